This is an optimization exercise on Yosys and OpenROAD, whose aim is small area, a short achievable clock period and few clock cycles, not a production implementation.
In this exercise RTL edits were held to simulation tests only and were not proved equivalent to the original.
Order is by start time. A run may have started before the one above it ended, and the first run may already hold edits.
Some runs may be left out. An edit can pass the tests and still lose a function that they never use.
Power figures rest on the tool's default switching activity, not on a simulated workload.

`design/flow/run.sh`:
```
#!/bin/bash
# synth_recipe.tcl (not shown) runs the flow's synth.tcl, then flattens the netlist and writes it again
# the make line also repeats each setting of config.mk as NAME=value (left out here)
make -C /OpenROAD-flow-scripts/flow DESIGN_CONFIG=/design/flow/config.mk WORK_HOME=/design/flow/orfs CLKGATE_MAP_FILE= SYNTH_SCRIPT=/design/flow/synth_recipe.tcl finish
```
`design/flow/design.v`:
```
package bpa_pkg;
  localparam int unsigned KIND_W    = 3;
  localparam int unsigned IDX_W     = 12;
  localparam int unsigned CNT_W     = 13;
  localparam int unsigned PAGE_W    = 14;    
  localparam int unsigned WORD_W    = 32;    
  localparam int unsigned WORD_BITS = 5;     
  localparam int unsigned ROW_W     = PAGE_W - WORD_BITS;
  localparam int unsigned APB_AW    = 3;
  localparam int unsigned APB_DW    = 32;
  localparam logic [CNT_W-1:0] CNT_MAX     = '1;
  localparam int unsigned      TOTAL_RST   = 32'h1000;
  localparam int unsigned      STORE_LIMIT = 8192;
  localparam logic REG_TOTAL_PAGES = 1'b0;
  typedef enum logic [KIND_W-1:0] {
    KIND_ALLOC     = 3'd0,
    KIND_FREE      = 3'd1,
    KIND_LOCK      = 3'd2,
    KIND_RESERVE   = 3'd3,
    KIND_UNRESERVE = 3'd4
  } kind_e;
  typedef enum logic [5:0] {
    S_CLEAR = 6'b000001,
    S_IDLE  = 6'b000010,
    S_PREP  = 6'b000100,
    S_READ  = 6'b001000,
    S_MOD   = 6'b010000,
    S_DONE  = 6'b100000
  } state_e;
  typedef struct packed {
    logic load_item;
    logic prep;
    logic rd;
    logic modify;
    logic clr;
    logic out_load;
  } bpa_cmd_t;
  typedef struct packed {
    logic empty;       
    logic finish;      
    logic clr_last;    
  } bpa_stat_t;
endpackage
import bpa_pkg::*;
module bpa_ctrl
(
  input  logic      clk_i,
  input  logic      rst_ni,
  input  logic      in_valid_i,
  output logic      in_ready_o,
  output logic      out_valid_o,
  input  logic      out_ready_i,
  input  logic      cfg_wr_i,
  input  bpa_pkg::bpa_stat_t stat_i,
  output bpa_pkg::bpa_cmd_t  cmd_o
);
  bpa_pkg::state_e state_q, state_d;
  logic   out_valid_q, out_valid_d;
  logic   accept;
  logic   out_free;
  assign in_ready_o  = (state_q == S_IDLE);
  assign accept      = in_valid_i & in_ready_o;
  assign out_free    = ~out_valid_q | out_ready_i;
  assign out_valid_o = out_valid_q;
  always_comb begin
    cmd_o           = '0;
    cmd_o.load_item = accept;
    cmd_o.prep      = (state_q == S_PREP);
    cmd_o.rd        = (state_q == S_READ);
    cmd_o.modify    = (state_q == S_MOD);
    cmd_o.clr       = (state_q == S_CLEAR);
    cmd_o.out_load  = (state_q == S_DONE) & out_free;
  end
  always_comb begin
    state_d = state_q;
    case (state_q)
      S_CLEAR: begin
        if (stat_i.clr_last) state_d = S_IDLE;
      end
      S_IDLE: begin
        if (accept) state_d = S_PREP;
      end
      S_PREP: begin
        state_d = stat_i.empty ? S_DONE : S_READ;
      end
      S_READ: begin
        state_d = S_MOD;
      end
      S_MOD: begin
        state_d = stat_i.finish ? S_DONE : S_READ;
      end
      S_DONE: begin
        if (out_free) state_d = S_IDLE;
      end
      default: begin
        state_d = S_CLEAR;
      end
    endcase
    if (cfg_wr_i) state_d = S_CLEAR;
  end
  always_comb begin
    out_valid_d = out_valid_q;
    if (cmd_o.out_load) begin
      out_valid_d = 1'b1;
    end else if (out_ready_i) begin
      out_valid_d = 1'b0;
    end
  end
  always_ff @(posedge clk_i or negedge rst_ni) begin
    if (!rst_ni) begin
      state_q     <= S_CLEAR;
      out_valid_q <= 1'b0;
    end else begin
      state_q     <= state_d;
      out_valid_q <= out_valid_d;
    end
  end
endmodule
import bpa_pkg::*;
module bpa_dp
#(
  parameter int unsigned MAX_PAGES = 4096
) (
  input  logic              clk_i,
  input  logic              rst_ni,
  input  bpa_pkg::bpa_cmd_t          cmd_i,
  output bpa_pkg::bpa_stat_t         stat_o,
  input  logic              cfg_wr_i,
  input  logic [CNT_W-1:0]  cfg_wdata_i,
  output logic [CNT_W-1:0]  total_o,
  input  logic [KIND_W-1:0] kind_i,
  input  logic [IDX_W-1:0]  page_index_i,
  input  logic [CNT_W-1:0]  page_count_i,
  output logic [IDX_W-1:0]  alloc_page_o,
  output logic              alloc_ok_o,
  output logic [CNT_W-1:0]  free_pages_o,
  output logic [CNT_W-1:0]  used_pages_o,
  output logic [CNT_W-1:0]  reserved_pages_o
);
  function automatic logic [WORD_BITS-1:0] lowest_set(input logic [WORD_W-1:0] v);
    logic [WORD_BITS-1:0] r;
    r = '0;
    for (int i = WORD_W - 1; i >= 0; i--) begin
      if (v[i]) begin
        r = WORD_BITS'(i);
      end
    end
    lowest_set = r;
  endfunction
  function automatic logic [CNT_W-1:0] sat_add(input logic [CNT_W-1:0] c,
                                               input logic [WORD_BITS:0] n);
    logic [CNT_W:0] s;
    s = {1'b0, c} + (CNT_W + 1)'(n);
    sat_add = (s > {1'b0, CNT_MAX}) ? CNT_MAX : s[CNT_W-1:0];
  endfunction
  function automatic logic [CNT_W-1:0] sat_sub(input logic [CNT_W-1:0] c,
                                               input logic [WORD_BITS:0] n);
    sat_sub = (c > CNT_W'(n)) ? (c - CNT_W'(n)) : '0;
  endfunction
  localparam int unsigned STORE_PAGES = (MAX_PAGES > STORE_LIMIT) ? STORE_LIMIT : MAX_PAGES;
  localparam int unsigned ROWS        = (STORE_PAGES + WORD_W - 1) / WORD_W;
  localparam int unsigned RAW         = (ROWS > 1) ? $clog2(ROWS) : 1;
  localparam int unsigned LIM_CAP     = (MAX_PAGES > 8191) ? 8191 : MAX_PAGES;
  localparam int unsigned FREE_RST    = (MAX_PAGES < TOTAL_RST) ? MAX_PAGES : TOTAL_RST;
  localparam logic [CNT_W-1:0] LIM_MAX = CNT_W'(LIM_CAP);
  localparam logic [WORD_W-1:0] ONES   = '1;
  logic [WORD_W-1:0] page_mem_q [ROWS];
  logic [WORD_W-1:0] rdata_q;
  logic              mem_we;
  logic [RAW-1:0]    mem_waddr;
  logic [WORD_W-1:0] mem_wdata;
  logic [CNT_W-1:0] total_q, hint_q, free_q, used_q, rsv_q;
  logic [RAW-1:0]   clr_row_q;
  logic [KIND_W-1:0]    kind_q;
  logic [IDX_W-1:0]     first_q;
  logic [PAGE_W-1:0]    end_q;
  logic [ROW_W-1:0]     row_q, first_row_q, last_row_q;
  logic [WORD_BITS-1:0] lo_bit_q, hi_bit_q;
  logic [IDX_W-1:0]     page_q;
  logic                 ok_q;
  logic [IDX_W-1:0] out_page_q;
  logic             out_ok_q;
  logic [CNT_W-1:0] out_free_q, out_used_q, out_rsv_q;
  logic [CNT_W-1:0]  lim, lim_m1, new_lim;
  logic [PAGE_W-1:0] stop_w, stop_m1;
  logic              is_alloc, is_run, is_set;
  assign lim     = (total_q > LIM_MAX) ? LIM_MAX : total_q;
  assign new_lim = (cfg_wdata_i > LIM_MAX) ? LIM_MAX : cfg_wdata_i;
  assign lim_m1  = lim - CNT_W'(1);
  assign stop_w  = (end_q > PAGE_W'(lim)) ? PAGE_W'(lim) : end_q;
  assign stop_m1 = stop_w - PAGE_W'(1);
  assign is_alloc = (kind_q == KIND_ALLOC);
  assign is_run   = (kind_q == KIND_FREE) || (kind_q == KIND_LOCK) ||
                    (kind_q == KIND_RESERVE) || (kind_q == KIND_UNRESERVE);
  assign is_set   = (kind_q == KIND_LOCK) || (kind_q == KIND_RESERVE);
  logic [WORD_W-1:0]    lo_mask, hi_mask, row_mask, alloc_cand, chg, new_row;
  logic [WORD_BITS-1:0] low_bit;
  logic [WORD_BITS:0]   n_chg;
  logic [PAGE_W-1:0]    hit_page;
  logic                 found, last_row;
  always_comb begin
    lo_mask    = (row_q == first_row_q) ? (ONES << lo_bit_q) : ONES;
    hi_mask    = (row_q == last_row_q) ?
                 (ONES >> (WORD_BITS'(WORD_W - 1) - hi_bit_q)) : ONES;
    row_mask   = lo_mask & hi_mask;
    alloc_cand = ~rdata_q & row_mask;
    chg        = row_mask & (is_set ? ~rdata_q : rdata_q);
    low_bit    = lowest_set(is_alloc ? alloc_cand : chg);
    found      = |alloc_cand;
    n_chg      = (WORD_BITS + 1)'($countones(chg));
    hit_page   = {row_q, low_bit};
    last_row   = (row_q == last_row_q);
    if (is_alloc) begin
      new_row = rdata_q | (ONES[WORD_W-1:0] & (WORD_W'(1) << low_bit));
    end else if (is_set) begin
      new_row = rdata_q | chg;
    end else begin
      new_row = rdata_q & ~chg;
    end
  end
  always_comb begin
    stat_o.empty    = is_alloc ? (hint_q >= lim) :
                      (is_run ? (stop_w <= PAGE_W'(first_q)) : 1'b1);
    stat_o.finish   = last_row | (is_alloc & found);
    stat_o.clr_last = (clr_row_q == RAW'(ROWS - 1));
  end
  always_comb begin
    mem_we    = 1'b0;
    mem_waddr = RAW'(row_q);
    mem_wdata = new_row;
    if (cmd_i.clr) begin
      mem_we    = 1'b1;
      mem_waddr = clr_row_q;
      mem_wdata = '0;
    end else if (cmd_i.modify) begin
      mem_we    = is_alloc ? found : 1'b1;
    end
  end
  always_ff @(posedge clk_i) begin
    if (mem_we) begin
      page_mem_q[mem_waddr] <= mem_wdata;
    end
    if (cmd_i.rd) begin
      rdata_q <= page_mem_q[RAW'(row_q)];
    end
  end
  always_ff @(posedge clk_i) begin
    if (cmd_i.load_item) begin
      kind_q  <= kind_i;
      first_q <= page_index_i;
      end_q   <= PAGE_W'(page_index_i) + PAGE_W'(page_count_i);
    end
    if (cmd_i.prep) begin
      page_q <= '0;
      ok_q   <= is_run;
      if (is_alloc) begin
        row_q       <= ROW_W'(hint_q >> WORD_BITS);
        first_row_q <= ROW_W'(hint_q >> WORD_BITS);
        last_row_q  <= ROW_W'(lim_m1 >> WORD_BITS);
        lo_bit_q    <= hint_q[WORD_BITS-1:0];
        hi_bit_q    <= lim_m1[WORD_BITS-1:0];
      end else begin
        row_q       <= ROW_W'(first_q >> WORD_BITS);
        first_row_q <= ROW_W'(first_q >> WORD_BITS);
        last_row_q  <= stop_m1[PAGE_W-1:WORD_BITS];
        lo_bit_q    <= first_q[WORD_BITS-1:0];
        hi_bit_q    <= stop_m1[WORD_BITS-1:0];
      end
    end
    if (cmd_i.modify) begin
      if (!stat_o.finish) begin
        row_q <= row_q + ROW_W'(1);
      end
      if (is_alloc && found) begin
        page_q <= hit_page[IDX_W-1:0];
        ok_q   <= 1'b1;
      end
    end
  end
  always_ff @(posedge clk_i or negedge rst_ni) begin
    if (!rst_ni) begin
      total_q   <= CNT_W'(TOTAL_RST);
      hint_q    <= '0;
      free_q    <= CNT_W'(FREE_RST);
      used_q    <= '0;
      rsv_q     <= '0;
      clr_row_q <= '0;
    end else if (cfg_wr_i) begin
      total_q   <= cfg_wdata_i;
      hint_q    <= '0;
      free_q    <= new_lim;
      used_q    <= '0;
      rsv_q     <= '0;
      clr_row_q <= '0;
    end else begin
      if (cmd_i.clr && !stat_o.clr_last) begin
        clr_row_q <= clr_row_q + RAW'(1);
      end
      if (cmd_i.modify) begin
        if (is_alloc) begin
          if (found) begin
            hint_q <= hit_page[CNT_W-1:0];
            free_q <= sat_sub(free_q, (WORD_BITS + 1)'(1));
            used_q <= sat_add(used_q, (WORD_BITS + 1)'(1));
          end else if (last_row) begin
            hint_q <= lim;
          end
        end else begin
          case (kind_q)
            KIND_FREE: begin
              free_q <= sat_add(free_q, n_chg);
              used_q <= sat_sub(used_q, n_chg);
              if ((|chg) && (hit_page < PAGE_W'(hint_q))) begin
                hint_q <= hit_page[CNT_W-1:0];
              end
            end
            KIND_UNRESERVE: begin
              free_q <= sat_add(free_q, n_chg);
              rsv_q  <= sat_sub(rsv_q, n_chg);
            end
            KIND_LOCK: begin
              free_q <= sat_sub(free_q, n_chg);
              used_q <= sat_add(used_q, n_chg);
            end
            KIND_RESERVE: begin
              free_q <= sat_sub(free_q, n_chg);
              rsv_q  <= sat_add(rsv_q, n_chg);
            end
            default: begin
            end
          endcase
        end
      end
    end
  end
  always_ff @(posedge clk_i) begin
    if (cmd_i.out_load) begin
      out_page_q <= page_q;
      out_ok_q   <= ok_q;
      out_free_q <= free_q;
      out_used_q <= used_q;
      out_rsv_q  <= rsv_q;
    end
  end
  assign total_o          = total_q;
  assign alloc_page_o     = out_page_q;
  assign alloc_ok_o       = out_ok_q;
  assign free_pages_o     = out_free_q;
  assign used_pages_o     = out_used_q;
  assign reserved_pages_o = out_rsv_q;
endmodule
import bpa_pkg::*;
module bitmap_page_allocator_unit
#(
  parameter int unsigned MAX_PAGES = 4096
) (
  input  logic              clk_i,
  input  logic              rst_ni,
  input  logic              s_axis_tvalid,
  output logic              s_axis_tready,
  input  logic [31:0]       s_axis_tdata,    
  input  logic [KIND_W-1:0] s_axis_tuser,    
  output logic              m_axis_tvalid,
  input  logic              m_axis_tready,
  output logic [55:0]       m_axis_tdata,
  input  logic              psel,
  input  logic              penable,
  input  logic              pwrite,
  input  logic [APB_AW-1:0] paddr,
  input  logic [APB_DW-1:0] pwdata,
  output logic [APB_DW-1:0] prdata,
  output logic              pready
);
  bpa_pkg::bpa_cmd_t cmd;
  bpa_pkg::bpa_stat_t stat;
  logic             cfg_wr;
  logic [CNT_W-1:0] total;
  logic [IDX_W-1:0] alloc_page;
  logic             alloc_ok;
  logic [CNT_W-1:0] free_pages, used_pages, reserved_pages;
  assign pready = 1'b1;
  assign cfg_wr = psel & penable & pwrite & pready & (paddr[2] == REG_TOTAL_PAGES);
  assign prdata = (paddr[2] == REG_TOTAL_PAGES) ? APB_DW'(total) : '0;
  bpa_ctrl u_ctrl (
    .clk_i       (clk_i),
    .rst_ni      (rst_ni),
    .in_valid_i  (s_axis_tvalid),
    .in_ready_o  (s_axis_tready),
    .out_valid_o (m_axis_tvalid),
    .out_ready_i (m_axis_tready),
    .cfg_wr_i    (cfg_wr),
    .stat_i      (stat),
    .cmd_o       (cmd)
  );
  bpa_dp #(
    .MAX_PAGES (MAX_PAGES)
  ) u_dp (
    .clk_i            (clk_i),
    .rst_ni           (rst_ni),
    .cmd_i            (cmd),
    .stat_o           (stat),
    .cfg_wr_i         (cfg_wr),
    .cfg_wdata_i      (pwdata[CNT_W-1:0]),
    .total_o          (total),
    .kind_i           (s_axis_tuser),
    .page_index_i     (s_axis_tdata[IDX_W-1:0]),
    .page_count_i     (s_axis_tdata[IDX_W+CNT_W-1:IDX_W]),
    .alloc_page_o     (alloc_page),
    .alloc_ok_o       (alloc_ok),
    .free_pages_o     (free_pages),
    .used_pages_o     (used_pages),
    .reserved_pages_o (reserved_pages)
  );
  assign m_axis_tdata = {4'b0000, reserved_pages, used_pages, free_pages, alloc_ok, alloc_page};
endmodule
```
`design/flow/constraint.sdc`:
```
create_clock -name core_clock -period 12.0 [get_ports {clk_i}]
set_input_delay 2.4000 -clock core_clock [delete_from_list [all_inputs] [get_ports {clk_i}]]
set_output_delay 2.4000 -clock core_clock [all_outputs]
set_load 0.01 [all_outputs]
```
`design/flow/config.mk`:
```
export PLATFORM = sky130hd
export DESIGN_NAME = bitmap_page_allocator_unit
export DESIGN_NICKNAME = bitmap_page_allocator_unit
export VERILOG_FILES = /design/flow/design.v
export SDC_FILE = /design/flow/constraint.sdc
export NUM_CORES = 4
export LEC_CHECK = 0
export CAP_MARGIN = 20
export CORE_MARGIN = 2
export CORE_UTILIZATION = 40
export SLEW_MARGIN = 20
```
==> reports/qor.csv, run 1 <==
stage,metric,value,unit
status,status,timing/DRC/antenna clean,
yosys,Synth Flop Type,edfxtp_1,
worst_setup_path,reg2reg setup slack,1310,ps
worst_setup_path,Critical Path Max Stage Delay,690,ps
clock_tree,post-CTS sizing,0,
clock_tree,hold_buf cts,0,
worst_setup_path,WS Path Type,reg -> reg,
floorplan,core outline area,437800,um2
worst_setup_path,r2r startpoint,u_dp.row_q[0]$_DFF_P_,
detailed_routing,Wirelength per Cell,33.17,um
final_layout,Final Cell Area,199100,um2
worst_setup_path,Worst path most repeated cell,fa_1,
sta,fmax,93.56,MHz
worst_setup_path,RR Endpoint,u_dp.free_q[8]$_DFFE_PN0P_,
clock_tree,Sink Count,4337,
clock_tree,Post-CTS Setup Bufs,0,
sta,Least-Margin Pin Slew,1153,ps
worst_setup_path,reg2reg path depth,31,
placed_design,"worst slack, placed",1320,ps
floorplan,starting density of the core,40.14,%
final_layout,P&R area growth vs syn,13.30,%
placed_design,placed cell area,186000,um2
sta,Worst Skew,36.72,ps
worst_hold_path,hold-critical path depth,0,
worst_setup_path,largest fanout on the critical path,24,
power,Max IR drop VDD,0.0003644,V
worst_setup_path,crit end category,register,
placed_design,IO Port Bufs,115,
clock_tree,H-tree depth,5,
sta,Final setup viols,0,
clock_tree,TritonCTS clock tree,done,
worst_setup_path,Critical Path RT,12800,ps
sta,setup_tns,0,ps
global_routing,first-pass GRT wire length,683100,um
sta,final hold viol count,0,
sta,Rel. slew slack,23.14,%
detailed_routing,Routed Antenna Nets,0,
clock_tree,maximum clock insertion buffer count,4,
clock_tree,clk root buf,clkbuf_16,
yosys,dominant cell type by area after synthesis,edfxtp_1,
yosys,Post-synth EDFFs,4236,
detailed_routing,vias per cell,6.000,
power,Cell Pwr Density,239.5,nW/um2
detailed_routing,DRC violations left,0,
clock_tree,Num CTS Buffers,423,
floorplan,die width,666.9,um
power,leakage,61.37,nW
floorplan,die height,666.9,um
floorplan,row cnt,243,
placed_design,Detailed Place HPWL,281800,um
global_routing,largest net degree at the start of global routing,128,
detailed_routing,first drt pass iteration count,5,
sta,RSZ-0062 raised after global routing,false,
worst_hold_path,Hold Path Sink,u_dp.out_ok_q$_DFFE_PP_,
yosys,syn avg cell area,21.29,um2
run,Max Cap Viol,0,
worst_setup_path,crit path DAT,11490,ps
floorplan,# IOs,168,
worst_hold_path,Worst Hold Launch,u_dp.ok_q$_DFF_P_,
global_routing,initial antenna violation count,39,
detailed_routing,Iter 0 DRT Violations,10620,
global_routing,number of global-route vias before repair,88090,
worst_setup_path,"delay-heaviest family, CP",adder cells,
worst_setup_path,CP Buf/Inv Count,4,
final_layout,share of cells above drive strength 1,27.55,%
global_routing,GRT Residual Overflow,0,
global_routing,GRT Util Overall,21.66,%
clock_tree,Clock Latency Late Sink,960,ps
yosys,Synth Register Bits,4337,
yosys,Synth cell types,111,
sta,worst hold margin,454.5,ps
yosys,top cell type's share of synthesized area,72.38,%
floorplan,DIE AREA,444700,um2
sta,Tcrit/Tclk final,89.06,%
clock_tree,clk slew on worst S/H paths,60,ps
yosys,"top cells by count, synth","edfxtp_1 (4,236), mux4_2 (1,342), nor2_1 (292)",
worst_setup_path,CP max-delay cell,or4b_2,
sta,Slew Limit Fails,0,
yosys,Synth warnings,2,
yosys,Async SR Flop Fraction,1.822,%
placed_design,GP Congestion,0.9114,
worst_setup_path,critical path startpoint category,register,
sta,Tmin final,10690,ps
sta,Final WS setup,1312,ps
yosys,Post-Syn Area,175700,um2
yosys,Synth area leaders,"edfxtp_1 (72%), mux4_2 (17%), dfrtp_1 (1.1%)",
detailed_routing,Total Routed Length,489600,um
yosys,"count leader, synth",edfxtp_1,
yosys,post-synthesis sequential area ratio,73.75,%
worst_hold_path,Worst Hold Class,reg -> reg,
final_layout,# nets final,8864,
yosys,Mapped Cells,8255,
detailed_routing,DR vias,88540,
[per-stage QoR]
step / cells / util [%] / total power, mW
final: 14760 / 45.48 / 47.68
after global routing: 14740 / 45.47 / 49.41
after CTS: 14740 / 45.46 / 48.00
after detailed placement: 13970 / 42.48 / 35.35
after global placement: 13970 / 42.48 / 35.10
after floorplan: 8277 / - / 29.22
[registers in the layout, summed over array words and instances, names as in the netlist, 8 cells and up]
register          cells
u_dp.end_q           14
u_dp.first_q         12
u_dp.first_row_q      8
u_dp.free_q          13
u_dp.hint_q          13
u_dp.last_row_q       9
u_dp.out_free_q      13
u_dp.out_page_q      12
u_dp.out_rsv_q       13
u_dp.out_used_q      13
u_dp.page_mem_q    4096
u_dp.page_q          12
u_dp.rdata_q         32
u_dp.row_q            9
u_dp.rsv_q           13
u_dp.total_q         13
u_dp.used_q          13
[worst max path at each step]
stage	start	to	slack, ps	cells past startpoint
floorplan	u_dp.kind_q[2]$_DFFE_PP_	u_dp.free_q[2]$_DFFE_PN0P_	2030	33
global placement	u_dp.row_q[0]$_DFF_P_	u_dp.free_q[2]$_DFFE_PN0P_	1300	31
detailed placement	u_dp.row_q[5]$_DFF_P_	u_dp.free_q[2]$_DFFE_PN0P_	1320	32
CTS	u_dp.row_q[5]$_DFF_P_	u_dp.free_q[2]$_DFFE_PN0P_	1300	32
global route	u_dp.row_q[0]$_DFF_P_	u_dp.free_q[8]$_DFFE_PN0P_	810	31
finish	u_dp.row_q[0]$_DFF_P_	u_dp.free_q[8]$_DFFE_PN0P_	1310	31
[cell type report]
type	count	area (um2)
Sequential cell	4337	129600
Antenna cell	16	40.04
Inverter	158	603.1
Clock inverter	236	1859
Fill cell	36220	238700
Timing Repair Buffer	405	3485
Tap cell	5757	7203
Clock buffer	531	11200
Multi-Input combinational cell	3317	45100
[power by group]
part	switching [mW]	total (mW)	internal [mW]	leakage (nW)
clock network	5.59	12.7	7.14	6.34
logic	10.1	16.5	6.44	15.0
registers	0.330	18.4	18.1	40.0
total	16.0	47.7	31.7	61.4
[kinds of logic (layout without fill, tap and decap cells)]
| group | after synthesis | count (layout) | synth area share [%] |
|---|---|---|---|
| compound gates | 698 | 698 | 2.786 |
| xor+xnor | 127 | 127 | 0.6329 |
| fa+ha+maj | 145 | 145 | 1.165 |
| buf+inv | 623 | 1330 | 1.459 |
| flops | 4337 | 4337 | 73.75 |
| mux | 1401 | 1401 | 17.56 |
| other cells | 2 | 40 | 0.004273 |
| simple gates | 922 | 922 | 2.640 |
[routing by layer]
metal  GRT usage [%]  share of wire [%]  vias to the layer above
li1                -                  -                    35530
met5               0             0.0027                        -
met2           35.58                 49                     3975
met1           31.00                 42                    48400
met4           5.375                2.7                        2
met3           2.550                7.0                      639
[placed cells by master (no fill, tap or decap), types with 36 or more instances in the layout]
master,count
buf_4,274
o21ai_0,147
nand2_1,230
clkdlybuf4s50_1,114
clkbuf_1,98
edfxtp_1,4236
clkbuf_16,433
a21oi_1,140
nor3_1,54
dfrtp_1,76
a21o_1,42
nor2_4,136
nand4_1,37
ha_1,114
nand3_1,48
xnor2_1,106
mux2_2,36
nor2b_1,49
nor2_1,157
clkinv_1,114
inv_1,155
clkinv_2,60
mux4_2,1342
[worst register-to-register path: cells and delay by family (launching register included)]
kind	cells	cell delay, ps
adders and majority gates	9	4440
DFF	1	670
xor gates and xnor gates	2	710
and+or+nand+nor	9	2930
muxes	1	120
AOI/OAI and AO/OA	6	1230
buffers and inverters	4	420
Testbench counts, summed over its fixed seeds: cycles 33,740.
==> run 2, diff against run 1 <==
==> design/flow/design.v (replaced) <==
package bpa_pkg;
  localparam int unsigned KIND_W = 3;
  localparam int unsigned IDX_W  = 12;
  localparam int unsigned CNT_W  = 13;
  localparam int unsigned APB_AW = 3;
  localparam int unsigned APB_DW = 32;
  localparam int unsigned RW    = 64;              
  localparam int unsigned RWB   = 6;               
  localparam int unsigned RAW   = IDX_W - RWB;     
  localparam int unsigned NROWS = 1 << RAW;
  localparam logic [CNT_W-1:0] CNT_MAX   = '1;
  localparam int unsigned      TOTAL_RST = 32'h1000;
  localparam logic [KIND_W-1:0] KIND_ALLOC     = 3'd0;
  localparam logic [KIND_W-1:0] KIND_FREE      = 3'd1;
  localparam logic [KIND_W-1:0] KIND_LOCK      = 3'd2;
  localparam logic [KIND_W-1:0] KIND_RESERVE   = 3'd3;
  localparam logic [KIND_W-1:0] KIND_UNRESERVE = 3'd4;
endpackage
import bpa_pkg::*;
module bpa_dp
(
  input  logic           clk_i,
  input  logic           clr_i,      
  input  logic           we_i,       
  input  logic [RAW-1:0] waddr_i,
  input  logic [RW-1:0]  wdata_i,
  input  logic [RAW-1:0] raddr_i,
  output logic [RW-1:0]  rdata_o
);
  localparam int unsigned NODES = 2 * NROWS - 1;
  logic [NROWS*RW-1:0] row_q;
  logic [RW-1:0]       wd;
  assign wd = clr_i ? '0 : wdata_i;
  for (genvar r = 0; r < NROWS; r++) begin : g_row
    always_ff @(posedge clk_i) begin
      if (clr_i || (we_i && (waddr_i == RAW'(r)))) begin
        row_q[r*RW +: RW] <= wd;
      end
    end
  end
  logic [NODES*RW-1:0] tree;
  for (genvar r = 0; r < NROWS; r++) begin : g_leaf
    assign tree[(NROWS-1+r)*RW +: RW] = row_q[r*RW +: RW];
  end
  for (genvar d = 0; d < RAW; d++) begin : g_depth
    for (genvar i = (1 << d) - 1; i < (2 << d) - 1; i++) begin : g_node
      assign tree[i*RW +: RW] = raddr_i[RAW-1-d] ? tree[(2*i+2)*RW +: RW]
                                                 : tree[(2*i+1)*RW +: RW];
    end
  end
  assign rdata_o = tree[0 +: RW];
endmodule
import bpa_pkg::*;
module bitmap_page_allocator_unit
#(
  parameter int unsigned MAX_PAGES = 4096
) (
  input  logic              clk_i,
  input  logic              rst_ni,
  input  logic              s_axis_tvalid,
  output logic              s_axis_tready,
  input  logic [31:0]       s_axis_tdata,    
  input  logic [KIND_W-1:0] s_axis_tuser,    
  output logic              m_axis_tvalid,
  input  logic              m_axis_tready,
  output logic [55:0]       m_axis_tdata,
  input  logic              psel,
  input  logic              penable,
  input  logic              pwrite,
  input  logic [APB_AW-1:0] paddr,
  input  logic [APB_DW-1:0] pwdata,
  output logic [APB_DW-1:0] prdata,
  output logic              pready
);
  localparam logic [CNT_W-1:0] LIM_MAX  = CNT_W'((MAX_PAGES > 4096) ? 4096 : MAX_PAGES);
  localparam logic [RW-1:0]    ONES     = '1;
  localparam int unsigned      NCH      = RW / 16;    
  function automatic logic [CNT_W-1:0] sat_add(input logic [CNT_W-1:0] c,
                                               input logic [RWB:0] n);
    logic [CNT_W:0] s;
    s = {1'b0, c} + (CNT_W + 1)'(n);
    sat_add = s[CNT_W] ? CNT_MAX : s[CNT_W-1:0];
  endfunction
  function automatic logic [CNT_W-1:0] sat_sub(input logic [CNT_W-1:0] c,
                                               input logic [RWB:0] n);
    logic [CNT_W:0] s;
    s = {1'b0, c} - (CNT_W + 1)'(n);
    sat_sub = s[CNT_W] ? '0 : s[CNT_W-1:0];
  endfunction
  function automatic logic [4:0] pop16(input logic [15:0] v);
    logic [4:0] s;
    s = '0;
    for (int i = 0; i < 16; i++) begin
      s = s + 5'(v[i]);
    end
    pop16 = s;
  endfunction
  function automatic logic [RWB-1:0] enc(input logic [RW-1:0] v);
    logic [RWB-1:0] r;
    r = '0;
    for (int i = 0; i < RW; i++) begin
      if (v[i]) begin
        r = r | RWB'(i);
      end
    end
    enc = r;
  endfunction
  logic [CNT_W-1:0] total_q;
  logic             cfg_wr;
  logic [CNT_W-1:0] lim, lim_m1, new_lim;
  logic [RAW-1:0]   lim_lrow;
  logic [RWB-1:0]   lim_hbit;
  assign pready  = 1'b1;
  assign cfg_wr  = psel & penable & pwrite & ~paddr[2];
  assign prdata  = paddr[2] ? '0 : APB_DW'(total_q);
  assign lim      = (total_q > LIM_MAX) ? LIM_MAX : total_q;
  assign new_lim  = (pwdata[CNT_W-1:0] > LIM_MAX) ? LIM_MAX : pwdata[CNT_W-1:0];
  assign lim_m1   = lim - CNT_W'(1);
  assign lim_lrow = lim_m1[IDX_W-1:RWB];
  assign lim_hbit = lim_m1[RWB-1:0];
  logic             clr_q;                     
  logic [CNT_W-1:0] hint_q;                    
  logic [CNT_W-1:0] free_q, used_q, rsv_q;
  logic             en;                        
  logic              rdy_q;
  logic              p_v_q, s_v_q;
  logic [KIND_W-1:0] p_kind_q, s_kind_q;
  logic [IDX_W-1:0]  p_first_q, s_first_q;
  logic [CNT_W-1:0]  p_cnt_q, s_cnt_q;
  logic              accept, p_pop;
  assign s_axis_tready = rdy_q;
  assign accept        = s_axis_tvalid & rdy_q;
  always_ff @(posedge clk_i or negedge rst_ni) begin
    if (!rst_ni) begin
      p_v_q <= 1'b0;
      s_v_q <= 1'b0;
      rdy_q <= 1'b0;
    end else begin
      if (p_pop) begin
        p_v_q <= s_v_q | accept;
        s_v_q <= s_v_q & accept;
        rdy_q <= 1'b1;
      end else begin
        p_v_q <= p_v_q | accept;
        s_v_q <= s_v_q | (p_v_q & accept);
        rdy_q <= ~(p_v_q & (s_v_q | accept));
      end
    end
  end
  always_ff @(posedge clk_i) begin
    if (p_pop && s_v_q) begin
      p_kind_q  <= s_kind_q;
      p_first_q <= s_first_q;
      p_cnt_q   <= s_cnt_q;
    end else if ((p_pop || !p_v_q) && accept) begin
      p_kind_q  <= s_axis_tuser;
      p_first_q <= s_axis_tdata[IDX_W-1:0];
      p_cnt_q   <= s_axis_tdata[IDX_W+CNT_W-1:IDX_W];
    end
    if (accept && !p_pop && p_v_q) begin
      s_kind_q  <= s_axis_tuser;
      s_first_q <= s_axis_tdata[IDX_W-1:0];
      s_cnt_q   <= s_axis_tdata[IDX_W+CNT_W-1:IDX_W];
    end
  end
  logic [IDX_W+1:0] p_end, p_stop, p_last;
  logic             p_alloc, p_run, p_empty;
  always_comb begin
    p_alloc = (p_kind_q == KIND_ALLOC);
    p_run   = (p_kind_q == KIND_FREE) || (p_kind_q == KIND_LOCK) ||
              (p_kind_q == KIND_RESERVE) || (p_kind_q == KIND_UNRESERVE);
    p_end   = (IDX_W + 2)'(p_first_q) + (IDX_W + 2)'(p_cnt_q);
    p_stop  = (p_end > (IDX_W + 2)'(lim)) ? (IDX_W + 2)'(lim) : p_end;
    p_last  = p_stop - (IDX_W + 2)'(1);
    p_empty = ~p_alloc & (~p_run | (p_stop <= (IDX_W + 2)'(p_first_q)));
  end
  logic              r_v_q, r_first_q, r_empty_q;
  logic [KIND_W-1:0] r_kind_q;
  logic [RAW-1:0]    r_row_q, r_lrow_q;
  logic [RWB-1:0]    r_lo_q, r_hi_q;
  logic              r_alloc, r_issue, r_fin, r_load;
  logic [RAW-1:0]    r_addr, pred_row;
  logic              m_v_q, m_wait_q, m_first_q, m_last_q, m_empty_q;
  logic [KIND_W-1:0] m_kind_q;
  logic [RAW-1:0]    m_row_q;
  logic [RWB-1:0]    m_lo_q, m_hi_q;
  logic [RW-1:0]     rdata_q;
  logic [RAW:0]      hint_row;
  logic              m_alloc, m_free, m_set, m_isrun;
  logic              a_empty, a_last, mismatch, usurp, m_proc, a_cont, m_hold, m_done;
  logic [RW-1:0]     lo_mask, hi_mask, mask, cand, chg, below, sel, pre, onehot, new_row;
  logic [RWB-1:0]    lo_bits, hi_bits, hit_bit;
  logic              hi_on, found, sel_any;
  logic [RAW-1:0]    rd_addr;
  logic [RW-1:0]     rd_row, rdata_d;
  logic              fwd;
  assign hint_row = hint_q[IDX_W:RWB];
  assign m_alloc  = (m_kind_q == KIND_ALLOC);
  assign m_free   = (m_kind_q == KIND_FREE);
  assign m_set    = (m_kind_q == KIND_LOCK) || (m_kind_q == KIND_RESERVE);
  assign m_isrun  = m_set || m_free || (m_kind_q == KIND_UNRESERVE);
  always_comb begin
    pred_row = hint_row[RAW-1:0];
    if (m_v_q && m_alloc) begin
      pred_row = m_row_q;
    end else if (m_v_q && m_free && !m_empty_q && ({1'b0, m_row_q} < hint_row)) begin
      pred_row = m_row_q;
    end
  end
  assign r_alloc = (r_kind_q == KIND_ALLOC);
  always_comb begin
    a_empty  = (hint_q >= lim);
    a_last   = (m_row_q == lim_lrow);
    mismatch = m_v_q & ~m_wait_q & m_alloc & ~a_empty & m_first_q &
               ({1'b0, m_row_q} != hint_row);
    usurp    = m_v_q & (m_wait_q | mismatch);
    m_proc   = m_v_q & ~m_wait_q & ~mismatch & ~m_empty_q & ~(m_alloc & a_empty);
  end
  always_comb begin
    lo_bits = m_alloc ? hint_q[RWB-1:0] : m_lo_q;
    lo_mask = m_first_q ? (ONES << lo_bits) : ONES;
    hi_on   = m_alloc ? a_last : m_last_q;
    hi_bits = m_alloc ? lim_hbit : m_hi_q;
    hi_mask = hi_on ? (ONES >> (RWB'(RW - 1) - hi_bits)) : ONES;
    mask    = lo_mask & hi_mask;
    cand    = ~rdata_q & mask;
    found   = |cand;
    chg     = mask & (m_set ? ~rdata_q : rdata_q);
    if ({1'b0, m_row_q} < hint_row) begin
      below = ONES;
    end else if ({1'b0, m_row_q} == hint_row) begin
      below = ~(ONES << hint_q[RWB-1:0]);
    end else begin
      below = '0;
    end
    sel = m_alloc ? cand : (m_free ? (chg & below) : '0);
    pre[0] = 1'b0;
    for (int i = 1; i < RW; i++) begin
      pre[i] = pre[i-1] | sel[i-1];
    end
    onehot  = sel & ~pre;
    sel_any = |sel;
    hit_bit = enc(onehot);
    if (m_alloc) begin
      new_row = rdata_q | onehot;
    end else if (m_set) begin
      new_row = rdata_q | mask;
    end else begin
      new_row = rdata_q & ~mask;
    end
  end
  always_comb begin
    a_cont = m_proc & m_alloc & ~found & ~a_last;
    m_hold = usurp | a_cont;
    m_done = m_v_q & ~m_wait_q & ~mismatch &
             (m_alloc ? (a_empty | found | a_last) : (m_empty_q | m_last_q));
  end
  always_comb begin
    r_issue = r_v_q & ~m_hold;
    r_fin   = r_issue & (r_empty_q | r_alloc | (r_row_q == r_lrow_q));
    r_load  = en & p_v_q & (~r_v_q | r_fin);
    p_pop   = r_load;
    r_addr  = r_alloc ? pred_row : r_row_q;
    if (usurp) begin
      rd_addr = m_wait_q ? m_row_q : hint_row[RAW-1:0];
    end else begin
      rd_addr = r_addr;
    end
    fwd     = m_proc & (rd_addr == m_row_q);
    rdata_d = fwd ? new_row : rd_row;
  end
  bpa_dp u_dp (
    .clk_i   (clk_i),
    .clr_i   (clr_q),
    .we_i    (m_proc & en),
    .waddr_i (m_row_q),
    .wdata_i (new_row),
    .raddr_i (rd_addr),
    .rdata_o (rd_row)
  );
  logic              c_v_q, c_upd_q, c_done_q, c_ok_q, c_found_q;
  logic [KIND_W-1:0] c_kind_q;
  logic [IDX_W-1:0]  c_page_q;
  logic [5*NCH-1:0]  c_pc_q;
  logic [RWB:0]      c_n;
  logic [CNT_W-1:0]  free_d, used_d, rsv_d;
  logic              push;
  always_comb begin
    c_n = '0;
    for (int k = 0; k < NCH; k++) begin
      c_n = c_n + (RWB + 1)'(c_pc_q[5*k +: 5]);
    end
    if (c_kind_q == KIND_ALLOC) begin
      c_n = (RWB + 1)'(c_found_q);
    end
    free_d = free_q;
    used_d = used_q;
    rsv_d  = rsv_q;
    if (c_v_q && c_upd_q) begin
      case (c_kind_q)
        KIND_ALLOC, KIND_LOCK: begin
          free_d = sat_sub(free_q, c_n);
          used_d = sat_add(used_q, c_n);
        end
        KIND_FREE: begin
          free_d = sat_add(free_q, c_n);
          used_d = sat_sub(used_q, c_n);
        end
        KIND_RESERVE: begin
          free_d = sat_sub(free_q, c_n);
          rsv_d  = sat_add(rsv_q, c_n);
        end
        KIND_UNRESERVE: begin
          free_d = sat_add(free_q, c_n);
          rsv_d  = sat_sub(rsv_q, c_n);
        end
        default: begin
        end
      endcase
    end
    push = en & c_v_q & c_done_q;
  end
  logic              o0_v_q, o1_v_q;
  logic [51:0]       o0_q, o1_q;
  logic [51:0]       res;
  logic              pop;
  assign res           = {rsv_d, used_d, free_d, c_ok_q, c_page_q};
  assign pop           = o0_v_q & m_axis_tready;
  assign en            = ~o1_v_q;
  assign m_axis_tvalid = o0_v_q;
  assign m_axis_tdata  = {4'b0000, o0_q};
  always_ff @(posedge clk_i) begin
    if (pop ? o1_v_q : 1'b0) begin
      o0_q <= o1_q;
    end else if ((pop || !o0_v_q) && push) begin
      o0_q <= res;
    end
    if (!pop && o0_v_q && push) begin
      o1_q <= res;
    end
  end
  always_ff @(posedge clk_i) begin
    if (en) begin
      if (r_issue && !r_fin) begin
        r_row_q   <= r_row_q + RAW'(1);
        r_first_q <= 1'b0;
      end
      if (r_load) begin
        r_kind_q  <= p_kind_q;
        r_empty_q <= p_empty;
        r_row_q   <= p_first_q[IDX_W-1:RWB];
        r_lrow_q  <= p_last[IDX_W-1:RWB];
        r_lo_q    <= p_first_q[RWB-1:0];
        r_hi_q    <= p_last[RWB-1:0];
        r_first_q <= 1'b1;
      end
      if (usurp) begin
        rdata_q <= rd_row;
        if (!m_wait_q) begin
          m_row_q <= hint_row[RAW-1:0];
        end
      end else if (a_cont) begin
        m_row_q   <= m_row_q + RAW'(1);
        m_first_q <= 1'b0;
      end else if (r_issue) begin
        rdata_q   <= rdata_d;
        m_kind_q  <= r_kind_q;
        m_empty_q <= r_empty_q;
        m_row_q   <= r_addr;
        m_first_q <= r_first_q;
        m_last_q  <= r_alloc | (r_row_q == r_lrow_q);
        m_lo_q    <= r_lo_q;
        m_hi_q    <= r_hi_q;
      end
      c_upd_q   <= m_proc;
      c_done_q  <= m_done;
      c_kind_q  <= m_kind_q;
      c_found_q <= found;
      c_ok_q    <= m_alloc ? (m_proc & found) : m_isrun;
      c_page_q  <= (m_alloc && m_proc && found) ? {m_row_q, hit_bit} : '0;
      for (int k = 0; k < NCH; k++) begin
        c_pc_q[5*k +: 5] <= pop16(chg[16*k +: 16]);
      end
    end
  end
  always_ff @(posedge clk_i or negedge rst_ni) begin
    if (!rst_ni) begin
      clr_q    <= 1'b1;
      total_q  <= CNT_W'(TOTAL_RST);
      hint_q   <= '0;
      free_q   <= LIM_MAX;
      used_q   <= '0;
      rsv_q    <= '0;
      r_v_q    <= 1'b0;
      m_v_q    <= 1'b0;
      m_wait_q <= 1'b0;
      c_v_q    <= 1'b0;
      o0_v_q   <= 1'b0;
      o1_v_q   <= 1'b0;
    end else begin
      clr_q <= cfg_wr;
      if (cfg_wr) begin
        total_q <= pwdata[CNT_W-1:0];
        hint_q  <= '0;
        free_q  <= new_lim;
        used_q  <= '0;
        rsv_q   <= '0;
      end else if (en) begin
        free_q <= free_d;
        used_q <= used_d;
        rsv_q  <= rsv_d;
        if (m_proc && m_alloc && found) begin
          hint_q <= {1'b0, m_row_q, hit_bit};
        end else if (a_cont ? 1'b0 : (m_proc && m_alloc && a_last)) begin
          hint_q <= lim;
        end else if (m_proc && m_free && sel_any) begin
          hint_q <= {1'b0, m_row_q, hit_bit};
        end
      end
      if (en) begin
        if (r_load) begin
          r_v_q <= 1'b1;
        end else if (r_fin) begin
          r_v_q <= 1'b0;
        end
        if (usurp) begin
          m_wait_q <= 1'b0;
        end else if (a_cont) begin
          m_wait_q <= 1'b1;
        end else begin
          m_v_q    <= r_issue;
          m_wait_q <= 1'b0;
        end
        c_v_q <= m_v_q & ~m_wait_q & ~mismatch;
      end
      if (pop) begin
        o0_v_q <= o1_v_q | push;
        o1_v_q <= 1'b0;
      end else if (push) begin
        o0_v_q <= 1'b1;
        o1_v_q <= o0_v_q;
      end
    end
  end
endmodule
==> run 2 against run 1 <==
  * Synthesized cell count grew 71%
  * Via count increased by 46%
  * Clock-buffer cell count rose by 40
  * Sequential share of layout area decreased by 3.4 points
  * Still clean on timing, DRC and antenna
  * Clock skew increased by 49 ps
  * Worst setup slack gained 1900 ps
  * First-iteration DRC count is 77% higher
  * Wire length increased by 46%
  * Critical path depth is 13 lower
  * Fmax increased by 21%
  * Worst hold slack got worse by 33 ps
==> reports/qor.csv, run 2 <==
stage,metric,value,unit,change
sta,fmax,113.5,MHz,+21%
worst_hold_path,Worst Hold Class,reg -> reg,,
final_layout,multi-input logic area,54000,um2,+20%
placed_design,GP Congestion,1.002,,+10%
yosys,post-synthesis sequential area ratio,70.13,%,-3.6 points
sta,Tcrit/Tclk final,73.44,%,-16 points
yosys,Post-synth EDFFs,4412,,+4.2%
global_routing,largest net degree at the start of global routing,134,,+4.7%
placed_design,Detailed Place HPWL,413400,um,+47%
sta,Least-Margin Pin Slew,1297,ps,+143.8 ps
yosys,Mapped Cells,14080,,+71%
yosys,Synth Flop Type,edfxtp_1,,
clock_tree,clk root buf,clkbuf_16,,
global_routing,GRT Util Overall,28.55,%,+6.9 points
global_routing,GRT Residual Overflow,0,,unchanged
sta,Slew Limit Fails,0,,unchanged
final_layout,share of cells above drive strength 1,10.05,%,-17 points
yosys,Synth cell types,112,,+0.90%
sta,Tmin final,8813,ps,-1875 ps
sta,Final setup viols,0,,unchanged
sta,final hold viol count,0,,unchanged
clock_tree,H-tree depth,5,,unchanged
final_layout,# nets final,14450,,+63%
yosys,"count leader, synth",edfxtp_1,,
clock_tree,hold_buf cts,0,,unchanged
yosys,"top cells by count, synth","edfxtp_1 (4,412), nand2_1 (2,725), mux2i_1 (870)",,
final_layout,Top Registers,"u_dp.row_q (4096), rdata_q (64)",,
worst_setup_path,crit path DAT,9500,ps,-1990 ps
final_layout,Final Cell Area,217700,um2,+9.3%
run,Max Cap Viol,0,,unchanged
worst_setup_path,"delay-heaviest family, CP",simple AND/OR/NAND/NOR gates,,
worst_setup_path,crit end category,register,,
final_layout,max FFs per register,4096,,unchanged
clock_tree,Post-CTS Setup Bufs,0,,unchanged
global_routing,busiest grt layer,met2,,
sta,RSZ-0062 raised after global routing,false,,
clock_tree,clk slew on worst S/H paths,70,ps,about the same
final_layout,FILL cells,41920,,+16%
worst_setup_path,Critical Path Max Stage Delay,910,ps,+220 ps
status,status,timing/DRC/antenna clean,,
global_routing,initial antenna violation count,19,,-51%
worst_setup_path,Critical Path RT,12690,ps,-110 ps
yosys,Synth warnings,2,,unchanged
sta,Worst Skew,86.15,ps,+49.43 ps
detailed_routing,DR vias,129700,,+46%
sta,Final WS setup,3187,ps,+1875 ps
detailed_routing,vias per cell,6.186,,+3.1%
worst_setup_path,largest fanout on the critical path,64,,+170%
floorplan,row cnt,254,,+4.5%
floorplan,die height,696.1,um,+4.4%
final_layout,register bank with the most flops,u_dp.row_q,,
global_routing,grt met1 use,39.44,%,+8.4 points
floorplan,DIE AREA,484600,um2,+9.0%
detailed_routing,DRC violations left,0,,unchanged
worst_setup_path,WS Path Type,reg -> reg,,
global_routing,met3 Track Usage GR,5.133,%,+2.6 points
clock_tree,post-CTS sizing,0,,unchanged
worst_setup_path,CP max-delay cell,mux2i_1,,
detailed_routing,Wirelength per Cell,34.07,um,+2.7%
worst_setup_path,critical path startpoint category,register,,
floorplan,die width,696.1,um,+4.4%
detailed_routing,first drt pass iteration count,6,,+1
sta,setup_tns,0,ps,unchanged
detailed_routing,Routed Antenna Nets,0,,unchanged
detailed_routing,Total Routed Length,714200,um,+46%
worst_setup_path,"Critical Path, Cell by Cell","nor2b_1, inv_1, ha_1, nand4bb_1, a21oi_1, o31a_1, nand2_1, o21ai_0, a311o_1, o41ai_2, buf_4, nor4_4, nand2_1, nor4_2, a31oi_1, mux2i_1, nor2b_4, buf_4",,
yosys,Post-Syn Area,191600,um2,+9.0%
clock_tree,Sink Count,4487,,+3.5%
yosys,Async SR Flop Fraction,1.671,%,-0.15 points
yosys,dominant cell type by area after synthesis,edfxtp_1,,
yosys,Synth Register Bits,4487,,+3.5%
yosys,syn avg cell area,13.61,um2,-36%
final_layout,"commonest non-fill, non-tap cell in the layout",edfxtp_1,,
clock_tree,maximum clock insertion buffer count,4,,unchanged
clock_tree,Clock Latency Late Sink,1050,ps,+90 ps
final_layout,most frequent cells in the layout,"edfxtp_1 (4,412), nand2_1 (2,719), mux2i_1 (869)",,
clock_tree,Num CTS Buffers,453,,+7.1%
global_routing,M2 GR Usage,43.52,%,+7.9 points
yosys,top cell type's share of synthesized area,69.15,%,-3.2 points
sta,Rel. slew slack,13.23,%,-9.9 points
placed_design,"worst slack, placed",3466,ps,+2146 ps
yosys,Synth area leaders,"edfxtp_1 (69%), nand2_1 (5.3%), mux2i_1 (4.5%)",,
clock_tree,TritonCTS clock tree,done,,
floorplan,core outline area,477700,um2,+9.1%
final_layout,P&R area growth vs syn,13.62,%,
floorplan,starting density of the core,40.11,%,about the same
final_layout,storage element area,134400,um2,+3.7%
placed_design,placed cell area,202500,um2,+8.9%
floorplan,# IOs,168,,unchanged
global_routing,number of global-route vias before repair,120200,,+37%
detailed_routing,Iter 0 DRT Violations,18790,,+77%
worst_setup_path,CP Buf/Inv Count,3,,-1
placed_design,IO Port Bufs,115,,unchanged
global_routing,first-pass GRT wire length,976900,um,+43%
run 2: cell types whose count changed after synthesis, moves of 313 or more:
| cell | before | now |
|---|---|---|
| nand2_1 | 230 | 2725 |
| mux4_2 | 1342 | 32 |
| mux2i_1 | 23 | 870 |
| nand3_1 | 48 | 552 |
| a21oi_1 | 146 | 470 |
| and3_1 | 27 | 344 |
| o221ai_1 | 16 | 329 |
run 2: path summary, 6_finish.rpt:
kind	slack, ps	start	depth (start not counted)	to
max in group asynchronous	9560	rst_ni	2	rsv_q[0]$_DFFE_PN0P_
max	3190	total_q[12]$_DFFE_PN1P_	18	u_dp.row_q[1215]$_DFFE_PP_
min	420	r_lo_q[4]$_DFFE_PP_	0	m_lo_q[4]$_DFFE_PP_
max reg2reg	3190	total_q[12]$_DFFE_PN1P_	18	u_dp.row_q[1215]$_DFFE_PP_
min reg2reg	420	r_lo_q[4]$_DFFE_PP_	0	m_lo_q[4]$_DFFE_PP_
min in group asynchronous	1210	rst_ni	1	s_v_q$_DFF_PN0_
run 2: final cells by class:
type                            instances  share of cell area, %
Sequential cell                      4487                  61.72
Multi-Input combinational cell       8453                  24.80
Clock buffer                          571                  5.482
Tap cell                             6400                  3.678
Timing Repair Buffer                  586                  2.698
Clock inverter                        258                  1.256
Inverter                              202                 0.3483
Antenna cell                            8               0.009196
run 2: through the flow:
| stage | util (%) | hold WS [ps] | cells |
|---|---|---|---|
| floorplan | - | 400.3 | 14100 |
| global placement | 42.26 | 403.3 | 20080 |
| detailed placement | 42.39 | 407.7 | 20110 |
| CTS | 45.47 | 421.3 | 20930 |
| global route | 45.57 | 431.7 | 20960 |
| finish | 45.58 | 421.9 | 20970 |
run 2: per-layer routing:
metal	routed length [um]	share of wire, %
met1	284200	40
met2	315400	44
met3	72660	10
met4	41900	5.9
met5	41	0.0057
run 2: cell families (layout without fill, tap and decap cells):
logic type | count (synthesis) | in the layout | share of synthesized area (%)
other cells | 2 | 32 | 0.003919
buf+inv | 1158 | 1617 | 2.506
mux | 950 | 950 | 5.203
compound gates | 2538 | 2538 | 9.499
fa+ha+maj | 189 | 189 | 1.458
simple gates | 4628 | 4628 | 10.64
flops | 4487 | 4487 | 70.13
xor+xnor | 124 | 124 | 0.5668
run 2: worst register-to-register path, delay by kind of cell, from the launching register on:
kind / cells / cell delay, ps
flip-flops: 1 / 870
multiplexers: 1 / 910
buffers and inverters: 3 / 880
AND/OR/NAND/NOR: 7 / 2780
adder cells (fa/ha/maj): 1 / 450
AO/OA/AOI/OAI: 6 / 2520
Testbench counts for the RTL of run 2, summed over its fixed seeds: cycles 7,019.
Power of run 2 is left out: the tool's default activity adds up to more than one toggle a clock period on the data nets, which glitch-free logic cannot reach.
==> run 3, diff against run 2 <==
==> design/flow/design.v (replaced) <==
package bpa_pkg;
  localparam int unsigned KIND_W = 3;
  localparam int unsigned IDX_W  = 12;
  localparam int unsigned CNT_W  = 13;
  localparam int unsigned APB_AW = 3;
  localparam int unsigned APB_DW = 32;
  localparam int unsigned RW    = 64;              
  localparam int unsigned RWB   = 6;               
  localparam int unsigned RAW   = IDX_W - RWB;     
  localparam int unsigned NROWS = 1 << RAW;
  localparam int unsigned BAW   = RAW - 1;         
  localparam int unsigned BROWS = NROWS / 2;
  localparam logic [CNT_W-1:0] CNT_MAX   = '1;
  localparam int unsigned      TOTAL_RST = 32'h1000;
  localparam logic [KIND_W-1:0] KIND_ALLOC     = 3'd0;
  localparam logic [KIND_W-1:0] KIND_FREE      = 3'd1;
  localparam logic [KIND_W-1:0] KIND_LOCK      = 3'd2;
  localparam logic [KIND_W-1:0] KIND_RESERVE   = 3'd3;
  localparam logic [KIND_W-1:0] KIND_UNRESERVE = 3'd4;
endpackage
import bpa_pkg::*;
module bpa_dp
(
  input  logic           clk_i,
  input  logic           clr_i,      
  input  logic           we_i,       
  input  logic [BAW-1:0] waddr_i,
  input  logic [RW-1:0]  wdata_i,
  input  logic [BAW-1:0] raddr_i,
  output logic [RW-1:0]  rdata_o
);
  localparam int unsigned NODES = 2 * BROWS - 1;
  logic [BROWS*RW-1:0] row_q;
  logic [RW-1:0]       wd;
  assign wd = clr_i ? '0 : wdata_i;
  for (genvar r = 0; r < BROWS; r++) begin : g_row
    always_ff @(posedge clk_i) begin
      if (clr_i || (we_i && (waddr_i == BAW'(r)))) begin
        row_q[r*RW +: RW] <= wd;
      end
    end
  end
  logic [NODES*RW-1:0] tree;
  for (genvar r = 0; r < BROWS; r++) begin : g_leaf
    assign tree[(BROWS-1+r)*RW +: RW] = row_q[r*RW +: RW];
  end
  for (genvar d = 0; d < BAW; d++) begin : g_depth
    for (genvar i = (1 << d) - 1; i < (2 << d) - 1; i++) begin : g_node
      assign tree[i*RW +: RW] = raddr_i[BAW-1-d] ? tree[(2*i+2)*RW +: RW]
                                                 : tree[(2*i+1)*RW +: RW];
    end
  end
  assign rdata_o = tree[0 +: RW];
endmodule
import bpa_pkg::*;
module bitmap_page_allocator_unit
#(
  parameter int unsigned MAX_PAGES = 4096
) (
  input  logic              clk_i,
  input  logic              rst_ni,
  input  logic              s_axis_tvalid,
  output logic              s_axis_tready,
  input  logic [31:0]       s_axis_tdata,    
  input  logic [KIND_W-1:0] s_axis_tuser,    
  output logic              m_axis_tvalid,
  input  logic              m_axis_tready,
  output logic [55:0]       m_axis_tdata,
  input  logic              psel,
  input  logic              penable,
  input  logic              pwrite,
  input  logic [APB_AW-1:0] paddr,
  input  logic [APB_DW-1:0] pwdata,
  output logic [APB_DW-1:0] prdata,
  output logic              pready
);
  localparam logic [CNT_W-1:0] LIM_MAX  = CNT_W'((MAX_PAGES > 4096) ? 4096 : MAX_PAGES);
  localparam logic [RW-1:0]    ONES     = '1;
  localparam int unsigned      NCH      = RW / 16;    
  localparam int unsigned      NW       = RWB + 2;    
  function automatic logic [CNT_W-1:0] sat_step(input logic [CNT_W-1:0] c,
                                                input logic [NW-1:0] n, input logic up);
    logic [CNT_W:0] s;
    logic           dn;
    dn = ~up;
    s  = {1'b0, c} + ((CNT_W + 1)'(n) ^ {(CNT_W + 1){dn}}) + (CNT_W + 1)'(dn);
    sat_step = s[CNT_W] ? (up ? CNT_MAX : '0) : s[CNT_W-1:0];
  endfunction
  function automatic logic [5:0] pop32(input logic [31:0] v);
    logic [1:0] s1 [16];
    logic [2:0] s2 [8];
    logic [3:0] s3 [4];
    logic [4:0] s4 [2];
    for (int i = 0; i < 16; i++) begin
      s1[i] = 2'(v[2*i]) + 2'(v[2*i+1]);
    end
    for (int i = 0; i < 8; i++) begin
      s2[i] = 3'(s1[2*i]) + 3'(s1[2*i+1]);
    end
    for (int i = 0; i < 4; i++) begin
      s3[i] = 4'(s2[2*i]) + 4'(s2[2*i+1]);
    end
    for (int i = 0; i < 2; i++) begin
      s4[i] = 5'(s3[2*i]) + 5'(s3[2*i+1]);
    end
    pop32 = 6'(s4[0]) + 6'(s4[1]);
  endfunction
  function automatic logic [RW-1:0] lowest(input logic [RW-1:0] v);
    logic [RW-1:0] pre;
    pre[0] = 1'b0;
    for (int i = 1; i < RW; i++) begin
      pre[i] = pre[i-1] | v[i-1];
    end
    lowest = v & ~pre;
  endfunction
  function automatic logic [RWB-1:0] enc(input logic [RW-1:0] v);
    logic [RWB-1:0] r;
    r = '0;
    for (int i = 0; i < RW; i++) begin
      if (v[i]) begin
        r = r | RWB'(i);
      end
    end
    enc = r;
  endfunction
  function automatic logic [BAW-1:0] eidx(input logic [RAW-1:0] a);
    eidx = a[RAW-1:1] + BAW'(a[0]);
  endfunction
  logic [CNT_W-1:0] total_q;
  logic             cfg_wr;
  logic [CNT_W-1:0] lim_q, new_lim, new_lim_m1;
  logic [IDX_W-1:0] lim_m1_q;                  
  logic [RAW-1:0]   lim_lrow;
  logic             hint_end_q;                
  assign pready  = 1'b1;
  assign cfg_wr  = psel & penable & pwrite & ~paddr[2];
  assign prdata  = paddr[2] ? '0 : APB_DW'(total_q);
  assign new_lim    = (pwdata[CNT_W-1:0] > LIM_MAX) ? LIM_MAX : pwdata[CNT_W-1:0];
  assign new_lim_m1 = new_lim - CNT_W'(1);
  assign lim_lrow = lim_m1_q[IDX_W-1:RWB];
  logic             clr_q;                     
  logic [CNT_W-1:0] hint_q;                    
  logic [CNT_W-1:0] free_q, used_q, rsv_q;
  logic             en;                        
  logic              rdy_q;
  logic              p_v_q, s_v_q;
  logic [KIND_W-1:0] p_kind_q, s_kind_q;
  logic [IDX_W-1:0]  p_first_q, s_first_q;
  logic [CNT_W-1:0]  p_cnt_q, s_cnt_q;
  logic              accept, p_pop;
  assign s_axis_tready = rdy_q;
  assign accept        = s_axis_tvalid & rdy_q;
  always_ff @(posedge clk_i or negedge rst_ni) begin
    if (!rst_ni) begin
      p_v_q <= 1'b0;
      s_v_q <= 1'b0;
      rdy_q <= 1'b0;
    end else begin
      if (p_pop) begin
        p_v_q <= s_v_q | accept;
        s_v_q <= s_v_q & accept;
        rdy_q <= 1'b1;
      end else begin
        p_v_q <= p_v_q | accept;
        s_v_q <= s_v_q | (p_v_q & accept);
        rdy_q <= ~(p_v_q & (s_v_q | accept));
      end
    end
  end
  always_ff @(posedge clk_i) begin
    if (p_pop && s_v_q) begin
      p_kind_q  <= s_kind_q;
      p_first_q <= s_first_q;
      p_cnt_q   <= s_cnt_q;
    end else if ((p_pop || !p_v_q) && accept) begin
      p_kind_q  <= s_axis_tuser;
      p_first_q <= s_axis_tdata[IDX_W-1:0];
      p_cnt_q   <= s_axis_tdata[IDX_W+CNT_W-1:IDX_W];
    end
    if (accept && !p_pop && p_v_q) begin
      s_kind_q  <= s_axis_tuser;
      s_first_q <= s_axis_tdata[IDX_W-1:0];
      s_cnt_q   <= s_axis_tdata[IDX_W+CNT_W-1:IDX_W];
    end
  end
  logic [IDX_W+1:0] p_end_m1, p_last;
  logic [RAW-1:0]   p_frow;
  logic             p_alloc, p_run, p_empty;
  always_comb begin
    p_alloc  = (p_kind_q == KIND_ALLOC);
    p_run    = (p_kind_q == KIND_FREE) || (p_kind_q == KIND_LOCK) ||
               (p_kind_q == KIND_RESERVE) || (p_kind_q == KIND_UNRESERVE);
    p_end_m1 = (IDX_W + 2)'(p_first_q) + (IDX_W + 2)'(p_cnt_q) - (IDX_W + 2)'(1);
    p_last   = (p_end_m1 > (IDX_W + 2)'(lim_m1_q)) ? (IDX_W + 2)'(lim_m1_q) : p_end_m1;
    p_empty  = ~p_alloc & (~p_run | (p_cnt_q == '0) | ({1'b0, p_first_q} >= lim_q));
    p_frow   = p_first_q[IDX_W-1:RWB];
  end
  logic              r_v_q, r_first_q, r_empty_q;
  logic [KIND_W-1:0] r_kind_q;
  logic [RAW-1:0]    r_row_q, r_lrow_q;
  logic [RAW:0]      r_row1_q;                 
  logic [BAW-1:0]    r_eidx_q;                 
  logic [RWB-1:0]    r_lo_q, r_hi_q;
  logic              r_alloc, r_issue, r_fin, r_load, r_last, r_l0last, r_l1last;
  logic              m_v_q, m_wait_q, m_first_q, m_last_q, m_empty_q;
  logic              m_alloc_q, m_free_q, m_set_q, m_isrun_q;     
  logic              m_l0lo_q, m_l0hi_q, m_l1hi_q, m_l1off_q, m_alast_q, m_eovf_q;
  logic [KIND_W-1:0] m_kind_q;
  logic [RAW-1:0]    m_row_q;
  logic [RAW:0]      m_row1_q;
  logic [BAW-1:0]    m_eidx_q;
  logic [RWB-1:0]    m_lo_q, m_hi_q;
  logic [RW-1:0]     d_e_q, d_o_q;
  logic [RAW:0]      hint_row;
  logic              s_odd, eq0, eq1, lt0, lt1;
  logic              a_empty, mismatch, usurp, m_proc, a_cont, m_hold, m_done, a_any;
  logic [RW-1:0]     lo, hi, lo_hint;
  logic              l0_lo, l0_off, l1_lo;
  logic              e_lo, e_hi, e_off, o_lo, o_hi, o_off;
  logic [RW-1:0]     mask_e, mask_o, cand_e, cand_o, chg_e, chg_o, below_e, below_o;
  logic [RW-1:0]     sel_e, sel_o, oh_e, oh_o, new_e, new_o;
  logic [2*RW-1:0]   chg;
  logic [RWB-1:0]    enc_e, enc_o, enc_f, enc_s;
  logic              any_e, any_o, any_f, found;
  logic [IDX_W-1:0]  hit;
  logic [RAW-1:0]    n_row;
  logic [RAW:0]      n_row1;
  logic [BAW-1:0]    n_eidx;
  logic [BAW-1:0]    re_idx, ro_idx, h_eidx;
  logic [RW-1:0]     rde, rdo, d_e_d, d_o_d;
  logic              we_e, we_o;
  logic              sel_mrow, sel_hrow;
  assign hint_row = hint_q[IDX_W:RWB];
  assign h_eidx   = eidx(hint_q[IDX_W-1:RWB]);
  assign s_odd    = m_row_q[0];
  assign r_alloc  = (r_kind_q == KIND_ALLOC);
  always_comb begin
    eq0 = ({1'b0, m_row_q} == hint_row);
    eq1 = (m_row1_q == hint_row);
    lt0 = ({1'b0, m_row_q} < hint_row);
    lt1 = (m_row1_q < hint_row);
  end
  always_comb begin
    a_empty  = hint_end_q;
    mismatch = m_v_q & ~m_wait_q & m_alloc_q & ~a_empty & m_first_q & ~eq0 & ~eq1;
    usurp    = m_v_q & (m_wait_q | mismatch);
    m_proc   = m_v_q & ~m_wait_q & ~mismatch & ~m_empty_q & ~(m_alloc_q & a_empty);
  end
  always_comb begin
    lo      = ONES << (m_alloc_q ? hint_q[RWB-1:0] : m_lo_q);
    hi      = ONES >> (RWB'(RW - 1) - m_hi_q);
    lo_hint = ONES << hint_q[RWB-1:0];
    l0_lo  = m_alloc_q ? (m_first_q & eq0) : m_l0lo_q;
    l0_off = m_alloc_q & m_first_q & ~eq0;
    l1_lo  = m_alloc_q & m_first_q & eq1;
    e_lo   = s_odd ? l1_lo : l0_lo;
    e_hi   = s_odd ? m_l1hi_q : m_l0hi_q;
    e_off  = s_odd ? m_l1off_q : l0_off;
    o_lo   = s_odd ? l0_lo : l1_lo;
    o_hi   = s_odd ? m_l0hi_q : m_l1hi_q;
    o_off  = s_odd ? l0_off : m_l1off_q;
    mask_e = e_off ? '0 : ((e_lo ? lo : ONES) & (e_hi ? hi : ONES));
    mask_o = o_off ? '0 : ((o_lo ? lo : ONES) & (o_hi ? hi : ONES));
    cand_e = ~d_e_q & mask_e;
    cand_o = ~d_o_q & mask_o;
    chg_e  = mask_e & (m_set_q ? ~d_e_q : d_e_q);
    chg_o  = mask_o & (m_set_q ? ~d_o_q : d_o_q);
    chg    = {chg_o, chg_e};
    below_e = (s_odd ? lt1 : lt0) ? ONES : ((s_odd ? eq1 : eq0) ? ~lo_hint : '0);
    below_o = (s_odd ? lt0 : lt1) ? ONES : ((s_odd ? eq0 : eq1) ? ~lo_hint : '0);
    sel_e  = m_alloc_q ? cand_e : (m_free_q ? (chg_e & below_e) : '0);
    sel_o  = m_alloc_q ? cand_o : (m_free_q ? (chg_o & below_o) : '0);
    oh_e   = lowest(sel_e);
    oh_o   = lowest(sel_o);
    any_e  = |sel_e;
    any_o  = |sel_o;
    a_any  = |{cand_e, cand_o};
    enc_e  = enc(oh_e);
    enc_o  = enc(oh_o);
    any_f  = s_odd ? any_o : any_e;
    enc_f  = s_odd ? enc_o : enc_e;
    enc_s  = s_odd ? enc_e : enc_o;
    found  = any_e | any_o;
    hit    = any_f ? {m_row_q, enc_f} : {m_row1_q[RAW-1:0], enc_s};
    if (m_alloc_q) begin
      new_e = d_e_q | (oh_e & {RW{~(s_odd & any_o)}});
      new_o = d_o_q | (oh_o & {RW{~(~s_odd & any_e)}});
    end else if (m_set_q) begin
      new_e = d_e_q | mask_e;
      new_o = d_o_q | mask_o;
    end else begin
      new_e = d_e_q & ~mask_e;
      new_o = d_o_q & ~mask_o;
    end
  end
  always_comb begin
    a_cont = m_proc & m_alloc_q & ~a_any & ~m_alast_q;
    m_hold = usurp | a_cont;
    m_done = m_v_q & ~m_wait_q & ~mismatch &
             (m_alloc_q ? (a_empty | a_any | m_alast_q) : (m_empty_q | m_last_q));
  end
  assign we_e = m_proc & en & ~m_eovf_q;
  assign we_o = m_proc & en;
  always_comb begin
    r_l0last = (r_row_q == r_lrow_q);
    r_l1last = (r_row1_q == {1'b0, r_lrow_q});
    r_last   = r_empty_q | r_alloc | r_l0last | r_l1last;
    r_issue  = r_v_q & ~m_hold;
    r_fin    = r_issue & r_last;
    r_load   = en & p_v_q & (~r_v_q | r_fin);
    p_pop    = r_load;
    if (usurp) begin
      sel_mrow = m_wait_q;
      sel_hrow = ~m_wait_q;
    end else begin
      sel_mrow = r_alloc & m_v_q & (m_alloc_q | (m_free_q & ~m_empty_q & lt0));
      sel_hrow = r_alloc & ~sel_mrow;
    end
    if (sel_mrow) begin
      n_row  = m_row_q;
      n_row1 = m_row1_q;
      n_eidx = m_eidx_q;
    end else if (sel_hrow) begin
      n_row  = hint_row[RAW-1:0];
      n_row1 = {1'b0, hint_row[RAW-1:0]} + (RAW + 1)'(1);
      n_eidx = h_eidx;
    end else begin
      n_row  = r_row_q;
      n_row1 = r_row1_q;
      n_eidx = r_eidx_q;
    end
    ro_idx = n_row[RAW-1:1];
    re_idx = n_eidx;
    d_e_d  = (we_e && (re_idx == m_eidx_q)) ? new_e : rde;
    d_o_d  = (we_o && (ro_idx == m_row_q[RAW-1:1])) ? new_o : rdo;
  end
  bpa_dp u_even (
    .clk_i   (clk_i),
    .clr_i   (clr_q),
    .we_i    (we_e),
    .waddr_i (m_eidx_q),
    .wdata_i (new_e),
    .raddr_i (re_idx),
    .rdata_o (rde)
  );
  bpa_dp u_odd (
    .clk_i   (clk_i),
    .clr_i   (clr_q),
    .we_i    (we_o),
    .waddr_i (m_row_q[RAW-1:1]),
    .wdata_i (new_o),
    .raddr_i (ro_idx),
    .rdata_o (rdo)
  );
  logic              c_v_q, c_upd_q, c_done_q, c_ok_q, c_found_q;
  logic              c_alloc_q, c_fup_q, c_rsv_q;     
  logic [IDX_W-1:0]  c_page_q;
  logic [6*NCH-1:0]  c_pc_q;
  logic [NW-1:0]     c_n;
  logic [CNT_W-1:0]  free_d, used_d, rsv_d, c_oth, c_free, c_othn;
  logic              c_upd;
  logic              push;
  always_comb begin
    c_n = '0;
    for (int k = 0; k < NCH; k++) begin
      c_n = c_n + NW'(c_pc_q[6*k +: 6]);
    end
    if (c_alloc_q) begin
      c_n = NW'(c_found_q);
    end
    c_upd  = c_v_q & c_upd_q;
    c_oth  = c_rsv_q ? rsv_q : used_q;
    c_free = sat_step(free_q, c_n, c_fup_q);
    c_othn = sat_step(c_oth, c_n, ~c_fup_q);
    free_d = c_upd ? c_free : free_q;
    used_d = (c_upd && !c_rsv_q) ? c_othn : used_q;
    rsv_d  = (c_upd && c_rsv_q) ? c_othn : rsv_q;
    push   = en & c_v_q & c_done_q;
  end
  logic              o0_v_q, o1_v_q;
  logic [51:0]       o0_q, o1_q;
  logic [51:0]       res;
  logic              pop;
  assign res           = {rsv_d, used_d, free_d, c_ok_q, c_page_q};
  assign pop           = o0_v_q & m_axis_tready;
  assign en            = ~o1_v_q;
  assign m_axis_tvalid = o0_v_q;
  assign m_axis_tdata  = {4'b0000, o0_q};
  always_ff @(posedge clk_i) begin
    if (pop ? o1_v_q : 1'b0) begin
      o0_q <= o1_q;
    end else if ((pop || !o0_v_q) && push) begin
      o0_q <= res;
    end
    if (!pop && o0_v_q && push) begin
      o1_q <= res;
    end
  end
  always_ff @(posedge clk_i) begin
    if (en) begin
      if (r_issue && !r_fin) begin
        r_row_q   <= r_row_q + RAW'(2);
        r_row1_q  <= r_row1_q + (RAW + 1)'(2);
        r_eidx_q  <= r_eidx_q + BAW'(1);
        r_first_q <= 1'b0;
      end
      if (r_load) begin
        r_kind_q  <= p_kind_q;
        r_empty_q <= p_empty;
        r_row_q   <= p_frow;
        r_row1_q  <= {1'b0, p_frow} + (RAW + 1)'(1);
        r_eidx_q  <= eidx(p_frow);
        r_lrow_q  <= p_last[IDX_W-1:RWB];
        r_lo_q    <= p_first_q[RWB-1:0];
        r_hi_q    <= p_last[RWB-1:0];
        r_first_q <= 1'b1;
      end
      if (m_hold || r_issue) begin
        if (a_cont) begin
          m_row_q  <= m_row_q + RAW'(2);
          m_row1_q <= m_row1_q + (RAW + 1)'(2);
          m_eidx_q <= m_eidx_q + BAW'(1);
          m_first_q <= 1'b0;
        end else begin
          d_e_q    <= d_e_d;
          d_o_q    <= d_o_d;
          m_row_q  <= n_row;
          m_row1_q <= n_row1;
          m_eidx_q <= n_eidx;
          m_eovf_q <= (n_row == RAW'(NROWS - 1));
          if (usurp || r_alloc) begin
            m_l0hi_q  <= (n_row == lim_lrow);
            m_l1hi_q  <= (n_row1 == {1'b0, lim_lrow});
            m_l1off_q <= (n_row1 > {1'b0, lim_lrow});
            m_alast_q <= (n_row1 >= {1'b0, lim_lrow});
          end else begin
            m_l0hi_q  <= r_l0last;
            m_l1hi_q  <= r_l1last;
            m_l1off_q <= r_l0last;
            m_alast_q <= 1'b0;
          end
        end
        if (!m_hold) begin
          m_kind_q  <= r_kind_q;
          m_alloc_q   <= (r_kind_q == KIND_ALLOC);
          m_free_q    <= (r_kind_q == KIND_FREE);
          m_set_q     <= (r_kind_q == KIND_LOCK) || (r_kind_q == KIND_RESERVE);
          m_isrun_q   <= (r_kind_q == KIND_FREE) || (r_kind_q == KIND_LOCK) ||
                       (r_kind_q == KIND_RESERVE) || (r_kind_q == KIND_UNRESERVE);
          m_empty_q <= r_empty_q;
          m_first_q <= r_first_q;
          m_last_q  <= r_last;
          m_l0lo_q  <= r_first_q;
          m_lo_q    <= r_lo_q;
          m_hi_q    <= r_alloc ? lim_m1_q[RWB-1:0] : r_hi_q;
        end
      end
      c_upd_q   <= m_proc;
      c_done_q  <= m_done;
      c_alloc_q <= m_alloc_q;
      c_fup_q   <= (m_kind_q == KIND_FREE) || (m_kind_q == KIND_UNRESERVE);
      c_rsv_q   <= (m_kind_q == KIND_RESERVE) || (m_kind_q == KIND_UNRESERVE);
      c_found_q <= found;
      c_ok_q    <= m_alloc_q ? (m_proc & found) : m_isrun_q;
      c_page_q  <= (m_alloc_q && m_proc && found) ? hit : '0;
      for (int k = 0; k < NCH; k++) begin
        c_pc_q[6*k +: 6] <= pop32(chg[32*k +: 32]);
      end
    end
  end
  always_ff @(posedge clk_i or negedge rst_ni) begin
    if (!rst_ni) begin
      clr_q      <= 1'b1;
      total_q    <= CNT_W'(TOTAL_RST);
      lim_q      <= LIM_MAX;
      lim_m1_q   <= IDX_W'(LIM_MAX - 1);
      hint_q     <= '0;
      hint_end_q <= (LIM_MAX == '0);
      free_q     <= LIM_MAX;
      used_q     <= '0;
      rsv_q      <= '0;
      r_v_q      <= 1'b0;
      m_v_q      <= 1'b0;
      m_wait_q   <= 1'b0;
      c_v_q      <= 1'b0;
      o0_v_q     <= 1'b0;
      o1_v_q     <= 1'b0;
    end else begin
      clr_q <= cfg_wr;
      if (cfg_wr) begin
        total_q    <= pwdata[CNT_W-1:0];
        lim_q      <= new_lim;
        lim_m1_q   <= new_lim_m1[IDX_W-1:0];
        hint_q     <= '0;
        hint_end_q <= (new_lim == '0);
        free_q     <= new_lim;
        used_q     <= '0;
        rsv_q      <= '0;
      end else if (en) begin
        free_q <= free_d;
        used_q <= used_d;
        rsv_q  <= rsv_d;
        if (m_proc && m_alloc_q && found) begin
          hint_q     <= {1'b0, hit};
          hint_end_q <= 1'b0;
        end else if (m_proc && m_alloc_q && m_alast_q) begin
          hint_q     <= lim_q;
          hint_end_q <= 1'b1;
        end else if (m_proc && m_free_q && found) begin
          hint_q     <= {1'b0, hit};
          hint_end_q <= 1'b0;
        end
      end
      if (en) begin
        if (r_load) begin
          r_v_q <= 1'b1;
        end else if (r_fin) begin
          r_v_q <= 1'b0;
        end
        if (usurp) begin
          m_wait_q <= 1'b0;
        end else if (a_cont) begin
          m_wait_q <= 1'b1;
        end else begin
          m_v_q    <= r_issue;
          m_wait_q <= 1'b0;
        end
        c_v_q <= m_v_q & ~m_wait_q & ~mismatch;
      end
      if (pop) begin
        o0_v_q <= o1_v_q | push;
        o1_v_q <= 1'b0;
      end else if (push) begin
        o0_v_q <= 1'b1;
        o1_v_q <= o0_v_q;
      end
    end
  end
endmodule
--- a/design/flow/config.mk
+++ b/design/flow/config.mk
@@ -6,6 +6,7 @@
 export NUM_CORES = 4
 export LEC_CHECK = 0
-export CAP_MARGIN = 20
+export CAP_MARGIN = 35
 export CORE_MARGIN = 2
 export CORE_UTILIZATION = 40
-export SLEW_MARGIN = 20
+export SETUP_SLACK_MARGIN = 5
+export SLEW_MARGIN = 35
==> run 3 against run 2 <==
  * Still clean on timing, DRC and antenna
  * Clock skew shrank 3.9 ps
  * Utilization up 0.20 points
  * First-iteration DRC count rose by 12%
  * Via count increased by 13%
  * Clock-buffer cell count is 7 higher
  * Cell count rose by 15%
  * Synthesized cell count grew 20%
  * Area after synthesis increased by 7.6%
  * Wire length grew 4.4%
  * Sequential share of layout area shrank 2.9 points
  * Non-clock buffer count rose by 84
  * Fmax grew 25%
  * Critical endpoint is now c_page_q[4]$_SDFFCE_PN0N_
  * Highest routed layer unchanged
==> reports/qor.csv, run 3 <==
stage,metric,value,unit,change
yosys,"count leader, synth",edfxtp_1,,
placed_design,GP Congestion,1.026,,+2.4%
yosys,post-synthesis sequential area ratio,67.01,%,-3.1 points
worst_setup_path,"Critical Path, Cell by Cell","inv_1, ha_1, and3_1, a221o_2, nor3_4, buf_4, buf_4, or2_1, buf_4, o21ai_0, a221oi_1, and4b_1, and4_4, buf_4, nand2_1, nor2_1, nand4b_1, nor3_2, a21oi_1, nor2b_1",,
detailed_routing,DR vias,146200,,+13%
worst_setup_path,CP Buf/Inv Count,5,,+2
sta,final hold viol count,0,,unchanged
final_layout,FILL cells,45420,,+8.3%
floorplan,starting density of the core,40.17,%,+0.057 points
clock_tree,Clock Latency Late Sink,1060,ps,about the same
sta,setup_tns,0,ps,unchanged
sta,Worst Skew,82.25,ps,-3.898 ps
yosys,Synth area leaders,"edfxtp_1 (66%), nand2_1 (7.5%), nand3_1 (2.9%)",,
floorplan,DIE AREA,521000,um2,+7.5%
sta,Tmin final,7068,ps,-1745 ps
clock_tree,clk slew on worst S/H paths,60,ps,about the same
sta,Least-Margin Pin Slew,1321,ps,+24.12 ps
clock_tree,Num CTS Buffers,463,,+2.2%
worst_setup_path,crit path launch,hint_q[12]$_DFFE_PN0P_,,
yosys,Mapped Cells,16890,,+20%
worst_setup_path,Critical Path Max Stage Delay,660,ps,-250 ps
status,status,timing/DRC/antenna clean,,
detailed_routing,DRC violations left,0,,unchanged
sta,Tcrit/Tclk final,58.90,%,-15 points
global_routing,initial antenna violation count,40,,+21
yosys,syn avg cell area,12.20,um2,-10%
sta,Slew Limit Fails,0,,unchanged
clock_tree,maximum clock insertion buffer count,4,,unchanged
yosys,Post-synth EDFFs,4514,,+2.3%
clock_tree,H-tree depth,5,,unchanged
final_layout,P&R area growth vs syn,13.96,%,
yosys,Synth Flop Type,edfxtp_1,,
placed_design,IO Port Bufs,115,,unchanged
sta,fmax,141.5,MHz,+25%
floorplan,die width,721.8,um,+3.7%
clock_tree,Sink Count,4615,,+2.9%
final_layout,"commonest non-fill, non-tap cell in the layout",edfxtp_1,,
detailed_routing,Total Routed Length,745900,um,+4.4%
yosys,Synth cell types,123,,+9.8%
worst_setup_path,"delay-heaviest family, CP",simple AND/OR/NAND/NOR gates,,
worst_setup_path,CP max-delay cell,nor3_2,,
global_routing,GRT Util Overall,27.47,%,-1.1 points
run,Max Cap Viol,0,,unchanged
sta,Rel. slew slack,11.02,%,-2.2 points
yosys,top cell type's share of synthesized area,65.77,%,-3.4 points
yosys,Synth Register Bits,4615,,+2.9%
floorplan,row cnt,263,,+3.5%
detailed_routing,Routed Antenna Nets,0,,unchanged
clock_tree,clk root buf,clkbuf_16,,
worst_setup_path,critical path startpoint category,register,,
detailed_routing,vias per cell,6.087,,-1.6%
detailed_routing,Iter 0 DRT Violations,21080,,+12%
floorplan,core outline area,513000,um2,+7.4%
clock_tree,TritonCTS clock tree,done,,
worst_setup_path,crit path DAT,7860,ps,-1640 ps
placed_design,DP Cell Count,23020,,+14%
global_routing,largest net degree at the start of global routing,153,,+14%
final_layout,final core occ,45.78,%,+0.20 points
yosys,Post-Syn Area,206100,um2,+7.6%
worst_hold_path,Worst Hold Launch,c_page_q[2]$_SDFFCE_PN0N_,,
final_layout,fin cells,24030,,+15%
final_layout,Top Registers,"u_even.row_q (2048), u_odd.row_q (2048)",,
clock_tree,hold_buf cts,0,,unchanged
final_layout,most frequent cells in the layout,"edfxtp_1 (4,514), nand2_1 (4,111), nand3_1 (1,174)",,
worst_setup_path,Critical Path RT,12790,ps,+100 ps
worst_setup_path,Worst path most repeated cell,buf_4,,
global_routing,first-pass GRT wire length,1037000,um,+6.1%
worst_setup_path,crit end category,register,,
detailed_routing,first drt pass iteration count,6,,unchanged
sta,RSZ-0062 raised after global routing,true,,
yosys,"top cells by count, synth","edfxtp_1 (4,514), nand2_1 (4,114), nand3_1 (1,184)",,
yosys,Synth warnings,18,,+16
yosys,Async SR Flop Fraction,2.189,%,+0.52 points
floorplan,die height,721.8,um,+3.7%
worst_setup_path,WS Path Type,reg -> reg,,
worst_setup_path,r2r startpoint,hint_q[12]$_DFFE_PN0P_,,
detailed_routing,Wirelength per Cell,31.05,um,-8.9%
floorplan,# IOs,168,,unchanged
final_layout,share of cells above drive strength 1,11.10,%,+1.1 points
worst_hold_path,Worst Hold Class,reg -> reg,,
worst_setup_path,largest fanout on the critical path,36,,-44%
global_routing,GRT Residual Overflow,0,,unchanged
yosys,dominant cell type by area after synthesis,edfxtp_1,,
sta,Final setup viols,0,,unchanged
global_routing,number of global-route vias before repair,135400,,+13%
final_layout,# nets final,17190,,+19%
placed_design,Detailed Place HPWL,430900,um,+4.2%
[run 3: worst paths after layout]
kind                                        endpoint  slack [ps]  depth (start not counted)
min reg2reg                        o1_q[2]$_DFFE_PP_         450                          0
max reg2reg                c_page_q[4]$_SDFFCE_PN0N_        4930                         20
min                                o1_q[2]$_DFFE_PP_         450                          0
max                        c_page_q[4]$_SDFFCE_PN0N_        4930                         20
min in group asynchronous         o0_v_q$_DFFE_PN0P_        1420                          1
max in group asynchronous            p_v_q$_DFF_PN0_        9350                          2
[run 3: per-stage QoR]
| step | setup slack [ps] | hold WS, ps | instance area [um2] |
|---|---|---|---|
| final | 4932 | 455.0 | 234800 |
| after global routing | 4814 | 470.5 | 234800 |
| after floorplan | 4671 | 400.3 | 206300 |
| after detailed placement | 3691 | 442.0 | 217200 |
| after global placement | 3547 | 438.1 | 216000 |
| after CTS | 4984 | 459.3 | 233600 |
[run 3: per-layer routing]
metal | routed length (um) | vias to the layer above | global-route usage (%)
li1 | - | 63030 | -
met4 | 33770 | 12 | 11.02
met1 | 304700 | 73770 | 38.98
met5 | 75 | - | 0
met3 | 74190 | 1412 | 4.837
met2 | 333100 | 8017 | 41.92
[run 3: final cells by class]
class                   instances  area (um2)  area share, %
well taps                    6757        8454          3.600
clock inverters               288        2884          1.228
diodes                         13       32.53        0.01385
multi-input cells           10780       65130          27.73
flip-flops and latches       4615      138100          58.81
repair buffers                670        6822          2.905
clock buffers                 578       12180          5.188
inverters                     321        1232         0.5248
[run 3: cells by family after synthesis]
| family | count (synthesis) | share of synthesized area, % |
|---|---|---|
| and+or+nand+nor | 6985 | 14.84 |
| DFF | 4615 | 67.01 |
| AOI/OAI and AO/OA | 2980 | 10.23 |
| buffers and inverters | 1540 | 3.013 |
| muxes | 276 | 1.913 |
| adders and majority gates | 273 | 2.045 |
| xor gates and xnor gates | 223 | 0.9477 |
| other | 2 | 0.003644 |
[run 3: repair_timing]
action	4_1_cts	5_1_grt
gates resized for setup	156	110
setup buffers	53	38
endpoints found under the setup margin	4123	2841
gates cloned	15	18
pin swaps	37	40
Testbench counts for the RTL of run 3, summed over its fixed seeds: cycles 5,959.
Power of run 3 is left out for the same reason.
==> run 4, diff against run 3 <==
--- a/design/flow/design.v
+++ b/design/flow/design.v
@@ -77,5 +77,5 @@
   localparam logic [CNT_W-1:0] LIM_MAX  = CNT_W'((MAX_PAGES > 4096) ? 4096 : MAX_PAGES);
   localparam logic [RW-1:0]    ONES     = '1;
-  localparam int unsigned      NCH      = RW / 16;    
+  localparam int unsigned      NCH      = RW / 8;     
   localparam int unsigned      NW       = RWB + 2;    
   function automatic logic [CNT_W-1:0] sat_step(input logic [CNT_W-1:0] c,
@@ -87,30 +87,26 @@
     sat_step = s[CNT_W] ? (up ? CNT_MAX : '0) : s[CNT_W-1:0];
   endfunction
-  function automatic logic [5:0] pop32(input logic [31:0] v);
-    logic [1:0] s1 [16];
-    logic [2:0] s2 [8];
-    logic [3:0] s3 [4];
-    logic [4:0] s4 [2];
-    for (int i = 0; i < 16; i++) begin
-      s1[i] = 2'(v[2*i]) + 2'(v[2*i+1]);
-    end
+  function automatic logic [4:0] pop16(input logic [15:0] v);
+    logic [1:0] s1 [8];
+    logic [2:0] s2 [4];
+    logic [3:0] s3 [2];
     for (int i = 0; i < 8; i++) begin
-      s2[i] = 3'(s1[2*i]) + 3'(s1[2*i+1]);
+      s1[i] = 2'(v[2*i]) + 2'(v[2*i+1]);
     end
     for (int i = 0; i < 4; i++) begin
-      s3[i] = 4'(s2[2*i]) + 4'(s2[2*i+1]);
+      s2[i] = 3'(s1[2*i]) + 3'(s1[2*i+1]);
     end
     for (int i = 0; i < 2; i++) begin
-      s4[i] = 5'(s3[2*i]) + 5'(s3[2*i+1]);
+      s3[i] = 4'(s2[2*i]) + 4'(s2[2*i+1]);
     end
-    pop32 = 6'(s4[0]) + 6'(s4[1]);
+    pop16 = 5'(s3[0]) + 5'(s3[1]);
   endfunction
   function automatic logic [RW-1:0] lowest(input logic [RW-1:0] v);
-    logic [RW-1:0] pre;
-    pre[0] = 1'b0;
-    for (int i = 1; i < RW; i++) begin
-      pre[i] = pre[i-1] | v[i-1];
+    logic [RW-1:0] p;
+    p = v;
+    for (int d = 1; d < RW; d = d * 2) begin
+      p = p | (p << d);
     end
-    lowest = v & ~pre;
+    lowest = v & ~(p << 1);
   endfunction
   function automatic logic [RWB-1:0] enc(input logic [RW-1:0] v);
@@ -356,25 +352,28 @@
   logic              c_alloc_q, c_fup_q, c_rsv_q;     
   logic [IDX_W-1:0]  c_page_q;
-  logic [6*NCH-1:0]  c_pc_q;
+  logic [5*NCH-1:0]  c_pc_q;
   logic [NW-1:0]     c_n;
-  logic [CNT_W-1:0]  free_d, used_d, rsv_d, c_oth, c_free, c_othn;
-  logic              c_upd;
+  logic              k_v_q, k_upd_q, k_done_q, k_ok_q, k_fup_q, k_rsv_q;
+  logic [IDX_W-1:0]  k_page_q;
+  logic [NW-1:0]     k_n_q;
+  logic [CNT_W-1:0]  free_d, used_d, rsv_d, k_oth, k_free, k_othn;
   logic              push;
   always_comb begin
     c_n = '0;
     for (int k = 0; k < NCH; k++) begin
-      c_n = c_n + NW'(c_pc_q[6*k +: 6]);
+      c_n = c_n + NW'(c_pc_q[5*k +: 5]);
     end
     if (c_alloc_q) begin
       c_n = NW'(c_found_q);
     end
-    c_upd  = c_v_q & c_upd_q;
-    c_oth  = c_rsv_q ? rsv_q : used_q;
-    c_free = sat_step(free_q, c_n, c_fup_q);
-    c_othn = sat_step(c_oth, c_n, ~c_fup_q);
-    free_d = c_upd ? c_free : free_q;
-    used_d = (c_upd && !c_rsv_q) ? c_othn : used_q;
-    rsv_d  = (c_upd && c_rsv_q) ? c_othn : rsv_q;
-    push   = en & c_v_q & c_done_q;
+  end
+  always_comb begin
+    k_oth  = k_rsv_q ? rsv_q : used_q;
+    k_free = sat_step(free_q, k_n_q, k_fup_q);
+    k_othn = sat_step(k_oth, k_n_q, ~k_fup_q);
+    free_d = k_upd_q ? k_free : free_q;
+    used_d = (k_upd_q && !k_rsv_q) ? k_othn : used_q;
+    rsv_d  = (k_upd_q && k_rsv_q) ? k_othn : rsv_q;
+    push   = en & k_v_q & k_done_q;
   end
   logic              o0_v_q, o1_v_q;
@@ -382,5 +381,5 @@
   logic [51:0]       res;
   logic              pop;
-  assign res           = {rsv_d, used_d, free_d, c_ok_q, c_page_q};
+  assign res           = {rsv_d, used_d, free_d, k_ok_q, k_page_q};
   assign pop           = o0_v_q & m_axis_tready;
   assign en            = ~o1_v_q;
@@ -416,4 +415,18 @@
         r_first_q <= 1'b1;
       end
+      d_e_q    <= d_e_d;
+      d_o_q    <= d_o_d;
+      m_eovf_q <= (n_row == RAW'(NROWS - 1));
+      if (usurp || r_alloc) begin
+        m_l0hi_q  <= (n_row == lim_lrow);
+        m_l1hi_q  <= (n_row1 == {1'b0, lim_lrow});
+        m_l1off_q <= (n_row1 > {1'b0, lim_lrow});
+        m_alast_q <= (n_row1 >= {1'b0, lim_lrow});
+      end else begin
+        m_l0hi_q  <= r_l0last;
+        m_l1hi_q  <= r_l1last;
+        m_l1off_q <= r_l0last;
+        m_alast_q <= 1'b0;
+      end
       if (m_hold || r_issue) begin
         if (a_cont) begin
@@ -423,21 +436,7 @@
           m_first_q <= 1'b0;
         end else begin
-          d_e_q    <= d_e_d;
-          d_o_q    <= d_o_d;
           m_row_q  <= n_row;
           m_row1_q <= n_row1;
           m_eidx_q <= n_eidx;
-          m_eovf_q <= (n_row == RAW'(NROWS - 1));
-          if (usurp || r_alloc) begin
-            m_l0hi_q  <= (n_row == lim_lrow);
-            m_l1hi_q  <= (n_row1 == {1'b0, lim_lrow});
-            m_l1off_q <= (n_row1 > {1'b0, lim_lrow});
-            m_alast_q <= (n_row1 >= {1'b0, lim_lrow});
-          end else begin
-            m_l0hi_q  <= r_l0last;
-            m_l1hi_q  <= r_l1last;
-            m_l1off_q <= r_l0last;
-            m_alast_q <= 1'b0;
-          end
         end
         if (!m_hold) begin
@@ -465,6 +464,13 @@
       c_page_q  <= (m_alloc_q && m_proc && found) ? hit : '0;
       for (int k = 0; k < NCH; k++) begin
-        c_pc_q[6*k +: 6] <= pop32(chg[32*k +: 32]);
+        c_pc_q[5*k +: 5] <= pop16(chg[16*k +: 16]);
       end
+      k_upd_q  <= c_v_q & c_upd_q;
+      k_done_q <= c_done_q;
+      k_ok_q   <= c_ok_q;
+      k_fup_q  <= c_fup_q;
+      k_rsv_q  <= c_rsv_q;
+      k_page_q <= c_page_q;
+      k_n_q    <= c_n;
     end
   end
@@ -484,4 +490,5 @@
       m_wait_q   <= 1'b0;
       c_v_q      <= 1'b0;
+      k_v_q      <= 1'b0;
       o0_v_q     <= 1'b0;
       o1_v_q     <= 1'b0;
@@ -527,4 +534,5 @@
         end
         c_v_q <= m_v_q & ~m_wait_q & ~mismatch;
+        k_v_q <= c_v_q;
       end
       if (pop) begin
==> design/flow/flow/run.sh (new file) <==
#!/bin/bash
set -euo pipefail
bash standard.sh SETUP_SLACK_MARGIN=7 TNS_END_PERCENT=3 finish > orfs_make.log 2>&1
==> design/flow/standard.sh (new file) <==
#!/bin/bash
# synth_recipe.tcl (not shown) runs the flow's synth.tcl, then flattens the netlist and writes it again
# the make line also repeats each setting of config.mk as NAME=value (left out here)
make -C /OpenROAD-flow-scripts/flow DESIGN_CONFIG=/design/flow/config.mk WORK_HOME=/design/flow/orfs CLKGATE_MAP_FILE= SYNTH_SCRIPT=/design/flow/synth_recipe.tcl "${@:-finish}"
--- a/design/flow/config.mk
+++ b/design/flow/config.mk
@@ -9,4 +9,3 @@
 export CORE_MARGIN = 2
 export CORE_UTILIZATION = 40
-export SETUP_SLACK_MARGIN = 5
 export SLEW_MARGIN = 35
removed: design/flow/run.sh
==> run 4 against run 3 <==
  * Cell area grew 3.5%
  * First-iteration DRC count shrank 2.5%
  * Register-to-register slack gained 1000 ps
  * Global-route usage grew 0.084 points
  * Worst setup slack gained 1000 ps
  * Non-clock buffer count grew 290
==> reports/qor.csv, run 4 <==
stage,metric,value,unit,change
sta,fmax,165.1,MHz,+17%
clock_tree,TritonCTS clock tree,done,,
sta,setup_tns,0,ps,unchanged
final_layout,FILL cells,46170,,+1.6%
clock_tree,hold_buf cts,0,,unchanged
detailed_routing,first drt pass iteration count,6,,unchanged
floorplan,core outline area,520900,um2,+1.5%
yosys,post-synthesis sequential area ratio,66.63,%,-0.38 points
detailed_routing,DRC violations left,0,,unchanged
yosys,"count leader, synth",nand2_1,,
final_layout,# nets final,18270,,+6.3%
worst_setup_path,crit path DAT,6790,ps,-1070 ps
final_layout,most frequent cells in the layout,"nand2_1 (4,566), edfxtp_1 (4,555), nand3_1 (1,638)",,
detailed_routing,vias per cell,6.026,,-1.0%
detailed_routing,Iter 0 DRT Violations,20560,,-2.5%
global_routing,number of global-route vias before repair,139600,,+3.1%
worst_setup_path,crit end category,register,,
yosys,Synth area leaders,"edfxtp_1 (65%), nand2_1 (8.2%), nand3_1 (4.0%)",,
yosys,Synth cell types,112,,-8.9%
sta,Final setup viols,0,,unchanged
sta,worst hold margin,362.7,ps,-92.25 ps
global_routing,first-pass GRT wire length,1059000,um,+2.2%
placed_design,Detailed Place HPWL,435300,um,+1.0%
sta,final hold viol count,0,,unchanged
detailed_routing,uppermost routed layer,met5,,
sta,Tmin final,6059,ps,-1009 ps
detailed_routing,Wirelength per Cell,30.29,um,-2.4%
yosys,Synth warnings,26,,+8
clock_tree,Num CTS Buffers,459,,-0.86%
final_layout,storage element area,139400,um2,+0.91%
worst_hold_path,Worst Hold Class,reg -> reg,,
status,status,timing/DRC/antenna clean,,
floorplan,die width,727.1,um,+0.74%
yosys,Post-synth EDFFs,4555,,+0.91%
detailed_routing,routed wl met2,335500,um,+0.70%
floorplan,starting density of the core,40.15,%,about the same
clock_tree,clk slew on worst S/H paths,70,ps,about the same
worst_setup_path,critical path startpoint category,register,,
yosys,Synth Flop Type,edfxtp_1,,
final_layout,"commonest non-fill, non-tap cell in the layout",nand2_1,,
yosys,Post-Syn Area,209200,um2,+1.5%
floorplan,DIE AREA,528700,um2,+1.5%
final_layout,multi-input logic area,68700,um2,+5.5%
global_routing,GRT Util Overall,27.56,%,+0.084 points
yosys,dominant cell type by area after synthesis,edfxtp_1,,
clock_tree,maximum clock insertion buffer count,4,,unchanged
floorplan,die height,727.1,um,+0.74%
detailed_routing,Routed Antenna Nets,0,,unchanged
worst_setup_path,largest fanout on the critical path,26,,-28%
global_routing,initial antenna violation count,38,,-5.0%
worst_setup_path,Critical Path RT,12740,ps,-50 ps
yosys,top cell type's share of synthesized area,65.40,%,-0.38 points
run,Max Cap Viol,0,,unchanged
global_routing,largest net degree at the start of global routing,157,,+2.6%
detailed_routing,Total Routed Length,765600,um,+2.6%
detailed_routing,met1 wire length,318100,um,+4.4%
sta,Slew Limit Fails,0,,unchanged
worst_setup_path,WS Path Type,reg -> reg,,
placed_design,GP Congestion,1.082,,+5.4%
floorplan,row cnt,265,,+0.76%
detailed_routing,WL met3,73740,um,-0.61%
yosys,syn avg cell area,11.83,um2,-3.0%
yosys,Synth Register Bits,4657,,+0.91%
placed_design,"worst slack, placed",3647,ps,-43.88 ps
global_routing,GRT Residual Overflow,0,,unchanged
clock_tree,clk root buf,clkbuf_16,,
final_layout,Final Cell Area,243100,um2,+3.5%
detailed_routing,DR vias,152300,,+4.2%
clock_tree,Clock Latency Late Sink,1120,ps,+60 ps
placed_design,placed cell area,220500,um2,+1.5%
sta,Tcrit/Tclk final,50.49,%,-8.4 points
sta,Worst Skew,128.1,ps,+45.89 ps
sta,Least-Margin Pin Slew,1073,ps,-248.0 ps
clock_tree,H-tree depth,5,,unchanged
final_layout,P&R area growth vs syn,16.22,%,
clock_tree,Sink Count,4657,,+0.91%
sta,Rel. slew slack,28.48,%,+17 points
sta,Final WS setup,5941,ps,+1009 ps
placed_design,IO Port Bufs,115,,unchanged
sta,RSZ-0062 raised after global routing,true,,
yosys,"top cells by count, synth","nand2_1 (4,588), edfxtp_1 (4,555), nand3_1 (1,653)",,
yosys,Mapped Cells,17690,,+4.7%
final_layout,share of cells above drive strength 1,13.12,%,+2.0 points
yosys,Async SR Flop Fraction,2.190,%,about the same
floorplan,# IOs,168,,unchanged
final_layout,Top Registers,"u_even.row_q (2048), u_odd.row_q (2048)",,
-- run 4: cell types whose count changed after synthesis, sizes merged, moves of 34 or more --
cell / previous run / this run
nand2b: 111 / 77
clkbuf: 911 / 1024
nand3: 1185 / 1653
a2111oi: 140 / 14
nand2: 4114 / 4588
o21ai: 482 / 339
buf: 308 / 237
o22ai: 117 / 67
nor3: 169 / 122
mux4: 79 / 0
a311oi: 643 / 708
edfxtp: 4514 / 4555
-- run 4: cell type report --
| cell class | instances | area share (%) |
|---|---|---|
| Antenna cell | 14 | 0.01441 |
| Clock buffer | 560 | 4.902 |
| Inverter | 353 | 0.5631 |
| Sequential cell | 4657 | 57.33 |
| Timing Repair Buffer | 960 | 4.226 |
| Multi-Input combinational cell | 11490 | 28.26 |
| Clock inverter | 298 | 1.129 |
| Tap cell | 6942 | 3.573 |
-- run 4: cells by family after synthesis --
logic type / Yosys count / synth area share [%]
and+or+nand+nor: 7831 / 16.33
DFF: 4657 / 66.63
AOI/OAI and AO/OA: 2815 / 9.686
buffers and inverters: 1614 / 3.028
adders and majority gates: 284 / 2.088
muxes: 243 / 1.233
xor gates and xnor gates: 239 / 1.001
other: 2 / 0.003591
-- run 4: what timing repair did --
action,CTS,global route
setup endpoints to repair,8104,6808
hold endpoints to repair,0,0
cloned,56,27
setup buffers,216,94
pin swaps,120,74
gates resized for setup,547,226
-- run 4: final timing paths --
path	start	to	slack, ps	cells after the start
worst max-delay path	hint_q[3]$_DFFE_PN0P_	c_page_q[5]$_SDFFCE_PN0N_	5940	19
worst min-delay path	c_page_q[8]$_SDFFCE_PN0N_	k_page_q[8]$_DFFE_PN_	360	0
worst min register to register	c_page_q[8]$_SDFFCE_PN0N_	k_page_q[8]$_DFFE_PN_	360	0
min in group asynchronous	rst_ni	total_q[0]$_DFFE_PN0P_	1350	1
max in group asynchronous	rst_ni	rsv_q[6]$_DFFE_PN0P_	9300	2
worst max register to register	hint_q[3]$_DFFE_PN0P_	c_page_q[5]$_SDFFCE_PN0N_	5940	19
-- run 4: worst max-delay path, stage by stage, from the launching register on --
cell and delay, ps:
dfrtp_1 320, buf_4 240, buf_4 400, o31ai_4 220, a21oi_1 850, nand2_1 330
a211oi_2 550, or4_4 270, nor4_4 60, nand4_1 150, buf_12 140, buf_12 130
nor4_1 60, buf_4 200, o21bai_1 220, or4b_2 720, nor4_1 270, buf_4 230
a31o_4 180, nor2_1 70
-- run 4: per-layer routing --
metal / global-route usage, % / vias up
met5: 0 / -
met4: 11.71 / 16
met3: 4.526 / 1578
met2: 41.44 / 8265
met1: 39.61 / 76550
li1: - / 65890
-- run 4: stage by stage --
step / utilization, % / instances
floorplan: - / 17710
global placement: 42.14 / 23990
detailed placement: 42.33 / 24000
CTS: 46.18 / 25130
global route: 46.66 / 25260
finish: 46.67 / 25270
Testbench counts for the RTL of run 4, summed over its fixed seeds: cycles 5,967.
Power of run 4 is left out for the same reason.
==> run 5, diff against run 4 <==
--- a/design/flow/design.v
+++ b/design/flow/design.v
@@ -77,5 +77,5 @@
   localparam logic [CNT_W-1:0] LIM_MAX  = CNT_W'((MAX_PAGES > 4096) ? 4096 : MAX_PAGES);
   localparam logic [RW-1:0]    ONES     = '1;
-  localparam int unsigned      NCH      = RW / 8;     
+  localparam int unsigned      NCH      = RW / 4;     
   localparam int unsigned      NW       = RWB + 2;    
   function automatic logic [CNT_W-1:0] sat_step(input logic [CNT_W-1:0] c,
@@ -87,20 +87,28 @@
     sat_step = s[CNT_W] ? (up ? CNT_MAX : '0) : s[CNT_W-1:0];
   endfunction
-  function automatic logic [4:0] pop16(input logic [15:0] v);
-    logic [1:0] s1 [8];
-    logic [2:0] s2 [4];
-    logic [3:0] s3 [2];
-    for (int i = 0; i < 8; i++) begin
+  function automatic logic [3:0] pop8(input logic [7:0] v);
+    logic [1:0] s1 [4];
+    logic [2:0] s2 [2];
+    for (int i = 0; i < 4; i++) begin
       s1[i] = 2'(v[2*i]) + 2'(v[2*i+1]);
     end
-    for (int i = 0; i < 4; i++) begin
+    for (int i = 0; i < 2; i++) begin
       s2[i] = 3'(s1[2*i]) + 3'(s1[2*i+1]);
     end
-    for (int i = 0; i < 2; i++) begin
-      s3[i] = 4'(s2[2*i]) + 4'(s2[2*i+1]);
+    pop8 = 4'(s2[0]) + 4'(s2[1]);
+  endfunction
+  function automatic logic [NW-1:0] sum_pc(input logic [4*NCH-1:0] pc);
+    logic [NW-1:0] t [NCH];
+    for (int i = 0; i < NCH; i++) begin
+      t[i] = NW'(pc[4*i +: 4]);
+    end
+    for (int w = NCH / 2; w >= 1; w = w / 2) begin
+      for (int i = 0; i < w; i++) begin
+        t[i] = t[2*i] + t[2*i+1];
+      end
     end
-    pop16 = 5'(s3[0]) + 5'(s3[1]);
+    sum_pc = t[0];
   endfunction
-  function automatic logic [RW-1:0] lowest(input logic [RW-1:0] v);
+  function automatic logic [RW-1:0] prefix(input logic [RW-1:0] v);
     logic [RW-1:0] p;
     p = v;
@@ -108,5 +116,5 @@
       p = p | (p << d);
     end
-    lowest = v & ~(p << 1);
+    prefix = p;
   endfunction
   function automatic logic [RWB-1:0] enc(input logic [RW-1:0] v);
@@ -136,46 +144,50 @@
   assign lim_lrow = lim_m1_q[IDX_W-1:RWB];
   logic             clr_q;                     
-  logic [CNT_W-1:0] hint_q;                    
+  logic [RAW:0]     hint_row_q;
+  logic [RW-1:0]    hint_th_q;
   logic [CNT_W-1:0] free_q, used_q, rsv_q;
   logic             en;                        
-  logic              rdy_q;
-  logic              p_v_q, s_v_q;
-  logic [KIND_W-1:0] p_kind_q, s_kind_q;
-  logic [IDX_W-1:0]  p_first_q, s_first_q;
-  logic [CNT_W-1:0]  p_cnt_q, s_cnt_q;
+  logic              rdy_q, wp_q, rp_q;
+  logic [1:0]        cnt_q;
+  logic              p_v;
+  logic [KIND_W-1:0] e0_kind_q, e1_kind_q, p_kind;
+  logic [IDX_W-1:0]  e0_first_q, e1_first_q, p_first;
+  logic [CNT_W-1:0]  e0_cnt_q, e1_cnt_q, p_cnt;
   logic              accept, p_pop;
+  logic [1:0]        cnt_d;
   assign s_axis_tready = rdy_q;
   assign accept        = s_axis_tvalid & rdy_q;
+  assign p_v         = (cnt_q != 2'd0);
+  assign p_kind      = rp_q ? e1_kind_q : e0_kind_q;
+  assign p_first     = rp_q ? e1_first_q : e0_first_q;
+  assign p_cnt       = rp_q ? e1_cnt_q : e0_cnt_q;
+  assign cnt_d         = cnt_q + 2'(accept) - 2'(p_pop);
   always_ff @(posedge clk_i or negedge rst_ni) begin
     if (!rst_ni) begin
-      p_v_q <= 1'b0;
-      s_v_q <= 1'b0;
+      cnt_q <= '0;
+      wp_q  <= 1'b0;
+      rp_q  <= 1'b0;
       rdy_q <= 1'b0;
     end else begin
+      cnt_q <= cnt_d;
+      rdy_q <= (cnt_d != 2'd2);
+      if (accept) begin
+        wp_q <= ~wp_q;
+      end
       if (p_pop) begin
-        p_v_q <= s_v_q | accept;
-        s_v_q <= s_v_q & accept;
-        rdy_q <= 1'b1;
-      end else begin
-        p_v_q <= p_v_q | accept;
-        s_v_q <= s_v_q | (p_v_q & accept);
-        rdy_q <= ~(p_v_q & (s_v_q | accept));
+        rp_q <= ~rp_q;
       end
     end
   end
   always_ff @(posedge clk_i) begin
-    if (p_pop && s_v_q) begin
-      p_kind_q  <= s_kind_q;
-      p_first_q <= s_first_q;
-      p_cnt_q   <= s_cnt_q;
-    end else if ((p_pop || !p_v_q) && accept) begin
-      p_kind_q  <= s_axis_tuser;
-      p_first_q <= s_axis_tdata[IDX_W-1:0];
-      p_cnt_q   <= s_axis_tdata[IDX_W+CNT_W-1:IDX_W];
-    end
-    if (accept && !p_pop && p_v_q) begin
-      s_kind_q  <= s_axis_tuser;
-      s_first_q <= s_axis_tdata[IDX_W-1:0];
-      s_cnt_q   <= s_axis_tdata[IDX_W+CNT_W-1:IDX_W];
+    if (accept && !wp_q) begin
+      e0_kind_q  <= s_axis_tuser;
+      e0_first_q <= s_axis_tdata[IDX_W-1:0];
+      e0_cnt_q   <= s_axis_tdata[IDX_W+CNT_W-1:IDX_W];
+    end
+    if (accept && wp_q) begin
+      e1_kind_q  <= s_axis_tuser;
+      e1_first_q <= s_axis_tdata[IDX_W-1:0];
+      e1_cnt_q   <= s_axis_tdata[IDX_W+CNT_W-1:IDX_W];
     end
   end
@@ -184,11 +196,11 @@
   logic             p_alloc, p_run, p_empty;
   always_comb begin
-    p_alloc  = (p_kind_q == KIND_ALLOC);
-    p_run    = (p_kind_q == KIND_FREE) || (p_kind_q == KIND_LOCK) ||
-               (p_kind_q == KIND_RESERVE) || (p_kind_q == KIND_UNRESERVE);
-    p_end_m1 = (IDX_W + 2)'(p_first_q) + (IDX_W + 2)'(p_cnt_q) - (IDX_W + 2)'(1);
+    p_alloc  = (p_kind == KIND_ALLOC);
+    p_run    = (p_kind == KIND_FREE) || (p_kind == KIND_LOCK) ||
+               (p_kind == KIND_RESERVE) || (p_kind == KIND_UNRESERVE);
+    p_end_m1 = (IDX_W + 2)'(p_first) + (IDX_W + 2)'(p_cnt) - (IDX_W + 2)'(1);
     p_last   = (p_end_m1 > (IDX_W + 2)'(lim_m1_q)) ? (IDX_W + 2)'(lim_m1_q) : p_end_m1;
-    p_empty  = ~p_alloc & (~p_run | (p_cnt_q == '0) | ({1'b0, p_first_q} >= lim_q));
-    p_frow   = p_first_q[IDX_W-1:RWB];
+    p_empty  = ~p_alloc & (~p_run | (p_cnt == '0) | ({1'b0, p_first} >= lim_q));
+    p_frow   = p_first[IDX_W-1:RWB];
   end
   logic              r_v_q, r_first_q, r_empty_q;
@@ -201,5 +213,7 @@
   logic              m_v_q, m_wait_q, m_first_q, m_last_q, m_empty_q;
   logic              m_alloc_q, m_free_q, m_set_q, m_isrun_q;     
-  logic              m_l0lo_q, m_l0hi_q, m_l1hi_q, m_l1off_q, m_alast_q, m_eovf_q;
+  logic              m_alast_q, m_eovf_q;
+  logic [RAW:0]      m_rowe_q, m_rowo_q;     
+  logic              m_elo_q, m_ehi_q, m_eoff_q, m_olo_q, m_ohi_q, m_ooff_q;
   logic [KIND_W-1:0] m_kind_q;
   logic [RAW-1:0]    m_row_q;
@@ -208,12 +222,10 @@
   logic [RWB-1:0]    m_lo_q, m_hi_q;
   logic [RW-1:0]     d_e_q, d_o_q;
-  logic [RAW:0]      hint_row;
-  logic              s_odd, eq0, eq1, lt0, lt1;
+  logic              s_odd, eq_e, eq_o, lt_e, lt_o, lt0, afirst;
   logic              a_empty, mismatch, usurp, m_proc, a_cont, m_hold, m_done, a_any;
   logic [RW-1:0]     lo, hi, lo_hint;
-  logic              l0_lo, l0_off, l1_lo;
   logic              e_lo, e_hi, e_off, o_lo, o_hi, o_off;
   logic [RW-1:0]     mask_e, mask_o, cand_e, cand_o, chg_e, chg_o, below_e, below_o;
-  logic [RW-1:0]     sel_e, sel_o, oh_e, oh_o, new_e, new_o;
+  logic [RW-1:0]     sel_e, sel_o, pf_e, pf_o, oh_e, oh_o, new_e, new_o, hit_th;
   logic [2*RW-1:0]   chg;
   logic [RWB-1:0]    enc_e, enc_o, enc_f, enc_s;
@@ -227,33 +239,31 @@
   logic              we_e, we_o;
   logic              sel_mrow, sel_hrow;
-  assign hint_row = hint_q[IDX_W:RWB];
-  assign h_eidx   = eidx(hint_q[IDX_W-1:RWB]);
+  assign h_eidx   = eidx(hint_row_q[RAW-1:0]);
   assign s_odd    = m_row_q[0];
   assign r_alloc  = (r_kind_q == KIND_ALLOC);
   always_comb begin
-    eq0 = ({1'b0, m_row_q} == hint_row);
-    eq1 = (m_row1_q == hint_row);
-    lt0 = ({1'b0, m_row_q} < hint_row);
-    lt1 = (m_row1_q < hint_row);
+    eq_e   = (m_rowe_q == hint_row_q);
+    eq_o   = (m_rowo_q == hint_row_q);
+    lt_e   = (m_rowe_q < hint_row_q);
+    lt_o   = (m_rowo_q < hint_row_q);
+    lt0    = s_odd ? lt_o : lt_e;
+    afirst = m_alloc_q & m_first_q;
   end
   always_comb begin
     a_empty  = hint_end_q;
-    mismatch = m_v_q & ~m_wait_q & m_alloc_q & ~a_empty & m_first_q & ~eq0 & ~eq1;
+    mismatch = m_v_q & ~m_wait_q & afirst & ~a_empty & ~eq_e & ~eq_o;
     usurp    = m_v_q & (m_wait_q | mismatch);
     m_proc   = m_v_q & ~m_wait_q & ~mismatch & ~m_empty_q & ~(m_alloc_q & a_empty);
   end
   always_comb begin
-    lo      = ONES << (m_alloc_q ? hint_q[RWB-1:0] : m_lo_q);
+    lo      = m_alloc_q ? hint_th_q : (ONES << m_lo_q);
     hi      = ONES >> (RWB'(RW - 1) - m_hi_q);
-    lo_hint = ONES << hint_q[RWB-1:0];
-    l0_lo  = m_alloc_q ? (m_first_q & eq0) : m_l0lo_q;
-    l0_off = m_alloc_q & m_first_q & ~eq0;
-    l1_lo  = m_alloc_q & m_first_q & eq1;
-    e_lo   = s_odd ? l1_lo : l0_lo;
-    e_hi   = s_odd ? m_l1hi_q : m_l0hi_q;
-    e_off  = s_odd ? m_l1off_q : l0_off;
-    o_lo   = s_odd ? l0_lo : l1_lo;
-    o_hi   = s_odd ? m_l0hi_q : m_l1hi_q;
-    o_off  = s_odd ? l0_off : m_l1off_q;
+    lo_hint = hint_th_q;
+    e_lo   = m_elo_q | (afirst & eq_e);
+    e_hi   = m_ehi_q;
+    e_off  = m_eoff_q | (afirst & ~s_odd & ~eq_e);
+    o_lo   = m_olo_q | (afirst & eq_o);
+    o_hi   = m_ohi_q;
+    o_off  = m_ooff_q | (afirst & s_odd & ~eq_o);
     mask_e = e_off ? '0 : ((e_lo ? lo : ONES) & (e_hi ? hi : ONES));
     mask_o = o_off ? '0 : ((o_lo ? lo : ONES) & (o_hi ? hi : ONES));
@@ -263,10 +273,12 @@
     chg_o  = mask_o & (m_set_q ? ~d_o_q : d_o_q);
     chg    = {chg_o, chg_e};
-    below_e = (s_odd ? lt1 : lt0) ? ONES : ((s_odd ? eq1 : eq0) ? ~lo_hint : '0);
-    below_o = (s_odd ? lt0 : lt1) ? ONES : ((s_odd ? eq0 : eq1) ? ~lo_hint : '0);
+    below_e = lt_e ? ONES : (eq_e ? ~lo_hint : '0);
+    below_o = lt_o ? ONES : (eq_o ? ~lo_hint : '0);
     sel_e  = m_alloc_q ? cand_e : (m_free_q ? (chg_e & below_e) : '0);
     sel_o  = m_alloc_q ? cand_o : (m_free_q ? (chg_o & below_o) : '0);
-    oh_e   = lowest(sel_e);
-    oh_o   = lowest(sel_o);
+    pf_e   = prefix(sel_e);
+    pf_o   = prefix(sel_o);
+    oh_e   = sel_e & ~(pf_e << 1);
+    oh_o   = sel_o & ~(pf_o << 1);
     any_e  = |sel_e;
     any_o  = |sel_o;
@@ -279,4 +291,5 @@
     found  = any_e | any_o;
     hit    = any_f ? {m_row_q, enc_f} : {m_row1_q[RAW-1:0], enc_s};
+    hit_th = (any_f ? s_odd : ~s_odd) ? pf_o : pf_e;
     if (m_alloc_q) begin
       new_e = d_e_q | (oh_e & {RW{~(s_odd & any_o)}});
@@ -304,5 +317,5 @@
     r_issue  = r_v_q & ~m_hold;
     r_fin    = r_issue & r_last;
-    r_load   = en & p_v_q & (~r_v_q | r_fin);
+    r_load   = en & p_v & (~r_v_q | r_fin);
     p_pop    = r_load;
     if (usurp) begin
@@ -318,6 +331,6 @@
       n_eidx = m_eidx_q;
     end else if (sel_hrow) begin
-      n_row  = hint_row[RAW-1:0];
-      n_row1 = {1'b0, hint_row[RAW-1:0]} + (RAW + 1)'(1);
+      n_row  = hint_row_q[RAW-1:0];
+      n_row1 = {1'b0, hint_row_q[RAW-1:0]} + (RAW + 1)'(1);
       n_eidx = h_eidx;
     end else begin
@@ -352,5 +365,5 @@
   logic              c_alloc_q, c_fup_q, c_rsv_q;     
   logic [IDX_W-1:0]  c_page_q;
-  logic [5*NCH-1:0]  c_pc_q;
+  logic [4*NCH-1:0]  c_pc_q;
   logic [NW-1:0]     c_n;
   logic              k_v_q, k_upd_q, k_done_q, k_ok_q, k_fup_q, k_rsv_q;
@@ -360,8 +373,5 @@
   logic              push;
   always_comb begin
-    c_n = '0;
-    for (int k = 0; k < NCH; k++) begin
-      c_n = c_n + NW'(c_pc_q[5*k +: 5]);
-    end
+    c_n = sum_pc(c_pc_q);
     if (c_alloc_q) begin
       c_n = NW'(c_found_q);
@@ -377,22 +387,15 @@
     push   = en & k_v_q & k_done_q;
   end
-  logic              o0_v_q, o1_v_q;
-  logic [51:0]       o0_q, o1_q;
+  logic              o0_v_q;
+  logic [51:0]       o0_q;
   logic [51:0]       res;
-  logic              pop;
   assign res           = {rsv_d, used_d, free_d, k_ok_q, k_page_q};
-  assign pop           = o0_v_q & m_axis_tready;
-  assign en            = ~o1_v_q;
+  assign en            = ~o0_v_q | m_axis_tready;
   assign m_axis_tvalid = o0_v_q;
   assign m_axis_tdata  = {4'b0000, o0_q};
   always_ff @(posedge clk_i) begin
-    if (pop ? o1_v_q : 1'b0) begin
-      o0_q <= o1_q;
-    end else if ((pop || !o0_v_q) && push) begin
+    if (push) begin
       o0_q <= res;
     end
-    if (!pop && o0_v_q && push) begin
-      o1_q <= res;
-    end
   end
   always_ff @(posedge clk_i) begin
@@ -405,5 +408,5 @@
       end
       if (r_load) begin
-        r_kind_q  <= p_kind_q;
+        r_kind_q  <= p_kind;
         r_empty_q <= p_empty;
         r_row_q   <= p_frow;
@@ -411,5 +414,5 @@
         r_eidx_q  <= eidx(p_frow);
         r_lrow_q  <= p_last[IDX_W-1:RWB];
-        r_lo_q    <= p_first_q[RWB-1:0];
+        r_lo_q    <= p_first[RWB-1:0];
         r_hi_q    <= p_last[RWB-1:0];
         r_first_q <= 1'b1;
@@ -418,13 +421,21 @@
       d_o_q    <= d_o_d;
       m_eovf_q <= (n_row == RAW'(NROWS - 1));
+      m_rowe_q <= n_row[0] ? n_row1 : {1'b0, n_row};
+      m_rowo_q <= n_row[0] ? {1'b0, n_row} : n_row1;
       if (usurp || r_alloc) begin
-        m_l0hi_q  <= (n_row == lim_lrow);
-        m_l1hi_q  <= (n_row1 == {1'b0, lim_lrow});
-        m_l1off_q <= (n_row1 > {1'b0, lim_lrow});
+        m_elo_q   <= 1'b0;
+        m_olo_q   <= 1'b0;
+        m_ehi_q   <= (n_row[0] ? n_row1 : {1'b0, n_row}) == {1'b0, lim_lrow};
+        m_ohi_q   <= (n_row[0] ? {1'b0, n_row} : n_row1) == {1'b0, lim_lrow};
+        m_eoff_q  <= (n_row[0] ? n_row1 : {1'b0, n_row}) > {1'b0, lim_lrow};
+        m_ooff_q  <= (n_row[0] ? {1'b0, n_row} : n_row1) > {1'b0, lim_lrow};
         m_alast_q <= (n_row1 >= {1'b0, lim_lrow});
       end else begin
-        m_l0hi_q  <= r_l0last;
-        m_l1hi_q  <= r_l1last;
-        m_l1off_q <= r_l0last;
+        m_elo_q   <= ~n_row[0] & r_first_q;
+        m_olo_q   <= n_row[0] & r_first_q;
+        m_ehi_q   <= n_row[0] ? r_l1last : r_l0last;
+        m_ohi_q   <= n_row[0] ? r_l0last : r_l1last;
+        m_eoff_q  <= n_row[0] & r_l0last;
+        m_ooff_q  <= ~n_row[0] & r_l0last;
         m_alast_q <= 1'b0;
       end
@@ -450,5 +461,4 @@
           m_first_q <= r_first_q;
           m_last_q  <= r_last;
-          m_l0lo_q  <= r_first_q;
           m_lo_q    <= r_lo_q;
           m_hi_q    <= r_alloc ? lim_m1_q[RWB-1:0] : r_hi_q;
@@ -464,5 +474,5 @@
       c_page_q  <= (m_alloc_q && m_proc && found) ? hit : '0;
       for (int k = 0; k < NCH; k++) begin
-        c_pc_q[5*k +: 5] <= pop16(chg[16*k +: 16]);
+        c_pc_q[4*k +: 4] <= pop8(chg[8*k +: 8]);
       end
       k_upd_q  <= c_v_q & c_upd_q;
@@ -481,5 +491,6 @@
       lim_q      <= LIM_MAX;
       lim_m1_q   <= IDX_W'(LIM_MAX - 1);
-      hint_q     <= '0;
+      hint_row_q   <= '0;
+      hint_th_q  <= ONES;
       hint_end_q <= (LIM_MAX == '0);
       free_q     <= LIM_MAX;
@@ -492,5 +503,4 @@
       k_v_q      <= 1'b0;
       o0_v_q     <= 1'b0;
-      o1_v_q     <= 1'b0;
     end else begin
       clr_q <= cfg_wr;
@@ -499,5 +509,6 @@
         lim_q      <= new_lim;
         lim_m1_q   <= new_lim_m1[IDX_W-1:0];
-        hint_q     <= '0;
+        hint_row_q   <= '0;
+        hint_th_q  <= ONES;
         hint_end_q <= (new_lim == '0);
         free_q     <= new_lim;
@@ -508,13 +519,12 @@
         used_q <= used_d;
         rsv_q  <= rsv_d;
-        if (m_proc && m_alloc_q && found) begin
-          hint_q     <= {1'b0, hit};
+        if (m_proc && (m_alloc_q || m_free_q) && found) begin
+          hint_row_q   <= any_f ? {1'b0, m_row_q} : m_row1_q;
+          hint_th_q  <= hit_th;
           hint_end_q <= 1'b0;
         end else if (m_proc && m_alloc_q && m_alast_q) begin
-          hint_q     <= lim_q;
+          hint_row_q   <= lim_q[IDX_W:RWB];
+          hint_th_q  <= ONES << lim_q[RWB-1:0];
           hint_end_q <= 1'b1;
-        end else if (m_proc && m_free_q && found) begin
-          hint_q     <= {1'b0, hit};
-          hint_end_q <= 1'b0;
         end
       end
@@ -536,10 +546,8 @@
         k_v_q <= c_v_q;
       end
-      if (pop) begin
-        o0_v_q <= o1_v_q | push;
-        o1_v_q <= 1'b0;
-      end else if (push) begin
+      if (push) begin
         o0_v_q <= 1'b1;
-        o1_v_q <= o0_v_q;
+      end else if (m_axis_tready) begin
+        o0_v_q <= 1'b0;
       end
     end
==> design/flow/flow/run.sh (replaced) <==
#!/bin/bash
set -euo pipefail
bash standard.sh SETUP_SLACK_MARGIN=7 TNS_END_PERCENT=3 \
  "CTS_ARGS=-sink_clustering_enable -repair_clock_nets -dont_use_dummy_load" \
  finish > orfs_make.log 2>&1
==> run 5 against run 4 <==
  * Still clean on timing, DRC and antenna
  * Critical path depth is 2 lower
  * Via count is 2.4% higher
  * Worst hold slack better by 19 ps
  * Sequential share of layout area is 0.43 points lower
  * Critical path type unchanged
  * Critical endpoint is now c_page_q[3]$_SDFFCE_PN0N_
==> reports/qor.csv, run 5 <==
stage,metric,value,unit,change
placed_design,GP Congestion,1.055,,-2.5%
final_layout,multi-input logic area,71030,um2,+3.4%
global_routing,first-pass GRT wire length,1130000,um,+6.7%
yosys,Synth Flop Type,edfxtp_1,,
clock_tree,Sink Count,4704,,+1.0%
yosys,post-synthesis sequential area ratio,66.55,%,-0.081 points
floorplan,# IOs,168,,unchanged
worst_hold_path,Worst Hold Class,reg -> reg,,
sta,Least-Margin Pin Slew,1122,ps,+49.23 ps
yosys,top cell type's share of synthesized area,64.59,%,-0.81 points
clock_tree,clk root buf,clkbuf_16,,
floorplan,DIE AREA,533800,um2,+0.98%
detailed_routing,DR vias,155900,,+2.4%
clock_tree,clk slew on worst S/H paths,60,ps,about the same
yosys,Synth cell types,124,,+11%
detailed_routing,DRC violations left,0,,unchanged
worst_setup_path,crit path launch,m_alloc_q$_DFFE_PP_,,
final_layout,storage element area,140600,um2,+0.86%
final_layout,"commonest non-fill, non-tap cell in the layout",edfxtp_1,,
status,status,timing/DRC/antenna clean,,
worst_setup_path,critical path startpoint category,register,,
clock_tree,maximum clock insertion buffer count,4,,unchanged
clock_tree,hold_buf cts,0,,unchanged
floorplan,die width,730.7,um,+0.49%
sta,Final setup viols,0,,unchanged
yosys,syn avg cell area,12.34,um2,+4.3%
clock_tree,Num CTS Buffers,468,,+2.0%
sta,Rel. slew slack,24.92,%,-3.6 points
worst_setup_path,r2r startpoint,m_alloc_q$_DFFE_PP_,,
final_layout,share of cells above drive strength 1,14.89,%,+1.8 points
yosys,"count leader, synth",edfxtp_1,,
detailed_routing,Total Routed Length,845900,um,+10%
sta,Tcrit/Tclk final,49.88,%,-0.61 points
detailed_routing,first drt pass iteration count,6,,unchanged
worst_hold_path,Worst Hold Launch,c_page_q[4]$_SDFFCE_PN0N_,,
clock_tree,H-tree depth,5,,unchanged
global_routing,largest net degree at the start of global routing,162,,+3.2%
worst_setup_path,WS Path Type,reg -> reg,,
floorplan,die height,730.7,um,+0.49%
detailed_routing,vias per cell,6.316,,+4.8%
floorplan,core outline area,525500,um2,+0.89%
sta,setup_tns,0,ps,unchanged
global_routing,GRT Residual Overflow,0,,unchanged
yosys,Synth warnings,35,,+35%
sta,Tmin final,5986,ps,-73.10 ps
yosys,"top cells by count, synth","edfxtp_1 (4,543), nand2_1 (3,677), nand3_1 (1,291)",,
yosys,Post-Syn Area,211200,um2,+0.98%
detailed_routing,Routed Antenna Nets,0,,unchanged
worst_setup_path,crit path DAT,6730,ps,-60 ps
worst_setup_path,Critical Path RT,12750,ps,about the same
sta,Slew Limit Fails,0,,unchanged
clock_tree,Clock Latency Late Sink,1140,ps,+20 ps
run,Max Cap Viol,0,,unchanged
detailed_routing,Iter 0 DRT Violations,23800,,+16%
final_layout,most frequent cells in the layout,"edfxtp_1 (4,543), nand2_1 (3,639), nand3_1 (1,267)",,
clock_tree,TritonCTS clock tree,done,,
placed_design,IO Port Bufs,115,,unchanged
final_layout,Top Registers,"u_even.row_q (2048), u_odd.row_q (2048)",,
yosys,Post-synth EDFFs,4543,,-0.26%
yosys,Synth Register Bits,4704,,+1.0%
global_routing,initial antenna violation count,49,,+29%
final_layout,P&R area growth vs syn,16.97,%,
yosys,Mapped Cells,17120,,-3.2%
worst_setup_path,crit end category,register,,
sta,RSZ-0062 raised after global routing,true,,
final_layout,FILL cells,46140,,-0.074%
yosys,Synth area leaders,"edfxtp_1 (65%), nand2_1 (6.5%), nand3_1 (3.1%)",,
yosys,Async SR Flop Fraction,3.423,%,+1.2 points
floorplan,starting density of the core,40.19,%,about the same
global_routing,GRT Util Overall,29.89,%,+2.3 points
detailed_routing,Wirelength per Cell,34.26,um,+13%
sta,final hold viol count,0,,unchanged
final_layout,# nets final,18090,,-0.97%
sta,Worst Skew,139.9,ps,+11.72 ps
sta,fmax,167.1,MHz,+1.2%
floorplan,row cnt,266,,+0.38%
worst_setup_path,largest fanout on the critical path,42,,+62%
worst_setup_path,reg2reg setup slack,6010,ps,+70 ps
global_routing,number of global-route vias before repair,141400,,+1.2%
yosys,dominant cell type by area after synthesis,edfxtp_1,,
placed_design,Detailed Place HPWL,484500,um,+11%
[run 5: per-layer routing]
| layer | vias to the layer above | share of wire (%) | wire, um | track usage, % |
|---|---|---|---|---|
| li1 | 64790 | - | - | - |
| met1 | 78810 | 39 | 333000 | 41.82 |
| met2 | 10390 | 43 | 362500 | 43.99 |
| met3 | 1930 | 12 | 103800 | 7.286 |
| met4 | 22 | 5.5 | 46500 | 13.73 |
| met5 | - | 0.023 | 198 | 0 |
[run 5: path summary, 6_finish.rpt]
| check | endpoint | cells past startpoint |
|---|---|---|
| setup / recovery | c_page_q[3]$_SDFFCE_PN0N_ | 17 |
| hold / removal | k_page_q[4]$_DFFE_PN_ | 0 |
| setup reg to reg | c_page_q[3]$_SDFFCE_PN0N_ | 17 |
| hold reg to reg | k_page_q[4]$_DFFE_PN_ | 0 |
| max in group asynchronous | hint_th_q[47]$_DFFE_PN1P_ | 3 |
| min in group asynchronous | total_q[4]$_DFFE_PN0P_ | 1 |
[run 5: area by class of cell]
class / count / share of cell area [%]
antenna: 18 / 0.01823
multi-input combinational: 11070 / 28.75
sequential: 4704 / 56.90
tap: 6968 / 3.529
clock buffer: 468 / 4.740
inverter: 337 / 0.5444
timing repair buffer: 1125 / 5.521
[run 5: what timing repair did]
action | CTS | global route
gates cloned | 110 | 63
setup buffers | 252 | 194
setup endpoints to repair | 8270 | 6708
pin swaps | 136 | 98
gates resized for setup | 723 | 461
[run 5: worst max-delay path, stage by stage, from the launching register on]
cell,delay (ps)
edfxtp_1,410
buf_12,280
buf_12,320
nand2b_4,320
a21oi_1,90
o21ai_0,430
nand3_2,300
a2111oi_1,350
buf_4,240
and3b_1,280
and3_1,300
nand4_1,420
o311ai_0,220
nor4b_1,500
o2111ai_2,310
nor4_4,350
buf_4,300
a211oi_4,110
[run 5: cell families (layout without fill, tap and decap cells)]
| family | count (synthesis) | in the layout | synth area share, % |
|---|---|---|---|
| other | 2 | 42 | 0.003556 |
| xor gates and xnor gates | 231 | 231 | 0.9579 |
| DFF | 4704 | 4704 | 66.55 |
| AOI/OAI and AO/OA | 2998 | 3007 | 9.684 |
| buffers and inverters | 1471 | 1930 | 2.871 |
| adders and majority gates | 330 | 330 | 2.357 |
| and+or+nand+nor | 6768 | 6862 | 14.19 |
| muxes | 614 | 614 | 3.388 |
[run 5: per-stage QoR]
step	cells	utilization (%)	worst slack [ps]	area, um2	hold WS, ps
2_1_floorplan	17140	-	6331	211700	400.3
3_3_place_gp	23560	42.16	2975	221600	400.4
3_5_place_dp	23570	42.34	3430	222500	404.5
4_1_cts	24400	45.94	6238	241400	372.6
5_1_grt	24680	47.01	6098	247000	382.4
6_report	24690	47.01	6014	247100	381.4
Testbench counts for the RTL of run 5, summed over its fixed seeds: cycles 5,967.
Power of run 5 is left out for the same reason.
==> run 6, diff against run 5 <==
==> design/flow/flow/run.sh (replaced) <==
#!/bin/bash
set -euo pipefail
bash standard.sh SETUP_SLACK_MARGIN=7 TNS_END_PERCENT=3 \
  "CTS_ARGS=-sink_clustering_enable -repair_clock_nets -dont_use_dummy_load -buf_list sky130_fd_sc_hd__clkbuf_8" \
  finish > orfs_make.log 2>&1
==> run 6 against run 5 <==
  * Clock-buffer cell count increased by 279
  * Area after synthesis unchanged
  * Still clean
  * Worst setup slack improved by 76 ps
==> reports/qor.csv, run 6 <==
stage,metric,value,unit,change
status,status,timing/DRC/antenna clean,,
yosys,Mapped Cells,17120,,unchanged
sta,fmax,169.2,MHz,+1.3%
yosys,Synth Flop Type,edfxtp_1,,
yosys,Post-synth EDFFs,4543,,unchanged
clock_tree,TritonCTS clock tree,done,,
final_layout,final core occ,46.90,%,-0.11 points
worst_setup_path,r2r startpoint,m_lo_q[1]$_DFFE_PP_,,
clock_tree,Clock Latency Late Sink,1400,ps,+260 ps
run,Max Cap Viol,0,,unchanged
detailed_routing,Routed Antenna Nets,0,,unchanged
worst_setup_path,crit path DAT,6940,ps,+210 ps
clock_tree,maximum clock insertion buffer count,4,,unchanged
global_routing,GRT Residual Overflow,0,,unchanged
placed_design,Detailed Place HPWL,484500,um,unchanged
detailed_routing,Iter 0 DRT Violations,23520,,-1.2%
yosys,Post-Syn Area,211200,um2,unchanged
clock_tree,hold_buf cts,0,,unchanged
sta,final hold viol count,0,,unchanged
detailed_routing,vias per cell,6.273,,-0.69%
clock_tree,H-tree depth,6,,+1
worst_setup_path,critical path startpoint category,register,,
worst_setup_path,reg2reg path depth,16,,-1
worst_setup_path,largest fanout on the critical path,27,,-36%
detailed_routing,DRC violations left,0,,unchanged
yosys,dominant cell type by area after synthesis,edfxtp_1,,
placed_design,IO Port Bufs,115,,unchanged
floorplan,die height,730.7,um,unchanged
final_layout,share of cells above drive strength 1,16.59,%,+1.7 points
sta,Final setup viols,0,,unchanged
detailed_routing,Total Routed Length,848500,um,+0.31%
final_layout,fin cells,25030,,+1.4%
sta,Least-Margin Pin Slew,1065,ps,-57.04 ps
worst_hold_path,Worst Hold Class,reg -> reg,,
yosys,syn avg cell area,12.34,um2,unchanged
clock_tree,Sink Count,4704,,unchanged
global_routing,initial antenna violation count,43,,-12%
yosys,Async SR Flop Fraction,3.423,%,unchanged
placed_design,DP Cell Count,23570,,unchanged
worst_setup_path,crit path launch,m_lo_q[1]$_DFFE_PP_,,
final_layout,# nets final,18440,,+1.9%
yosys,Synth area leaders,"edfxtp_1 (65%), nand2_1 (6.5%), nand3_1 (3.1%)",,
global_routing,number of global-route vias before repair,144400,,+2.2%
yosys,post-synthesis sequential area ratio,66.55,%,unchanged
clock_tree,clk slew on worst S/H paths,60,ps,about the same
sta,setup_tns,0,ps,unchanged
worst_hold_path,Worst Hold Launch,c_fup_q$_DFFE_PN_,,
floorplan,row cnt,266,,unchanged
final_layout,FILL cells,46520,,+0.84%
global_routing,largest net degree at the start of global routing,162,,unchanged
sta,Tmin final,5910,ps,-75.52 ps
floorplan,starting density of the core,40.19,%,unchanged
yosys,Synth Register Bits,4704,,unchanged
yosys,Synth cell types,124,,unchanged
sta,Rel. slew slack,29.00,%,+4.1 points
worst_hold_path,hold-critical path depth,0,,unchanged
sta,RSZ-0062 raised after global routing,true,,
global_routing,GRT Util Overall,30.28,%,+0.38 points
sta,Slew Limit Fails,0,,unchanged
final_layout,P&R area growth vs syn,16.69,%,
yosys,"count leader, synth",edfxtp_1,,
clock_tree,clk root buf,clkbuf_8,,
floorplan,DIE AREA,533800,um2,unchanged
detailed_routing,first drt pass iteration count,6,,unchanged
yosys,Synth warnings,35,,unchanged
clock_tree,Num CTS Buffers,747,,+60%
detailed_routing,DR vias,157000,,+0.71%
yosys,"top cells by count, synth","edfxtp_1 (4,543), nand2_1 (3,677), nand3_1 (1,291)",,
final_layout,most frequent cells in the layout,"edfxtp_1 (4,543), nand2_1 (3,636), nand3_1 (1,268)",,
worst_setup_path,WS Path Type,reg -> reg,,
final_layout,Top Registers,"u_even.row_q (2048), u_odd.row_q (2048)",,
final_layout,"commonest non-fill, non-tap cell in the layout",edfxtp_1,,
sta,Worst Skew,148.9,ps,+9.056 ps
global_routing,first-pass GRT wire length,1145000,um,+1.3%
detailed_routing,Wirelength per Cell,33.89,um,-1.1%
sta,Tcrit/Tclk final,49.25,%,-0.63 points
floorplan,die width,730.7,um,unchanged
floorplan,# IOs,168,,unchanged
worst_setup_path,crit end category,register,,
placed_design,GP Congestion,1.055,,unchanged
worst_setup_path,Critical Path RT,13030,ps,+280 ps
floorplan,core outline area,525500,um2,unchanged
yosys,top cell type's share of synthesized area,64.59,%,unchanged
## run 6: changes by cell type in the layout (fill, tap and decap cells not counted), moves of 7 or more
| cell | previous run | this run |
|---|---|---|
| clkbuf_16 | 513 | 31 |
| clkbuf_8 | 2 | 747 |
| buf_12 | 170 | 181 |
| o22ai_1 | 110 | 103 |
| buf_6 | 94 | 122 |
| bufbuf_16 | 18 | 26 |
| o22ai_2 | 16 | 24 |
| buf_4 | 608 | 630 |
| buf_8 | 22 | 34 |
## run 6: worst paths after layout
| path | endpoint | slack [ps] |
|---|---|---|
| min reg2reg | k_fup_q$_DFFE_PN_ | 380 |
| min | k_fup_q$_DFFE_PN_ | 380 |
| max in group asynchronous | hint_th_q[59]$_DFFE_PN1P_ | 9680 |
| max | c_page_q[3]$_SDFFCE_PN0N_ | 6090 |
| min in group asynchronous | total_q[4]$_DFFE_PN0P_ | 870 |
| max reg2reg | c_page_q[3]$_SDFFCE_PN0N_ | 6090 |
## run 6: logic make-up after synthesis
kind of cell,synth area share (%)
flops,66.55
xor+xnor,0.9579
other cells,0.003556
fa+ha+maj,2.357
mux,3.388
buf+inv,2.871
compound gates,9.684
simple gates,14.19
## run 6: timing repair
item	CTS	global route
pin swaps	175	113
gates cloned	132	43
setup buffers	342	168
setup endpoints to repair	8232	6639
resized for setup	857	391
## run 6: routing by layer
metal / GRT usage [%] / routed length, um / vias to the layer above
li1: - / - / 65340
met5: 0 / 195 / -
met2: 44.43 / 361300 / 10290
met1: 42.06 / 335000 / 79300
met4: 14.16 / 47510 / 22
met3: 7.821 / 104600 / 2088
## run 6: cell type report
cell class              instances  area [um2]  area share, %
clock buffers                 747       10280          4.172
flip-flops and latches       4704      140600          57.03
multi-input cells           11070       71150          28.87
repair buffers               1188       14350          5.822
diodes                         22       55.05        0.02234
inverters                     337        1333         0.5407
well taps                    6968        8718          3.538
## run 6: critical path: stages, from the launching register on
cell,delay [ps]
edfxtp_1,390
buf_4,280
nor3_1,350
buf_4,250
a21oi_1,100
o21ai_0,450
nand3_2,240
a2111oi_2,390
buf_4,210
and3b_1,280
and3_1,300
nand4_1,400
o311ai_0,260
nor4b_2,360
o2111ai_2,250
nor4_4,830
a211oi_4,180
## run 6: per-stage QoR
step / hold WS (ps) / setup WS (ps) / instance area [um2]
after global routing: 372.5 / 6195 / 246400
final: 375.6 / 6090 / 246400
after CTS: 352.2 / 6338 / 242000
after floorplan: 400.3 / 6331 / 211700
after detailed placement: 404.5 / 3430 / 222500
after global placement: 400.4 / 2975 / 221600
Power of run 6 is left out for the same reason.
==> run 7, diff against run 6 <==
--- a/design/flow/design.v
+++ b/design/flow/design.v
@@ -77,5 +77,5 @@
   localparam logic [CNT_W-1:0] LIM_MAX  = CNT_W'((MAX_PAGES > 4096) ? 4096 : MAX_PAGES);
   localparam logic [RW-1:0]    ONES     = '1;
-  localparam int unsigned      NCH      = RW / 4;     
+  localparam int unsigned      NCH      = RW / 8;     
   localparam int unsigned      NW       = RWB + 2;    
   function automatic logic [CNT_W-1:0] sat_step(input logic [CNT_W-1:0] c,
@@ -87,28 +87,20 @@
     sat_step = s[CNT_W] ? (up ? CNT_MAX : '0) : s[CNT_W-1:0];
   endfunction
-  function automatic logic [3:0] pop8(input logic [7:0] v);
-    logic [1:0] s1 [4];
-    logic [2:0] s2 [2];
-    for (int i = 0; i < 4; i++) begin
+  function automatic logic [4:0] pop16(input logic [15:0] v);
+    logic [1:0] s1 [8];
+    logic [2:0] s2 [4];
+    logic [3:0] s3 [2];
+    for (int i = 0; i < 8; i++) begin
       s1[i] = 2'(v[2*i]) + 2'(v[2*i+1]);
     end
-    for (int i = 0; i < 2; i++) begin
+    for (int i = 0; i < 4; i++) begin
       s2[i] = 3'(s1[2*i]) + 3'(s1[2*i+1]);
     end
-    pop8 = 4'(s2[0]) + 4'(s2[1]);
-  endfunction
-  function automatic logic [NW-1:0] sum_pc(input logic [4*NCH-1:0] pc);
-    logic [NW-1:0] t [NCH];
-    for (int i = 0; i < NCH; i++) begin
-      t[i] = NW'(pc[4*i +: 4]);
-    end
-    for (int w = NCH / 2; w >= 1; w = w / 2) begin
-      for (int i = 0; i < w; i++) begin
-        t[i] = t[2*i] + t[2*i+1];
-      end
+    for (int i = 0; i < 2; i++) begin
+      s3[i] = 4'(s2[2*i]) + 4'(s2[2*i+1]);
     end
-    sum_pc = t[0];
+    pop16 = 5'(s3[0]) + 5'(s3[1]);
   endfunction
-  function automatic logic [RW-1:0] prefix(input logic [RW-1:0] v);
+  function automatic logic [RW-1:0] lowest(input logic [RW-1:0] v);
     logic [RW-1:0] p;
     p = v;
@@ -116,5 +108,5 @@
       p = p | (p << d);
     end
-    prefix = p;
+    lowest = v & ~(p << 1);
   endfunction
   function automatic logic [RWB-1:0] enc(input logic [RW-1:0] v);
@@ -144,50 +136,46 @@
   assign lim_lrow = lim_m1_q[IDX_W-1:RWB];
   logic             clr_q;                     
-  logic [RAW:0]     hint_row_q;
-  logic [RW-1:0]    hint_th_q;
+  logic [CNT_W-1:0] hint_q;                    
   logic [CNT_W-1:0] free_q, used_q, rsv_q;
   logic             en;                        
-  logic              rdy_q, wp_q, rp_q;
-  logic [1:0]        cnt_q;
-  logic              p_v;
-  logic [KIND_W-1:0] e0_kind_q, e1_kind_q, p_kind;
-  logic [IDX_W-1:0]  e0_first_q, e1_first_q, p_first;
-  logic [CNT_W-1:0]  e0_cnt_q, e1_cnt_q, p_cnt;
+  logic              rdy_q;
+  logic              p_v_q, s_v_q;
+  logic [KIND_W-1:0] p_kind_q, s_kind_q;
+  logic [IDX_W-1:0]  p_first_q, s_first_q;
+  logic [CNT_W-1:0]  p_cnt_q, s_cnt_q;
   logic              accept, p_pop;
-  logic [1:0]        cnt_d;
   assign s_axis_tready = rdy_q;
   assign accept        = s_axis_tvalid & rdy_q;
-  assign p_v         = (cnt_q != 2'd0);
-  assign p_kind      = rp_q ? e1_kind_q : e0_kind_q;
-  assign p_first     = rp_q ? e1_first_q : e0_first_q;
-  assign p_cnt       = rp_q ? e1_cnt_q : e0_cnt_q;
-  assign cnt_d         = cnt_q + 2'(accept) - 2'(p_pop);
   always_ff @(posedge clk_i or negedge rst_ni) begin
     if (!rst_ni) begin
-      cnt_q <= '0;
-      wp_q  <= 1'b0;
-      rp_q  <= 1'b0;
+      p_v_q <= 1'b0;
+      s_v_q <= 1'b0;
       rdy_q <= 1'b0;
     end else begin
-      cnt_q <= cnt_d;
-      rdy_q <= (cnt_d != 2'd2);
-      if (accept) begin
-        wp_q <= ~wp_q;
-      end
       if (p_pop) begin
-        rp_q <= ~rp_q;
+        p_v_q <= s_v_q | accept;
+        s_v_q <= s_v_q & accept;
+        rdy_q <= 1'b1;
+      end else begin
+        p_v_q <= p_v_q | accept;
+        s_v_q <= s_v_q | (p_v_q & accept);
+        rdy_q <= ~(p_v_q & (s_v_q | accept));
       end
     end
   end
   always_ff @(posedge clk_i) begin
-    if (accept && !wp_q) begin
-      e0_kind_q  <= s_axis_tuser;
-      e0_first_q <= s_axis_tdata[IDX_W-1:0];
-      e0_cnt_q   <= s_axis_tdata[IDX_W+CNT_W-1:IDX_W];
-    end
-    if (accept && wp_q) begin
-      e1_kind_q  <= s_axis_tuser;
-      e1_first_q <= s_axis_tdata[IDX_W-1:0];
-      e1_cnt_q   <= s_axis_tdata[IDX_W+CNT_W-1:IDX_W];
+    if (p_pop && s_v_q) begin
+      p_kind_q  <= s_kind_q;
+      p_first_q <= s_first_q;
+      p_cnt_q   <= s_cnt_q;
+    end else if ((p_pop || !p_v_q) && accept) begin
+      p_kind_q  <= s_axis_tuser;
+      p_first_q <= s_axis_tdata[IDX_W-1:0];
+      p_cnt_q   <= s_axis_tdata[IDX_W+CNT_W-1:IDX_W];
+    end
+    if (accept && !p_pop && p_v_q) begin
+      s_kind_q  <= s_axis_tuser;
+      s_first_q <= s_axis_tdata[IDX_W-1:0];
+      s_cnt_q   <= s_axis_tdata[IDX_W+CNT_W-1:IDX_W];
     end
   end
@@ -196,11 +184,11 @@
   logic             p_alloc, p_run, p_empty;
   always_comb begin
-    p_alloc  = (p_kind == KIND_ALLOC);
-    p_run    = (p_kind == KIND_FREE) || (p_kind == KIND_LOCK) ||
-               (p_kind == KIND_RESERVE) || (p_kind == KIND_UNRESERVE);
-    p_end_m1 = (IDX_W + 2)'(p_first) + (IDX_W + 2)'(p_cnt) - (IDX_W + 2)'(1);
+    p_alloc  = (p_kind_q == KIND_ALLOC);
+    p_run    = (p_kind_q == KIND_FREE) || (p_kind_q == KIND_LOCK) ||
+               (p_kind_q == KIND_RESERVE) || (p_kind_q == KIND_UNRESERVE);
+    p_end_m1 = (IDX_W + 2)'(p_first_q) + (IDX_W + 2)'(p_cnt_q) - (IDX_W + 2)'(1);
     p_last   = (p_end_m1 > (IDX_W + 2)'(lim_m1_q)) ? (IDX_W + 2)'(lim_m1_q) : p_end_m1;
-    p_empty  = ~p_alloc & (~p_run | (p_cnt == '0) | ({1'b0, p_first} >= lim_q));
-    p_frow   = p_first[IDX_W-1:RWB];
+    p_empty  = ~p_alloc & (~p_run | (p_cnt_q == '0) | ({1'b0, p_first_q} >= lim_q));
+    p_frow   = p_first_q[IDX_W-1:RWB];
   end
   logic              r_v_q, r_first_q, r_empty_q;
@@ -213,7 +201,5 @@
   logic              m_v_q, m_wait_q, m_first_q, m_last_q, m_empty_q;
   logic              m_alloc_q, m_free_q, m_set_q, m_isrun_q;     
-  logic              m_alast_q, m_eovf_q;
-  logic [RAW:0]      m_rowe_q, m_rowo_q;     
-  logic              m_elo_q, m_ehi_q, m_eoff_q, m_olo_q, m_ohi_q, m_ooff_q;
+  logic              m_l0lo_q, m_l0hi_q, m_l1hi_q, m_l1off_q, m_alast_q, m_eovf_q;
   logic [KIND_W-1:0] m_kind_q;
   logic [RAW-1:0]    m_row_q;
@@ -222,10 +208,12 @@
   logic [RWB-1:0]    m_lo_q, m_hi_q;
   logic [RW-1:0]     d_e_q, d_o_q;
-  logic              s_odd, eq_e, eq_o, lt_e, lt_o, lt0, afirst;
+  logic [RAW:0]      hint_row;
+  logic              s_odd, eq0, eq1, lt0, lt1;
   logic              a_empty, mismatch, usurp, m_proc, a_cont, m_hold, m_done, a_any;
   logic [RW-1:0]     lo, hi, lo_hint;
+  logic              l0_lo, l0_off, l1_lo;
   logic              e_lo, e_hi, e_off, o_lo, o_hi, o_off;
   logic [RW-1:0]     mask_e, mask_o, cand_e, cand_o, chg_e, chg_o, below_e, below_o;
-  logic [RW-1:0]     sel_e, sel_o, pf_e, pf_o, oh_e, oh_o, new_e, new_o, hit_th;
+  logic [RW-1:0]     sel_e, sel_o, oh_e, oh_o, new_e, new_o;
   logic [2*RW-1:0]   chg;
   logic [RWB-1:0]    enc_e, enc_o, enc_f, enc_s;
@@ -239,31 +227,33 @@
   logic              we_e, we_o;
   logic              sel_mrow, sel_hrow;
-  assign h_eidx   = eidx(hint_row_q[RAW-1:0]);
+  assign hint_row = hint_q[IDX_W:RWB];
+  assign h_eidx   = eidx(hint_q[IDX_W-1:RWB]);
   assign s_odd    = m_row_q[0];
   assign r_alloc  = (r_kind_q == KIND_ALLOC);
   always_comb begin
-    eq_e   = (m_rowe_q == hint_row_q);
-    eq_o   = (m_rowo_q == hint_row_q);
-    lt_e   = (m_rowe_q < hint_row_q);
-    lt_o   = (m_rowo_q < hint_row_q);
-    lt0    = s_odd ? lt_o : lt_e;
-    afirst = m_alloc_q & m_first_q;
+    eq0 = ({1'b0, m_row_q} == hint_row);
+    eq1 = (m_row1_q == hint_row);
+    lt0 = ({1'b0, m_row_q} < hint_row);
+    lt1 = (m_row1_q < hint_row);
   end
   always_comb begin
     a_empty  = hint_end_q;
-    mismatch = m_v_q & ~m_wait_q & afirst & ~a_empty & ~eq_e & ~eq_o;
+    mismatch = m_v_q & ~m_wait_q & m_alloc_q & ~a_empty & m_first_q & ~eq0 & ~eq1;
     usurp    = m_v_q & (m_wait_q | mismatch);
     m_proc   = m_v_q & ~m_wait_q & ~mismatch & ~m_empty_q & ~(m_alloc_q & a_empty);
   end
   always_comb begin
-    lo      = m_alloc_q ? hint_th_q : (ONES << m_lo_q);
+    lo      = ONES << (m_alloc_q ? hint_q[RWB-1:0] : m_lo_q);
     hi      = ONES >> (RWB'(RW - 1) - m_hi_q);
-    lo_hint = hint_th_q;
-    e_lo   = m_elo_q | (afirst & eq_e);
-    e_hi   = m_ehi_q;
-    e_off  = m_eoff_q | (afirst & ~s_odd & ~eq_e);
-    o_lo   = m_olo_q | (afirst & eq_o);
-    o_hi   = m_ohi_q;
-    o_off  = m_ooff_q | (afirst & s_odd & ~eq_o);
+    lo_hint = ONES << hint_q[RWB-1:0];
+    l0_lo  = m_alloc_q ? (m_first_q & eq0) : m_l0lo_q;
+    l0_off = m_alloc_q & m_first_q & ~eq0;
+    l1_lo  = m_alloc_q & m_first_q & eq1;
+    e_lo   = s_odd ? l1_lo : l0_lo;
+    e_hi   = s_odd ? m_l1hi_q : m_l0hi_q;
+    e_off  = s_odd ? m_l1off_q : l0_off;
+    o_lo   = s_odd ? l0_lo : l1_lo;
+    o_hi   = s_odd ? m_l0hi_q : m_l1hi_q;
+    o_off  = s_odd ? l0_off : m_l1off_q;
     mask_e = e_off ? '0 : ((e_lo ? lo : ONES) & (e_hi ? hi : ONES));
     mask_o = o_off ? '0 : ((o_lo ? lo : ONES) & (o_hi ? hi : ONES));
@@ -273,12 +263,10 @@
     chg_o  = mask_o & (m_set_q ? ~d_o_q : d_o_q);
     chg    = {chg_o, chg_e};
-    below_e = lt_e ? ONES : (eq_e ? ~lo_hint : '0);
-    below_o = lt_o ? ONES : (eq_o ? ~lo_hint : '0);
+    below_e = (s_odd ? lt1 : lt0) ? ONES : ((s_odd ? eq1 : eq0) ? ~lo_hint : '0);
+    below_o = (s_odd ? lt0 : lt1) ? ONES : ((s_odd ? eq0 : eq1) ? ~lo_hint : '0);
     sel_e  = m_alloc_q ? cand_e : (m_free_q ? (chg_e & below_e) : '0);
     sel_o  = m_alloc_q ? cand_o : (m_free_q ? (chg_o & below_o) : '0);
-    pf_e   = prefix(sel_e);
-    pf_o   = prefix(sel_o);
-    oh_e   = sel_e & ~(pf_e << 1);
-    oh_o   = sel_o & ~(pf_o << 1);
+    oh_e   = lowest(sel_e);
+    oh_o   = lowest(sel_o);
     any_e  = |sel_e;
     any_o  = |sel_o;
@@ -291,5 +279,4 @@
     found  = any_e | any_o;
     hit    = any_f ? {m_row_q, enc_f} : {m_row1_q[RAW-1:0], enc_s};
-    hit_th = (any_f ? s_odd : ~s_odd) ? pf_o : pf_e;
     if (m_alloc_q) begin
       new_e = d_e_q | (oh_e & {RW{~(s_odd & any_o)}});
@@ -317,5 +304,5 @@
     r_issue  = r_v_q & ~m_hold;
     r_fin    = r_issue & r_last;
-    r_load   = en & p_v & (~r_v_q | r_fin);
+    r_load   = en & p_v_q & (~r_v_q | r_fin);
     p_pop    = r_load;
     if (usurp) begin
@@ -331,6 +318,6 @@
       n_eidx = m_eidx_q;
     end else if (sel_hrow) begin
-      n_row  = hint_row_q[RAW-1:0];
-      n_row1 = {1'b0, hint_row_q[RAW-1:0]} + (RAW + 1)'(1);
+      n_row  = hint_row[RAW-1:0];
+      n_row1 = {1'b0, hint_row[RAW-1:0]} + (RAW + 1)'(1);
       n_eidx = h_eidx;
     end else begin
@@ -365,5 +352,5 @@
   logic              c_alloc_q, c_fup_q, c_rsv_q;     
   logic [IDX_W-1:0]  c_page_q;
-  logic [4*NCH-1:0]  c_pc_q;
+  logic [5*NCH-1:0]  c_pc_q;
   logic [NW-1:0]     c_n;
   logic              k_v_q, k_upd_q, k_done_q, k_ok_q, k_fup_q, k_rsv_q;
@@ -373,5 +360,8 @@
   logic              push;
   always_comb begin
-    c_n = sum_pc(c_pc_q);
+    c_n = '0;
+    for (int k = 0; k < NCH; k++) begin
+      c_n = c_n + NW'(c_pc_q[5*k +: 5]);
+    end
     if (c_alloc_q) begin
       c_n = NW'(c_found_q);
@@ -408,5 +398,5 @@
       end
       if (r_load) begin
-        r_kind_q  <= p_kind;
+        r_kind_q  <= p_kind_q;
         r_empty_q <= p_empty;
         r_row_q   <= p_frow;
@@ -414,5 +404,5 @@
         r_eidx_q  <= eidx(p_frow);
         r_lrow_q  <= p_last[IDX_W-1:RWB];
-        r_lo_q    <= p_first[RWB-1:0];
+        r_lo_q    <= p_first_q[RWB-1:0];
         r_hi_q    <= p_last[RWB-1:0];
         r_first_q <= 1'b1;
@@ -421,21 +411,13 @@
       d_o_q    <= d_o_d;
       m_eovf_q <= (n_row == RAW'(NROWS - 1));
-      m_rowe_q <= n_row[0] ? n_row1 : {1'b0, n_row};
-      m_rowo_q <= n_row[0] ? {1'b0, n_row} : n_row1;
       if (usurp || r_alloc) begin
-        m_elo_q   <= 1'b0;
-        m_olo_q   <= 1'b0;
-        m_ehi_q   <= (n_row[0] ? n_row1 : {1'b0, n_row}) == {1'b0, lim_lrow};
-        m_ohi_q   <= (n_row[0] ? {1'b0, n_row} : n_row1) == {1'b0, lim_lrow};
-        m_eoff_q  <= (n_row[0] ? n_row1 : {1'b0, n_row}) > {1'b0, lim_lrow};
-        m_ooff_q  <= (n_row[0] ? {1'b0, n_row} : n_row1) > {1'b0, lim_lrow};
+        m_l0hi_q  <= (n_row == lim_lrow);
+        m_l1hi_q  <= (n_row1 == {1'b0, lim_lrow});
+        m_l1off_q <= (n_row1 > {1'b0, lim_lrow});
         m_alast_q <= (n_row1 >= {1'b0, lim_lrow});
       end else begin
-        m_elo_q   <= ~n_row[0] & r_first_q;
-        m_olo_q   <= n_row[0] & r_first_q;
-        m_ehi_q   <= n_row[0] ? r_l1last : r_l0last;
-        m_ohi_q   <= n_row[0] ? r_l0last : r_l1last;
-        m_eoff_q  <= n_row[0] & r_l0last;
-        m_ooff_q  <= ~n_row[0] & r_l0last;
+        m_l0hi_q  <= r_l0last;
+        m_l1hi_q  <= r_l1last;
+        m_l1off_q <= r_l0last;
         m_alast_q <= 1'b0;
       end
@@ -461,4 +443,5 @@
           m_first_q <= r_first_q;
           m_last_q  <= r_last;
+          m_l0lo_q  <= r_first_q;
           m_lo_q    <= r_lo_q;
           m_hi_q    <= r_alloc ? lim_m1_q[RWB-1:0] : r_hi_q;
@@ -474,5 +457,5 @@
       c_page_q  <= (m_alloc_q && m_proc && found) ? hit : '0;
       for (int k = 0; k < NCH; k++) begin
-        c_pc_q[4*k +: 4] <= pop8(chg[8*k +: 8]);
+        c_pc_q[5*k +: 5] <= pop16(chg[16*k +: 16]);
       end
       k_upd_q  <= c_v_q & c_upd_q;
@@ -491,6 +474,5 @@
       lim_q      <= LIM_MAX;
       lim_m1_q   <= IDX_W'(LIM_MAX - 1);
-      hint_row_q   <= '0;
-      hint_th_q  <= ONES;
+      hint_q     <= '0;
       hint_end_q <= (LIM_MAX == '0);
       free_q     <= LIM_MAX;
@@ -509,6 +491,5 @@
         lim_q      <= new_lim;
         lim_m1_q   <= new_lim_m1[IDX_W-1:0];
-        hint_row_q   <= '0;
-        hint_th_q  <= ONES;
+        hint_q     <= '0;
         hint_end_q <= (new_lim == '0);
         free_q     <= new_lim;
@@ -519,12 +500,13 @@
         used_q <= used_d;
         rsv_q  <= rsv_d;
-        if (m_proc && (m_alloc_q || m_free_q) && found) begin
-          hint_row_q   <= any_f ? {1'b0, m_row_q} : m_row1_q;
-          hint_th_q  <= hit_th;
+        if (m_proc && m_alloc_q && found) begin
+          hint_q     <= {1'b0, hit};
           hint_end_q <= 1'b0;
         end else if (m_proc && m_alloc_q && m_alast_q) begin
-          hint_row_q   <= lim_q[IDX_W:RWB];
-          hint_th_q  <= ONES << lim_q[RWB-1:0];
+          hint_q     <= lim_q;
           hint_end_q <= 1'b1;
+        end else if (m_proc && m_free_q && found) begin
+          hint_q     <= {1'b0, hit};
+          hint_end_q <= 1'b0;
         end
       end
==> run 7 against run 6 <==
  * Clock skew increased by 3.1 ps
  * Highest routed layer unchanged
  * Die area decreased by 2.0%
  * Worst setup slack improved by 170 ps
  * Global-route usage decreased by 2.0 points
  * Critical path depth increased by 4
==> reports/qor.csv, run 7 <==
stage,metric,value,unit,change
yosys,Synth area leaders,"edfxtp_1 (65%), nand2_1 (7.6%), nand3_1 (3.2%)",,
sta,Worst Skew,152.0,ps,+3.111 ps
global_routing,grt met1 use,40.23,%,-1.8 points
placed_design,IO Port Bufs,115,,unchanged
final_layout,share of cells above drive strength 1,17.03,%,+0.44 points
floorplan,DIE AREA,523400,um2,-2.0%
placed_design,Detailed Place HPWL,433300,um,-11%
global_routing,number of global-route vias before repair,140300,,-2.8%
sta,worst hold margin,331.2,ps,-44.35 ps
yosys,Mapped Cells,17100,,-0.093%
global_routing,largest net degree at the start of global routing,151,,-6.8%
global_routing,M2 GR Usage,42.22,%,-2.2 points
floorplan,die height,723.5,um,-0.99%
sta,setup_tns,0,ps,unchanged
detailed_routing,Wirelength per Cell,31.98,um,-5.6%
yosys,Async SR Flop Fraction,2.194,%,-1.2 points
yosys,Post-synth EDFFs,4503,,-0.88%
clock_tree,Num CTS Buffers,716,,-4.1%
yosys,Synth warnings,26,,-26%
global_routing,busiest grt layer,met2,,
yosys,syn avg cell area,12.11,um2,-1.9%
final_layout,# nets final,18320,,-0.61%
clock_tree,maximum clock insertion buffer count,4,,unchanged
worst_hold_path,Worst Hold Class,reg -> reg,,
sta,Least-Margin Pin Slew,1149,ps,+83.89 ps
placed_design,placed cell area,218200,um2,-1.9%
worst_setup_path,largest fanout on the critical path,32,,+19%
sta,final hold viol count,0,,unchanged
floorplan,# IOs,168,,unchanged
global_routing,initial antenna violation count,23,,-47%
clock_tree,H-tree depth,6,,unchanged
global_routing,first-pass GRT wire length,1070000,um,-6.5%
worst_setup_path,crit path DAT,6630,ps,-310 ps
sta,Final setup viols,0,,unchanged
yosys,top cell type's share of synthesized area,65.31,%,+0.72 points
worst_setup_path,critical path startpoint category,register,,
clock_tree,Sink Count,4604,,-2.1%
detailed_routing,Total Routed Length,796400,um,-6.1%
sta,Slew Limit Fails,0,,unchanged
worst_setup_path,WS Path Type,reg -> reg,,
yosys,"count leader, synth",edfxtp_1,,
yosys,Synth Flop Type,edfxtp_1,,
floorplan,die width,723.5,um,-0.99%
detailed_routing,DRC violations left,0,,unchanged
clock_tree,Clock Latency Late Sink,1320,ps,-80 ps
global_routing,GRT Residual Overflow,0,,unchanged
final_layout,Top Registers,"u_even.row_q (2048), u_odd.row_q (2048)",,
detailed_routing,Routed Antenna Nets,0,,unchanged
yosys,Synth Register Bits,4604,,-2.1%
worst_setup_path,crit end category,register,,
global_routing,GRT Util Overall,28.31,%,-2.0 points
floorplan,core outline area,516300,um2,-1.8%
final_layout,FILL cells,45600,,-2.0%
clock_tree,TritonCTS clock tree,done,,
yosys,"top cells by count, synth","edfxtp_1 (4,503), nand2_1 (4,171), nand3_1 (1,326)",,
detailed_routing,Iter 0 DRT Violations,22190,,-5.6%
global_routing,met3 Track Usage GR,5.756,%,-2.1 points
detailed_routing,first drt pass iteration count,7,,+1
status,status,timing/DRC/antenna clean,,
clock_tree,clk slew on worst S/H paths,60,ps,about the same
detailed_routing,DR vias,154500,,-1.6%
floorplan,starting density of the core,40.10,%,-0.087 points
run,Max Cap Viol,0,,unchanged
yosys,Post-Syn Area,207000,um2,-2.0%
final_layout,most frequent cells in the layout,"edfxtp_1 (4,503), nand2_1 (4,151), nand3_1 (1,303)",,
placed_design,"worst slack, placed",3641,ps,+211.2 ps
yosys,post-synthesis sequential area ratio,66.54,%,about the same
final_layout,P&R area growth vs syn,17.03,%,
sta,Tcrit/Tclk final,47.80,%,-1.4 points
yosys,Synth cell types,134,,+8.1%
sta,fmax,174.3,MHz,+3.0%
yosys,dominant cell type by area after synthesis,edfxtp_1,,
final_layout,"commonest non-fill, non-tap cell in the layout",edfxtp_1,,
sta,RSZ-0062 raised after global routing,true,,
worst_setup_path,Critical Path RT,12900,ps,-130 ps
sta,Rel. slew slack,22.90,%,-6.1 points
sta,Tmin final,5736,ps,-173.6 ps
clock_tree,clk root buf,clkbuf_8,,
final_layout,Final Cell Area,242300,um2,-1.7%
floorplan,row cnt,264,,-0.75%
detailed_routing,vias per cell,6.206,,-1.1%
sta,Final WS setup,6264,ps,+173.6 ps
placed_design,GP Congestion,1.019,,-3.4%
==> run 7: cell count changes after synthesis, moves of 64 or more <==
cell	delta
a211oi_1	+154
a21oi_1	-344
a311oi_1	+547
a31oi_1	+138
a32o_1	-75
a32oi_1	-186
and3_1	+224
buf_2	+69
dfstp_2	-64
mux2i_1	-372
nand2_1	+494
nor2_1	-188
nor2b_1	-66
o211ai_1	-94
==> run 7: logic make-up after synthesis <==
| family | synth area share [%] |
|---|---|
| flip-flops | 66.54 |
| buffers and inverters | 3.141 |
| AND/OR/NAND/NOR | 15.15 |
| other | 0.003627 |
| multiplexers | 1.637 |
| adder cells (fa/ha/maj) | 2.069 |
| XOR/XNOR | 0.9518 |
| AO/OA/AOI/OAI | 10.51 |
==> run 7: layer usage <==
layer	wire length, um	share of wire [%]	up-vias
met5	50	0.0063	-
met4	39020	4.9	8
met3	91670	12	1760
met2	348200	44	9994
met1	317500	40	77530
li1	-	-	65240
==> run 7: worst paths after layout <==
| check | from | end | slack, ps | cells after the start |
|---|---|---|---|---|
| min in group asynchronous | rst_ni | s_v_q$_DFF_PN0_ | 1130 | 1 |
| max in group asynchronous | rst_ni | used_q[10]$_DFFE_PN0P_ | 9490 | 2 |
| min reg2reg | k_page_q[11]$_DFFE_PN_ | o0_q[11]$_DFFE_PP_ | 330 | 0 |
| max reg2reg | m_row_q[0]$_DFFE_PP_ | u_even.row_q[1074]$_DFFE_PP_ | 6260 | 20 |
| min | k_page_q[11]$_DFFE_PN_ | o0_q[11]$_DFFE_PP_ | 330 | 0 |
| max | m_row_q[0]$_DFFE_PP_ | u_even.row_q[1074]$_DFFE_PP_ | 6260 | 20 |
==> run 7: worst max-delay path, cell delays in order, from the launching register on <==
cell and delay [ps]:
edfxtp_1 440, buf_12 180, buf_4 150, nand3b_1 170, buf_6 160, nor3_4 220, buf_12 160, buf_4 150
o21ai_4 100, buf_6 170, o221ai_4 310, buf_4 190, a21oi_1 60, nand4bb_4 260, or4_4 590, and4bb_4 430
a31oi_4 110, buf_12 210, nor3_2 390, o31ai_2 250, nor2_4 540
==> run 7: layout make-up <==
class / count / area [um2] / share of cell area (%)
inverter: 343 / 1351 / 0.5577
clock buffer: 716 / 9854 / 4.067
timing repair buffer: 1273 / 14300 / 5.902
multi-input combinational: 11040 / 70330 / 29.02
antenna: 15 / 37.54 / 0.01549
sequential: 4604 / 137800 / 56.86
tap: 6916 / 8653 / 3.571
==> run 7: through the flow <==
step / utilization (%) / std cells
2_1_floorplan: - / 17120
3_3_place_gp: 42.04 / 23400
3_5_place_dp: 42.26 / 23420
4_1_cts: 45.62 / 24510
5_1_grt: 46.93 / 24890
6_report: 46.93 / 24900
==> run 7: timing repair <==
action | 4_1_cts | 5_1_grt
setup buffers | 297 | 289
endpoints found under the setup margin | 7435 | 6812
hold buffers | 0 | 0
gates resized for setup | 782 | 578
pin swaps | 141 | 156
cloned | 76 | 82
endpoints found under the hold margin | 0 | 0
Testbench counts for the RTL of run 7, summed over its fixed seeds: cycles 5,967.
Power of run 7 is left out for the same reason.
==> run 8, diff against run 7 <==
--- a/design/flow/design.v
+++ b/design/flow/design.v
@@ -139,43 +139,46 @@
   logic [CNT_W-1:0] free_q, used_q, rsv_q;
   logic             en;                        
-  logic              rdy_q;
-  logic              p_v_q, s_v_q;
-  logic [KIND_W-1:0] p_kind_q, s_kind_q;
-  logic [IDX_W-1:0]  p_first_q, s_first_q;
-  logic [CNT_W-1:0]  p_cnt_q, s_cnt_q;
+  logic              rdy_q, wp_q, rp_q;
+  logic [1:0]        cnt_q;
+  logic              p_v;
+  logic [KIND_W-1:0] e0_kind_q, e1_kind_q, p_kind;
+  logic [IDX_W-1:0]  e0_first_q, e1_first_q, p_first;
+  logic [CNT_W-1:0]  e0_cnt_q, e1_cnt_q, p_cnt;
   logic              accept, p_pop;
+  logic [1:0]        cnt_d;
   assign s_axis_tready = rdy_q;
   assign accept        = s_axis_tvalid & rdy_q;
+  assign p_v         = (cnt_q != 2'd0);
+  assign p_kind      = rp_q ? e1_kind_q : e0_kind_q;
+  assign p_first     = rp_q ? e1_first_q : e0_first_q;
+  assign p_cnt       = rp_q ? e1_cnt_q : e0_cnt_q;
+  assign cnt_d         = cnt_q + 2'(accept) - 2'(p_pop);
   always_ff @(posedge clk_i or negedge rst_ni) begin
     if (!rst_ni) begin
-      p_v_q <= 1'b0;
-      s_v_q <= 1'b0;
+      cnt_q <= '0;
+      wp_q  <= 1'b0;
+      rp_q  <= 1'b0;
       rdy_q <= 1'b0;
     end else begin
+      cnt_q <= cnt_d;
+      rdy_q <= (cnt_d != 2'd2);
+      if (accept) begin
+        wp_q <= ~wp_q;
+      end
       if (p_pop) begin
-        p_v_q <= s_v_q | accept;
-        s_v_q <= s_v_q & accept;
-        rdy_q <= 1'b1;
-      end else begin
-        p_v_q <= p_v_q | accept;
-        s_v_q <= s_v_q | (p_v_q & accept);
-        rdy_q <= ~(p_v_q & (s_v_q | accept));
+        rp_q <= ~rp_q;
       end
     end
   end
   always_ff @(posedge clk_i) begin
-    if (p_pop && s_v_q) begin
-      p_kind_q  <= s_kind_q;
-      p_first_q <= s_first_q;
-      p_cnt_q   <= s_cnt_q;
-    end else if ((p_pop || !p_v_q) && accept) begin
-      p_kind_q  <= s_axis_tuser;
-      p_first_q <= s_axis_tdata[IDX_W-1:0];
-      p_cnt_q   <= s_axis_tdata[IDX_W+CNT_W-1:IDX_W];
+    if (accept && !wp_q) begin
+      e0_kind_q  <= s_axis_tuser;
+      e0_first_q <= s_axis_tdata[IDX_W-1:0];
+      e0_cnt_q   <= s_axis_tdata[IDX_W+CNT_W-1:IDX_W];
     end
-    if (accept && !p_pop && p_v_q) begin
-      s_kind_q  <= s_axis_tuser;
-      s_first_q <= s_axis_tdata[IDX_W-1:0];
-      s_cnt_q   <= s_axis_tdata[IDX_W+CNT_W-1:IDX_W];
+    if (accept && wp_q) begin
+      e1_kind_q  <= s_axis_tuser;
+      e1_first_q <= s_axis_tdata[IDX_W-1:0];
+      e1_cnt_q   <= s_axis_tdata[IDX_W+CNT_W-1:IDX_W];
     end
   end
@@ -184,11 +187,11 @@
   logic             p_alloc, p_run, p_empty;
   always_comb begin
-    p_alloc  = (p_kind_q == KIND_ALLOC);
-    p_run    = (p_kind_q == KIND_FREE) || (p_kind_q == KIND_LOCK) ||
-               (p_kind_q == KIND_RESERVE) || (p_kind_q == KIND_UNRESERVE);
-    p_end_m1 = (IDX_W + 2)'(p_first_q) + (IDX_W + 2)'(p_cnt_q) - (IDX_W + 2)'(1);
+    p_alloc  = (p_kind == KIND_ALLOC);
+    p_run    = (p_kind == KIND_FREE) || (p_kind == KIND_LOCK) ||
+               (p_kind == KIND_RESERVE) || (p_kind == KIND_UNRESERVE);
+    p_end_m1 = (IDX_W + 2)'(p_first) + (IDX_W + 2)'(p_cnt) - (IDX_W + 2)'(1);
     p_last   = (p_end_m1 > (IDX_W + 2)'(lim_m1_q)) ? (IDX_W + 2)'(lim_m1_q) : p_end_m1;
-    p_empty  = ~p_alloc & (~p_run | (p_cnt_q == '0) | ({1'b0, p_first_q} >= lim_q));
-    p_frow   = p_first_q[IDX_W-1:RWB];
+    p_empty  = ~p_alloc & (~p_run | (p_cnt == '0) | ({1'b0, p_first} >= lim_q));
+    p_frow   = p_first[IDX_W-1:RWB];
   end
   logic              r_v_q, r_first_q, r_empty_q;
@@ -304,5 +307,5 @@
     r_issue  = r_v_q & ~m_hold;
     r_fin    = r_issue & r_last;
-    r_load   = en & p_v_q & (~r_v_q | r_fin);
+    r_load   = en & p_v & (~r_v_q | r_fin);
     p_pop    = r_load;
     if (usurp) begin
@@ -398,5 +401,5 @@
       end
       if (r_load) begin
-        r_kind_q  <= p_kind_q;
+        r_kind_q  <= p_kind;
         r_empty_q <= p_empty;
         r_row_q   <= p_frow;
@@ -404,5 +407,5 @@
         r_eidx_q  <= eidx(p_frow);
         r_lrow_q  <= p_last[IDX_W-1:RWB];
-        r_lo_q    <= p_first_q[RWB-1:0];
+        r_lo_q    <= p_first[RWB-1:0];
         r_hi_q    <= p_last[RWB-1:0];
         r_first_q <= 1'b1;
==> run 8 against run 7 <==
  * Via count decreased by 1.2%
  * Clock skew up 31 ps
  * Still clean on timing, DRC and antenna
  * Worst hold slack gained 47 ps
  * Synthesized cell count is 1.9% higher
  * Non-clock buffer count fell by 264
  * Highest routed layer unchanged
  * Cell area shrank 1.1%
  * Die area rose by 0.22%
  * Clock-buffer cell count grew 15
  * Register-to-register slack worse by 200 ps
  * Sequential cell count increased by 2
==> reports/qor.csv, run 8 <==
stage,metric,value,unit,change
sta,Tcrit/Tclk final,49.48,%,+1.7 points
floorplan,core outline area,516900,um2,+0.13%
floorplan,# IOs,168,,unchanged
final_layout,P&R area growth vs syn,15.48,%,
clock_tree,hold_buf cts,0,,unchanged
yosys,dominant cell type by area after synthesis,edfxtp_1,,
worst_setup_path,crit end category,register,,
final_layout,most frequent cells in the layout,"edfxtp_1 (4,503), nand2_1 (4,489), nand3_1 (1,106)",,
floorplan,DIE AREA,524500,um2,+0.22%
detailed_routing,first drt pass iteration count,7,,unchanged
floorplan,row cnt,264,,unchanged
detailed_routing,vias per cell,6.127,,-1.3%
yosys,Synth area leaders,"edfxtp_1 (65%), nand2_1 (8.2%), a311oi_1 (3.3%)",,
yosys,Post-synth EDFFs,4503,,unchanged
final_layout,storage element area,137800,um2,about the same
worst_setup_path,WS Path Type,reg -> reg,,
sta,Tmin final,5938,ps,+201.7 ps
sta,fmax,168.4,MHz,-3.4%
global_routing,first-pass GRT wire length,1040000,um,-2.8%
final_layout,multi-input logic area,69500,um2,-1.2%
global_routing,initial antenna violation count,28,,+22%
global_routing,largest net degree at the start of global routing,166,,+9.9%
sta,Rel. slew slack,7.948,%,-15 points
clock_tree,clk root buf,clkbuf_8,,
clock_tree,Num CTS Buffers,731,,+2.1%
clock_tree,maximum clock insertion buffer count,4,,unchanged
worst_setup_path,critical path startpoint category,register,,
clock_tree,H-tree depth,6,,unchanged
yosys,syn avg cell area,11.91,um2,-1.6%
global_routing,number of global-route vias before repair,139500,,-0.57%
yosys,"top cells by count, synth","nand2_1 (4,510), edfxtp_1 (4,503), nand3_1 (1,112)",,
final_layout,Final Cell Area,239600,um2,-1.1%
sta,Worst Skew,182.6,ps,+30.56 ps
yosys,post-synthesis sequential area ratio,66.42,%,-0.12 points
yosys,Synth cell types,128,,-4.5%
yosys,Mapped Cells,17430,,+1.9%
final_layout,share of cells above drive strength 1,14.67,%,-2.4 points
sta,Least-Margin Pin Slew,1366,ps,+217.5 ps
sta,Slew Limit Fails,0,,unchanged
run,Max Cap Viol,0,,unchanged
detailed_routing,Total Routed Length,769800,um,-3.4%
detailed_routing,Wirelength per Cell,30.89,um,-3.4%
sta,final hold viol count,0,,unchanged
yosys,Post-Syn Area,207500,um2,+0.22%
sta,RSZ-0062 raised after global routing,true,,
global_routing,GRT Util Overall,27.23,%,-1.1 points
sta,setup_tns,0,ps,unchanged
yosys,top cell type's share of synthesized area,65.17,%,-0.14 points
detailed_routing,Routed Antenna Nets,0,,unchanged
floorplan,starting density of the core,40.14,%,about the same
final_layout,"commonest non-fill, non-tap cell in the layout",edfxtp_1,,
placed_design,GP Congestion,1.088,,+6.8%
placed_design,placed cell area,218100,um2,about the same
floorplan,die width,724.2,um,+0.11%
final_layout,FILL cells,46000,,+0.88%
worst_setup_path,Critical Path RT,12970,ps,+70 ps
worst_setup_path,largest fanout on the critical path,8,,-75%
detailed_routing,DR vias,152700,,-1.2%
clock_tree,TritonCTS clock tree,done,,
yosys,Synth Register Bits,4606,,+0.043%
yosys,Synth warnings,26,,unchanged
sta,Final setup viols,0,,unchanged
clock_tree,Clock Latency Late Sink,1310,ps,about the same
floorplan,die height,724.2,um,+0.11%
global_routing,GRT Residual Overflow,0,,unchanged
final_layout,Top Registers,"u_even.row_q (2048), u_odd.row_q (2048)",,
clock_tree,clk slew on worst S/H paths,70,ps,about the same
worst_setup_path,crit path DAT,6910,ps,+280 ps
placed_design,IO Port Bufs,115,,unchanged
clock_tree,Sink Count,4606,,+0.043%
placed_design,Detailed Place HPWL,421000,um,-2.8%
final_layout,# nets final,18340,,+0.076%
status,status,timing/DRC/antenna clean,,
yosys,"count leader, synth",nand2_1,,
yosys,Async SR Flop Fraction,2.236,%,+0.042 points
detailed_routing,Iter 0 DRT Violations,20260,,-8.7%
yosys,Synth Flop Type,edfxtp_1,,
worst_hold_path,Worst Hold Class,reg -> reg,,
detailed_routing,DRC violations left,0,,unchanged
-- run 8: cell types whose count changed in the layout (fill, tap and decap cells not counted), moves of 58 or more --
| cell | before | now |
|---|---|---|
| nor2_4 | 156 | 97 |
| a311oi_1 | 595 | 773 |
| nand3_1 | 1303 | 1106 |
| nand2_1 | 4151 | 4489 |
| o21ai_0 | 339 | 249 |
| and3_1 | 403 | 539 |
| buf_4 | 753 | 519 |
| mux4_2 | 58 | 0 |
| nor2_1 | 403 | 513 |
| a21oi_1 | 441 | 593 |
-- run 8: layout make-up --
cell class                 count  share of cell area (%)
antenna                       21                 0.02193
tap                         6916                   3.611
sequential                  4606                   57.52
timing repair buffer        1009                   5.103
clock buffer                 731                   4.199
inverter                     330                  0.5378
multi-input combinational  11310                   29.00
-- run 8: through the flow --
step | utilization [%] | worst slack [ps] | cells | hold WS, ps
floorplan | - | 6602 | 17450 | 400.3
global placement | 42.00 | 2790 | 23640 | 401.7
detailed placement | 42.18 | 3302 | 23660 | 404.5
CTS | 45.29 | 6312 | 24650 | 353.4
global route | 46.35 | 6097 | 24910 | 381.4
finish | 46.35 | 6062 | 24920 | 378.3
-- run 8: logic make-up after synthesis --
family / synth area share [%]
xor+xnor: 0.9708
mux: 1.053
fa+ha+maj: 2.130
compound gates: 10.52
simple gates: 15.77
buf+inv: 3.128
other cells: 0.003619
flops: 66.42
-- run 8: layer usage --
layer | vias to the layer above | global-route usage [%] | part of all wire [%]
met2 | 8842 | 41.43 | 44
met1 | 76690 | 37.71 | 40
li1 | 65340 | - | -
met4 | 32 | 11.03 | 4.8
met5 | - | 0.08243 | 0.049
met3 | 1776 | 6.247 | 11
-- run 8: what timing repair did --
item                                    in CTS  in global routing
endpoints found under the setup margin    8490               6622
setup buffers                              199                174
gates resized for setup                    652                467
cloned                                      64                 68
pin swaps                                  132                105
-- run 8: final timing paths --
check	to	slack, ps	startpoint	depth (start not counted)
max	c_page_q[1]$_SDFFCE_PN0N_	6060	m_row1_q[5]$_DFFE_PP_	20
min	k_page_q[0]$_DFFE_PN_	380	c_page_q[0]$_SDFFCE_PN0N_	0
max reg2reg	c_page_q[1]$_SDFFCE_PN0N_	6060	m_row1_q[5]$_DFFE_PP_	20
min reg2reg	k_page_q[0]$_DFFE_PN_	380	c_page_q[0]$_SDFFCE_PN0N_	0
max in group asynchronous	hint_q[7]$_DFFE_PN0P_	9740	rst_ni	2
min in group asynchronous	total_q[3]$_DFFE_PN0P_	1120	rst_ni	1
-- run 8: critical path, cell delays in order (launching register included) --
cell      delay, ps
edfxtp_1        500
ha_4            340
nand4_4         150
buf_4           160
buf_4           190
nor3_1          520
o211ai_1        330
a31o_2          340
a31o_2          250
or3b_4          250
nor3_4           40
buf_6           140
nand4_1         160
buf_12          180
clkbuf_4        230
nor2_1          170
a22o_1          290
or4_4           610
and4bb_2        440
a31o_2          290
nor2_1           70
Testbench counts for the RTL of run 8, summed over its fixed seeds: cycles 5,967.
Power of run 8 is left out for the same reason.

==> afterwards: timing with drivers on the ports <==
The flow's constraints put no driver on any port. The routed layouts listed below were extracted and timed again, unchanged, in two steps. Step 1 assumes that a clkbuf_16 drives the clock port and a buf_2 every other input. Step 2 moves the port delays by t, midway between the first and last clock arrival at a register: inputs arrive t later, outputs are due t later. That takes back most of the time a late clock gives input paths. Slacks: ideal ports / drivers / drivers and shift; pairs: ideal ports / drivers.
run | t (ns) | setup slack, ns | worst setup path at the end | worst data-port slew with drivers (ns) | cell pins on the clock port's net
run 1 | 1.062 | 1.312 / 1.312 / 1.312 | register to register | 0.05 | 1
run 2 | 1.132 | 3.187 / 3.187 / 3.187 | register to register | 0.05 | 1
run 3 | 1.136 | 4.932 / 4.932 / 4.932 | register to register | 0.07 | 1
run 4 | 1.183 | 5.941 / 5.941 / 5.941 | register to register | 0.06 | 1
run 5 | 1.163 | 6.014 / 6.014 / 5.167 | input to register | 0.11 | 1
run 6 | 1.416 | 6.090 / 6.090 / 5.348 | input to register | 0.11 | 1
run 7 | 1.387 | 6.264 / 6.264 / 5.158 | input to register | 0.07 | 1
run 8 | 1.349 | 6.062 / 6.062 / 4.944 | input to register | 0.16 | 1
After both steps setup and hold are still met in every run listed. The setup slack of run 8, which loses most, moves by 0.000 ns with the drivers and by -1.118 ns with both steps.
